This design comes from an exercise in tuning for small area on the open sky130 flow, not from production work. At most, simulation tests tie the RTL to the original design; equivalence was not proved. Runs are listed by start time; runs that overlapped did not see each other's results, and the first one shown may already differ from the original design. Not every run is shown, and edits may drop behaviour that the tests do not exercise. The RTL of run 12 was laid out without a check of its function. The flow treats the clock pin as an ideal source, which a real chip does not have. Power and IR drop assume default switching activity.

$ cat flow/run.sh
#!/bin/bash
# synth_recipe.tcl (not shown) runs the flow's synth.tcl, then flattens the netlist and writes it again
# the make line also repeats each setting of config.mk as NAME=value (left out here)
make -C /OpenROAD-flow-scripts/flow DESIGN_CONFIG=/design/flow/config.mk WORK_HOME=/design/flow/orfs CLKGATE_MAP_FILE= SYNTH_SCRIPT=/design/flow/synth_recipe.tcl finish
$ cat flow/config.mk
export PLATFORM = sky130hd
export DESIGN_NAME = register_file
export DESIGN_NICKNAME = register_file
export VERILOG_FILES = /design/flow/design.v
export SDC_FILE = /design/flow/constraint.sdc
export NUM_CORES = 4
export LEC_CHECK = 0
export CAP_MARGIN = 20
export CORE_MARGIN = 2
export CORE_UTILIZATION = 40
export SLEW_MARGIN = 20
$ cat flow/constraint.sdc
create_clock -name core_clock -period 8.0 [get_ports {clk}]
set_input_delay 1.6000 -clock core_clock [delete_from_list [all_inputs] [get_ports {clk}]]
set_output_delay 1.6000 -clock core_clock [all_outputs]
set_load 0.01 [all_outputs]
$ cat flow/design.v
module register_file #(
  parameter int                    DATA_WIDTH     = 32,
  parameter int                    ADDR_WIDTH     = 5,
  parameter logic [DATA_WIDTH-1:0] SP_RESET_VALUE = 32'h0000_03FC
) (
  input  logic                  clk,
  input  logic                  reset,
  input  logic                  RegWrite,
  input  logic [ADDR_WIDTH-1:0] WriteRegister,
  input  logic [DATA_WIDTH-1:0] WriteData,
  input  logic [ADDR_WIDTH-1:0] ReadRegister1,
  input  logic [ADDR_WIDTH-1:0] ReadRegister2,
  output logic [DATA_WIDTH-1:0] ReadData1,
  output logic [DATA_WIDTH-1:0] ReadData2
);
  localparam int DEPTH    = 2 ** ADDR_WIDTH;
  localparam int SP_INDEX = 29;
  logic [DEPTH-1:0][DATA_WIDTH-1:0] regs_q;
  logic                  wr_en;
  assign wr_en = RegWrite && (WriteRegister != '0);
  always_ff @(posedge clk) begin
    if (reset) begin
      for (int i = 0; i < DEPTH; i++) begin
        regs_q[i] <= (i == SP_INDEX) ? SP_RESET_VALUE : '0;
      end
    end else if (wr_en) begin
      regs_q[WriteRegister] <= WriteData;
    end
  end
  always_comb begin
    ReadData1 = (ReadRegister1 == '0) ? '0 : regs_q[ReadRegister1];
    ReadData2 = (ReadRegister2 == '0) ? '0 : regs_q[ReadRegister2];
  end
endmodule
==> results of run 1 <==
-- layout by cell type (no fill, tap or decap), types with 86 or more instances in the layout --
cell and instances:
clkbuf_16 111, nor2_1 469, nor2b_1 86, dfxtp_1 1024, a21oi_1 556, nand2_1 1131, mux4_2 382, buf_4 156
clkdlybuf4s50_1 94, mux2i_1 686
-- cell families (layout without fill, tap and decap cells) --
group	count (synthesis)	count (layout)
AND/OR/NAND/NOR	1866	1866
multiplexers	1142	1142
flip-flops	1024	1024
AO/OA/AOI/OAI	877	877
buffers and inverters	595	495
adder cells (fa/ha/maj)	2	2
XOR/XNOR	2	2
other	0	2
-- layout make-up --
| cell class | count | area, um2 | share of cell area, % |
|---|---|---|---|
| multi-input combinational | 3889 | 29700 | 50.6 |
| clock inverter | 36 | 410 | 0.699 |
| sequential | 1024 | 20500 | 34.9 |
| antenna | 2 | 5.00 | 0.00852 |
| timing repair buffer | 289 | 2670 | 4.54 |
| tap | 1755 | 2200 | 3.74 |
| inverter | 5 | 18.8 | 0.0319 |
| clock buffer | 165 | 3200 | 5.45 |
-- path summary, 6_finish.rpt --
path,startpoint,end,slack [ns],depth (start not counted)
worst max-delay path,ReadRegister1[4],ReadData1[4],1.13,7
worst min-delay path,regs_q[479]$_SDFFE_PP0P_,regs_q[479]$_SDFFE_PP0P_,0.47,2
worst max register to register,regs_q[717]$_SDFFE_PP0P_,regs_q[717]$_SDFFE_PP0P_,7.24,2
worst min register to register,regs_q[479]$_SDFFE_PP0P_,regs_q[479]$_SDFFE_PP0P_,0.47,2
-- metal layers --
layer / vias to the layer above / GRT usage [%] / wire length [um]
met5: - / 0 / 51
met4: 8 / 11.9 / 8980
met3: 517 / 6.50 / 23300
met2: 2851 / 44.7 / 89800
met1: 22500 / 40.5 / 82200
li1: 19200 / - / -
-- report_power, final --
group          switching (mW)  internal (mW)  total [mW]
clock network            2.23           3.01        5.24
registers              0.0342           5.14        5.18
logic                   0.749          0.376        1.13
total                    3.01           8.53        11.5
-- critical path: stages --
cell,delay [ns]
clkdlybuf4s50_1,0.59
nand2_2,0.92
buf_4,0.39
a211oi_1,0.10
nor4_1,0.88
buf_4,0.24
clkdlybuf4s50_1,0.54
-- metrics by stage --
step	hold WS (ns)	instances	util [%]	power, mW
after global placement	0.451	6960	42.1	6.38
after detailed placement	0.458	6961	42.0	6.38
after CTS	0.466	7162	44.8	11.5
after global routing	0.481	7165	44.8	11.8
final	0.465	7165	44.8	11.5
after floorplan	0.443	5508	-	5.94
==> impl_results.md, run 1 <==
* Share of cells above drive strength 1 at 16.4%
* Number of top-level design ports at 114
* Total of max-cap violations at 0
* Async SR Flop Fraction at 0%
* Primary FF master, synth: dfxtp_1
* Synthesized area per cell at 9.57 um2
* Run status: complete, no violations
* Final-stage net count at 5370
* TritonCTS clock tree: done
* Cell at the root of the clock tree: clkbuf_16
* Share of synthesized area occupied by flip-flops and latches at 38.9%
* Number of rows created at floorplan at 133
* Number of synthesized flops with an enable pin at 0
* Fin. max-slew vios at 0
* Worst slack at placement at 1.13 ns
* Final RePlAce weighted congestion at 0.880
* Net count after synthesis at 5560
* Number of warnings reported in the yosys synthesis log at 1
* Post-DP HPWL at 122000 um
* Number of detailed-routing iterations run before antenna repair at 6
* Number of antenna violations at the first check in global routing at 11
* Post-cts repair resize count at 0
* Cells after synthesis at 5508
* Clock sink count at 1024
* Count of H-tree levels built during CTS at 3
* Number of flip-flops and latches in the synthesized netlist at 1024
* I/O Buffers at 113
* Critical Path End Type: output pin
* Worst Hold Class: flip-flop to flip-flop
* Deepest clock path buffer count at 3
* Cell with the most instances after synthesis: nand2_1
* Die Wd at 367 um
* Largest Register: regs_q
* Buffers inserted by post-CTS timing repair at 0
* Critical path required time at 6.40 ns
* Critical path class: input pin to output pin
* Setup-failing EPs final at 0
* TritonCTS Buffers at 109
* Overflow left after global routing at 0
* Leakage power figure at 21.7 nW
* Synth Cell Area at 52700 um2
* Via count of the routed design at 45000
* Combinational family with the most area after synthesis: multiplexers
* Routed WL per cell at 28.5 um
* Cell taking the most area after synthesis: dfxtp_1
* Clock transition at the registers of the reported paths at 0.06 ns
* Worst endpoint data arrival time at 5.27 ns
* Total Die Area at 135000 um2
* Starting utilization of the core area at 40.2%
* Flip-flop count of the largest register, all copies and words added at 1024
* Period utilization at 85.8%
* Headroom to the max-slew limit at 20.5%
* Sort of element at the start of the critical path: input pin
* Largest net degree at the start of global routing at 222
* Placed cell areas at 55100 um2
* # hold bufs at CTS at 0
* Worst-case clock skew at 0 ns
* Xor and xnor area share after synthesis at 0.0688%
* Hold Violations, Final at 0
* Min cycle time layout at 6.87 ns
* Maximum achievable frequency at 146 MHz
* Filler cell count at 12500
* Area fraction in compound gates after synthesis at 10.2%
* Area of all placed cells without fillers at 58700 um2
* Synth area leaders: dfxtp_1, mux4_2, mux2i_1
* Share of Yosys cell area claimed by the top area cell type at 38.9%
* Power per cell area at 196 nW/um2
* Setup slack of the critical path after layout at 1.13 ns
* Biggest registers after layout: regs_q x1024
* Iter 0 DRT Violations at 6379
* Setup repair after global routing missed its margin: no
* Remaining routing DRC violations at 0
* Synth unique cells at 63
* Clock latency of the later-clocked register in the worst-skew pair at 0.73 ns
* Transition time of the tightest slew-check pin at 1.19 ns
* Post-synthesis simple-gate area fraction at 14.7%
* Detailed-route wire length at 204000 um
* TNS Setup at 0 ns
* GRT Overall Usage at 29.4%
* Synthesized-area fraction occupied by adder cells at 0.0475%
* Mux contribution to synthesized area at 30.9%
* Wire length of the first global-routing pass at 296000 um
* Leading cell types by count after synthesis: nand2_1, dfxtp_1, mux2i_1
* Placeable core region at 131000 um2
* Number of nets still failing antenna checks after routing at 0
* Area Overhead vs Synth at 11.5%
* Highest fanout seen on the critical path at 24
* Vertical die dimension at 367 um
* Per-cell via count in the routed design at 6.29
* Number of global-route vias before repair at 42300
* Worst VDD drop at 0.153 mV
==> inputs of run 2 (changes only) <==
==> flow/design.v (replaced) <==
module rf_aoi222 (
  input  logic a1, a2, b1, b2, c1, c2,
  output logic y
);
  assign y = ~((a1 & a2) | (b1 & b2) | (c1 & c2));
endmodule
module rf_nand2 (
  input  logic a, b,
  output logic y
);
  assign y = ~(a & b);
endmodule
module rf_nand4 (
  input  logic a, b, c, d,
  output logic y
);
  assign y = ~(a & b & c & d);
endmodule
module rf_nand3 (
  input  logic a, b, c,
  output logic y
);
  assign y = ~(a & b & c);
endmodule
module rf_or3 (
  input  logic a, b, c,
  output logic y
);
  assign y = a | b | c;
endmodule
module rf_read_bit (
  input  logic [31:1] sel,
  input  logic [31:1] d,
  output logic        y
);
  logic [10:0] n;
  for (genvar g = 0; g < 10; g++) begin : g_aoi
    rf_aoi222 u (.a1(sel[3*g+1]), .a2(d[3*g+1]),
                 .b1(sel[3*g+2]), .b2(d[3*g+2]),
                 .c1(sel[3*g+3]), .c2(d[3*g+3]), .y(n[g]));
  end
  rf_nand2 u_last (.a(sel[31]), .b(d[31]), .y(n[10]));
  logic [2:0] p;
  rf_nand4 u_p0 (.a(n[0]), .b(n[1]), .c(n[2]),  .d(n[3]), .y(p[0]));
  rf_nand4 u_p1 (.a(n[4]), .b(n[5]), .c(n[6]),  .d(n[7]), .y(p[1]));
  rf_nand3 u_p2 (.a(n[8]), .b(n[9]), .c(n[10]), .y(p[2]));
  rf_or3   u_o  (.a(p[0]), .b(p[1]), .c(p[2]), .y(y));
endmodule
module register_file #(
  parameter int                    DATA_WIDTH     = 32,
  parameter int                    ADDR_WIDTH     = 5,
  parameter logic [DATA_WIDTH-1:0] SP_RESET_VALUE = 32'h0000_03FC
) (
  input  logic                  clk,
  input  logic                  reset,
  input  logic                  RegWrite,
  input  logic [ADDR_WIDTH-1:0] WriteRegister,
  input  logic [DATA_WIDTH-1:0] WriteData,
  input  logic [ADDR_WIDTH-1:0] ReadRegister1,
  input  logic [ADDR_WIDTH-1:0] ReadRegister2,
  output logic [DATA_WIDTH-1:0] ReadData1,
  output logic [DATA_WIDTH-1:0] ReadData2
);
  localparam int DEPTH    = 2 ** ADDR_WIDTH;
  localparam int SP_INDEX = 29;
  logic [DEPTH-1:1][DATA_WIDTH-1:0] regs_q;
  logic [DATA_WIDTH-1:0] wd_plain;
  logic [DATA_WIDTH-1:0] wd_sp;
  assign wd_plain = reset ? '0 : WriteData;
  assign wd_sp    = reset ? SP_RESET_VALUE : WriteData;
  for (genvar i = 1; i < DEPTH; i++) begin : g_row
    logic en;
    assign en = reset | (RegWrite & (WriteRegister == ADDR_WIDTH'(i)));
    always_ff @(posedge clk) begin
      if (en) regs_q[i] <= (i == SP_INDEX) ? wd_sp : wd_plain;
    end
  end
  logic [DEPTH-1:1] sel1, sel2;
  for (genvar i = 1; i < DEPTH; i++) begin : g_sel
    assign sel1[i] = (ReadRegister1 == ADDR_WIDTH'(i));
    assign sel2[i] = (ReadRegister2 == ADDR_WIDTH'(i));
  end
  for (genvar b = 0; b < DATA_WIDTH; b++) begin : g_bit
    logic [DEPTH-1:1] col;
    for (genvar i = 1; i < DEPTH; i++) begin : g_col
      assign col[i] = regs_q[i][b];
    end
    rf_read_bit u_r1 (.sel(sel1), .d(col), .y(ReadData1[b]));
    rf_read_bit u_r2 (.sel(sel2), .d(col), .y(ReadData2[b]));
  end
endmodule
--- a/flow/config.mk
+++ b/flow/config.mk
@@ -9,3 +9,5 @@
 export CORE_MARGIN = 2
 export CORE_UTILIZATION = 40
 export SLEW_MARGIN = 20
+export SYNTH_HIERARCHICAL = 1
+export SYNTH_MINIMUM_KEEP_SIZE = 0
==> impl_results.md, run 2 <==
* Async SR Flop Fraction at 0% (unchanged)
* TritonCTS Buffers at 100 (was 109)
* Number of antenna violations at the first check in global routing at 5 (was 11)
* Largest net degree at the start of global routing at 53 (was 222)
* Headroom to the max-slew limit at 25.9% (was 20.5%)
* Synthesized area per cell at 18.1 um2 (was 9.57 um2)
* Run status: complete, no violations (unchanged)
* Placed cell areas at 43900 um2 (was 55100 um2)
* I/O Buffers at 113 (unchanged)
* Number of rows created at floorplan at 114 (was 133)
* Synth unique cells at 24 (was 63)
* Worst endpoint data arrival time at 5.51 ns (was 5.27 ns)
* Part of the power in registers at 53.4% (was 44.9%)
* Antenna diode count at 0 (was 2)
* Proportion of total power due to net switching at 24.4% (was 26.1%)
* Number of synthesized flops with an enable pin at 992 (was 0)
* Post-route worst hold slack at 1.56 ns (was 0.465 ns)
* Largest Register: regs_q (unchanged)
* Maximum achievable frequency at 141 MHz (was 146 MHz)
* Critical Path End Type: output pin (unchanged)
* # hold bufs at CTS at 0 (unchanged)
* Share of cells above drive strength 1 at 16.1% (was 16.4%)
* Period utilization at 88.8% (was 85.8%)
* Via count of the routed design at 29800 (was 45000)
* Number of flip-flops and latches in the synthesized netlist at 992 (was 1024)
* Cells after synthesis at 2168 (was 5508)
* Cell at the root of the clock tree: clkbuf_16 (unchanged)
* Hold Violations, Final at 0 (unchanged)
* Number of global-route vias before repair at 28800 (was 42300)
* Cell taking the most area after synthesis: edfxtp_1 (was dfxtp_1)
* Hold Crit Depth at 2 (unchanged)
* Count of H-tree levels built during CTS at 3 (unchanged)
* Flip-flop count of the largest register, all copies and words added at 992 (was 1024)
* Number of detailed-routing iterations run before antenna repair at 22 (was 6)
* Internal power at 9.13 mW (was 8.53 mW)
* Fin. max-slew vios at 0 (unchanged)
* Vertical die dimension at 317 um (was 367 um)
* TNS Setup at 0 ns (unchanged)
* Clock sink count at 992 (was 1024)
* Cell with the most instances after synthesis: edfxtp_1 (was nand2_1)
* Wire length of the first global-routing pass at 216000 um (was 296000 um)
* GRT Overall Usage at 30.6% (was 29.4%)
* Relative contribution of the clock network to total power at 38.0% (was 45.4%)
* Die Wd at 317 um (was 367 um)
* Transition time of the tightest slew-check pin at 1.11 ns (was 1.19 ns)
* Routed WL per cell at 40.6 um (was 28.5 um)
* Hold path startpoint: reset (was regs_q[479]$_SDFFE_PP0P_)
* Share of Yosys cell area claimed by the top area cell type at 75.9% (was 38.9%)
* Per-cell via count in the routed design at 7.72 (was 6.29)
* Number of warnings reported in the yosys synthesis log at 7 (was 1)
* Commonest non-fill, non-tap cells in the layout: edfxtp_1, a222oi_1, nand4_1 (was nand2_1, dfxtp_1, mux2i_1)
* Critical path class: input pin to output pin (unchanged)
* Buffers inserted by post-CTS timing repair at 0 (unchanged)
* Cell Chain, Critical Path: clkdlybuf4s50_1, or3b_1, nor2_4, a222oi_1, nand4_1, or3_1, clkdlybuf4s50_1 (was clkdlybuf4s50_1, nand2_2, buf_4, a211oi_1, nor4_1, buf_4, clkdlybuf4s50_1)
* Setup-failing EPs final at 0 (unchanged)
* Iter 0 DRT Violations at 8242 (was 6379)
* Placeable core region at 97000 um2 (was 131000 um2)
* Area Overhead vs Synth at 20.2% (was 11.5%)
* Highest fanout seen on the critical path at 21 (was 24)
* Reported net switching power at 2.95 mW (was 3.01 mW)
* Number of nets still failing antenna checks after routing at 0 (unchanged)
* Power per cell area at 256 nW/um2 (was 196 nW/um2)
* Total of max-cap violations at 0 (unchanged)
* Biggest registers after layout: regs_q x992 (was regs_q x1024)
* Sort of element at the start of the critical path: input pin (unchanged)
* Synth area leaders: edfxtp_1, a222oi_1, nand4_1 (was dfxtp_1, mux4_2, mux2i_1)
* Part of the power in combinational logic at 8.5% (was 9.8%)
* Area of all placed cells without fillers at 47200 um2 (was 58700 um2)
* Post-DP HPWL at 92600 um (was 122000 um)
* Primary FF master, synth: edfxtp_1 (was dfxtp_1)
* Share of synthesized area occupied by flip-flops and latches at 75.9% (was 38.9%)
* Remaining routing DRC violations at 0 (unchanged)
* Most common cell after layout, fill and taps aside: edfxtp_1 (was nand2_1)
* Net count after synthesis at 2218 (was 5560)
* Min cycle time layout at 7.11 ns (was 6.87 ns)
* Synth Cell Area at 39200 um2 (was 52700 um2)
* Deepest clock path buffer count at 3 (unchanged)
* Detailed-route wire length at 157000 um (was 204000 um)
* Utilization after layout at 48.6% (was 44.8%)
* Final RePlAce weighted congestion at 0.884 (was 0.880)
* Clock transition at the registers of the reported paths at 0.06 ns (about the same)
* Critical path required time at 6.40 ns (about the same)
* Top cell family by delay on the critical path: simple AND/OR/NAND/NOR gates (unchanged)
* TritonCTS clock tree: done (unchanged)
* Overflow left after global routing at 0 (unchanged)
* Total Die Area at 101000 um2 (was 135000 um2)
* Post-cts repair resize count at 0 (unchanged)
* Worst Hold Class: input pin to flip-flop (was flip-flop to flip-flop)
* Number of top-level design ports at 114 (unchanged)
* Leakage power figure at 15.2 nW (was 21.7 nW)
* Slowest cell on crit path: clkdlybuf4s50_1 (was nand2_2)
* Endpoint of the worst hold path: regs_q[896]$_SDFFCE_PP0P_ (was regs_q[479]$_SDFFE_PP0P_)
* Leading cell types by count after synthesis: edfxtp_1, a222oi_1, nand4_1 (was nand2_1, dfxtp_1, mux2i_1)
* Starting utilization of the core area at 40.4% (was 40.2%)
* Library cell appearing most often on the critical path: clkdlybuf4s50_1
* Worst VDD drop at 0.163 mV (was 0.153 mV)
* Slowest stage delay, CP at 0.93 ns (was 0.92 ns)
* Final-stage net count at 2555 (was 5370)
* Worst path bufs/invs at 2 (was 4)
* Setup repair after global routing missed its margin: no (unchanged)
run 2: routing by layer:
layer  GRT usage [%]  part of all wire (%)  wire length [um]  vias to the layer above
li1                -                     -                 -                    11300
met1            40.1                    34             53400                    14800
met2            45.7                    43             67000                     3123
met3            11.2                    18             28000                      578
met4            13.4                   5.5              8610                        6
met5               0                 0.023                36                        -
run 2: logic make-up after synthesis:
kind of cell / count (synthesis) / share of synthesized area (%)
flops: 992 / 75.9
compound gates: 671 / 16.9
simple gates: 487 / 6.93
buf+inv: 18 / 0.207
run 2: worst max-delay path by stage:
stage,start,depth (start not counted),endpoint,slack (ns)
final,ReadRegister2[0],7,ReadData2[28],0.89
after global routing,ReadRegister2[0],8,ReadData2[0],0.92
after CTS,ReadRegister2[0],7,ReadData2[28],1.06
after detailed placement,ReadRegister1[0],9,ReadData1[19],1.11
after global placement,ReadRegister1[0],9,ReadData1[19],1.16
after floorplan,ReadRegister1[3],6,ReadData1[0],2.22
run 2: layout make-up:
cell class              count  area (um2)
clock buffers             122        2630
flip-flops and latches    992       29800
fillers                  7989       49800
repair buffers            253        2450
clock inverters            64         559
well taps                1276        1600
multi-input cells        1158       10100
run 2: per-stage QoR:
stage,instances,setup WS [ns],total power [mW]
after floorplan,2168,2.22,6.88
after global placement,3679,1.16,7.49
after detailed placement,3679,1.11,7.53
after CTS,3865,1.06,12.0
after global routing,3865,0.923,12.4
final,3865,0.893,12.1
run 2: modules after synthesis, one instance, submodules excluded, excerpt:
module | times used | flops+latches | cells | cell area (um2)
register_file | 1 | 992 | 1208 | 31100
rf_or3 | 64 | 0 | 1 | 6.26
rf_nand4 | 128 | 0 | 1 | 6.26
rf_nand3 | 64 | 0 | 1 | 5.00
rf_aoi222 | 640 | 0 | 1 | 10.0
rf_nand2 | 64 | 0 | 1 | 3.75
run 2: power groups by stage:
stage | combinational, mW | sequential, mW | clock, mW
after floorplan | 0.400 | 6.48 | 0
after global placement | 0.972 | 6.51 | 0
after detailed placement | 0.987 | 6.55 | 0
after CTS | 0.992 | 6.44 | 4.61
after global routing | 1.05 | 6.49 | 4.83
final | 1.03 | 6.45 | 4.59
==> inputs of run 3 (changes only) <==
==> flow/flow/run.sh (new file) <==
#!/bin/bash
# Standard layout with two changes: ports are buffered with the smallest
# buffer, and the clock tree uses clkbuf_16 over larger sink clusters with no
# dummy loads.
set -euo pipefail
export BUFFER_PORTS_ARGS="-buffer_cell sky130_fd_sc_hd__buf_1"
export CTS_ARGS="-sink_clustering_enable -repair_clock_nets -dont_use_dummy_load -buf_list sky130_fd_sc_hd__clkbuf_16 -sink_clustering_size 30 -sink_clustering_max_diameter 100"
bash standard.sh > standard.log 2>&1
==> flow/standard.sh (new file) <==
#!/bin/bash
# synth_recipe.tcl (not shown) runs the flow's synth.tcl, then flattens the netlist and writes it again
# the make line also repeats each setting of config.mk as NAME=value (left out here)
make -C /OpenROAD-flow-scripts/flow DESIGN_CONFIG=/design/flow/config.mk WORK_HOME=/design/flow/orfs CLKGATE_MAP_FILE= SYNTH_SCRIPT=/design/flow/synth_recipe.tcl "${@:-finish}"
removed: flow/run.sh
==> impl_results.md, run 3 <==
* Xor and xnor area share after synthesis at 0% (unchanged)
* Critical path required time at 6.40 ns (about the same)
* Placeable core region at 97000 um2 (unchanged)
* Per-cell via count in the routed design at 7.82 (was 7.72)
* Placed Cells at 3637 (was 3679)
* TritonCTS clock tree: done (unchanged)
* Commonest non-fill, non-tap cells in the layout: edfxtp_1, a222oi_1, nand4_1 (unchanged)
* Number of flip-flops and latches in the synthesized netlist at 992 (unchanged)
* Filler cell count at 8321 (was 7989)
* Run status: complete, no violations (unchanged)
* Remaining routing DRC violations at 0 (unchanged)
* Maximum achievable frequency at 153 MHz (was 141 MHz)
* Detailed-route wire length at 150000 um (was 157000 um)
* Mux contribution to synthesized area at 0% (unchanged)
* Power per cell area at 222 nW/um2 (was 256 nW/um2)
* Flip-flop count of the largest register, all copies and words added at 992 (unchanged)
* # hold bufs at CTS at 0 (unchanged)
* Routed WL per cell at 40.7 um (was 40.6 um)
* Fin. max-slew vios at 0 (unchanged)
* Transition time of the tightest slew-check pin at 1.21 ns (was 1.11 ns)
* Via count of the routed design at 28800 (was 29800)
* Number of rows created at floorplan at 114 (unchanged)
* Period utilization at 81.6% (was 88.8%)
* Primary FF master, synth: edfxtp_1 (unchanged)
* Net count after synthesis at 2218 (unchanged)
* Post-route total power at 9.73 mW (was 12.1 mW)
* Critical path class: input pin to output pin (unchanged)
* Iter 0 DRT Violations at 8552 (was 8242)
* Number of detailed-routing iterations run before antenna repair at 13 (was 22)
* Post-DP HPWL at 86700 um (was 92600 um)
* Share of cells above drive strength 1 at 11.4% (was 16.1%)
* Die Wd at 317 um (unchanged)
* Async SR Flop Fraction at 0% (unchanged)
* Synth unique cells at 24 (unchanged)
* Largest Register: regs_q (unchanged)
* Hold Violations, Final at 0 (unchanged)
* Critical Path End Type: output pin (unchanged)
* Multi-input gate area at 10100 um2 (about the same)
* Area fraction in compound gates after synthesis at 16.9% (unchanged)
* Share of Yosys cell area claimed by the top area cell type at 75.9% (unchanged)
* Count of H-tree levels built during CTS at 2 (was 3)
* Area occupied by registers at 29800 um2 (unchanged)
* Headroom to the max-slew limit at 19.1% (was 25.9%)
* Wire length of the first global-routing pass at 206000 um (was 216000 um)
* Number of nets still failing antenna checks after routing at 0 (unchanged)
* Worst endpoint data arrival time at 4.93 ns (was 5.51 ns)
* Worst slack at placement at 1.59 ns (was 1.11 ns)
* Vertical die dimension at 317 um (unchanged)
* Cells after synthesis at 2168 (unchanged)
* Worst Hold Class: input pin to flip-flop (unchanged)
* GRT Overall Usage at 28.9% (was 30.6%)
* Cell at the root of the clock tree: clkbuf_16 (unchanged)
* Synth Cell Area at 39200 um2 (unchanged)
* Area Overhead vs Synth at 11.6% (was 20.2%)
* Share of synthesized area occupied by flip-flops and latches at 75.9% (unchanged)
* Post-synthesis simple-gate area fraction at 6.93% (unchanged)
* Total of max-cap violations at 0 (unchanged)
* Number of top-level design ports at 114 (unchanged)
* TritonCTS Buffers at 39 (was 100)
* Buffers inserted by post-CTS timing repair at 0 (unchanged)
* Deepest clock path buffer count at 3 (unchanged)
* Overflow left after global routing at 0 (unchanged)
* Leakage power figure at 13.5 nW (was 15.2 nW)
* Number of antenna violations at the first check in global routing at 13 (was 5)
* Non-filler instance count after layout at 3680 (was 3865)
* Total Die Area at 101000 um2 (unchanged)
* Clock sink count at 992 (unchanged)
* Clock transition at the registers of the reported paths at 0.11 ns (was 0.06 ns)
* Synthesized area per cell at 18.1 um2 (unchanged)
* Biggest registers after layout: regs_q x992 (unchanged)
* Number of global-route vias before repair at 27900 (was 28800)
* Number of synthesized flops with an enable pin at 992 (unchanged)
* Number of warnings reported in the yosys synthesis log at 7 (unchanged)
* Final RePlAce weighted congestion at 0.941 (was 0.884)
* Synthesized-area fraction occupied by adder cells at 0% (unchanged)
* Most common cell after layout, fill and taps aside: edfxtp_1 (unchanged)
* I/O Buffers at 113 (unchanged)
* Min cycle time layout at 6.53 ns (was 7.11 ns)
* Final-stage net count at 2452 (was 2555)
* Cell taking the most area after synthesis: edfxtp_1 (unchanged)
* Setup slack of the critical path after layout at 1.47 ns (was 0.893 ns)
* Cell with the most instances after synthesis: edfxtp_1 (unchanged)
* Starting utilization of the core area at 40.4% (unchanged)
* Setup repair after global routing missed its margin: no (unchanged)
* Highest fanout seen on the critical path at 17 (was 21)
* Leading cell types by count after synthesis: edfxtp_1, a222oi_1, nand4_1 (unchanged)
* Post-cts repair resize count at 0 (unchanged)
* Worst VDD drop at 0.132 mV (was 0.163 mV)
* Largest net degree at the start of global routing at 53 (unchanged)
* TNS Setup at 0 ns (unchanged)
* Sort of element at the start of the critical path: input pin (unchanged)
* Synth area leaders: edfxtp_1, a222oi_1, nand4_1 (unchanged)
* Combinational family with the most area after synthesis: compound AO/OA/AOI/OAI gates (unchanged)
* Setup-failing EPs final at 0 (unchanged)
[run 3: power by group]
part	total [mW]	switching (mW)	internal, mW
clock	2.39	1.50	0.886
combinational	0.911	0.687	0.224
sequential	6.44	0.223	6.22
total	9.73	2.41	7.33
[run 3: cell type report]
cell class	count	share of cell area, %
Clock buffer	39	2.23
Tap cell	1276	3.65
Antenna cell	4	0.0229
Timing Repair Buffer	211	2.88
Sequential cell	992	68.1
Multi-Input combinational cell	1158	23.2
[run 3: path summary, 6_finish.rpt]
kind | cells after the start | slack (ns) | from | to
max | 8 | 1.47 | ReadRegister1[0] | ReadData1[2]
min | 2 | 1.27 | WriteData[8] | regs_q[904]$_SDFFCE_PP1P_
[run 3: metrics by stage]
| step | instance area [um2] | hold WS (ns) | util (%) |
|---|---|---|---|
| 3_5_place_dp | 42700 | 1.88 | 44.0 |
| 3_3_place_gp | 42600 | 1.89 | 43.9 |
| 2_1_floorplan | 39200 | 1.78 | - |
| 6_report | 43800 | 1.27 | 45.1 |
| 4_1_cts | 43700 | 1.25 | 45.0 |
| 5_1_grt | 43800 | 1.26 | 45.1 |
[run 3: per-module statistics from Yosys, one instance, submodules excluded, excerpt]
module         flops+latches  copies in the design
register_file            992                     1
rf_aoi222                  0                   640
rf_nand2                   0                    64
rf_nand3                   0                    64
rf_nand4                   0                   128
rf_or3                     0                    64
[run 3: routing by layer]
| layer | GRT usage (%) | wire, um | vias to the layer above |
|---|---|---|---|
| li1 | - | - | 11000 |
| met1 | 38.5 | 51900 | 14500 |
| met2 | 44.1 | 66400 | 2815 |
| met3 | 8.39 | 23900 | 452 |
| met4 | 13.2 | 7520 | 18 |
| met5 | 0 | 117 | - |
[run 3: critical path: stages]
cell      delay, ns
buf_1          0.61
or3b_1         0.59
nor3_4         0.84
buf_4          0.46
a222oi_1       0.17
nand4_1        0.18
or3_1          0.27
buf_1          0.19
[run 3: logic make-up after synthesis]
logic type             after synthesis
AO/OA/AOI/OAI                      671
buffers and inverters               18
flip-flops                         992
AND/OR/NAND/NOR                    487
==> inputs of run 4 (changes only) <==
--- a/flow/design.v
+++ b/flow/design.v
@@ -1,3 +1,9 @@
+module rf_oai22 (
+  input  logic a1, a2, b1, b2,
+  output logic y
+);
+  assign y = ~((a1 | a2) & (b1 | b2));
+endmodule
 module rf_aoi222 (
   input  logic a1, a2, b1, b2, c1, c2,
   output logic y
@@ -28,9 +34,16 @@
 );
   assign y = a | b | c;
 endmodule
+module rf_xor2 (
+  input  logic a, b,
+  output logic y
+);
+  assign y = a ^ b;
+endmodule
 module rf_read_bit (
   input  logic [31:1] sel,
   input  logic [31:1] d,
+  input  logic        x,
   output logic        y
 );
   logic [10:0] n;
@@ -41,10 +54,12 @@
   end
   rf_nand2 u_last (.a(sel[31]), .b(d[31]), .y(n[10]));
   logic [2:0] p;
-  rf_nand4 u_p0 (.a(n[0]), .b(n[1]), .c(n[2]),  .d(n[3]), .y(p[0]));
-  rf_nand4 u_p1 (.a(n[4]), .b(n[5]), .c(n[6]),  .d(n[7]), .y(p[1]));
-  rf_nand3 u_p2 (.a(n[8]), .b(n[9]), .c(n[10]), .y(p[2]));
-  rf_or3   u_o  (.a(p[0]), .b(p[1]), .c(p[2]), .y(y));
+  rf_nand4   u_p0 (.a(n[0]), .b(n[1]), .c(n[2]),  .d(n[3]), .y(p[0]));
+  rf_nand4   u_p1 (.a(n[4]), .b(n[5]), .c(n[6]),  .d(n[7]), .y(p[1]));
+  rf_nand3   u_p2 (.a(n[8]), .b(n[9]), .c(n[10]), .y(p[2]));
+  logic       o;
+  rf_or3     u_o  (.a(p[0]), .b(p[1]), .c(p[2]), .y(o));
+  rf_xor2    u_x  (.a(o), .b(x), .y(y));
 endmodule
 module register_file #(
   parameter int                    DATA_WIDTH     = 32,
@@ -63,29 +78,45 @@
 );
   localparam int DEPTH    = 2 ** ADDR_WIDTH;
   localparam int SP_INDEX = 29;
+  logic                             phase;
   logic [DEPTH-1:1][DATA_WIDTH-1:0] regs_q;
-  logic [DATA_WIDTH-1:0] wd_plain;
-  logic [DATA_WIDTH-1:0] wd_sp;
-  assign wd_plain = reset ? '0 : WriteData;
-  assign wd_sp    = reset ? SP_RESET_VALUE : WriteData;
+  logic [DEPTH-1:1][DATA_WIDTH-1:0] regs_d;
+  always_ff @(posedge clk) begin
+    if (reset) phase <= 1'b0;
+    else       phase <= ~phase;
+  end
+  logic [DATA_WIDTH-1:0] col_plain;
+  logic [DATA_WIDTH-1:0] col_sp;
+  assign col_plain = reset ? '1              : WriteData ^ {DATA_WIDTH{phase}};
+  assign col_sp    = reset ? ~SP_RESET_VALUE : WriteData ^ {DATA_WIDTH{phase}};
   for (genvar i = 1; i < DEPTH; i++) begin : g_row
-    logic en;
-    assign en = reset | (RegWrite & (WriteRegister == ADDR_WIDTH'(i)));
-    always_ff @(posedge clk) begin
-      if (en) regs_q[i] <= (i == SP_INDEX) ? wd_sp : wd_plain;
+    logic wr, hold;
+    assign wr   = reset | (RegWrite & (WriteRegister == ADDR_WIDTH'(i)));
+    assign hold = ~wr;
+    logic [DATA_WIDTH-1:0] col;
+    assign col = (i == SP_INDEX) ? col_sp : col_plain;
+    for (genvar b = 0; b < DATA_WIDTH; b++) begin : g_bit
+      rf_oai22 u_nx (.a1(regs_q[i][b]), .a2(wr), .b1(col[b]), .b2(hold),
+                     .y(regs_d[i][b]));
     end
+  end
+  always_ff @(posedge clk) begin
+    regs_q <= regs_d;
   end
   logic [DEPTH-1:1] sel1, sel2;
   for (genvar i = 1; i < DEPTH; i++) begin : g_sel
     assign sel1[i] = (ReadRegister1 == ADDR_WIDTH'(i));
     assign sel2[i] = (ReadRegister2 == ADDR_WIDTH'(i));
   end
+  logic x1, x2;
+  assign x1 = phase & (ReadRegister1 != '0);
+  assign x2 = phase & (ReadRegister2 != '0);
   for (genvar b = 0; b < DATA_WIDTH; b++) begin : g_bit
     logic [DEPTH-1:1] col;
     for (genvar i = 1; i < DEPTH; i++) begin : g_col
       assign col[i] = regs_q[i][b];
     end
-    rf_read_bit u_r1 (.sel(sel1), .d(col), .y(ReadData1[b]));
-    rf_read_bit u_r2 (.sel(sel2), .d(col), .y(ReadData2[b]));
+    rf_read_bit u_r1 (.sel(sel1), .d(col), .x(x1), .y(ReadData1[b]));
+    rf_read_bit u_r2 (.sel(sel2), .d(col), .x(x2), .y(ReadData2[b]));
   end
 endmodule
==> flow/flow/run.sh (replaced) <==
#!/bin/bash
# Standard layout with two changes: ports are buffered with the smallest
# buffer, and the clock tree uses clkbuf_16 over larger sink clusters with no
# dummy loads.
set -euo pipefail
export BUFFER_PORTS_ARGS="-buffer_cell sky130_fd_sc_hd__buf_1"
export CTS_ARGS="-sink_clustering_enable -repair_clock_nets -dont_use_dummy_load -buf_list sky130_fd_sc_hd__clkbuf_16 -sink_clustering_size 25 -sink_clustering_max_diameter 80"
bash standard.sh > standard.log 2>&1
==> impl_results.md, run 4 <==
* Endpoint of the worst hold path: regs_q[910]$_DFF_P_ (was regs_q[904]$_SDFFCE_PP1P_)
* Startpoint of the most critical register-to-register path: phase$_SDFF_PP0_
* Number of nets still failing antenna checks after routing at 0 (unchanged)
* Number of flip-flops and latches in the synthesized netlist at 993 (was 992)
* TritonCTS clock tree: done (unchanged)
* Iter 0 DRT Violations at 8894 (was 8552)
* Cells after synthesis at 3282 (was 2168)
* TritonCTS Buffers at 48 (was 39)
* Utilization after layout at 45.9% (was 45.1%)
* Wire length of the first global-routing pass at 249000 um (was 206000 um)
* Worst-case clock skew at 0.0512 ns
* Die Wd at 306 um (was 317 um)
* Biggest registers after layout: regs_q x992, phase x1 (was regs_q x992)
* Worst endpoint data arrival time at 5.08 ns (was 4.93 ns)
* Critical Path End Type: output pin (unchanged)
* Total Die Area at 93600 um2 (was 101000 um2)
* Post-route total power at 10.5 mW (was 9.73 mW)
* Post-cts repair resize count at 0 (unchanged)
* Run status: complete, no violations (unchanged)
* Non-filler instance count after layout at 4725 (was 3680)
* Clock transition at the registers of the reported paths at 0.05 ns (was 0.11 ns)
* Routed WL per cell at 37.4 um (was 40.7 um)
* Number of rows created at floorplan at 110 (was 114)
* Maximum achievable frequency at 150 MHz (was 153 MHz)
* Share of synthesized area occupied by flip-flops and latches at 54.5% (was 75.9%)
* Final-stage net count at 3594 (was 2452)
* Power per cell area at 254 nW/um2 (was 222 nW/um2)
* Number of synthesized flops with an enable pin at 0 (was 992)
* Area of all placed cells without fillers at 41400 um2 (was 43800 um2)
* Period utilization at 83.4% (was 81.6%)
* Hold path startpoint: regs_q[910]$_DFF_P_ (was WriteData[8])
* Synthesized area per cell at 11.1 um2 (was 18.1 um2)
* Via count of the routed design at 38000 (was 28800)
* Clock latency of the later-clocked register in the worst-skew pair at 0.67 ns
* Starting utilization of the core area at 40.4% (about the same)
* Per-cell via count in the routed design at 8.05 (was 7.82)
* Largest net degree at the start of global routing at 61 (was 53)
* Largest Register: regs_q (unchanged)
* Placeable core region at 90100 um2 (was 97000 um2)
* Share of cells above drive strength 1 at 8.50% (was 11.4%)
* Min cycle time layout at 6.68 ns (was 6.53 ns)
* Worst reg-to-reg path cell count at 4
* Flip-flop count of the largest register, all copies and words added at 992 (unchanged)
* Net count after synthesis at 3332 (was 2218)
* Worst Hold Class: flip-flop to flip-flop (was input pin to flip-flop)
* Number of global-route vias before repair at 34900 (was 27900)
* Number of warnings reported in the yosys synthesis log at 7 (unchanged)
* Headroom to the max-slew limit at 16.2% (was 19.1%)
* Async SR Flop Fraction at 0% (unchanged)
* Share of Yosys cell area claimed by the top area cell type at 54.5% (was 75.9%)
* Total of max-cap violations at 0 (unchanged)
* Sort of element at the start of the critical path: input pin (unchanged)
* Deepest clock path buffer count at 3 (unchanged)
* I/O Buffers at 113 (unchanged)
* Transition time of the tightest slew-check pin at 1.25 ns (was 1.21 ns)
* GRT Overall Usage at 35.8% (was 28.9%)
* Count of H-tree levels built during CTS at 2 (unchanged)
* Synth Cell Area at 36500 um2 (was 39200 um2)
* Detailed-route wire length at 177000 um (was 150000 um)
* Overflow left after global routing at 0 (unchanged)
* Post-route worst hold slack at 0.471 ns (was 1.27 ns)
* Post-DP HPWL at 102000 um (was 86700 um)
* # hold bufs at CTS at 0 (unchanged)
* Remaining routing DRC violations at 0 (unchanged)
* Vertical die dimension at 306 um (was 317 um)
* Placed Cells at 4667 (was 3637)
* Number of antenna violations at the first check in global routing at 18 (was 13)
* Primary FF master, synth: dfxtp_1 (was edfxtp_1)
* Critical path class: input pin to output pin (unchanged)
* Clock sink count at 993 (was 992)
* Leading cell types by count after synthesis: dfxtp_1, o22ai_1, a222oi_1 (was edfxtp_1, a222oi_1, nand4_1)
* Fin. max-slew vios at 0 (unchanged)
* Buffers inserted by post-CTS timing repair at 0 (unchanged)
* Commonest non-fill, non-tap cells in the layout: o22ai_1, dfxtp_1, a222oi_1 (was edfxtp_1, a222oi_1, nand4_1)
* Setup slack of the critical path after layout at 1.32 ns (was 1.47 ns)
* Number of detailed-routing iterations run before antenna repair at 14 (was 13)
* Placed cell areas at 40100 um2 (was 42700 um2)
* Synth unique cells at 31 (was 24)
* Worst slack at placement at 1.55 ns (was 1.59 ns)
* Hold Violations, Final at 0 (unchanged)
* Synth area leaders: dfxtp_1, a222oi_1, o22ai_1 (was edfxtp_1, a222oi_1, nand4_1)
* End of the worst register-to-register path: regs_q[356]$_DFF_P_
* Cell at the root of the clock tree: clkbuf_16 (unchanged)
* Cell taking the most area after synthesis: dfxtp_1 (was edfxtp_1)
* Leakage power figure at 14.2 nW (was 13.5 nW)
* Final RePlAce weighted congestion at 0.935 (was 0.941)
* Setup-failing EPs final at 0 (unchanged)
* Worst reg2reg setup slack at 5.98 ns
* Worst VDD drop at 0.157 mV (was 0.132 mV)
* TNS Setup at 0 ns (unchanged)
* Highest fanout seen on the critical path at 19 (was 17)
* Area Overhead vs Synth at 13.5% (was 11.6%)
* Number of top-level design ports at 114 (unchanged)
* Setup repair after global routing missed its margin: no (unchanged)
* Critical path required time at 6.40 ns (about the same)
* Hold Crit Depth at 1 (was 2)
* Cell with the most instances after synthesis: dfxtp_1 (was edfxtp_1)
run 4: cell count changes after synthesis, sizes merged, moves of 30 or more:
cell | previous run | this run
dfxtp | 0 | 993
o22ai | 0 | 992
xnor2 | 0 | 32
xor2 | 0 | 64
edfxtp | 992 | 0
nor2b | 58 | 4
nor2 | 43 | 73
run 4: cell type report:
cell class,count,area [um2]
flip-flops and latches,993,19900
well taps,1176,1470
fillers,8511,48800
repair buffers,248,1590
diodes,7,17.5
clock buffers,48,1200
multi-input cells,2253,17200
run 4: cells by family after synthesis:
group | Yosys count | share of synthesized area, %
and+or+nand+nor | 461 | 6.92
DFF | 993 | 54.5
AOI/OAI and AO/OA | 1696 | 35.8
xor gates and xnor gates | 96 | 2.31
buffers and inverters | 36 | 0.484
run 4: critical path, stage by stage:
cell and delay (ns):
buf_1 0.28, nand2b_1 0.69, nor2_2 0.34, buf_4 0.32, a222oi_1 0.52, nand3_1 0.41
or3_1 0.53, xor2_1 0.19, buf_1 0.17
run 4: per-module statistics from Yosys (local to each module, per instance), excerpt:
module         cell area [um2]  cells  copies in the design
register_file            21500   1266                     1
rf_aoi222                 10.0      1                   640
rf_nand2                  3.75      1                    64
rf_nand3                  5.00      1                    64
rf_nand4                  6.26      1                   128
rf_oai22                  6.26      1                   992
rf_or3                    6.26      1                    64
rf_xor2                   8.76      1                    64
run 4: power breakdown:
part | internal, mW | switching (mW) | total (mW)
sequential | 5.58 | 0.487 | 6.07
clock | 1.07 | 1.62 | 2.69
combinational | 0.584 | 1.16 | 1.75
run 4: worst max path at each step:
stage                          start             to  slack (ns)  cells past startpoint
detailed placement  ReadRegister1[2]  ReadData1[18]        1.55                      9
CTS                 ReadRegister1[2]  ReadData1[18]        1.53                      9
floorplan           ReadRegister1[4]   ReadData1[0]        2.53                      6
global placement    ReadRegister1[2]  ReadData1[18]        1.60                      9
global route        ReadRegister1[2]  ReadData1[28]        1.31                      9
finish              ReadRegister1[2]  ReadData1[28]        1.32                      9
run 4: layer usage:
metal	vias up	GRT usage, %	wire length [um]
met5	-	0.207	78
met3	648	13.7	28400
li1	15500	-	-
met1	18500	46.4	65200
met4	12	19.9	11900
met2	3350	51.0	71300
==> inputs of run 5 (changes only) <==
--- a/flow/config.mk
+++ b/flow/config.mk
@@ -7,7 +7,7 @@
 export LEC_CHECK = 0
 export CAP_MARGIN = 20
 export CORE_MARGIN = 2
-export CORE_UTILIZATION = 40
+export CORE_UTILIZATION = 60
 export SLEW_MARGIN = 20
 export SYNTH_HIERARCHICAL = 1
 export SYNTH_MINIMUM_KEEP_SIZE = 0
==> impl_results.md, run 5 <==
* Run status: complete, no violations (unchanged)
* Number of flip-flops and latches in the synthesized netlist at 993 (unchanged)
* Number of rows created at floorplan at 90 (was 110)
* Part of the power in combinational logic at 16.7% (was 16.6%)
* Largest Register: regs_q (unchanged)
* Number of global-route vias before repair at 37700 (was 34900)
* Post-cts repair resize count at 0 (unchanged)
* Final RePlAce weighted congestion at 1.00 (was 0.935)
* Highest fanout seen on the critical path at 32 (was 19)
* Synth area leaders: dfxtp_1, a222oi_1, o22ai_1 (unchanged)
* Critical Path End Type: output pin (unchanged)
* Setup-failing EPs final at 0 (unchanged)
* Via count of the routed design at 40100 (was 38000)
* Share of Yosys cell area claimed by the top area cell type at 54.5% (unchanged)
* Hold Violations, Final at 0 (unchanged)
* Clock sink count at 993 (unchanged)
* Cells after synthesis at 3282 (unchanged)
* Part of the power in registers at 58.2% (was 57.7%)
* Critical path required time at 6.40 ns (about the same)
* TritonCTS Buffers at 47 (was 48)
* # hold bufs at CTS at 0 (unchanged)
* Clock latency of the later-clocked register in the worst-skew pair at 0.65 ns (was 0.67 ns)
* Flip-flop count of the largest register, all copies and words added at 992 (unchanged)
* Cell taking the most area after synthesis: dfxtp_1 (unchanged)
* Biggest registers after layout: regs_q x992, phase x1 (unchanged)
* Worst slack at placement at 1.77 ns (was 1.55 ns)
* Hold Crit Depth at 1 (unchanged)
* Min cycle time layout at 6.52 ns (was 6.68 ns)
* Commonest non-fill, non-tap cells in the layout: o22ai_1, dfxtp_1, a222oi_1 (unchanged)
* Net count after synthesis at 3332 (unchanged)
* Buffers inserted by post-CTS timing repair at 0 (unchanged)
* Share of synthesized area occupied by flip-flops and latches at 54.5% (unchanged)
* Post-DP HPWL at 101000 um (was 102000 um)
* I/O Buffers at 113 (unchanged)
* Per-cell via count in the routed design at 9.21 (was 8.05)
* Clock transition at the registers of the reported paths at 0.08 ns (was 0.05 ns)
* TNS Setup at 0 ns (unchanged)
* Primary FF master, synth: dfxtp_1 (unchanged)
* Synthesized area per cell at 11.1 um2 (unchanged)
* Transition time of the tightest slew-check pin at 1.27 ns (was 1.25 ns)
* Final-stage net count at 3612 (was 3594)
* Power per cell area at 256 nW/um2 (was 254 nW/um2)
* Number of top-level design ports at 114 (unchanged)
* Relative contribution of the clock network to total power at 25.1% (was 25.7%)
* Vertical die dimension at 250 um (was 306 um)
* Cell at the root of the clock tree: clkbuf_16 (unchanged)
* Async SR Flop Fraction at 0% (unchanged)
* Starting utilization of the core area at 60.5% (was 40.4%)
* Worst-case clock skew at 0.0640 ns (was 0.0512 ns)
* Total of max-cap violations at 0 (unchanged)
* Worst VDD drop at 0.205 mV (was 0.157 mV)
* GRT Overall Usage at 52.8% (was 35.8%)
* Cell with the most instances after synthesis: dfxtp_1 (unchanged)
* Area Overhead vs Synth at 12.4% (was 13.5%)
* Worst reg-to-reg path cell count at 5 (was 4)
* Worst Hold Class: flip-flop to flip-flop (unchanged)
* Die Wd at 250 um (was 306 um)
* Placeable core region at 60200 um2 (was 90100 um2)
* Routed WL per cell at 40.2 um (was 37.4 um)
* Filler cell count at 4630 (was 8511)
* Number of synthesized flops with an enable pin at 0 (unchanged)
* Largest net degree at the start of global routing at 64 (was 61)
* Synth unique cells at 31 (unchanged)
* Number of antenna violations at the first check in global routing at 21 (was 18)
* Setup slack of the critical path after layout at 1.48 ns (was 1.32 ns)
* Sort of element at the start of the critical path: input pin (unchanged)
* Wire length of the first global-routing pass at 248000 um (was 249000 um)
* Share of cells above drive strength 1 at 8.93% (was 8.50%)
* Internal power at 7.22 mW (was 7.24 mW)
* Count of H-tree levels built during CTS at 2 (unchanged)
* Number of detailed-routing iterations run before antenna repair at 13 (was 14)
* Overflow left after global routing at 0 (unchanged)
* Fin. max-slew vios at 0 (unchanged)
* Critical path class: input pin to output pin (unchanged)
* Period utilization at 81.5% (was 83.4%)
* Remaining routing DRC violations at 0 (unchanged)
* Leakage power figure at 14.3 nW (was 14.2 nW)
* Iter 0 DRT Violations at 10800 (was 8894)
* Detailed-route wire length at 175000 um (was 177000 um)
* Reported net switching power at 3.25 mW (was 3.27 mW)
* Synth Cell Area at 36500 um2 (unchanged)
* Proportion of total power due to net switching at 31.0% (was 31.1%)
* TritonCTS clock tree: done (unchanged)
* Worst endpoint data arrival time at 4.92 ns (was 5.08 ns)
* Headroom to the max-slew limit at 15.3% (was 16.2%)
* Number of warnings reported in the yosys synthesis log at 7 (unchanged)
* Leading cell types by count after synthesis: dfxtp_1, o22ai_1, a222oi_1 (unchanged)
* Total Die Area at 62700 um2 (was 93600 um2)
* Number of nets still failing antenna checks after routing at 0 (unchanged)
* Maximum achievable frequency at 153 MHz (was 150 MHz)
* Deepest clock path buffer count at 3 (unchanged)
* Setup repair after global routing missed its margin: no (unchanged)
==> run 5: cell types whose count changed in the layout (fill, tap and decap cells not counted), moves of 2 or more <==
cell,change
nor2_2,+23
nor2_4,-23
buf_4,+11
buf_16,+4
diode_2,+4
a31o_4,-3
buf_8,+3
a31o_1,+2
nor2b_1,-2
nor2b_2,+2
==> run 5: routing by layer <==
metal  GRT usage (%)  share of wire [%]  vias to the layer above
li1                -                  -                    15600
met1            63.7                 32                    18900
met2            71.8                 38                     4479
met3            26.2                 20                     1146
met4            39.0                9.8                       20
met5            1.47               0.15                        -
==> run 5: worst paths after layout <==
check                      startpoint                  end  slack, ns
hold reg to reg   regs_q[978]$_DFF_P_  regs_q[978]$_DFF_P_       0.48
hold / removal    regs_q[978]$_DFF_P_  regs_q[978]$_DFF_P_       0.48
setup / recovery     ReadRegister2[2]         ReadData2[8]       1.48
setup reg to reg     phase$_SDFF_PP0_  regs_q[960]$_DFF_P_       5.65
==> run 5: modules after synthesis, one instance, submodules excluded, a selection <==
module	cells inside	flip-flops and latches	times used
register_file	1266	993	1
rf_aoi222	1	0	640
rf_xor2	1	0	64
rf_nand4	1	0	128
rf_oai22	1	0	992
rf_or3	1	0	64
rf_nand3	1	0	64
rf_nand2	1	0	64
==> run 5: cell families after synthesis <==
| kind of cell | count (synthesis) | synth area share (%) |
|---|---|---|
| and+or+nand+nor | 461 | 6.92 |
| DFF | 993 | 54.5 |
| buffers and inverters | 36 | 0.484 |
| AOI/OAI and AO/OA | 1696 | 35.8 |
| xor gates and xnor gates | 96 | 2.31 |
==> run 5: area by class of cell <==
class                           instances  area, um2  area share, %
Antenna cell                           11       27.5         0.0672
Clock buffer                           47       1180           2.87
Multi-Input combinational cell       2253      17100           41.6
Sequential cell                       993      19900           48.5
Tap cell                              782        978           2.39
Timing Repair Buffer                  267       1850           4.52
==> run 5: per-stage QoR <==
step	hold slack [ns]	cell area [um2]	power (mW)	std cells	utilization (%)
detailed placement	0.458	39600	7.79	4287	65.7
CTS	0.471	40800	10.3	4334	67.6
global route	0.484	41000	10.7	4347	68.0
finish	0.475	41000	10.5	4353	68.0
floorplan	0.442	36500	6.99	3282	-
global placement	0.449	39400	7.67	4279	65.4
==> run 5: worst max-delay path: stages <==
cell and delay (ns):
buf_1 0.21, nand3b_1 0.60, nor2_4 1.20, a222oi_1 0.31
nand4_1 0.40, or3_1 0.25, xor2_1 0.16, buf_1 0.17
==> run 5: power by group through the flow <==
| stage | combinational (mW) | clock [mW] | sequential (mW) |
|---|---|---|---|
| CTS | 1.62 | 2.60 | 6.06 |
| floorplan | 0.958 | 0 | 6.03 |
| global route | 1.76 | 2.77 | 6.15 |
| global placement | 1.55 | 0 | 6.12 |
| finish | 1.75 | 2.63 | 6.10 |
| detailed placement | 1.62 | 0 | 6.17 |
==> inputs of run 6 (changes only) <==
==> flow/flow/run.sh (replaced) <==
#!/bin/bash
# Standard layout with three changes:
#  - ports are buffered with the smallest buffer;
#  - after placement, the buffers that repair_design inserted are removed and
#    the design is repaired again with buffers no larger than buf_2 (twice);
#  - the clock tree uses clkbuf_16 over larger sink clusters, no dummy loads.
set -euo pipefail
export BUFFER_PORTS_ARGS="-buffer_cell sky130_fd_sc_hd__buf_1"
export CTS_ARGS="-sink_clustering_enable -repair_clock_nets -dont_use_dummy_load -buf_list sky130_fd_sc_hd__clkbuf_16 -sink_clustering_size 25 -sink_clustering_max_diameter 80"
bash standard.sh place > place.log 2>&1
RES_DIR=$PWD/orfs/results/sky130hd/register_file/base REBUF_PASSES=2 \
  openroad -no_init -exit flow/rebuf.tcl > rebuf.log 2>&1
bash standard.sh > finish.log 2>&1
==> flow/flow/rebuf.tcl (new file) <==
# Re-run design repair on the placed design with the smaller buffers only:
# remove the buffers that repair inserted (port buffers stay), then repair
# max slew / max capacitance with buffers no larger than buf_2.
set P $::env(FLOW_HOME)/platforms/sky130hd
set R $::env(RES_DIR)
set slew_margin [expr {[info exists ::env(SLEW_MARGIN)] ? $::env(SLEW_MARGIN) : 20}]
set cap_margin [expr {[info exists ::env(CAP_MARGIN)] ? $::env(CAP_MARGIN) : 20}]
read_lef $P/lef/sky130_fd_sc_hd.tlef
read_lef $P/lef/sky130_fd_sc_hd_merged.lef
read_liberty $P/lib/sky130_fd_sc_hd__tt_025C_1v80.lib
read_db $R/3_place.odb
read_sdc $R/3_place.sdc
source $P/setRC.tcl
set_dont_use [get_lib_cells {sky130_fd_sc_hd__probe_p_8 sky130_fd_sc_hd__probec_p_8 sky130_fd_sc_hd__lpflow_* sky130_fd_sc_hd__buf_4 sky130_fd_sc_hd__buf_6 sky130_fd_sc_hd__buf_8 sky130_fd_sc_hd__buf_12 sky130_fd_sc_hd__buf_16 sky130_fd_sc_hd__clkbuf_* sky130_fd_sc_hd__bufbuf_* sky130_fd_sc_hd__clkdlybuf* sky130_fd_sc_hd__dlygate* sky130_fd_sc_hd__dlymetal*}]
estimate_parasitics -placement
puts "area before [expr [rsz::design_area]*1e12]"
set passes [expr {[info exists ::env(REBUF_PASSES)] ? $::env(REBUF_PASSES) : 2}]
for {set pass 0} {$pass < $passes} {incr pass} {
set block [ord::get_db_block]
set rm {}
foreach inst [$block getInsts] {
  set m [$inst getMaster]
  if {![regexp {__(buf|clkbuf)_[0-9]+$} [$m getName]]} { continue }
  set port 0
  foreach it [$inst getITerms] {
    set n [$it getNet]
    if {$n ne "NULL" && [llength [$n getBTerms]] > 0} { set port 1 }
  }
  if {!$port} { lappend rm [$inst getName] }
}
puts "removing [llength $rm] buffers"
remove_buffers [get_cells $rm]
puts "area after remove [expr [rsz::design_area]*1e12]"
repair_design -slew_margin $slew_margin -cap_margin $cap_margin
puts "area after repair [expr [rsz::design_area]*1e12]"
}
detailed_placement
check_placement -verbose
estimate_parasitics -placement
report_worst_slack -max
report_worst_slack -min
report_check_types -max_slew -max_capacitance -violators
write_db $R/3_place.odb
--- a/flow/config.mk
+++ b/flow/config.mk
@@ -7,7 +7,7 @@
 export LEC_CHECK = 0
 export CAP_MARGIN = 20
 export CORE_MARGIN = 2
-export CORE_UTILIZATION = 60
+export CORE_UTILIZATION = 50
 export SLEW_MARGIN = 20
 export SYNTH_HIERARCHICAL = 1
 export SYNTH_MINIMUM_KEEP_SIZE = 0
==> impl_results.md, run 6 <==
* Synth Cell Area at 36500 um2 (unchanged)
* Cells after synthesis at 3282 (unchanged)
* Synth area leaders: dfxtp_1, a222oi_1, o22ai_1 (unchanged)
* Share of Yosys cell area claimed by the top area cell type at 54.5% (unchanged)
* Net count after synthesis at 3332 (unchanged)
* Power per cell area at 258 nW/um2 (was 256 nW/um2)
* Leakage power figure at 13.7 nW (was 14.3 nW)
* Detailed-route wire length at 181000 um (was 175000 um)
* Worst Hold Class: flip-flop to flip-flop (unchanged)
* Number of antenna violations at the first check in global routing at 8 (was 21)
* Startpoint of the most critical register-to-register path: phase$_SDFF_PP0_ (unchanged)
* Run status: complete, no violations (unchanged)
* Number of synthesized flops with an enable pin at 0 (unchanged)
* Min cycle time layout at 6.33 ns (was 6.52 ns)
* TritonCTS clock tree: done (unchanged)
* Number of warnings reported in the yosys synthesis log at 7 (unchanged)
* Per-cell via count in the routed design at 8.91 (was 9.21)
* Wire length of the first global-routing pass at 252000 um (was 248000 um)
* Final RePlAce weighted congestion at 0.964 (was 1.00)
* Critical path required time at 6.40 ns (about the same)
* Area Overhead vs Synth at 10.6% (was 12.4%)
* Share of cells above drive strength 1 at 8.32% (was 8.93%)
* Hold path startpoint: regs_q[811]$_DFF_P_ (was regs_q[978]$_DFF_P_)
* Largest net degree at the start of global routing at 104 (was 64)
* Hold Crit Depth at 1 (unchanged)
* Hold Violations, Final at 0 (unchanged)
* Headroom to the max-slew limit at 14.8% (was 15.3%)
* Clock sink count at 993 (unchanged)
* Cell at the root of the clock tree: clkbuf_16 (unchanged)
* Starting utilization of the core area at 50.2% (was 60.5%)
* Endpoint of the worst hold path: regs_q[811]$_DFF_P_ (was regs_q[978]$_DFF_P_)
* Sort of element at the start of the critical path: input pin (unchanged)
* TNS Setup at 0 ns (unchanged)
* Count of H-tree levels built during CTS at 2 (unchanged)
* Period utilization at 79.2% (was 81.5%)
* Worst reg-to-reg path cell count at 3 (was 5)
* Async SR Flop Fraction at 0% (unchanged)
* Worst endpoint data arrival time at 4.73 ns (was 4.92 ns)
* Post-DP HPWL at 105000 um (was 101000 um)
* Utilization after layout at 55.5% (was 68.0%)
* Biggest registers after layout: regs_q x992, phase x1 (unchanged)
* Routed WL per cell at 42.1 um (was 40.2 um)
* Primary FF master, synth: dfxtp_1 (unchanged)
* Leading cell types by count after synthesis: dfxtp_1, o22ai_1, a222oi_1 (unchanged)
* Number of flip-flops and latches in the synthesized netlist at 993 (unchanged)
* Deepest clock path buffer count at 3 (unchanged)
* Clock latency of the later-clocked register in the worst-skew pair at 0.65 ns (about the same)
* Final-stage net count at 3407 (was 3612)
* Setup-failing EPs final at 0 (unchanged)
* Post-cts repair resize count at 0 (unchanged)
* Overflow left after global routing at 0 (unchanged)
* Critical Path End Type: output pin (unchanged)
* Maximum achievable frequency at 158 MHz (was 153 MHz)
* Number of global-route vias before repair at 36200 (was 37700)
* GRT Overall Usage at 45.8% (was 52.8%)
* Cell taking the most area after synthesis: dfxtp_1 (unchanged)
* Worst VDD drop at 0.202 mV (was 0.205 mV)
* Placeable core region at 72600 um2 (was 60200 um2)
* Total Die Area at 75100 um2 (was 62700 um2)
* Total of max-cap violations at 0 (unchanged)
* Flip-flop count of the largest register, all copies and words added at 992 (unchanged)
* Number of nets still failing antenna checks after routing at 0 (unchanged)
* Clock transition at the registers of the reported paths at 0.06 ns (was 0.08 ns)
* Worst-case clock skew at 0.0190 ns (was 0.0640 ns)
* Transition time of the tightest slew-check pin at 1.27 ns (about the same)
* Setup repair after global routing missed its margin: no (unchanged)
* Synth unique cells at 31 (unchanged)
* Highest fanout seen on the critical path at 21 (was 32)
* Buffers inserted by post-CTS timing repair at 0 (unchanged)
* Number of top-level design ports at 114 (unchanged)
* Iter 0 DRT Violations at 10900 (was 10800)
* End of the worst register-to-register path: regs_q[245]$_DFF_P_ (was regs_q[960]$_DFF_P_)
* Share of synthesized area occupied by flip-flops and latches at 54.5% (unchanged)
* Commonest non-fill, non-tap cells in the layout: o22ai_1, dfxtp_1, a222oi_1 (unchanged)
* I/O Buffers at 113 (unchanged)
* Synthesized area per cell at 11.1 um2 (unchanged)
* Cell with the most instances after synthesis: dfxtp_1 (unchanged)
* Via count of the routed design at 38400 (was 40100)
* Largest Register: regs_q (unchanged)
* Worst reg2reg setup slack at 5.47 ns (was 5.65 ns)
* Number of detailed-routing iterations run before antenna repair at 14 (was 13)
* Die Wd at 274 um (was 250 um)
* TritonCTS Buffers at 48 (was 47)
* Critical path class: input pin to output pin (unchanged)
* Fin. max-slew vios at 0 (unchanged)
* # hold bufs at CTS at 0 (unchanged)
* Remaining routing DRC violations at 0 (unchanged)
* Vertical die dimension at 274 um (was 250 um)
* Number of rows created at floorplan at 99 (was 90)
[run 6: cell counts after synthesis]
No cell type changed its count.
[run 6: modules after synthesis, one instance, submodules excluded, a selection]
module         flip-flops and latches  cells  area, um2
rf_oai22                            0      1       6.26
rf_nand4                            0      1       6.26
register_file                     993   1266      21500
rf_nand3                            0      1       5.00
rf_aoi222                           0      1       10.0
rf_xor2                             0      1       8.76
rf_or3                              0      1       6.26
rf_nand2                            0      1       3.75
[run 6: worst max-delay path by stage]
stage,startpoint,end,slack [ns]
detailed placement,ReadRegister2[2],ReadData2[31],1.62
global placement,ReadRegister2[2],ReadData2[1],1.61
finish,ReadRegister2[4],ReadData2[19],1.67
floorplan,ReadRegister1[4],ReadData1[0],2.53
global route,ReadRegister2[4],ReadData2[19],1.70
CTS,ReadRegister1[3],ReadData1[24],1.90
[run 6: metrics by stage]
step                worst slack (ns)  power, mW  hold WS (ns)  area, um2  cells
finish                          1.67       10.4         0.471      40300   4315
floorplan                       2.53       6.99         0.442      36500   3282
detailed placement              1.62       7.81         0.459      39700   4449
global route                    1.70       10.6         0.488      40300   4314
global placement                1.61       7.71         0.449      39700   4446
CTS                             1.90       10.2         0.471      39900   4300
[run 6: cell type report]
cell class / count / area (um2)
Sequential cell: 993 / 19900
Multi-Input combinational cell: 2253 / 17400
Clock buffer: 48 / 1200
Tap cell: 959 / 1200
Fill cell: 6352 / 32300
Timing Repair Buffer: 61 / 613
Antenna cell: 1 / 2.50
[run 6: kinds of logic (layout without fill, tap and decap cells)]
kind of cell              count (synthesis)  in the layout  synth area share, %
xor gates and xnor gates                 96             96                 2.31
AOI/OAI and AO/OA                      1696           1696                 35.8
other                                     0              1                    0
and+or+nand+nor                         461            461                 6.92
buffers and inverters                    36            109                0.484
DFF                                     993            993                 54.5
[run 6: metal layers]
metal	wire (um)	GRT usage, %	up-vias
met5	13	0	-
met4	14300	31.8	2
li1	-	-	15100
met1	64500	59.1	18700
met2	72100	63.2	3851
met3	30500	16.8	768
[run 6: worst max-delay path, stage by stage]
cell and delay (ns):
nand2b_1 0.66, nor2_4 0.06, buf_2 0.41, buf_2 0.40
a222oi_1 0.39, nand4_1 0.33, or3_1 0.55, xor2_1 0.30
[run 6: power breakdown]
group | total, mW | internal (mW) | switching [mW]
Combinational | 1.64 | 0.523 | 1.12
Sequential | 6.09 | 5.58 | 0.509
Clock | 2.66 | 1.07 | 1.59
==> inputs of run 7 (changes only) <==
==> flow/flow/run.sh (replaced) <==
#!/bin/bash
# Standard layout with these changes:
#  - ports are buffered with the smallest buffer (buf_1);
#  - after placement, the buffers that repair_design inserted are removed
#    (port buffers stay) and the design is repaired again with buffers no
#    larger than buf_2, twice (flow/rebuf.tcl);
#  - the clock tree uses clkbuf_8 leaf buffers over clusters of 18 sinks and
#    clkbuf_16 above them, with no dummy loads;
#  - the later repair steps may not use buffers larger than buf_2 either.
set -euo pipefail
export BUFFER_PORTS_ARGS="-buffer_cell sky130_fd_sc_hd__buf_1"
export CTS_ARGS="-sink_clustering_enable -repair_clock_nets -dont_use_dummy_load -buf_list sky130_fd_sc_hd__clkbuf_16 -sink_clustering_buffer sky130_fd_sc_hd__clkbuf_8 -sink_clustering_size 18 -sink_clustering_max_diameter 80"
bash standard.sh place > place.log 2>&1
RES_DIR=$PWD/orfs/results/sky130hd/register_file/base REBUF_PASSES=2 \
  openroad -no_init -exit flow/rebuf.tcl > rebuf.log 2>&1
export DONT_USE_CELLS="sky130_fd_sc_hd__buf_4 sky130_fd_sc_hd__buf_6 sky130_fd_sc_hd__buf_8 sky130_fd_sc_hd__buf_12 sky130_fd_sc_hd__buf_16 sky130_fd_sc_hd__bufbuf_8 sky130_fd_sc_hd__bufbuf_16 sky130_fd_sc_hd__clkbuf_1 sky130_fd_sc_hd__clkbuf_2 sky130_fd_sc_hd__clkbuf_4"
bash standard.sh > finish.log 2>&1
--- a/flow/flow/rebuf.tcl
+++ b/flow/flow/rebuf.tcl
@@ -13,11 +13,13 @@
 source $P/setRC.tcl
 set_dont_use [get_lib_cells {sky130_fd_sc_hd__probe_p_8 sky130_fd_sc_hd__probec_p_8 sky130_fd_sc_hd__lpflow_* sky130_fd_sc_hd__buf_4 sky130_fd_sc_hd__buf_6 sky130_fd_sc_hd__buf_8 sky130_fd_sc_hd__buf_12 sky130_fd_sc_hd__buf_16 sky130_fd_sc_hd__clkbuf_* sky130_fd_sc_hd__bufbuf_* sky130_fd_sc_hd__clkdlybuf* sky130_fd_sc_hd__dlygate* sky130_fd_sc_hd__dlymetal*}]
 estimate_parasitics -placement
+puts "buffers before: [llength [get_cells -filter "ref_name=~*buf*"]]"
 puts "area before [expr [rsz::design_area]*1e12]"
 set passes [expr {[info exists ::env(REBUF_PASSES)] ? $::env(REBUF_PASSES) : 2}]
 for {set pass 0} {$pass < $passes} {incr pass} {
 set block [ord::get_db_block]
 set rm {}
+set keep {}
 foreach inst [$block getInsts] {
   set m [$inst getMaster]
   if {![regexp {__(buf|clkbuf)_[0-9]+$} [$m getName]]} { continue }
@@ -26,18 +28,21 @@
     set n [$it getNet]
     if {$n ne "NULL" && [llength [$n getBTerms]] > 0} { set port 1 }
   }
-  if {!$port} { lappend rm [$inst getName] }
+  if {!$port} { lappend rm [$inst getName] } else { lappend keep [$inst getName] }
 }
+set_dont_touch [get_cells $keep]
 puts "removing [llength $rm] buffers"
 remove_buffers [get_cells $rm]
 puts "area after remove [expr [rsz::design_area]*1e12]"
 repair_design -slew_margin $slew_margin -cap_margin $cap_margin
 puts "area after repair [expr [rsz::design_area]*1e12]"
 }
+unset_dont_touch [get_cells $keep]
 detailed_placement
 check_placement -verbose
 estimate_parasitics -placement
 report_worst_slack -max
 report_worst_slack -min
 report_check_types -max_slew -max_capacitance -violators
+puts "buffers after: [llength [get_cells -filter "ref_name=~*buf*"]]"
 write_db $R/3_place.odb
==> impl_results.md, run 7 <==
* Number of detailed-routing iterations run before antenna repair at 14 (unchanged)
* Area Overhead vs Synth at 10.7% (was 10.6%)
* Share of cells above drive strength 1 at 8.42% (was 8.32%)
* Worst endpoint data arrival time at 5.12 ns (was 4.73 ns)
* Routed WL per cell at 40.9 um (was 42.1 um)
* Maximum achievable frequency at 149 MHz (was 158 MHz)
* Part of the power in combinational logic at 17.0% (was 15.8%)
* Placed Cells at 4449 (unchanged)
* Cells after synthesis at 3282 (unchanged)
* Synth area leaders: dfxtp_1, a222oi_1, o22ai_1 (unchanged)
* Headroom to the max-slew limit at 12.9% (was 14.8%)
* Overflow left after global routing at 0 (unchanged)
* Number of synthesized flops with an enable pin at 0 (unchanged)
* Commonest non-fill, non-tap cells in the layout: o22ai_1, dfxtp_1, a222oi_1 (unchanged)
* Number of nets still failing antenna checks after routing at 0 (unchanged)
* Area occupied by registers at 19900 um2 (unchanged)
* Part of the power in registers at 60.1% (was 58.6%)
* Synthesized area per cell at 11.1 um2 (unchanged)
* Setup repair after global routing missed its margin: no (unchanged)
* Post-route total power at 10.1 mW (was 10.4 mW)
* Hold Violations, Final at 0 (unchanged)
* Internal power at 6.89 mW (was 7.18 mW)
* Cell taking the most area after synthesis: dfxtp_1 (unchanged)
* Total of max-cap violations at 0 (unchanged)
* Buffers inserted by post-CTS timing repair at 0 (unchanged)
* Worst-case clock skew at 0.0377 ns (was 0.0190 ns)
* Setup-failing EPs final at 0 (unchanged)
* TNS Setup at 0 ns (unchanged)
* Leading cell types by count after synthesis: dfxtp_1, o22ai_1, a222oi_1 (unchanged)
* Cell with the most instances after synthesis: dfxtp_1 (unchanged)
* Highest fanout seen on the critical path at 17 (was 21)
* Period utilization at 84.0% (was 79.2%)
* Number of top-level design ports at 114 (unchanged)
* Largest net degree at the start of global routing at 49 (was 104)
* Final-stage net count at 3533 (was 3407)
* Worst reg-to-reg path cell count at 3 (unchanged)
* Worst VDD drop at 0.173 mV (was 0.202 mV)
* Critical path class: input pin to output pin (unchanged)
* Vertical die dimension at 274 um (unchanged)
* Critical Path End Type: output pin (unchanged)
* TritonCTS clock tree: done (unchanged)
* Die Wd at 274 um (unchanged)
* Leakage power figure at 13.7 nW (about the same)
* Multi-input gate area at 17400 um2 (unchanged)
* Per-cell via count in the routed design at 8.79 (was 8.91)
* Clock latency of the later-clocked register in the worst-skew pair at 0.63 ns (was 0.65 ns)
* Total Die Area at 75100 um2 (unchanged)
* Reported net switching power at 3.24 mW (was 3.21 mW)
* Starting utilization of the core area at 50.2% (unchanged)
* Relative contribution of the clock network to total power at 22.9% (was 25.6%)
* Primary FF master, synth: dfxtp_1 (unchanged)
* Clock sink count at 993 (unchanged)
* Share of synthesized area occupied by flip-flops and latches at 54.5% (unchanged)
* Fin. max-slew vios at 0 (unchanged)
* Post-DP HPWL at 105000 um (unchanged)
* Flip-flop count of the largest register, all copies and words added at 992 (unchanged)
* Number of rows created at floorplan at 99 (unchanged)
* Deepest clock path buffer count at 3 (unchanged)
* Largest Register: regs_q (unchanged)
* Number of antenna violations at the first check in global routing at 15 (was 8)
* Placed cell areas at 39700 um2 (unchanged)
* Cell at the root of the clock tree: clkbuf_16 (unchanged)
* # hold bufs at CTS at 0 (unchanged)
* Number of flip-flops and latches in the synthesized netlist at 993 (unchanged)
* Net count after synthesis at 3332 (unchanged)
* Non-filler instance count after layout at 4447 (was 4315)
* Share of Yosys cell area claimed by the top area cell type at 54.5% (unchanged)
* Async SR Flop Fraction at 0% (unchanged)
* Critical path required time at 6.40 ns (about the same)
* Biggest registers after layout: regs_q x992, phase x1 (unchanged)
* Detailed-route wire length at 182000 um (was 181000 um)
* Filler cell count at 6407 (was 6352)
* Run status: complete, no violations (unchanged)
* Remaining routing DRC violations at 0 (unchanged)
* Number of warnings reported in the yosys synthesis log at 7 (unchanged)
* Power per cell area at 251 nW/um2 (was 258 nW/um2)
* Clock transition at the registers of the reported paths at 0.10 ns (was 0.06 ns)
* TritonCTS Buffers at 61 (was 48)
* Wire length of the first global-routing pass at 254000 um (was 252000 um)
* Iter 0 DRT Violations at 10300 (was 10900)
* GRT Overall Usage at 45.9% (was 45.8%)
* Final RePlAce weighted congestion at 0.964 (unchanged)
* Synth unique cells at 31 (unchanged)
* Placeable core region at 72600 um2 (unchanged)
* Count of H-tree levels built during CTS at 2 (unchanged)
* Proportion of total power due to net switching at 32.0% (was 30.9%)
* Worst Hold Class: flip-flop to flip-flop (unchanged)
* I/O Buffers at 113 (unchanged)
* Sort of element at the start of the critical path: input pin (unchanged)
* Transition time of the tightest slew-check pin at 1.30 ns (was 1.27 ns)
* Synth Cell Area at 36500 um2 (unchanged)
* Number of global-route vias before repair at 36700 (was 36200)
* Via count of the routed design at 39100 (was 38400)
* Area of all placed cells without fillers at 40400 um2 (was 40300 um2)
* Hold Crit Depth at 1 (unchanged)
* Post-cts repair resize count at 0 (unchanged)
* Min cycle time layout at 6.72 ns (was 6.33 ns)
-- run 7: cell counts after synthesis --
Identical to the previous run, type by type.
-- run 7: kinds of logic after synthesis --
logic type	count (synthesis)	share of synthesized area, %
compound gates	1696	35.8
buf+inv	36	0.484
simple gates	461	6.92
xor+xnor	96	2.31
flops	993	54.5
-- run 7: path summary, 6_finish.rpt --
check             slack [ns]                   to                start
setup / recovery        1.28         ReadData1[3]     ReadRegister1[2]
hold / removal          0.48  regs_q[865]$_DFF_P_  regs_q[865]$_DFF_P_
setup reg to reg        5.46  regs_q[382]$_DFF_P_     phase$_SDFF_PP0_
hold reg to reg         0.48  regs_q[865]$_DFF_P_  regs_q[865]$_DFF_P_
-- run 7: layout make-up --
type | instances | share of cell area [%]
well taps | 959 | 2.97
flip-flops and latches | 993 | 49.3
multi-input cells | 2253 | 43.1
diodes | 7 | 0.0434
clock buffers | 61 | 2.22
repair buffers | 174 | 2.36
-- run 7: modules after synthesis (local to each module, per instance), excerpt --
module,flops+latches,copies in the design,area [um2],cells
rf_oai22,0,992,6.26,1
rf_xor2,0,64,8.76,1
rf_nand2,0,64,3.75,1
rf_nand4,0,128,6.26,1
rf_nand3,0,64,5.00,1
rf_or3,0,64,6.26,1
-- run 7: per-stage QoR --
stage	hold slack (ns)	worst slack [ns]	util (%)
after floorplan	0.442	2.53	-
after global placement	0.449	1.61	54.6
after detailed placement	0.459	1.62	54.7
after CTS	0.476	1.65	55.2
after global routing	0.490	1.42	55.6
final	0.476	1.28	55.6
-- run 7: power by group through the flow --
stage / clock network (mW) / logic [mW] / registers, mW
CTS: 2.30 / 1.62 / 6.06
floorplan: 0 / 0.958 / 6.03
finish: 2.31 / 1.72 / 6.09
detailed placement: 0 / 1.64 / 6.17
global route: 2.49 / 1.75 / 6.15
global placement: 0 / 1.60 / 6.12
-- run 7: per-layer routing --
layer,part of all wire (%),global-route usage [%],vias up,wire length [um]
li1,-,-,15400,-
met1,35,59.1,19100,63900
met2,40,63.9,3814,73000
met3,17,17.1,818,30800
met4,7.7,30.8,12,14000
met5,0.048,0,-,87
-- run 7: critical path, cell delays in order --
cell and delay (ns):
buf_1 0.29, nand2_1 0.55, nor2_4 0.78, buf_2 0.60, a222oi_1 0.22, nand4_1 0.32
or3_1 0.20, xor2_1 0.32, buf_1 0.22
==> inputs of run 8 (changes only) <==
==> flow/flow/run.sh (replaced) <==
#!/bin/bash
# Standard layout with these changes:
#  - ports are buffered with the smallest buffer (buf_1);
#  - after placement, the buffers that repair_design inserted are removed
#    (port buffers stay) and the design is repaired again with buffers no
#    larger than buf_2, twice (flow/rebuf.tcl);
#  - the clock tree uses clkbuf_8 leaf buffers over clusters of 16 sinks and
#    clkbuf_16 above them, with no dummy loads;
#  - after the clock tree, max slew / max capacitance are repaired with
#    global-route parasitics and buffers no larger than buf_2
#    (flow/grtfix.tcl), before the standard global route.
set -euo pipefail
export BUFFER_PORTS_ARGS="-buffer_cell sky130_fd_sc_hd__buf_1"
export CTS_ARGS="-sink_clustering_enable -repair_clock_nets -dont_use_dummy_load -buf_list sky130_fd_sc_hd__clkbuf_16 -sink_clustering_buffer sky130_fd_sc_hd__clkbuf_8 -sink_clustering_size 16 -sink_clustering_max_diameter 80"
RES=$PWD/orfs/results/sky130hd/register_file/base
bash standard.sh place > place.log 2>&1
RES_DIR=$RES REBUF_PASSES=2 openroad -no_init -exit flow/rebuf.tcl > rebuf.log 2>&1
bash standard.sh cts > cts.log 2>&1
RES_DIR=$RES openroad -no_init -exit flow/grtfix.tcl > grtfix.log 2>&1
bash standard.sh > finish.log 2>&1
==> flow/flow/grtfix.tcl (new file) <==
# Repair max slew / max capacitance with global-route parasitics after CTS,
# with buffers no larger than buf_2, so that the global-route step's own repair
# has little left to do.
set P $::env(FLOW_HOME)/platforms/sky130hd
set R $::env(RES_DIR)
set slew_margin [expr {[info exists ::env(SLEW_MARGIN)] ? $::env(SLEW_MARGIN) : 20}]
set cap_margin [expr {[info exists ::env(CAP_MARGIN)] ? $::env(CAP_MARGIN) : 20}]
read_lef $P/lef/sky130_fd_sc_hd.tlef
read_lef $P/lef/sky130_fd_sc_hd_merged.lef
read_liberty $P/lib/sky130_fd_sc_hd__tt_025C_1v80.lib
read_db $R/4_cts.odb
read_sdc $R/4_cts.sdc
source $P/setRC.tcl
set_propagated_clock [all_clocks]
set_dont_use [get_lib_cells {sky130_fd_sc_hd__probe_p_8 sky130_fd_sc_hd__probec_p_8 sky130_fd_sc_hd__lpflow_* sky130_fd_sc_hd__buf_4 sky130_fd_sc_hd__buf_6 sky130_fd_sc_hd__buf_8 sky130_fd_sc_hd__buf_12 sky130_fd_sc_hd__buf_16 sky130_fd_sc_hd__clkbuf_* sky130_fd_sc_hd__bufbuf_* sky130_fd_sc_hd__clkdlybuf* sky130_fd_sc_hd__dlygate* sky130_fd_sc_hd__dlymetal*}]
set_global_routing_layer_adjustment met1-met5 0.2
set_routing_layers -clock met3-met5
set_routing_layers -signal met1-met5
puts "area before [expr [rsz::design_area]*1e12]"
global_route -congestion_iterations 30
estimate_parasitics -global_routing
repair_design -slew_margin $slew_margin -cap_margin $cap_margin
puts "area after repair [expr [rsz::design_area]*1e12]"
detailed_placement
check_placement -verbose
write_db $R/4_cts.odb
==> impl_results.md, run 8 <==
* Post-DP HPWL at 105000 um (unchanged)
* Utilization after layout at 55.7% (was 55.6%)
* Number of synthesized flops with an enable pin at 0 (unchanged)
* Placed Cells at 4449 (unchanged)
* Cell taking the most area after synthesis: dfxtp_1 (unchanged)
* Hold Violations, Final at 0 (unchanged)
* Headroom to the max-slew limit at 13.4% (was 12.9%)
* Biggest registers after layout: regs_q x992, phase x1 (unchanged)
* Cell with the most instances after synthesis: dfxtp_1 (unchanged)
* Worst path bufs/invs at 3 (unchanged)
* Slowest stage delay, CP at 0.74 ns (was 0.78 ns)
* Number of warnings reported in the yosys synthesis log at 7 (unchanged)
* Non-filler instance count after layout at 4468 (was 4447)
* Setup-failing EPs final at 0 (unchanged)
* Maximum achievable frequency at 150 MHz (was 149 MHz)
* Leakage power figure at 13.8 nW (was 13.7 nW)
* Net count after synthesis at 3332 (unchanged)
* Filler cell count at 6386 (was 6407)
* Area Overhead vs Synth at 10.9% (was 10.7%)
* Total Die Area at 75100 um2 (unchanged)
* Top cell family by delay on the critical path: simple AND/OR/NAND/NOR gates (unchanged)
* Library cell appearing most often on the critical path: buf_1 (unchanged)
* Min cycle time layout at 6.69 ns (was 6.72 ns)
* Die Wd at 274 um (unchanged)
* Per-cell via count in the routed design at 8.80 (was 8.79)
* Starting utilization of the core area at 50.2% (unchanged)
* Placed cell areas at 39700 um2 (unchanged)
* Setup repair after global routing missed its margin: no (unchanged)
* Critical path class: input pin to output pin (unchanged)
* Post-route worst hold slack at 0.475 ns (was 0.476 ns)
* # hold bufs at CTS at 0 (unchanged)
* Vertical die dimension at 274 um (unchanged)
* Cell Chain, Critical Path: buf_1, nand2b_1, nor2_4, buf_2, a222oi_1, nand4_1, or3_1, xor2_1, buf_1 (was buf_1, nand2_1, nor2_4, buf_2, a222oi_1, nand4_1, or3_1, xor2_1, buf_1)
* Final-stage net count at 3549 (was 3533)
* Flip-flop count of the largest register, all copies and words added at 992 (unchanged)
* GRT Overall Usage at 46.2% (was 45.9%)
* Buffers inserted by post-CTS timing repair at 0 (unchanged)
* Setup slack of the critical path after layout at 1.31 ns (was 1.28 ns)
* Largest Register: regs_q (unchanged)
* Clock sink count at 993 (unchanged)
* Total of max-cap violations at 0 (unchanged)
* Synth Cell Area at 36500 um2 (unchanged)
* Number of antenna violations at the first check in global routing at 18 (was 15)
* Final RePlAce weighted congestion at 0.964 (unchanged)
* Slowest cell on crit path: nand2b_1 (was nor2_4)
* Wire length of the first global-routing pass at 255000 um (was 254000 um)
* Detailed-route wire length at 183000 um (was 182000 um)
* Primary FF master, synth: dfxtp_1 (unchanged)
* Remaining routing DRC violations at 0 (unchanged)
* Worst VDD drop at 0.175 mV (was 0.173 mV)
* Synth area leaders: dfxtp_1, a222oi_1, o22ai_1 (unchanged)
* Share of synthesized area occupied by flip-flops and latches at 54.5% (unchanged)
* Number of nets still failing antenna checks after routing at 0 (unchanged)
* Power per cell area at 256 nW/um2 (was 251 nW/um2)
* Worst endpoint data arrival time at 5.09 ns (was 5.12 ns)
* Share of Yosys cell area claimed by the top area cell type at 54.5% (unchanged)
* Area of all placed cells without fillers at 40400 um2 (about the same)
* Post-cts repair resize count at 0 (unchanged)
* Critical Path End Type: output pin (unchanged)
* Fin. max-slew vios at 0 (unchanged)
* Cell at the root of the clock tree: clkbuf_16 (unchanged)
* Number of detailed-routing iterations run before antenna repair at 13 (was 14)
* Post-route total power at 10.4 mW (was 10.1 mW)
* Run status: complete, no violations (unchanged)
* Async SR Flop Fraction at 0% (unchanged)
* Period utilization at 83.6% (was 84.0%)
* Transition time of the tightest slew-check pin at 1.30 ns (about the same)
* Leading cell types by count after synthesis: dfxtp_1, o22ai_1, a222oi_1 (unchanged)
* Worst Hold Class: flip-flop to flip-flop (unchanged)
* Deepest clock path buffer count at 3 (unchanged)
* TNS Setup at 0 ns (unchanged)
* TritonCTS Buffers at 72 (was 61)
* Cells after synthesis at 3282 (unchanged)
* Via count of the routed design at 39300 (was 39100)
* Sort of element at the start of the critical path: input pin (unchanged)
* Number of global-route vias before repair at 36800 (was 36700)
* Number of flip-flops and latches in the synthesized netlist at 993 (unchanged)
* Number of rows created at floorplan at 99 (unchanged)
* Share of cells above drive strength 1 at 8.86% (was 8.42%)
* Largest net degree at the start of global routing at 49 (unchanged)
* Critical path required time at 6.40 ns (about the same)
* Count of H-tree levels built during CTS at 3 (was 2)
* Highest fanout seen on the critical path at 23 (was 17)
* Commonest non-fill, non-tap cells in the layout: o22ai_1, dfxtp_1, a222oi_1 (unchanged)
* Worst-case clock skew at 0.0761 ns (was 0.0377 ns)
* Synth unique cells at 31 (unchanged)
* Clock transition at the registers of the reported paths at 0.10 ns (about the same)
* Overflow left after global routing at 0 (unchanged)
* Placeable core region at 72600 um2 (unchanged)
* Number of top-level design ports at 114 (unchanged)
* Iter 0 DRT Violations at 10600 (was 10300)
* I/O Buffers at 113 (unchanged)
* TritonCTS clock tree: done (unchanged)
* Worst slack at placement at 1.62 ns (unchanged)
* Routed WL per cell at 40.9 um (about the same)
* Synthesized area per cell at 11.1 um2 (unchanged)
* Clock latency of the later-clocked register in the worst-skew pair at 0.64 ns (was 0.63 ns)
[run 8: cell counts after synthesis]
Identical to the previous run, type by type.
[run 8: path summary, 6_finish.rpt]
path	start	end	slack, ns	depth (start not counted)
worst min register to register	regs_q[323]$_DFF_P_	regs_q[323]$_DFF_P_	0.47	1
worst max-delay path	ReadRegister1[2]	ReadData1[1]	1.31	9
worst min-delay path	regs_q[323]$_DFF_P_	regs_q[323]$_DFF_P_	0.47	1
worst max register to register	phase$_SDFF_PP0_	regs_q[768]$_DFF_P_	5.56	3
[run 8: logic make-up after synthesis]
group | count (synthesis) | share of synthesized area, %
buffers and inverters | 36 | 0.484
AND/OR/NAND/NOR | 461 | 6.92
XOR/XNOR | 96 | 2.31
flip-flops | 993 | 54.5
AO/OA/AOI/OAI | 1696 | 35.8
[run 8: cell type report]
cell class / count / area [um2] / area share (%)
multi-input combinational: 2253 / 17400 / 43.1
timing repair buffer: 179 / 818 / 2.02
sequential: 993 / 19900 / 49.2
clock buffer: 72 / 1090 / 2.70
antenna: 12 / 30.0 / 0.0743
tap: 959 / 1200 / 2.97
[run 8: power breakdown]
| part | switching [mW] | internal [mW] | total (mW) |
|---|---|---|---|
| clock | 1.62 | 0.918 | 2.54 |
| combinational | 1.17 | 0.559 | 1.73 |
| sequential | 0.509 | 5.58 | 6.09 |
[run 8: worst reg2reg max path, delay by kind of cell (launching register included)]
family / cells / cell delay [ns]
and+or+nand+nor: 1 / 0.80
DFF: 1 / 1.06
xor gates and xnor gates: 1 / 0.25
AOI/OAI and AO/OA: 1 / 0.21
[run 8: per-module statistics from Yosys, one instance, submodules excluded, a selection]
module         flops+latches  cells  times used
rf_or3                     0      1          64
register_file            993   1266           1
rf_nand3                   0      1          64
rf_nand2                   0      1          64
rf_xor2                    0      1          64
rf_nand4                   0      1         128
rf_aoi222                  0      1         640
rf_oai22                   0      1         992
[run 8: per-layer routing]
metal | GRT usage [%] | routed length (um) | up-vias
li1 | - | - | 15400
met1 | 59.3 | 64400 | 19000
met2 | 63.8 | 72500 | 4003
met3 | 17.2 | 31000 | 867
met4 | 32.0 | 14900 | 12
met5 | 1.16 | 194 | -
==> inputs of run 9 (changes only) <==
--- a/flow/design.v
+++ b/flow/design.v
@@ -9,6 +9,18 @@
   output logic y
 );
   assign y = ~((a1 & a2) | (b1 & b2) | (c1 & c2));
+endmodule
+module rf_nor2 (
+  input  logic a, b,
+  output logic y
+);
+  assign y = ~(a | b);
+endmodule
+module rf_and2 (
+  input  logic a, b,
+  output logic y
+);
+  assign y = a & b;
 endmodule
 module rf_nand2 (
   input  logic a, b,
@@ -89,24 +101,47 @@
   logic [DATA_WIDTH-1:0] col_sp;
   assign col_plain = reset ? '1              : WriteData ^ {DATA_WIDTH{phase}};
   assign col_sp    = reset ? ~SP_RESET_VALUE : WriteData ^ {DATA_WIDTH{phase}};
+  localparam int HALF = DATA_WIDTH / 2;
+  logic [3:0] whi_r;
+  logic [7:0] wlo_r;
+  for (genvar j = 0; j < 4; j++) begin : g_whi
+    assign whi_r[j] = reset | (RegWrite & (WriteRegister[4:3] == 2'(j)));
+  end
+  for (genvar k = 0; k < 8; k++) begin : g_wlo
+    assign wlo_r[k] = reset | (WriteRegister[2:0] == 3'(k));
+  end
   for (genvar i = 1; i < DEPTH; i++) begin : g_row
-    logic wr, hold;
-    assign wr   = reset | (RegWrite & (WriteRegister == ADDR_WIDTH'(i)));
-    assign hold = ~wr;
+    logic       wr;
+    logic [1:0] hold;
+    rf_and2  u_wr (.a(whi_r[i / 8]), .b(wlo_r[i % 8]), .y(wr));
+    rf_nand2 u_h0 (.a(whi_r[i / 8]), .b(wlo_r[i % 8]), .y(hold[0]));
+    rf_nand2 u_h1 (.a(whi_r[i / 8]), .b(wlo_r[i % 8]), .y(hold[1]));
     logic [DATA_WIDTH-1:0] col;
     assign col = (i == SP_INDEX) ? col_sp : col_plain;
     for (genvar b = 0; b < DATA_WIDTH; b++) begin : g_bit
-      rf_oai22 u_nx (.a1(regs_q[i][b]), .a2(wr), .b1(col[b]), .b2(hold),
+      rf_oai22 u_nx (.a1(regs_q[i][b]), .a2(wr), .b1(col[b]), .b2(hold[b / HALF]),
                      .y(regs_d[i][b]));
     end
   end
   always_ff @(posedge clk) begin
     regs_q <= regs_d;
   end
-  logic [DEPTH-1:1] sel1, sel2;
-  for (genvar i = 1; i < DEPTH; i++) begin : g_sel
-    assign sel1[i] = (ReadRegister1 == ADDR_WIDTH'(i));
-    assign sel2[i] = (ReadRegister2 == ADDR_WIDTH'(i));
+  logic [7:0] rlo1_n, rlo2_n;
+  logic [3:0] rhi1_n, rhi2_n;
+  for (genvar k = 0; k < 8; k++) begin : g_rlo
+    assign rlo1_n[k] = ~(ReadRegister1[2:0] == 3'(k));
+    assign rlo2_n[k] = ~(ReadRegister2[2:0] == 3'(k));
+  end
+  for (genvar j = 0; j < 4; j++) begin : g_rhi
+    assign rhi1_n[j] = ~(ReadRegister1[4:3] == 2'(j));
+    assign rhi2_n[j] = ~(ReadRegister2[4:3] == 2'(j));
+  end
+  logic [1:0][DEPTH-1:1] sel1, sel2;
+  for (genvar h = 0; h < 2; h++) begin : g_half
+    for (genvar i = 1; i < DEPTH; i++) begin : g_sel
+      rf_nor2 u_s1 (.a(rlo1_n[i % 8]), .b(rhi1_n[i / 8]), .y(sel1[h][i]));
+      rf_nor2 u_s2 (.a(rlo2_n[i % 8]), .b(rhi2_n[i / 8]), .y(sel2[h][i]));
+    end
   end
   logic x1, x2;
   assign x1 = phase & (ReadRegister1 != '0);
@@ -116,7 +151,7 @@
     for (genvar i = 1; i < DEPTH; i++) begin : g_col
       assign col[i] = regs_q[i][b];
     end
-    rf_read_bit u_r1 (.sel(sel1), .d(col), .x(x1), .y(ReadData1[b]));
-    rf_read_bit u_r2 (.sel(sel2), .d(col), .x(x2), .y(ReadData2[b]));
+    rf_read_bit u_r1 (.sel(sel1[b / HALF]), .d(col), .x(x1), .y(ReadData1[b]));
+    rf_read_bit u_r2 (.sel(sel2[b / HALF]), .d(col), .x(x2), .y(ReadData2[b]));
   end
 endmodule
==> impl_results.md, run 9 <==
* Power per cell area at 284 nW/um2 (was 256 nW/um2)
* Commonest non-fill, non-tap cells in the layout: o22ai_1, dfxtp_1, a222oi_1 (unchanged)
* GRT Overall Usage at 45.8% (was 46.2%)
* Headroom to the max-slew limit at 18.6% (was 13.4%)
* Vertical die dimension at 275 um (was 274 um)
* Number of detailed-routing iterations run before antenna repair at 14 (was 13)
* Total Die Area at 75400 um2 (was 75100 um2)
* Area fraction in compound gates after synthesis at 34.8% (was 35.8%)
* Clock latency of the later-clocked register in the worst-skew pair at 0.64 ns (about the same)
* Transition time of the tightest slew-check pin at 1.22 ns (was 1.30 ns)
* Number of top-level design ports at 114 (unchanged)
* Maximum achievable frequency at 145 MHz (was 150 MHz)
* Total of max-cap violations at 0 (unchanged)
* Number of rows created at floorplan at 99 (unchanged)
* Primary FF master, synth: dfxtp_1 (unchanged)
* Worst endpoint data arrival time at 5.29 ns (was 5.09 ns)
* Async SR Flop Fraction at 0% (unchanged)
* Worst reg-to-reg path cell count at 3 (unchanged)
* Via count of the routed design at 39400 (was 39300)
* Final-stage net count at 3585 (was 3549)
* Post-synthesis simple-gate area fraction at 8.44% (was 6.92%)
* Leakage power figure at 13.5 nW (was 13.8 nW)
* Synthesized area per cell at 10.9 um2 (was 11.1 um2)
* Leading cell types by count after synthesis: dfxtp_1, o22ai_1, a222oi_1 (unchanged)
* Mux contribution to synthesized area at 0% (unchanged)
* Setup repair after global routing missed its margin: no (unchanged)
* TNS Setup at 0 ns (unchanged)
* Flip-flop count of the largest register, all copies and words added at 992 (unchanged)
* Share of Yosys cell area claimed by the top area cell type at 54.3% (was 54.5%)
* Cell at the root of the clock tree: clkbuf_16 (unchanged)
* Sort of element at the start of the critical path: input pin (unchanged)
* Cell taking the most area after synthesis: dfxtp_1 (unchanged)
* Buffers inserted by post-CTS timing repair at 0 (unchanged)
* Share of cells above drive strength 1 at 7.95% (was 8.86%)
* TritonCTS Buffers at 72 (unchanged)
* Overflow left after global routing at 0 (unchanged)
* Cell Chain, Critical Path: buf_1, nand2b_1, nor2_2, a222oi_1, nand4_1, or3_1, xor2_1, buf_1 (was buf_1, nand2b_1, nor2_4, buf_2, a222oi_1, nand4_1, or3_1, xor2_1, buf_1)
* Combinational family with the most area after synthesis: compound AO/OA/AOI/OAI gates (unchanged)
* Number of global-route vias before repair at 35300 (was 36800)
* Per-cell via count in the routed design at 8.76 (was 8.80)
* Critical Path End Type: output pin (unchanged)
* Area occupied by registers at 19900 um2 (about the same)
* Synth Cell Area at 36600 um2 (was 36500 um2)
* Critical path required time at 6.40 ns (about the same)
* Multi-input gate area at 17100 um2 (was 17400 um2)
* Final RePlAce weighted congestion at 1.01 (was 0.964)
* Largest net degree at the start of global routing at 54 (was 49)
* Die Wd at 275 um (was 274 um)
* Slowest stage delay, CP at 0.84 ns (was 0.74 ns)
* Placeable core region at 72700 um2 (was 72600 um2)
* Clock transition at the registers of the reported paths at 0.09 ns (was 0.10 ns)
* Biggest registers after layout: regs_q x992, phase x1 (unchanged)
* Period utilization at 86.1% (was 83.6%)
* Number of warnings reported in the yosys synthesis log at 7 (unchanged)
* Cell with the most instances after synthesis: dfxtp_1 (unchanged)
* Synth area leaders: dfxtp_1, a222oi_1, o22ai_1 (unchanged)
* Count of H-tree levels built during CTS at 3 (unchanged)
* Worst Hold Class: flip-flop to flip-flop (unchanged)
* Hold Crit Depth at 1 (unchanged)
* Worst-case clock skew at 0.0394 ns (was 0.0761 ns)
* Routed WL per cell at 40.3 um (was 40.9 um)
* Xor and xnor area share after synthesis at 2.30% (was 2.31%)
* Iter 0 DRT Violations at 10800 (was 10600)
* Worst VDD drop at 0.193 mV (was 0.175 mV)
* Fin. max-slew vios at 0 (unchanged)
* Post-cts repair resize count at 0 (unchanged)
* Number of antenna violations at the first check in global routing at 9 (was 18)
* Run status: complete, no violations (unchanged)
* Share of synthesized area occupied by flip-flops and latches at 54.3% (was 54.5%)
* Number of nets still failing antenna checks after routing at 0 (unchanged)
* Filler cell count at 6470 (was 6386)
* Clock sink count at 993 (unchanged)
* Setup-failing EPs final at 0 (unchanged)
* Synth unique cells at 25 (was 31)
* Starting utilization of the core area at 50.3% (was 50.2%)
* Min cycle time layout at 6.89 ns (was 6.69 ns)
* Library cell appearing most often on the critical path: buf_1 (unchanged)
* Post-DP HPWL at 114000 um (was 105000 um)
* Number of synthesized flops with an enable pin at 0 (unchanged)
* Highest fanout seen on the critical path at 16 (was 23)
* Wire length of the first global-routing pass at 255000 um (about the same)
* Slowest cell on crit path: a222oi_1 (was nand2b_1)
* # hold bufs at CTS at 0 (unchanged)
* Area Overhead vs Synth at 8.67% (was 10.9%)
* Largest Register: regs_q (unchanged)
* Cells after synthesis at 3356 (was 3282)
* Net count after synthesis at 3406 (was 3332)
* I/O Buffers at 113 (unchanged)
* Detailed-route wire length at 181000 um (was 183000 um)
* Critical path class: input pin to output pin (unchanged)
* Remaining routing DRC violations at 0 (unchanged)
* TritonCTS clock tree: done (unchanged)
* Number of flip-flops and latches in the synthesized netlist at 993 (unchanged)
* Synthesized-area fraction occupied by adder cells at 0% (unchanged)
* Hold Violations, Final at 0 (unchanged)
* Deepest clock path buffer count at 3 (unchanged)
* Post-route total power at 11.3 mW (was 10.4 mW)
-- run 9: cell types whose count changed after synthesis, sizes merged, moves of 4 or more --
cell | previous run | this run
and2 | 0 | 31
a31o | 8 | 2
nor2 | 73 | 136
buf | 20 | 5
a21oi | 23 | 0
a31oi | 8 | 0
a21o | 23 | 2
nor2b | 4 | 0
nand2 | 66 | 131
clkbuf | 16 | 4
o21bai | 0 | 8
-- run 9: per-layer routing --
metal / vias up / wire length (um) / global-route usage [%]
li1: 15500 / - / -
met1: 19000 / 66500 / 62.5
met2: 4162 / 72000 / 64.1
met3: 687 / 30300 / 14.7
met4: 4 / 12600 / 24.5
met5: - / 28 / 0
-- run 9: per-module statistics from Yosys, one instance, submodules excluded, a selection --
| module | cells inside | flops+latches |
|---|---|---|
| rf_nand3 | 1 | 0 |
| rf_nor2 | 1 | 0 |
| rf_aoi222 | 1 | 0 |
| rf_xor2 | 1 | 0 |
| register_file | 1123 | 993 |
| rf_nand2 | 1 | 0 |
| rf_and2 | 1 | 0 |
| rf_nand4 | 1 | 0 |
| rf_oai22 | 1 | 0 |
| rf_or3 | 1 | 0 |
-- run 9: area by class of cell --
| cell class | instances | share of cell area, % |
|---|---|---|
| Antenna cell | 7 | 0.0441 |
| Clock buffer | 72 | 2.75 |
| Inverter | 3 | 0.0283 |
| Multi-Input combinational cell | 2351 | 43.1 |
| Sequential cell | 993 | 50.0 |
| Tap cell | 959 | 3.02 |
| Timing Repair Buffer | 114 | 1.08 |
-- run 9: worst max-delay path: cells and delay by family --
family	cells	cell delay, ns
AO/OA/AOI/OAI	1	0.84
XOR/XNOR	1	0.19
buffers and inverters	2	0.32
AND/OR/NAND/NOR	4	2.32
-- run 9: metrics by stage --
step | cell area (um2) | hold slack [ns] | setup WS (ns) | util [%] | cells
6_report | 39800 | 0.477 | 1.11 | 54.7 | 4499
4_1_cts | 39700 | 0.474 | 1.30 | 54.6 | 4491
3_3_place_gp | 39400 | 0.449 | 1.60 | 54.1 | 4567
5_1_grt | 39700 | 0.486 | 1.10 | 54.7 | 4492
2_1_floorplan | 36600 | 0.442 | 3.05 | - | 3356
3_5_place_dp | 39500 | 0.459 | 1.64 | 54.3 | 4572
-- run 9: cells by family (layout without fill, tap and decap cells) --
family | count (synthesis) | in the layout
buffers and inverters | 12 | 189
XOR/XNOR | 96 | 96
AO/OA/AOI/OAI | 1646 | 1646
flip-flops | 993 | 993
other | 0 | 7
AND/OR/NAND/NOR | 609 | 609
-- run 9: final timing paths --
path,start,slack [ns],end
setup reg to reg,phase$_SDFF_PP0_,5.79,regs_q[651]$_DFF_P_
setup / recovery,ReadRegister2[3],1.11,ReadData2[6]
hold / removal,regs_q[619]$_DFF_P_,0.48,regs_q[619]$_DFF_P_
hold reg to reg,regs_q[619]$_DFF_P_,0.48,regs_q[619]$_DFF_P_
-- run 9: report_power, final --
| group | switching (mW) | internal (mW) |
|---|---|---|
| logic | 1.35 | 0.721 |
| registers | 0.803 | 5.87 |
| clock network | 1.64 | 0.919 |
| total | 3.79 | 7.51 |
==> inputs of run 10 (changes only) <==
--- a/flow/flow/run.sh
+++ b/flow/flow/run.sh
@@ -3,7 +3,8 @@
 #  - ports are buffered with the smallest buffer (buf_1);
 #  - after placement, the buffers that repair_design inserted are removed
 #    (port buffers stay) and the design is repaired again with buffers no
-#    larger than buf_2, twice (flow/rebuf.tcl);
+#    larger than buf_2, twice, aiming 10% below the slew and capacitance
+#    limits (flow/rebuf.tcl);
 #  - the clock tree uses clkbuf_8 leaf buffers over clusters of 16 sinks and
 #    clkbuf_16 above them, with no dummy loads;
 #  - after the clock tree, max slew / max capacitance are repaired with
@@ -14,7 +15,7 @@
 export CTS_ARGS="-sink_clustering_enable -repair_clock_nets -dont_use_dummy_load -buf_list sky130_fd_sc_hd__clkbuf_16 -sink_clustering_buffer sky130_fd_sc_hd__clkbuf_8 -sink_clustering_size 16 -sink_clustering_max_diameter 80"
 RES=$PWD/orfs/results/sky130hd/register_file/base
 bash standard.sh place > place.log 2>&1
-RES_DIR=$RES REBUF_PASSES=2 openroad -no_init -exit flow/rebuf.tcl > rebuf.log 2>&1
+SLEW_MARGIN=10 CAP_MARGIN=10 RES_DIR=$RES REBUF_PASSES=2 openroad -no_init -exit flow/rebuf.tcl > rebuf.log 2>&1
 bash standard.sh cts > cts.log 2>&1
 RES_DIR=$RES openroad -no_init -exit flow/grtfix.tcl > grtfix.log 2>&1
 bash standard.sh > finish.log 2>&1
==> impl_results.md, run 10 <==
* Library cell appearing most often on the critical path: buf_1 (unchanged)
* Commonest non-fill, non-tap cells in the layout: o22ai_1, dfxtp_1, a222oi_1 (unchanged)
* Final RePlAce weighted congestion at 1.01 (unchanged)
* Post-synthesis simple-gate area fraction at 8.44% (unchanged)
* Number of global-route vias before repair at 35300 (about the same)
* TritonCTS clock tree: done (unchanged)
* Count of H-tree levels built during CTS at 3 (unchanged)
* Worst path bufs/invs at 3 (was 2)
* Biggest registers after layout: regs_q x992, phase x1 (unchanged)
* Reported net switching power at 3.79 mW (about the same)
* Clock latency of the later-clocked register in the worst-skew pair at 0.63 ns (was 0.64 ns)
* Overflow left after global routing at 0 (unchanged)
* Internal power at 7.51 mW (about the same)
* Wire length of the first global-routing pass at 255000 um (about the same)
* Area fraction in compound gates after synthesis at 34.8% (unchanged)
* Maximum achievable frequency at 145 MHz (about the same)
* Area occupied by registers at 19900 um2 (unchanged)
* Starting utilization of the core area at 50.3% (unchanged)
* Cell with the most instances after synthesis: dfxtp_1 (unchanged)
* Worst VDD drop at 0.192 mV (was 0.193 mV)
* Detailed-route wire length at 182000 um (was 181000 um)
* Primary FF master, synth: dfxtp_1 (unchanged)
* Cell at the root of the clock tree: clkbuf_16 (unchanged)
* Mux contribution to synthesized area at 0% (unchanged)
* Die Wd at 275 um (unchanged)
* Area Overhead vs Synth at 8.66% (was 8.67%)
* Min cycle time layout at 6.92 ns (was 6.89 ns)
* Synth unique cells at 25 (unchanged)
* Setup-failing EPs final at 0 (unchanged)
* Critical path required time at 6.40 ns (about the same)
* Part of the power in combinational logic at 18.4% (was 18.3%)
* Share of cells above drive strength 1 at 7.98% (was 7.95%)
* Leakage power figure at 13.5 nW (about the same)
* TNS Setup at 0 ns (unchanged)
* Number of synthesized flops with an enable pin at 0 (unchanged)
* Headroom to the max-slew limit at 19.4% (was 18.6%)
* Proportion of total power due to net switching at 33.5% (about the same)
* Worst Hold Class: flip-flop to flip-flop (unchanged)
* Part of the power in registers at 59.1% (about the same)
* Routed WL per cell at 40.4 um (was 40.3 um)
* Cells after synthesis at 3356 (unchanged)
* Placeable core region at 72700 um2 (unchanged)
* Cell Chain, Critical Path: buf_1, nand2b_1, nor2_1, buf_2, a222oi_1, nand4_1, or3_1, xor2_1, buf_1 (was buf_1, nand2b_1, nor2_2, a222oi_1, nand4_1, or3_1, xor2_1, buf_1)
* Fin. max-slew vios at 0 (unchanged)
* Number of detailed-routing iterations run before antenna repair at 15 (was 14)
* Transition time of the tightest slew-check pin at 1.21 ns (was 1.22 ns)
* GRT met1 Usage at 62.6% (was 62.5%)
* Vertical die dimension at 275 um (unchanged)
* Largest net degree at the start of global routing at 54 (unchanged)
* Leading cell types by count after synthesis: dfxtp_1, o22ai_1, a222oi_1 (unchanged)
* Run status: complete, no violations (unchanged)
* Via count of the routed design at 39500 (was 39400)
* Combinational family with the most area after synthesis: compound AO/OA/AOI/OAI gates (unchanged)
* Critical path class: input pin to output pin (unchanged)
* Final-stage net count at 3587 (was 3585)
* Number of warnings reported in the yosys synthesis log at 7 (unchanged)
* Post-route total power at 11.3 mW (about the same)
* I/O Buffers at 113 (unchanged)
* Clock transition at the registers of the reported paths at 0.10 ns (was 0.09 ns)
* TritonCTS Buffers at 72 (unchanged)
* Critical Path End Type: output pin (unchanged)
* Power per cell area at 284 nW/um2 (about the same)
* Total of max-cap violations at 0 (unchanged)
* Hold Crit Depth at 1 (unchanged)
* Relative contribution of the clock network to total power at 22.6% (about the same)
* Synthesized-area fraction occupied by adder cells at 0% (unchanged)
* Top cell family by delay on the critical path: simple AND/OR/NAND/NOR gates (unchanged)
* Share of Yosys cell area claimed by the top area cell type at 54.3% (unchanged)
* Hold Violations, Final at 0 (unchanged)
* Cell taking the most area after synthesis: dfxtp_1 (unchanged)
* Filler cell count at 6467 (was 6470)
* Setup repair after global routing missed its margin: no (unchanged)
* Multi-input gate area at 17100 um2 (about the same)
* Worst reg-to-reg path cell count at 3 (unchanged)
* Largest Register: regs_q (unchanged)
* Deepest clock path buffer count at 3 (unchanged)
* Slowest stage delay, CP at 0.86 ns (was 0.84 ns)
* GRT Overall Usage at 45.8% (about the same)
* Xor and xnor area share after synthesis at 2.30% (unchanged)
* # hold bufs at CTS at 0 (unchanged)
* Number of rows created at floorplan at 99 (unchanged)
* Slowest cell on crit path: a222oi_1 (unchanged)
* Number of flip-flops and latches in the synthesized netlist at 993 (unchanged)
* Remaining routing DRC violations at 0 (unchanged)
* Synth Cell Area at 36600 um2 (unchanged)
* Total Die Area at 75400 um2 (unchanged)
* Worst-case clock skew at 0.0315 ns (was 0.0394 ns)
* Net count after synthesis at 3406 (unchanged)
* Non-filler instance count after layout at 4499 (unchanged)
* Share of synthesized area occupied by flip-flops and latches at 54.3% (unchanged)
* Post-DP HPWL at 114000 um (unchanged)
* Post-cts repair resize count at 0 (unchanged)
* Per-cell via count in the routed design at 8.78 (was 8.76)
* Placed Cells at 4572 (unchanged)
* Met2 Use GR at 64.1% (about the same)
* Flip-flop count of the largest register, all copies and words added at 992 (unchanged)
* Synth area leaders: dfxtp_1, a222oi_1, o22ai_1 (unchanged)
* Number of antenna violations at the first check in global routing at 9 (unchanged)
* Routing usage on met3 at 15.0% (was 14.7%)
* Period utilization at 86.5% (was 86.1%)
* Buffers inserted by post-CTS timing repair at 0 (unchanged)
* Worst endpoint data arrival time at 5.32 ns (was 5.29 ns)
* Async SR Flop Fraction at 0% (unchanged)
* Number of top-level design ports at 114 (unchanged)
* Synthesized area per cell at 10.9 um2 (unchanged)
* Global routing's busiest layer: met2 (unchanged)
* Highest fanout seen on the critical path at 16 (unchanged)
* Iter 0 DRT Violations at 11000 (was 10800)
* Sort of element at the start of the critical path: input pin (unchanged)
* Number of nets still failing antenna checks after routing at 0 (unchanged)
* Clock sink count at 993 (unchanged)
* Depth of the critical timing path with buffers and inverters included at 9 (was 8)
==> run 10: cell types whose count changed in the layout (fill, tap and decap cells not counted), sizes merged <==
cell,delta
buf,+2
diode,-2
==> run 10: worst paths after layout <==
kind	slack [ns]	endpoint	start
worst max-delay path	1.08	ReadData1[24]	ReadRegister1[3]
worst min-delay path	0.48	regs_q[311]$_DFF_P_	regs_q[311]$_DFF_P_
worst max register to register	5.78	regs_q[651]$_DFF_P_	phase$_SDFF_PP0_
worst min register to register	0.48	regs_q[311]$_DFF_P_	regs_q[311]$_DFF_P_
==> run 10: Yosys stat by module, one instance, submodules excluded, a selection <==
module         cell area, um2  flops+latches
rf_aoi222                10.0              0
rf_nor2                  3.75              0
rf_nand3                 5.00              0
rf_and2                  6.26              0
rf_nand4                 6.26              0
rf_oai22                 6.26              0
rf_nand2                 3.75              0
register_file           20800            993
rf_or3                   6.26              0
rf_xor2                  8.76              0
==> run 10: layout make-up <==
cell class | count | area share (%)
sequential | 993 | 50.0
tap | 959 | 3.02
timing repair buffer | 116 | 1.11
multi-input combinational | 2351 | 43.1
clock buffer | 72 | 2.75
inverter | 3 | 0.0283
antenna | 5 | 0.0315
==> run 10: logic make-up after synthesis <==
| kind of cell | Yosys count |
|---|---|
| compound gates | 1646 |
| flops | 993 |
| simple gates | 609 |
| xor+xnor | 96 |
| buf+inv | 12 |
==> run 10: power groups by stage <==
| stage | registers (mW) | logic, mW | clock network (mW) |
|---|---|---|---|
| floorplan | 6.48 | 1.22 | 0 |
| finish | 6.68 | 2.07 | 2.55 |
| global route | 6.75 | 2.12 | 2.71 |
| global placement | 6.65 | 1.92 | 0 |
| CTS | 6.61 | 1.95 | 2.54 |
| detailed placement | 6.71 | 1.99 | 0 |
==> run 10: stage by stage <==
stage	setup WS, ns	hold WS, ns	utilization (%)	area (um2)
after global routing	1.10	0.486	54.7	39700
after floorplan	3.05	0.442	-	36600
after detailed placement	1.64	0.459	54.3	39500
after CTS	1.30	0.474	54.5	39700
after global placement	1.60	0.449	54.1	39400
final	1.08	0.476	54.7	39800
==> run 10: layer usage <==
layer / wire length (um) / vias to the layer above
met1: 66100 / 19000
met5: 24 / -
met4: 12800 / 4
met3: 31000 / 720
li1: - / 15500
met2: 71700 / 4236
==> inputs of run 11 (changes only) <==
==> flow/flow/run.sh (replaced) <==
#!/bin/bash
# Standard layout with these changes:
#  - ports are buffered with the smallest buffer (buf_1);
#  - after placement, the buffers that repair_design inserted are removed
#    (port buffers stay) and the design is repaired again with buffers no
#    larger than buf_2, twice (flow/rebuf.tcl);
#  - the clock tree uses clkbuf_8 leaf buffers over clusters of 16 sinks and
#    clkbuf_16 above them, with no dummy loads;
#  - after the clock tree, max slew / max capacitance are repaired with
#    global-route parasitics and buffers no larger than buf_2
#    (flow/grtfix.tcl), before the standard global route.
set -euo pipefail
export BUFFER_PORTS_ARGS="-buffer_cell sky130_fd_sc_hd__buf_1"
export CTS_ARGS="-sink_clustering_enable -repair_clock_nets -dont_use_dummy_load -buf_list sky130_fd_sc_hd__clkbuf_16 -sink_clustering_buffer sky130_fd_sc_hd__clkbuf_8 -sink_clustering_size 16 -sink_clustering_max_diameter 80"
RES=$PWD/orfs/results/sky130hd/register_file/base
bash standard.sh place > place.log 2>&1
RES_DIR=$RES REBUF_PASSES=2 openroad -no_init -exit flow/rebuf.tcl > rebuf.log 2>&1
bash standard.sh cts > cts.log 2>&1
RES_DIR=$RES openroad -no_init -exit flow/grtfix.tcl > grtfix.log 2>&1
bash standard.sh > finish.log 2>&1
--- a/flow/config.mk
+++ b/flow/config.mk
@@ -8,6 +8,7 @@
 export CAP_MARGIN = 20
 export CORE_MARGIN = 2
 export CORE_UTILIZATION = 50
+export PLACE_DENSITY = 0.75
 export SLEW_MARGIN = 20
 export SYNTH_HIERARCHICAL = 1
 export SYNTH_MINIMUM_KEEP_SIZE = 0
==> impl_results.md, run 11 <==
* Critical Path End Type: output pin (unchanged)
* Leakage power figure at 13.5 nW (about the same)
* Vertical die dimension at 275 um (unchanged)
* Remaining routing DRC violations at 0 (unchanged)
* Total Die Area at 75400 um2 (unchanged)
* Async SR Flop Fraction at 0% (unchanged)
* Worst Hold Class: flip-flop to flip-flop (unchanged)
* Leading cell types by count after synthesis: dfxtp_1, o22ai_1, a222oi_1 (unchanged)
* Number of flip-flops and latches in the synthesized netlist at 993 (unchanged)
* # hold bufs at CTS at 0 (unchanged)
* Final RePlAce weighted congestion at 1.13 (was 1.01)
* Startpoint of the most critical register-to-register path: phase$_SDFF_PP0_ (unchanged)
* End of the worst register-to-register path: regs_q[807]$_DFF_P_ (was regs_q[651]$_DFF_P_)
* Number of rows created at floorplan at 99 (unchanged)
* Clock latency of the later-clocked register in the worst-skew pair at 0.64 ns (was 0.63 ns)
* Post-cts repair resize count at 0 (unchanged)
* Cell with the most instances after synthesis: dfxtp_1 (unchanged)
* Placed Cells at 4545 (was 4572)
* Min cycle time layout at 6.78 ns (was 6.92 ns)
* Count of H-tree levels built during CTS at 3 (unchanged)
* TritonCTS clock tree: done (unchanged)
* Buffers inserted by post-CTS timing repair at 0 (unchanged)
* Area Overhead vs Synth at 8.55% (was 8.66%)
* Clock sink count at 993 (unchanged)
* Synth area leaders: dfxtp_1, a222oi_1, o22ai_1 (unchanged)
* Fin. max-slew vios at 0 (unchanged)
* Destination of the critical timing path: ReadData1[2] (was ReadData1[24])
* Worst reg-to-reg path cell count at 3 (unchanged)
* Net count after synthesis at 3406 (unchanged)
* Commonest non-fill, non-tap cells in the layout: o22ai_1, dfxtp_1, a222oi_1 (unchanged)
* Primary FF master, synth: dfxtp_1 (unchanged)
* Starting utilization of the core area at 50.3% (unchanged)
* Clock transition at the registers of the reported paths at 0.10 ns (about the same)
* Share of Yosys cell area claimed by the top area cell type at 54.3% (unchanged)
* Worst reg2reg setup slack at 5.77 ns (was 5.78 ns)
* Critical path required time at 6.40 ns (about the same)
* Multi-input gate area at 17100 um2 (about the same)
* Cell at the root of the clock tree: clkbuf_16 (unchanged)
* TNS Setup at 0 ns (unchanged)
* Maximum achievable frequency at 147 MHz (was 145 MHz)
* TritonCTS Buffers at 72 (unchanged)
* Number of top-level design ports at 114 (unchanged)
* Highest fanout seen on the critical path at 16 (unchanged)
* Synthesized area per cell at 10.9 um2 (unchanged)
* Overflow left after global routing at 0 (unchanged)
* Non-filler instance count after layout at 4496 (was 4499)
* Setup repair after global routing missed its margin: no (unchanged)
* Filler cell count at 6440 (was 6467)
* Placed cell areas at 39200 um2 (was 39500 um2)
* Setup-failing EPs final at 0 (unchanged)
* Number of global-route vias before repair at 34500 (was 35300)
* Biggest registers after layout: regs_q x992, phase x1 (unchanged)
* Synth Cell Area at 36600 um2 (unchanged)
* Routed WL per cell at 35.0 um (was 40.4 um)
* Final-stage net count at 3586 (was 3587)
* Worst-case clock skew at 0.0717 ns (was 0.0315 ns)
* Cell taking the most area after synthesis: dfxtp_1 (unchanged)
* Per-cell via count in the routed design at 8.66 (was 8.78)
* I/O Buffers at 113 (unchanged)
* Hold Violations, Final at 0 (unchanged)
* Headroom to the max-slew limit at 17.9% (was 19.4%)
* Wire length of the first global-routing pass at 228000 um (was 255000 um)
* Worst VDD drop at 0.164 mV (was 0.192 mV)
* Number of antenna violations at the first check in global routing at 6 (was 9)
* Number of nets still failing antenna checks after routing at 0 (unchanged)
* Share of cells above drive strength 1 at 7.50% (was 7.98%)
* Total of max-cap violations at 0 (unchanged)
* Largest net degree at the start of global routing at 54 (unchanged)
* CP startpoint: ReadRegister1[3] (unchanged)
* GRT Overall Usage at 39.6% (was 45.8%)
* Number of detailed-routing iterations run before antenna repair at 17 (was 15)
* Largest Register: regs_q (unchanged)
* Transition time of the tightest slew-check pin at 1.23 ns (was 1.21 ns)
* Synth unique cells at 25 (unchanged)
* Deepest clock path buffer count at 3 (unchanged)
* Period utilization at 84.8% (was 86.5%)
* Iter 0 DRT Violations at 12200 (was 11000)
* Critical path class: input pin to output pin (unchanged)
* Post-route worst hold slack at 0.473 ns (was 0.476 ns)
* Via count of the routed design at 38900 (was 39500)
* Share of synthesized area occupied by flip-flops and latches at 54.3% (unchanged)
* Placeable core region at 72700 um2 (unchanged)
* Number of synthesized flops with an enable pin at 0 (unchanged)
* Worst endpoint data arrival time at 5.18 ns (was 5.32 ns)
* Area occupied by registers at 19900 um2 (unchanged)
* Post-DP HPWL at 97900 um (was 114000 um)
* Area of all placed cells without fillers at 39700 um2 (was 39800 um2)
* Number of warnings reported in the yosys synthesis log at 7 (unchanged)
* Flip-flop count of the largest register, all copies and words added at 992 (unchanged)
* Power per cell area at 281 nW/um2 (was 284 nW/um2)
* Cells after synthesis at 3356 (unchanged)
* Sort of element at the start of the critical path: input pin (unchanged)
* Detailed-route wire length at 157000 um (was 182000 um)
* Die Wd at 275 um (unchanged)
* Run status: complete, no violations (unchanged)
run 11: cell types whose count changed in the layout (fill, tap and decap cells not counted), sizes merged:
cell   change
buf        -1
diode      -2
run 11: area by class of cell:
class                           count  share of cell area [%]
Sequential cell                   993                    50.1
Inverter                            3                  0.0284
Multi-Input combinational cell   2351                    43.0
Timing Repair Buffer              115                    1.10
Antenna cell                        3                  0.0189
Clock buffer                       72                    2.75
Tap cell                          959                    3.02
run 11: cells by family after synthesis:
group	Yosys count	synth area share, %
AO/OA/AOI/OAI	1646	34.8
flip-flops	993	54.3
AND/OR/NAND/NOR	609	8.44
XOR/XNOR	96	2.30
buffers and inverters	12	0.178
run 11: worst min path at each step:
stage | from | end | slack [ns] | cells past startpoint
2_1_floorplan | regs_q[0]$_DFF_P_ | regs_q[0]$_DFF_P_ | 0.44 | 1
5_1_grt | regs_q[964]$_DFF_P_ | regs_q[964]$_DFF_P_ | 0.49 | 1
6_report | regs_q[717]$_DFF_P_ | regs_q[717]$_DFF_P_ | 0.47 | 1
3_3_place_gp | regs_q[885]$_DFF_P_ | regs_q[885]$_DFF_P_ | 0.45 | 1
3_5_place_dp | regs_q[975]$_DFF_P_ | regs_q[975]$_DFF_P_ | 0.46 | 1
4_1_cts | regs_q[337]$_DFF_P_ | regs_q[337]$_DFF_P_ | 0.47 | 1
run 11: per-module statistics from Yosys (local to each module, per instance), excerpt:
| module | times used | cell area (um2) | flops+latches | cells |
|---|---|---|---|---|
| rf_nor2 | 124 | 3.75 | 0 | 1 |
| rf_xor2 | 64 | 8.76 | 0 | 1 |
| register_file | 1 | 20800 | 993 | 1123 |
| rf_nand3 | 64 | 5.00 | 0 | 1 |
| rf_nand4 | 128 | 6.26 | 0 | 1 |
| rf_aoi222 | 640 | 10.0 | 0 | 1 |
| rf_oai22 | 992 | 6.26 | 0 | 1 |
| rf_and2 | 31 | 6.26 | 0 | 1 |
| rf_or3 | 64 | 6.26 | 0 | 1 |
run 11: per-stage QoR:
step | setup slack (ns) | utilization (%) | power, mW
CTS | 1.65 | 54.5 | 10.9
floorplan | 3.05 | - | 7.70
finish | 1.22 | 54.6 | 11.2
global route | 1.23 | 54.6 | 11.4
detailed placement | 1.78 | 53.9 | 8.58
global placement | 1.86 | 53.9 | 8.49
run 11: worst max-delay path, cell delays in order:
cell and delay [ns]:
buf_1 0.30, nand2b_1 0.74, nor2_2 0.39, a222oi_1 0.74, nand4_1 0.32, or3_1 0.48
xor2_1 0.39, buf_1 0.21
run 11: power by group:
group          internal (mW)  leakage [nW]  switching [mW]  total, mW
clock network          0.917         0.564            1.60       2.52
logic                  0.721          4.57            1.28       2.01
registers               5.87          8.37           0.763       6.64
total                   7.51          13.5            3.65       11.2
run 11: metal layers:
metal | global-route usage [%] | part of all wire (%) | up-vias
met1 | 53.8 | 35 | 18400
met2 | 54.3 | 39 | 4192
met3 | 14.5 | 18 | 817
met5 | 0.0627 | 0.093 | -
met4 | 21.4 | 7.5 | 12
li1 | - | - | 15500
==> inputs of run 12 (changes only) <==
--- a/flow/design.v
+++ b/flow/design.v
@@ -136,12 +136,10 @@
     assign rhi1_n[j] = ~(ReadRegister1[4:3] == 2'(j));
     assign rhi2_n[j] = ~(ReadRegister2[4:3] == 2'(j));
   end
-  logic [1:0][DEPTH-1:1] sel1, sel2;
-  for (genvar h = 0; h < 2; h++) begin : g_half
-    for (genvar i = 1; i < DEPTH; i++) begin : g_sel
-      rf_nor2 u_s1 (.a(rlo1_n[i % 8]), .b(rhi1_n[i / 8]), .y(sel1[h][i]));
-      rf_nor2 u_s2 (.a(rlo2_n[i % 8]), .b(rhi2_n[i / 8]), .y(sel2[h][i]));
-    end
+  logic [DEPTH-1:1] sel1, sel2;
+  for (genvar i = 1; i < DEPTH; i++) begin : g_sel
+    rf_nor2 u_s1 (.a(rlo1_n[i % 8]), .b(rhi1_n[i / 8]), .y(sel1[i]));
+    rf_nor2 u_s2 (.a(rlo2_n[i % 8]), .b(rhi2_n[i / 8]), .y(sel2[i]));
   end
   logic x1, x2;
   assign x1 = phase & (ReadRegister1 != '0);
@@ -151,7 +149,7 @@
     for (genvar i = 1; i < DEPTH; i++) begin : g_col
       assign col[i] = regs_q[i][b];
     end
-    rf_read_bit u_r1 (.sel(sel1[b / HALF]), .d(col), .x(x1), .y(ReadData1[b]));
-    rf_read_bit u_r2 (.sel(sel2[b / HALF]), .d(col), .x(x2), .y(ReadData2[b]));
+    rf_read_bit u_r1 (.sel(sel1), .d(col), .x(x1), .y(ReadData1[b]));
+    rf_read_bit u_r2 (.sel(sel2), .d(col), .x(x2), .y(ReadData2[b]));
   end
 endmodule
--- a/flow/config.mk
+++ b/flow/config.mk
@@ -8,7 +8,6 @@
 export CAP_MARGIN = 20
 export CORE_MARGIN = 2
 export CORE_UTILIZATION = 50
-export PLACE_DENSITY = 0.75
 export SLEW_MARGIN = 20
 export SYNTH_HIERARCHICAL = 1
 export SYNTH_MINIMUM_KEEP_SIZE = 0
==> impl_results.md, run 12 <==
* Wire length of the first global-routing pass at 248000 um (was 228000 um)
* Number of synthesized flops with an enable pin at 0 (unchanged)
* Area occupied by registers at 19900 um2 (unchanged)
* Final-stage net count at 3564 (was 3586)
* Overflow left after global routing at 0 (unchanged)
* Number of antenna violations at the first check in global routing at 9 (was 6)
* Power per cell area at 281 nW/um2 (about the same)
* Multi-input gate area at 17000 um2 (was 17100 um2)
* Post-cts repair resize count at 0 (unchanged)
* Fin. max-slew vios at 0 (unchanged)
* Worst VDD drop at 0.169 mV (was 0.164 mV)
* Largest Register: regs_q (unchanged)
* Primary FF master, synth: dfxtp_1 (unchanged)
* TNS Setup at 0 ns (unchanged)
* Per-cell via count in the routed design at 8.66 (about the same)
* Slowest cell on crit path: nand2b_1 (unchanged)
* Clock sink count at 993 (unchanged)
* Setup-failing EPs final at 0 (unchanged)
* Headroom to the max-slew limit at 16.3% (was 17.9%)
* Commonest non-fill, non-tap cells in the layout: o22ai_1, dfxtp_1, a222oi_1 (unchanged)
* Cells after synthesis at 3294 (was 3356)
* Share of cells above drive strength 1 at 7.43% (was 7.50%)
* Flip-flop count of the largest register, all copies and words added at 992 (unchanged)
* Period utilization at 85.9% (was 84.8%)
* Hold Violations, Final at 0 (unchanged)
* Number of flip-flops and latches in the synthesized netlist at 993 (unchanged)
* Detailed-route wire length at 176000 um (was 157000 um)
* Vertical die dimension at 274 um (was 275 um)
* Top cell family by delay on the critical path: simple AND/OR/NAND/NOR gates (unchanged)
* Critical Path End Type: output pin (unchanged)
* Share of Yosys cell area claimed by the top area cell type at 54.7% (was 54.3%)
* Highest fanout seen on the critical path at 20 (was 16)
* Number of detailed-routing iterations run before antenna repair at 13 (was 17)
* Final RePlAce weighted congestion at 1.03 (was 1.13)
* Leading cell types by count after synthesis: dfxtp_1, o22ai_1, a222oi_1 (unchanged)
* Worst-case clock skew at 0.0465 ns (was 0.0717 ns)
* Die Wd at 274 um (was 275 um)
* Post-DP HPWL at 102000 um (was 97900 um)
* Post-route worst hold slack at 0.475 ns (was 0.473 ns)
* Share of synthesized area occupied by flip-flops and latches at 54.7% (was 54.3%)
* Clock latency of the later-clocked register in the worst-skew pair at 0.65 ns (was 0.64 ns)
* Utilization after layout at 55.7% (was 54.6%)
* Largest net degree at the start of global routing at 54 (unchanged)
* Area Overhead vs Synth at 9.88% (was 8.55%)
* Starting utilization of the core area at 50.7% (was 50.3%)
* Sort of element at the start of the critical path: input pin (unchanged)
* Worst Hold Class: flip-flop to flip-flop (unchanged)
* Transition time of the tightest slew-check pin at 1.25 ns (was 1.23 ns)
* GRT Overall Usage at 44.7% (was 39.6%)
* Biggest registers after layout: regs_q x992, phase x1 (unchanged)
* Maximum achievable frequency at 145 MHz (was 147 MHz)
* Synthesized area per cell at 11.0 um2 (was 10.9 um2)
* Net count after synthesis at 3344 (was 3406)
* Setup repair after global routing missed its margin: no (unchanged)
* I/O Buffers at 113 (unchanged)
* Cell taking the most area after synthesis: dfxtp_1 (unchanged)
* Total Die Area at 74900 um2 (was 75400 um2)
* Remaining routing DRC violations at 0 (unchanged)
* Min cycle time layout at 6.88 ns (was 6.78 ns)
* Buffers inserted by post-CTS timing repair at 0 (unchanged)
* Synth Cell Area at 36400 um2 (was 36600 um2)
* # hold bufs at CTS at 0 (unchanged)
* Cell at the root of the clock tree: clkbuf_16 (unchanged)
* Count of H-tree levels built during CTS at 3 (unchanged)
* Number of nets still failing antenna checks after routing at 0 (unchanged)
* Number of global-route vias before repair at 36700 (was 34500)
* Critical path class: input pin to output pin (unchanged)
* Synth area leaders: dfxtp_1, a222oi_1, o22ai_1 (unchanged)
* Via count of the routed design at 38700 (was 38900)
* Iter 0 DRT Violations at 9844 (was 12200)
* Placed Cells at 4477 (was 4545)
* Cell Chain, Critical Path: buf_1, nand2b_1, nor2_4, buf_2, a222oi_1, nand4_1, or3_1, xor2_1, buf_1 (was buf_1, nand2b_1, nor2_2, a222oi_1, nand4_1, or3_1, xor2_1, buf_1)
* Worst path bufs/invs at 3 (was 2)
* Worst endpoint data arrival time at 5.28 ns (was 5.18 ns)
* TritonCTS clock tree: done (unchanged)
* TritonCTS Buffers at 72 (unchanged)
* Non-filler instance count after layout at 4468 (was 4496)
* Library cell appearing most often on the critical path: buf_1 (unchanged)
* Cell with the most instances after synthesis: dfxtp_1 (unchanged)
* Routed WL per cell at 39.5 um (was 35.0 um)
* Number of warnings reported in the yosys synthesis log at 7 (unchanged)
* Async SR Flop Fraction at 0% (unchanged)
* Total of max-cap violations at 0 (unchanged)
* Synth unique cells at 25 (unchanged)
* Slowest stage delay, CP at 0.77 ns (was 0.74 ns)
* Leakage power figure at 13.7 nW (was 13.5 nW)
* Clock transition at the registers of the reported paths at 0.10 ns (about the same)
* Filler cell count at 6312 (was 6440)
* Critical path required time at 6.40 ns (about the same)
* Number of rows created at floorplan at 98 (was 99)
* Run status: complete, no violations (unchanged)
* Placeable core region at 71700 um2 (was 72700 um2)
* Deepest clock path buffer count at 3 (unchanged)
* Number of top-level design ports at 114 (unchanged)
## run 12: cell types whose count changed in the layout (fill, tap and decap cells not counted)
cell | before | now
o21bai_2 | 5 | 8
o21bai_1 | 1 | 0
buf_2 | 2 | 38
buf_16 | 0 | 3
nor2_2 | 107 | 0
nor2_4 | 0 | 62
diode_2 | 3 | 6
nor2_1 | 29 | 12
o21bai_4 | 2 | 0
buf_12 | 0 | 1
## run 12: logic make-up (layout without fill, tap and decap cells)
family / after synthesis / after routing / synth area share [%]
compound gates: 1646 / 1646 / 35.0
buf+inv: 12 / 230 / 0.179
other cells: 0 / 6 / 0
flops: 993 / 993 / 54.7
xor+xnor: 96 / 96 / 2.31
simple gates: 547 / 547 / 7.85
## run 12: per-module statistics from Yosys, one instance, submodules excluded, a selection
module	flops+latches	copies in the design	cells inside	area, um2
rf_nand2	0	126	1	3.75
register_file	993	1	1123	20800
rf_nand4	0	128	1	6.26
rf_nand3	0	64	1	5.00
rf_and2	0	31	1	6.26
rf_nor2	0	62	1	3.75
rf_oai22	0	992	1	6.26
## run 12: worst paths after layout
check / start / endpoint / slack, ns / cells after the start
worst max-delay path: ReadRegister1[4] / ReadData1[16] / 1.12 / 9
worst min-delay path: regs_q[906]$_DFF_P_ / regs_q[906]$_DFF_P_ / 0.48 / 1
worst max register to register: phase$_SDFF_PP0_ / regs_q[454]$_DFF_P_ / 5.79 / 3
worst min register to register: regs_q[906]$_DFF_P_ / regs_q[906]$_DFF_P_ / 0.48 / 1
## run 12: area by class of cell
type	count	share of cell area [%]
flip-flops and latches	993	49.8
multi-input cells	2289	42.7
well taps	950	2.98
clock buffers	72	2.73
repair buffers	155	1.80
diodes	6	0.0376
inverters	3	0.0282
## run 12: worst register-to-register path, delay by kind of cell (launching register included)
| kind | cells | cell delay, ns |
|---|---|---|
| compound gates | 1 | 0.37 |
| xor+xnor | 1 | 0.36 |
| simple gates | 1 | 0.59 |
| flops | 1 | 0.85 |
## run 12: power by group
part	switching, mW	total, mW	internal, mW	leakage, nW
Clock	1.62	2.54	0.918	0.564
Sequential	0.739	6.61	5.87	8.37
Combinational	1.34	2.07	0.725	4.75
Total	3.70	11.2	7.52	13.7
## run 12: routing by layer
layer	part of all wire, %	track usage, %	vias up
li1	-	-	15400
met1	36	57.8	18600
met2	41	64.2	3809
met3	15	13.1	825
met4	7.7	30.8	8
met5	0.027	0	-
## run 12: stage by stage
step	total power, mW	worst slack (ns)	area [um2]
after global placement	8.50	1.82	39100
after CTS	11.0	1.39	39700
after floorplan	7.69	2.55	36400
after detailed placement	8.64	1.79	39100
after global routing	11.5	1.17	39900
final	11.2	1.12	40000
==> inputs of run 13 (changes only) <==
--- a/flow/design.v
+++ b/flow/design.v
@@ -136,10 +136,12 @@
     assign rhi1_n[j] = ~(ReadRegister1[4:3] == 2'(j));
     assign rhi2_n[j] = ~(ReadRegister2[4:3] == 2'(j));
   end
-  logic [DEPTH-1:1] sel1, sel2;
-  for (genvar i = 1; i < DEPTH; i++) begin : g_sel
-    rf_nor2 u_s1 (.a(rlo1_n[i % 8]), .b(rhi1_n[i / 8]), .y(sel1[i]));
-    rf_nor2 u_s2 (.a(rlo2_n[i % 8]), .b(rhi2_n[i / 8]), .y(sel2[i]));
+  logic [1:0][DEPTH-1:1] sel1, sel2;
+  for (genvar h = 0; h < 2; h++) begin : g_half
+    for (genvar i = 1; i < DEPTH; i++) begin : g_sel
+      rf_nor2 u_s1 (.a(rlo1_n[i % 8]), .b(rhi1_n[i / 8]), .y(sel1[h][i]));
+      rf_nor2 u_s2 (.a(rlo2_n[i % 8]), .b(rhi2_n[i / 8]), .y(sel2[h][i]));
+    end
   end
   logic x1, x2;
   assign x1 = phase & (ReadRegister1 != '0);
@@ -149,7 +151,7 @@
     for (genvar i = 1; i < DEPTH; i++) begin : g_col
       assign col[i] = regs_q[i][b];
     end
-    rf_read_bit u_r1 (.sel(sel1), .d(col), .x(x1), .y(ReadData1[b]));
-    rf_read_bit u_r2 (.sel(sel2), .d(col), .x(x2), .y(ReadData2[b]));
+    rf_read_bit u_r1 (.sel(sel1[b / HALF]), .d(col), .x(x1), .y(ReadData1[b]));
+    rf_read_bit u_r2 (.sel(sel2[b / HALF]), .d(col), .x(x2), .y(ReadData2[b]));
   end
 endmodule
==> flow/flow/run.sh (replaced) <==
#!/bin/bash
# Standard layout with these changes:
#  - ports are buffered with the smallest buffer (buf_1);
#  - after placement, the buffers that repair_design inserted are removed
#    (port buffers stay) and the design is repaired again with buffers no
#    larger than buf_2, twice (flow/rebuf.tcl);
#  - the clock tree uses only clkbuf_8, with leaf clusters of 16 sinks and
#    no dummy loads;
#  - after the clock tree, max slew / max capacitance are repaired with
#    global-route parasitics and buffers no larger than buf_2
#    (flow/grtfix.tcl), before the standard global route.
set -euo pipefail
export BUFFER_PORTS_ARGS="-buffer_cell sky130_fd_sc_hd__buf_1"
export CTS_ARGS="-sink_clustering_enable -repair_clock_nets -dont_use_dummy_load -buf_list sky130_fd_sc_hd__clkbuf_8 -sink_clustering_buffer sky130_fd_sc_hd__clkbuf_8 -sink_clustering_size 16 -sink_clustering_max_diameter 80"
RES=$PWD/orfs/results/sky130hd/register_file/base
bash standard.sh place > place.log 2>&1
RES_DIR=$RES REBUF_PASSES=2 openroad -no_init -exit flow/rebuf.tcl > rebuf.log 2>&1
bash standard.sh cts > cts.log 2>&1
RES_DIR=$RES openroad -no_init -exit flow/grtfix.tcl > grtfix.log 2>&1
bash standard.sh > finish.log 2>&1
--- a/flow/config.mk
+++ b/flow/config.mk
@@ -8,6 +8,7 @@
 export CAP_MARGIN = 20
 export CORE_MARGIN = 2
 export CORE_UTILIZATION = 50
+export PLACE_DENSITY = 0.75
 export SLEW_MARGIN = 20
 export SYNTH_HIERARCHICAL = 1
 export SYNTH_MINIMUM_KEEP_SIZE = 0
==> impl_results.md, run 13 <==
* Startpoint of the most critical register-to-register path: phase$_SDFF_PP0_ (unchanged)
* Total Die Area at 75400 um2 (was 74900 um2)
* Setup-failing EPs final at 0 (unchanged)
* Synth Cell Area at 36600 um2 (was 36400 um2)
* Leakage power figure at 13.5 nW (was 13.7 nW)
* Leading cell types by count after synthesis: dfxtp_1, o22ai_1, a222oi_1 (unchanged)
* Clock latency of the later-clocked register in the worst-skew pair at 0.74 ns (was 0.65 ns)
* Iter 0 DRT Violations at 11800 (was 9844)
* Share of Yosys cell area claimed by the top area cell type at 54.3% (was 54.7%)
* Vertical die dimension at 275 um (was 274 um)
* Number of detailed-routing iterations run before antenna repair at 17 (was 13)
* Run status: complete, no violations (unchanged)
* Sort of element at the start of the critical path: input pin (unchanged)
* Cell taking the most area after synthesis: dfxtp_1 (unchanged)
* Clock sink count at 993 (unchanged)
* Slowest cell on crit path: nand2b_1 (unchanged)
* TritonCTS Buffers at 72 (unchanged)
* Worst Hold Class: flip-flop to flip-flop (unchanged)
* Per-cell via count in the routed design at 8.64 (was 8.66)
* GRT Overall Usage at 39.6% (was 44.7%)
* Largest Register: regs_q (unchanged)
* Share of synthesized area occupied by flip-flops and latches at 54.3% (was 54.7%)
* Area Overhead vs Synth at 8.26% (was 9.88%)
* Final RePlAce weighted congestion at 1.13 (was 1.03)
* Cell at the root of the clock tree: clkbuf_8 (was clkbuf_16)
* Post-route worst hold slack at 0.474 ns (was 0.475 ns)
* Worst VDD drop at 0.165 mV (was 0.169 mV)
* # hold bufs at CTS at 0 (unchanged)
* Worst endpoint data arrival time at 5.19 ns (was 5.28 ns)
* Via count of the routed design at 38900 (was 38700)
* Commonest non-fill, non-tap cells in the layout: o22ai_1, dfxtp_1, a222oi_1 (unchanged)
* Hold Violations, Final at 0 (unchanged)
* Flip-flop count of the largest register, all copies and words added at 992 (unchanged)
* Number of antenna violations at the first check in global routing at 5 (was 9)
* Synth unique cells at 25 (unchanged)
* Min cycle time layout at 6.79 ns (was 6.88 ns)
* Period utilization at 84.9% (was 85.9%)
* I/O Buffers at 113 (unchanged)
* Cell with the most instances after synthesis: dfxtp_1 (unchanged)
* Number of warnings reported in the yosys synthesis log at 7 (unchanged)
* Total of max-cap violations at 0 (unchanged)
* Maximum achievable frequency at 147 MHz (was 145 MHz)
* Headroom to the max-slew limit at 18.5% (was 16.3%)
* Filler cell count at 6450 (was 6312)
* Cells after synthesis at 3356 (was 3294)
* Hold Crit Depth at 1 (unchanged)
* Transition time of the tightest slew-check pin at 1.22 ns (was 1.25 ns)
* Setup repair after global routing missed its margin: no (unchanged)
* Detailed-route wire length at 157000 um (was 176000 um)
* End of the worst register-to-register path: regs_q[807]$_DFF_P_ (was regs_q[454]$_DFF_P_)
* Library cell appearing most often on the critical path: buf_1 (unchanged)
* Number of global-route vias before repair at 34600 (was 36700)
* Clock transition at the registers of the reported paths at 0.10 ns (about the same)
* Async SR Flop Fraction at 0% (unchanged)
* Fin. max-slew vios at 0 (unchanged)
* Critical path class: input pin to output pin (unchanged)
* Endpoint of the worst hold path: regs_q[717]$_DFF_P_ (was regs_q[906]$_DFF_P_)
* Net count after synthesis at 3406 (was 3344)
* TritonCTS clock tree: done (unchanged)
* Largest net degree at the start of global routing at 54 (unchanged)
* Synth area leaders: dfxtp_1, a222oi_1, o22ai_1 (unchanged)
* Number of top-level design ports at 114 (unchanged)
* Number of flip-flops and latches in the synthesized netlist at 993 (unchanged)
* Worst-case clock skew at 0.0705 ns (was 0.0465 ns)
* Power per cell area at 279 nW/um2 (was 281 nW/um2)
* Overflow left after global routing at 0 (unchanged)
* Placeable core region at 72700 um2 (was 71700 um2)
* Biggest registers after layout: regs_q x992, phase x1 (unchanged)
* TNS Setup at 0 ns (unchanged)
* Critical path required time at 6.40 ns (about the same)
* Buffers inserted by post-CTS timing repair at 0 (unchanged)
* Slowest stage delay, CP at 0.91 ns (was 0.77 ns)
* Worst reg2reg setup slack at 5.77 ns (was 5.79 ns)
* Wire length of the first global-routing pass at 228000 um (was 248000 um)
* Starting utilization of the core area at 50.3% (was 50.7%)
* Hold path startpoint: regs_q[717]$_DFF_P_ (was regs_q[906]$_DFF_P_)
* Routed WL per cell at 34.9 um (was 39.5 um)
* Number of rows created at floorplan at 99 (was 98)
* Post-cts repair resize count at 0 (unchanged)
* Deepest clock path buffer count at 3 (unchanged)
* Highest fanout seen on the critical path at 16 (was 20)
* Post-DP HPWL at 97900 um (was 102000 um)
* Share of cells above drive strength 1 at 7.47% (was 7.43%)
* Synthesized area per cell at 10.9 um2 (was 11.0 um2)
* Die Wd at 275 um (was 274 um)
* Count of H-tree levels built during CTS at 3 (unchanged)
* Worst reg-to-reg path cell count at 3 (unchanged)
* Primary FF master, synth: dfxtp_1 (unchanged)
* Remaining routing DRC violations at 0 (unchanged)
* Number of synthesized flops with an enable pin at 0 (unchanged)
* Critical Path End Type: output pin (unchanged)
* Cell Chain, Critical Path: buf_1, nand2b_1, nor2_2, a222oi_1, nand4_1, or3_1, xor2_1, buf_1 (was buf_1, nand2b_1, nor2_4, buf_2, a222oi_1, nand4_1, or3_1, xor2_1, buf_1)
* Number of nets still failing antenna checks after routing at 0 (unchanged)
* Final-stage net count at 3585 (was 3564)
==> run 13: cell count changes in the layout (fill, tap and decap cells not counted), sizes merged <==
cell,change
buf,-41
diode,-2
nor2,+62
==> run 13: modules after synthesis, one instance, submodules excluded, a selection <==
module / cells / times used / area (um2)
rf_nor2: 1 / 124 / 3.75
register_file: 1123 / 1 / 20800
rf_aoi222: 1 / 640 / 10.0
rf_nand2: 1 / 126 / 3.75
rf_or3: 1 / 64 / 6.26
rf_nand3: 1 / 64 / 5.00
rf_oai22: 1 / 992 / 6.26
rf_and2: 1 / 31 / 6.26
rf_xor2: 1 / 64 / 8.76
rf_nand4: 1 / 128 / 6.26
==> run 13: routing by layer <==
metal	GRT usage, %	vias to the layer above	routed length (um)
met5	0.313	-	23
met3	14.7	757	28000
met2	54.8	4051	61900
met4	20.3	4	11000
met1	53.7	18500	56100
li1	-	15500	-
==> run 13: kinds of logic (layout without fill, tap and decap cells) <==
| family | after synthesis | in the layout | synth area share [%] |
|---|---|---|---|
| xor gates and xnor gates | 96 | 96 | 2.30 |
| AOI/OAI and AO/OA | 1646 | 1646 | 34.8 |
| buffers and inverters | 12 | 189 | 0.178 |
| and+or+nand+nor | 609 | 609 | 8.44 |
| other | 0 | 4 | 0 |
| DFF | 993 | 993 | 54.3 |
==> run 13: how the worst max path moves through the flow <==
stage,to,slack [ns],cells after the start,from
5_1_grt,ReadData1[2],1.19,8,ReadRegister1[3]
3_3_place_gp,ReadData2[13],1.86,9,ReadRegister2[0]
3_5_place_dp,ReadData2[9],1.78,8,ReadRegister2[0]
6_report,ReadData1[15],1.21,8,ReadRegister1[4]
4_1_cts,ReadData1[2],1.65,8,ReadRegister1[3]
2_1_floorplan,ReadData1[0],3.05,6,ReadRegister1[2]
==> run 13: area by class of cell <==
| cell class | instances | area, um2 | share of cell area, % |
|---|---|---|---|
| diodes | 4 | 10.0 | 0.0253 |
| clock buffers | 72 | 991 | 2.50 |
| repair buffers | 114 | 430 | 1.09 |
| well taps | 959 | 1200 | 3.03 |
| flip-flops and latches | 993 | 19900 | 50.2 |
| multi-input cells | 2351 | 17100 | 43.1 |
| inverters | 3 | 11.3 | 0.0284 |
==> run 13: report_power, final <==
group / total (mW) / internal, mW / switching [mW]
Sequential: 6.64 / 5.87 / 0.765
Clock: 2.41 / 0.812 / 1.60
Combinational: 2.00 / 0.721 / 1.28
Total: 11.1 / 7.40 / 3.65
==> run 13: stage by stage <==
| stage | util [%] | worst slack [ns] | std cells | area (um2) | total power, mW |
|---|---|---|---|---|---|
| 2_1_floorplan | - | 3.05 | 3356 | 36600 | 7.70 |
| 3_3_place_gp | 53.9 | 1.86 | 4544 | 39200 | 8.49 |
| 3_5_place_dp | 53.9 | 1.78 | 4545 | 39200 | 8.58 |
| 4_1_cts | 54.4 | 1.65 | 4492 | 39500 | 10.8 |
| 5_1_grt | 54.5 | 1.19 | 4493 | 39600 | 11.3 |
| 6_report | 54.5 | 1.21 | 4496 | 39600 | 11.1 |
==> run 13: critical path: cells and delay by family <==
| family | cells | cell delay, ns |
|---|---|---|
| simple gates | 4 | 2.13 |
| compound gates | 1 | 0.73 |
| buf+inv | 2 | 0.36 |
| xor+xnor | 1 | 0.34 |
==> inputs of run 14 (changes only) <==
--- a/flow/design.v
+++ b/flow/design.v
@@ -136,8 +136,9 @@
     assign rhi1_n[j] = ~(ReadRegister1[4:3] == 2'(j));
     assign rhi2_n[j] = ~(ReadRegister2[4:3] == 2'(j));
   end
-  logic [1:0][DEPTH-1:1] sel1, sel2;
-  for (genvar h = 0; h < 2; h++) begin : g_half
+  localparam int THIRD = (DATA_WIDTH + 2) / 3;
+  logic [2:0][DEPTH-1:1] sel1, sel2;
+  for (genvar h = 0; h < 3; h++) begin : g_half
     for (genvar i = 1; i < DEPTH; i++) begin : g_sel
       rf_nor2 u_s1 (.a(rlo1_n[i % 8]), .b(rhi1_n[i / 8]), .y(sel1[h][i]));
       rf_nor2 u_s2 (.a(rlo2_n[i % 8]), .b(rhi2_n[i / 8]), .y(sel2[h][i]));
@@ -151,7 +152,7 @@
     for (genvar i = 1; i < DEPTH; i++) begin : g_col
       assign col[i] = regs_q[i][b];
     end
-    rf_read_bit u_r1 (.sel(sel1[b / HALF]), .d(col), .x(x1), .y(ReadData1[b]));
-    rf_read_bit u_r2 (.sel(sel2[b / HALF]), .d(col), .x(x2), .y(ReadData2[b]));
+    rf_read_bit u_r1 (.sel(sel1[b / THIRD]), .d(col), .x(x1), .y(ReadData1[b]));
+    rf_read_bit u_r2 (.sel(sel2[b / THIRD]), .d(col), .x(x2), .y(ReadData2[b]));
   end
 endmodule
==> impl_results.md, run 14 <==
* Run status: complete, no violations (unchanged)
* Maximum achievable frequency at 141 MHz (was 147 MHz)
* Overflow left after global routing at 0 (unchanged)
* CP startpoint: ReadRegister1[0] (was ReadRegister1[4])
* Net count after synthesis at 3468 (was 3406)
* Number of antenna violations at the first check in global routing at 2 (was 5)
* Placeable core region at 73000 um2 (was 72700 um2)
* GRT Overall Usage at 39.5% (was 39.6%)
* TritonCTS Buffers at 72 (unchanged)
* Number of global-route vias before repair at 34900 (was 34600)
* Startpoint of the most critical register-to-register path: phase$_SDFF_PP0_ (unchanged)
* Remaining routing DRC violations at 0 (unchanged)
* Wire length of the first global-routing pass at 227000 um (was 228000 um)
* Worst VDD drop at 0.195 mV (was 0.165 mV)
* Post-cts repair resize count at 0 (unchanged)
* Share of cells above drive strength 1 at 4.83% (was 7.47%)
* Area occupied by registers at 19900 um2 (unchanged)
* Highest fanout seen on the critical path at 11 (was 16)
* Worst-case clock skew at 0.0804 ns (was 0.0705 ns)
* Critical path required time at 6.40 ns (about the same)
* Via count of the routed design at 39000 (was 38900)
* Cells after synthesis at 3418 (was 3356)
* Post-route worst hold slack at 0.475 ns (was 0.474 ns)
* Destination of the critical timing path: ReadData1[11] (was ReadData1[15])
* Cell Chain, Critical Path: buf_1, nand3b_1, buf_2, nor2_1, a222oi_1, nand4_1, or3_1, xor2_1, buf_1 (was buf_1, nand2b_1, nor2_2, a222oi_1, nand4_1, or3_1, xor2_1, buf_1)
* Flip-flop count of the largest register, all copies and words added at 992 (unchanged)
* Slowest stage delay, CP at 0.70 ns (was 0.91 ns)
* Top cell family by delay on the critical path: simple AND/OR/NAND/NOR gates (unchanged)
* Clock sink count at 993 (unchanged)
* # hold bufs at CTS at 0 (unchanged)
* Placed cell areas at 39300 um2 (was 39200 um2)
* Cell taking the most area after synthesis: dfxtp_1 (unchanged)
* End of the worst register-to-register path: regs_q[805]$_DFF_P_ (was regs_q[807]$_DFF_P_)
* Total Die Area at 75800 um2 (was 75400 um2)
* Commonest non-fill, non-tap cells in the layout: o22ai_1, dfxtp_1, a222oi_1 (unchanged)
* Per-cell via count in the routed design at 8.55 (was 8.64)
* Area of all placed cells without fillers at 39600 um2 (about the same)
* Biggest registers after layout: regs_q x992, phase x1 (unchanged)
* Period utilization at 88.9% (was 84.9%)
* Detailed-route wire length at 158000 um (was 157000 um)
* Count of H-tree levels built during CTS at 3 (unchanged)
* Multi-input gate area at 17100 um2 (about the same)
* Worst endpoint data arrival time at 5.51 ns (was 5.19 ns)
* Synthesized area per cell at 10.8 um2 (was 10.9 um2)
* Setup-failing EPs final at 0 (unchanged)
* Async SR Flop Fraction at 0% (unchanged)
* Number of top-level design ports at 114 (unchanged)
* TNS Setup at 0 ns (unchanged)
* Synth Cell Area at 36800 um2 (was 36600 um2)
* Final RePlAce weighted congestion at 0.997 (was 1.13)
* Number of nets still failing antenna checks after routing at 0 (unchanged)
* Sort of element at the start of the critical path: input pin (unchanged)
* Worst slack at placement at 1.41 ns (was 1.78 ns)
* Library cell appearing most often on the critical path: buf_1 (unchanged)
* Total of max-cap violations at 0 (unchanged)
* Transition time of the tightest slew-check pin at 1.34 ns (was 1.22 ns)
* Hold path startpoint: regs_q[682]$_DFF_P_ (was regs_q[717]$_DFF_P_)
* Synth area leaders: dfxtp_1, a222oi_1, o22ai_1 (unchanged)
* Power per cell area at 278 nW/um2 (was 279 nW/um2)
* Setup slack of the critical path after layout at 0.887 ns (was 1.21 ns)
* Fin. max-slew vios at 0 (unchanged)
* Slowest cell on crit path: nand3b_1 (was nand2b_1)
* TritonCTS clock tree: done (unchanged)
* Vertical die dimension at 275 um (about the same)
* Critical Path End Type: output pin (unchanged)
* Depth of the critical timing path with buffers and inverters included at 9 (was 8)
* Share of Yosys cell area claimed by the top area cell type at 54.0% (was 54.3%)
* Hold Violations, Final at 0 (unchanged)
* Worst path bufs/invs at 3 (was 2)
* Largest Register: regs_q (unchanged)
* Number of flip-flops and latches in the synthesized netlist at 993 (unchanged)
* Post-DP HPWL at 104000 um (was 97900 um)
* Buffers inserted by post-CTS timing repair at 0 (unchanged)
* Min cycle time layout at 7.11 ns (was 6.79 ns)
* Clock latency of the later-clocked register in the worst-skew pair at 0.74 ns (about the same)
* Final-stage net count at 3654 (was 3585)
* Die Wd at 275 um (about the same)
* Starting utilization of the core area at 50.5% (was 50.3%)
* Primary FF master, synth: dfxtp_1 (unchanged)
* Headroom to the max-slew limit at 10.6% (was 18.5%)
* Cell with the most instances after synthesis: dfxtp_1 (unchanged)
* Worst reg-to-reg path cell count at 3 (unchanged)
* Number of warnings reported in the yosys synthesis log at 7 (unchanged)
* Synth unique cells at 25 (unchanged)
* Leakage power figure at 13.6 nW (was 13.5 nW)
* Cell at the root of the clock tree: clkbuf_8 (unchanged)
* Number of rows created at floorplan at 99 (unchanged)
* Number of detailed-routing iterations run before antenna repair at 13 (was 17)
* Deepest clock path buffer count at 3 (unchanged)
* Number of synthesized flops with an enable pin at 0 (unchanged)
* Iter 0 DRT Violations at 9850 (was 11800)
* Critical path class: input pin to output pin (unchanged)
* Leading cell types by count after synthesis: dfxtp_1, o22ai_1, a222oi_1 (unchanged)
* Largest net degree at the start of global routing at 54 (unchanged)
* Area Overhead vs Synth at 7.62% (was 8.26%)
* Setup repair after global routing missed its margin: no (unchanged)
* Routed WL per cell at 34.7 um (was 34.9 um)
* Share of synthesized area occupied by flip-flops and latches at 54.0% (was 54.3%)
* Clock transition at the registers of the reported paths at 0.04 ns (was 0.10 ns)
* Filler cell count at 6580 (was 6450)
* I/O Buffers at 113 (unchanged)
* Worst reg2reg setup slack at 5.88 ns (was 5.77 ns)
* Worst Hold Class: flip-flop to flip-flop (unchanged)
[run 14: cell count changes after synthesis, sizes merged]
cell	before	now
nor2	136	198
[run 14: metrics by stage]
step / power [mW] / instances / utilization, %
4_1_cts: 10.8 / 4556 / 54.2
3_5_place_dp: 8.61 / 4593 / 53.8
5_1_grt: 11.3 / 4562 / 54.3
6_report: 11.0 / 4562 / 54.3
2_1_floorplan: 7.71 / 3418 / -
3_3_place_gp: 8.53 / 4593 / 53.8
[run 14: worst min-delay path by stage]
stage / endpoint / depth (start not counted) / slack [ns]
5_1_grt: regs_q[62]$_DFF_P_ / 1 / 0.49
6_report: regs_q[682]$_DFF_P_ / 1 / 0.47
2_1_floorplan: regs_q[0]$_DFF_P_ / 1 / 0.44
3_5_place_dp: regs_q[965]$_DFF_P_ / 1 / 0.46
3_3_place_gp: regs_q[126]$_DFF_P_ / 1 / 0.45
4_1_cts: regs_q[682]$_DFF_P_ / 1 / 0.47
[run 14: area by class of cell]
| class | count | area share, % |
|---|---|---|
| Antenna cell | 1 | 0.00631 |
| Clock buffer | 72 | 2.50 |
| Inverter | 3 | 0.0284 |
| Multi-Input combinational cell | 2413 | 43.1 |
| Sequential cell | 993 | 50.2 |
| Tap cell | 959 | 3.03 |
| Timing Repair Buffer | 121 | 1.22 |
[run 14: layer usage]
metal	wire, um	GRT usage, %
met5	11	0
met4	12500	25.7
met3	24400	10.6
met2	64300	56.2
met1	57200	52.8
[run 14: power by group]
| part | switching [mW] | internal, mW | total, mW |
|---|---|---|---|
| Combinational | 1.27 | 0.721 | 1.99 |
| Sequential | 0.764 | 5.87 | 6.64 |
| Clock | 1.58 | 0.812 | 2.39 |
[run 14: kinds of logic after synthesis]
| logic type | count (synthesis) | share of synthesized area [%] |
|---|---|---|
| simple gates | 671 | 9.01 |
| flops | 993 | 54.0 |
| compound gates | 1646 | 34.5 |
| buf+inv | 12 | 0.177 |
| xor+xnor | 96 | 2.28 |
[run 14: Yosys stat by module, one instance, submodules excluded, excerpt]
| module | cells inside | copies in the design | flops+latches |
|---|---|---|---|
| register_file | 1123 | 1 | 993 |
| rf_and2 | 1 | 31 | 0 |
| rf_aoi222 | 1 | 640 | 0 |
| rf_nand2 | 1 | 126 | 0 |
| rf_nand3 | 1 | 64 | 0 |
| rf_nand4 | 1 | 128 | 0 |
| rf_nor2 | 1 | 186 | 0 |
| rf_oai22 | 1 | 992 | 0 |
| rf_or3 | 1 | 64 | 0 |
| rf_xor2 | 1 | 64 | 0 |

-- port drivers added, routing unchanged --
How much do the figures lean on ideal ports? The routed layouts below were timed once more, with nothing changed but the port constraints.
Step 1 (the two cells are an assumption about what drives the block):
set clk [get_ports {clk}]
set_driving_cell -lib_cell sky130_fd_sc_hd__clkbuf_16 $clk
set_driving_cell -lib_cell sky130_fd_sc_hd__buf_2 [delete_from_list [all_inputs] $clk]
Step 2 times the ports against the registers' clock, not the clock port: input delays grow and output delays shrink by t, the midpoint of the rising clock arrivals with the driver on.
Slacks: ideal / step 1 / step 2; pairs: ideal / step 1.
run | shift t [ns] | setup WS [ns] | worst setup path at the end | max-slew violations | capacitance violations
run 1 | 0.810 | 1.132 / 1.100 / 0.976 | input to register | 0 / 0 | 0 / 0
run 2 | 0.747 | 0.893 / 0.822 / 0.822 | input to output | 0 / 0 | 0 / 0
run 3 | 0.678 | 1.471 / 1.361 / 1.361 | input to output | 0 / 0 | 0 / 0
run 4 | 0.701 | 1.325 / 1.302 / 1.302 | input to output | 0 / 0 | 0 / 0
run 5 | 0.691 | 1.483 / 1.416 / 1.416 | input to output | 0 / 0 | 0 / 0
run 6 | 0.704 | 1.665 / 1.558 / 1.558 | input to output | 0 / 104 | 0 / 1
run 7 | 0.692 | 1.278 / 1.240 / 1.240 | input to output | 0 / 0 | 0 / 0
run 8 | 0.673 | 1.314 / 1.223 / 1.223 | input to output | 0 / 0 | 0 / 0
run 9 | 0.683 | 1.108 / 1.030 / 1.030 | input to output | 0 / 0 | 0 / 0
run 10 | 0.681 | 1.082 / 1.031 / 1.031 | input to output | 0 / 0 | 0 / 0
run 11 | 0.669 | 1.215 / 1.129 / 1.129 | input to output | 0 / 0 | 0 / 0
run 12 | 0.701 | 1.124 / 1.022 / 1.022 | input to output | 0 / 0 | 0 / 0
run 13 | 0.769 | 1.205 / 1.086 / 1.086 | input to output | 0 / 0 | 0 / 0
run 14 | 0.764 | 0.887 / 0.844 / 0.844 | input to output | 0 / 0 | 0 / 0
After both steps every run listed still meets setup and hold. The drivers bring new slew violations in run 6. With drivers on, capacitance violations rise in run 6. The setup slack of run 1, which loses most, moves by -0.032 ns with the drivers and by -0.156 ns with both steps.
